Background: an optimization exercise with open tools, aiming at a short achievable clock period and few clock cycles per item. Do not read the settings as production practice.
At most, simulation tests tie the RTL to the original design; equivalence was not proved.
Order is by start time. A run may have started before the one above it ended, and the first run may already hold edits.
The series may have gaps, and a smaller design here may also do less where the tests do not look.
The RTL of runs 2 to 4, 6 and 7 was laid out without a check of its function.
The flow treats the clock pin as an ideal source, which a real chip does not have.

<file path="run.sh">
#!/bin/bash
# synth_recipe.tcl (not shown) runs the flow's synth.tcl, then flattens the netlist and writes it again
# the make line also repeats each setting of config.mk as NAME=value (left out here)
make -C /OpenROAD-flow-scripts/flow DESIGN_CONFIG=/design/flow/config.mk WORK_HOME=/design/flow/orfs CLKGATE_MAP_FILE= SYNTH_SCRIPT=/design/flow/synth_recipe.tcl finish
</file>
<file path="config.mk">
export PLATFORM = sky130hd
export DESIGN_NAME = page_swap_slot_manager
export DESIGN_NICKNAME = page_swap_slot_manager
export VERILOG_FILES = /design/flow/design.v
export SDC_FILE = /design/flow/constraint.sdc
export NUM_CORES = 4
export LEC_CHECK = 0
export CAP_MARGIN = 20
export CORE_MARGIN = 2
export CORE_UTILIZATION = 40
export PLACE_DENSITY = 0.6
export SLEW_MARGIN = 20
</file>
<file path="constraint.sdc">
create_clock -name core_clock -period 5.0 [get_ports {clk}]
set_input_delay 1.0000 -clock core_clock [delete_from_list [all_inputs] [get_ports {clk}]]
set_output_delay 1.0000 -clock core_clock [all_outputs]
set_load 0.01 [all_outputs]
</file>
<file path="design.v">
package pssm_pkg;
  localparam int PAGE_W  = 6;
  localparam int FRAME_W = 5;
  localparam int LOC_W   = 6;
  localparam int OUT_W   = 6;
  localparam int NUM_PAGES  = 64;
  localparam int SWAP_SLOTS = 64;
  localparam int SLOT_W     = $clog2(SWAP_SLOTS);
  localparam int GROUP_W    = 16;
  localparam int SUB_W      = 4;
  localparam int NUM_GROUPS = NUM_PAGES / GROUP_W;
  localparam int NUM_SUBS   = GROUP_W / SUB_W;
  localparam int GRP_W      = $clog2(NUM_GROUPS);
  localparam int POS_W      = $clog2(GROUP_W);
  localparam int SUBPOS_W   = $clog2(SUB_W);
  localparam int SUBIDX_W   = $clog2(NUM_SUBS);
  localparam int K_W        = $clog2(NUM_GROUPS + 1);
  typedef logic [1:0] opcode_t;
  localparam opcode_t OP_FIND     = 2'd0;
  localparam opcode_t OP_SWAP_OUT = 2'd1;
  localparam opcode_t OP_SWAP_IN  = 2'd2;
  localparam opcode_t OP_LOAD     = 2'd3;
  typedef logic [1:0] status_t;
  localparam status_t ST_DONE      = 2'd0;
  localparam status_t ST_NO_VALID  = 2'd1;
  localparam status_t ST_SWAP_FULL = 2'd2;
  typedef struct packed {
    logic [LOC_W-1:0]  location;
    logic [PAGE_W-1:0] vpage;
    logic              dirty;
  } row_t;
  typedef struct packed {
    logic accept;
    logic scan_step;
    logic rd_issue;
    logic exec;
    logic fail;
    logic load_out;
  } cmd_t;
  typedef struct packed {
    opcode_t op;
    logic    scan_hit;
    logic    scan_last;
    logic    out_free;
  } stat_t;
endpackage
import pssm_pkg::*;
module pssm_ctrl (
  input  logic       clk,
  input  logic       rst,
  input  logic       req_valid,
  input  logic [1:0] req_op,
  output logic       req_ready,
  input  pssm_pkg::stat_t      stat,
  output pssm_pkg::cmd_t       cmd
);
  typedef enum logic [4:0] {
    S_IDLE = 5'b00001,
    S_SCAN = 5'b00010,
    S_READ = 5'b00100,
    S_EXEC = 5'b01000,
    S_RESP = 5'b10000
  } state_t;
  state_t state, state_next;
  always_ff @(posedge clk) begin
    if (rst) begin
      state <= S_IDLE;
    end else begin
      state <= state_next;
    end
  end
  always_comb begin
    state_next = state;
    cmd        = '0;
    req_ready  = 1'b0;
    unique case (state)
      S_IDLE: begin
        req_ready = 1'b1;
        if (req_valid) begin
          cmd.accept = 1'b1;
          case (req_op)
            OP_LOAD:    state_next = S_EXEC;
            OP_SWAP_IN: state_next = S_READ;
            default:    state_next = S_SCAN;
          endcase
        end
      end
      S_SCAN: begin
        cmd.scan_step = 1'b1;
        if (stat.scan_hit) begin
          state_next = S_READ;
        end else if (stat.scan_last) begin
          cmd.fail   = 1'b1;
          state_next = S_RESP;
        end
      end
      S_READ: begin
        cmd.rd_issue = 1'b1;
        state_next   = S_EXEC;
      end
      S_EXEC: begin
        cmd.exec   = 1'b1;
        state_next = S_RESP;
      end
      S_RESP: begin
        if (stat.out_free) begin
          cmd.load_out = 1'b1;
          state_next   = S_IDLE;
        end
      end
      default: state_next = S_IDLE;
    endcase
  end
endmodule
import pssm_pkg::*;
module pssm_datapath (
  input  logic               clk,
  input  logic               rst,
  input  pssm_pkg::cmd_t               cmd,
  output pssm_pkg::stat_t              stat,
  input  logic [1:0]         req_opcode,
  input  logic [PAGE_W-1:0]  req_page_number,
  input  logic [FRAME_W-1:0] req_frame_number,
  input  logic               req_load_valid,
  output logic               rsp_valid,
  input  logic               rsp_ready,
  output logic [OUT_W-1:0]   rsp_victim_page,
  output logic [OUT_W-1:0]   rsp_swap_slot,
  output logic [1:0]         rsp_status
);
  pssm_pkg::opcode_t            op_q;
  logic [PAGE_W-1:0]  page_q;
  logic [FRAME_W-1:0] frame_q;
  logic               lvalid_q;
  logic [NUM_PAGES-1:0]  entry_valid;
  logic [NUM_PAGES-1:0]  written;
  logic [SWAP_SLOTS-1:0] slot_used;
  logic [PAGE_W-1:0]     victim_pointer;
  logic [LOC_W+PAGE_W:0]  mem [NUM_PAGES];
  pssm_pkg::row_t        rdata;
  logic                  written_q;
  pssm_pkg::row_t        row_rd;
  pssm_pkg::row_t        wrow;
  logic                  mem_we;
  logic [PAGE_W-1:0]     raddr;
  logic [K_W-1:0]        scan_k;
  logic [PAGE_W-1:0]     found_idx;
  logic [NUM_PAGES-1:0]  scan_vec;
  logic [PAGE_W-1:0]     base;
  logic [GRP_W-1:0]      grp;
  logic [GROUP_W-1:0]    window;
  logic [GROUP_W-1:0]    mask;
  logic [GROUP_W-1:0]    masked;
  logic [NUM_SUBS-1:0]   sub_any;
  logic [SUBPOS_W-1:0]   sub_pos [NUM_SUBS];
  logic [SUBIDX_W-1:0]   sel_sub;
  logic                  hit;
  logic [PAGE_W-1:0]     hit_idx;
  logic [OUT_W-1:0] res_victim;
  logic [OUT_W-1:0] res_slot;
  pssm_pkg::status_t          res_status;
  always_comb begin
    scan_vec = (op_q == OP_FIND) ? entry_valid : ~slot_used;
    base     = (op_q == OP_FIND) ? victim_pointer : '0;
    grp      = GRP_W'(base[PAGE_W-1 -: GRP_W] + scan_k[GRP_W-1:0]);
    window   = scan_vec[grp*GROUP_W +: GROUP_W];
  end
  always_comb begin
    for (int i = 0; i < GROUP_W; i++) begin
      if (scan_k == '0) begin
        mask[i] = (POS_W'(i) >= base[POS_W-1:0]);
      end else if (scan_k == K_W'(NUM_GROUPS)) begin
        mask[i] = (POS_W'(i) < base[POS_W-1:0]);
      end else begin
        mask[i] = 1'b1;
      end
    end
    masked = window & mask;
  end
  always_comb begin
    for (int s = 0; s < NUM_SUBS; s++) begin
      sub_any[s] = |masked[s*SUB_W +: SUB_W];
      sub_pos[s] = '0;
      for (int j = SUB_W - 1; j >= 0; j--) begin
        if (masked[s*SUB_W + j]) sub_pos[s] = SUBPOS_W'(j);
      end
    end
    sel_sub = '0;
    for (int s = NUM_SUBS - 1; s >= 0; s--) begin
      if (sub_any[s]) sel_sub = SUBIDX_W'(s);
    end
    hit     = |sub_any;
    hit_idx = {grp, sel_sub, sub_pos[sel_sub]};
  end
  assign stat.op        = op_q;
  assign stat.scan_hit  = hit;
  assign stat.scan_last = (scan_k == K_W'(NUM_GROUPS));
  assign stat.out_free  = !rsp_valid || rsp_ready;
  assign row_rd = written_q ? rdata : '0;
  assign raddr  = (op_q == OP_FIND) ? found_idx : page_q;
  assign mem_we = cmd.exec && (op_q != OP_FIND);
  always_comb begin
    case (op_q)
      OP_SWAP_OUT: wrow = {LOC_W'(found_idx), row_rd.vpage, 1'b1};
      OP_SWAP_IN:  wrow = {LOC_W'(frame_q), page_q, 1'b1};
      OP_LOAD:     wrow = {LOC_W'(frame_q), page_q, 1'b0};
      default:     wrow = row_rd;
    endcase
  end
  always_ff @(posedge clk) begin
    if (mem_we) mem[page_q] <= wrow;
    if (cmd.rd_issue) begin
      rdata     <= mem[raddr];
      written_q <= written[raddr];
    end
  end
  always_ff @(posedge clk) begin
    if (rst) begin
      entry_valid    <= '0;
      written        <= '0;
      slot_used      <= '0;
      victim_pointer <= '0;
      scan_k         <= '0;
      rsp_valid      <= 1'b0;
    end else begin
      if (cmd.accept) scan_k <= '0;
      else if (cmd.scan_step) scan_k <= scan_k + 1'b1;
      if (cmd.exec) begin
        case (op_q)
          OP_FIND: victim_pointer <= found_idx;
          OP_SWAP_OUT: begin
            slot_used[found_idx[SLOT_W-1:0]] <= 1'b1;
            entry_valid[page_q]              <= 1'b0;
            written[page_q]                  <= 1'b1;
          end
          OP_SWAP_IN: begin
            slot_used[row_rd.location[SLOT_W-1:0]] <= 1'b0;
            entry_valid[page_q]                    <= 1'b1;
            written[page_q]                        <= 1'b1;
          end
          default: begin
            entry_valid[page_q] <= lvalid_q;
            written[page_q]     <= 1'b1;
          end
        endcase
      end
      if (cmd.load_out) rsp_valid <= 1'b1;
      else if (rsp_ready) rsp_valid <= 1'b0;
    end
  end
  always_ff @(posedge clk) begin
    if (cmd.accept) begin
      op_q     <= req_opcode;
      page_q   <= req_page_number;
      frame_q  <= req_frame_number;
      lvalid_q <= req_load_valid;
    end
    if (cmd.scan_step && hit) found_idx <= hit_idx;
    if (cmd.fail) begin
      res_victim <= '0;
      res_slot   <= '0;
      res_status <= (op_q == OP_FIND) ? ST_NO_VALID : ST_SWAP_FULL;
    end else if (cmd.exec) begin
      res_status <= ST_DONE;
      res_victim <= (op_q == OP_FIND) ? OUT_W'(row_rd.vpage) : '0;
      case (op_q)
        OP_SWAP_OUT: res_slot <= OUT_W'(found_idx);
        OP_SWAP_IN:  res_slot <= OUT_W'(row_rd.location);
        default:     res_slot <= '0;
      endcase
    end
    if (cmd.load_out) begin
      rsp_victim_page <= res_victim;
      rsp_swap_slot   <= res_slot;
      rsp_status      <= res_status;
    end
  end
endmodule
import pssm_pkg::*;
module page_swap_slot_manager (
  input  logic                clk,
  input  logic                rst,
  input  logic                req_valid,
  output logic                req_ready,
  input  logic [1:0]          req_opcode,
  input  logic [PAGE_W-1:0]   req_page_number,
  input  logic [FRAME_W-1:0]  req_frame_number,
  input  logic                req_load_valid,
  output logic                rsp_valid,
  input  logic                rsp_ready,
  output logic [OUT_W-1:0]    rsp_victim_page,
  output logic [OUT_W-1:0]    rsp_swap_slot,
  output logic [1:0]          rsp_status
);
  pssm_pkg::cmd_t  cmd;
  pssm_pkg::stat_t stat;
  pssm_ctrl u_ctrl (
    .clk       (clk),
    .rst       (rst),
    .req_valid (req_valid),
    .req_op    (req_opcode),
    .req_ready (req_ready),
    .stat      (stat),
    .cmd       (cmd)
  );
  pssm_datapath u_datapath (
    .clk              (clk),
    .rst              (rst),
    .cmd              (cmd),
    .stat             (stat),
    .req_opcode       (req_opcode),
    .req_page_number  (req_page_number),
    .req_frame_number (req_frame_number),
    .req_load_valid   (req_load_valid),
    .rsp_valid        (rsp_valid),
    .rsp_ready        (rsp_ready),
    .rsp_victim_page  (rsp_victim_page),
    .rsp_swap_slot    (rsp_swap_slot),
    .rsp_status       (rsp_status)
  );
endmodule
</file>
==> flow_summary.yaml, run 1 <==
finish:
  areaGrowthSynthToFinish_pct: 14.4
  nets: 2971
  drive_gt1_share_pct: 19.7
  n_fill_cell: 9212
yosys:
  ys_dominant_reg_cell: "sky130_fd_sc_hd__edfxtp_1"
  synth.mux.area_fraction_pct: 13.7
  yosys.area.top_type_share_pct: 57.0
  seq_area_frac_synth_pct: 67.2
  mappedNetlistArea_sq_um: 43000
  post_synth_and_or_nand_nor_area_fraction_pct: 7.74
  share_of_flip_flops_with_an_asynchronous_set_or_reset_after_synthesis_pct: 0
  synth_enable_flop_cells: 817
  synth_fa_ha_area_share_pct: 0.581
  synth.ff_latch_count: 1036
  synth_cell_types: 74
  netlist.top_cell.by_area: "sky130_fd_sc_hd__edfxtp_1"
  synth_compound_area_share_pct: 7.78
  gate_count_of_the_mapped_netlist: 2861
  synth_xor_xnor_area_share_pct: 0.506
  synth-warning-count: 3
  netlist_top_cells_area: "sky130_fd_sc_hd__edfxtp_1 57%, sky130_fd_sc_hd__mux4_2 12%, sky130_fd_sc_hd__dfxtp_1 10%"
  synth_comb_area_leader: "multiplexers"
  synth.avg_cell_area_sq_um: 15.0
detailed_routing:
  top_layer: "met4"
  initial_detailed_routing_violation_count: 2804
  routed_wirelength_microns: 119000
  dr_total_vias: 26400
  route.met2.wl_microns: 56300
  routed_via_density: 5.95
  drt_first_pass_iters: 5
  routed_wire_length_per_instance_microns: 26.9
  wl_met3_microns: 8770
  route.layer.met1.wl_microns: 49200
  detail_route.drc_violations: 0
  antenna_violating_nets_post_route: 0
global_route:
  first_global_vias: 25800
  grt_pass1_wl_microns: 174000
  antenna_violations_before_repair: 1
  total_global_route_track_usage_pct: 21.2
  globalRouteOverflowTotal: 0
  grt_start_max_net_pins: 108
worst_setup_path:
  crit_chain: "inv_1 -> ha_2 -> buf_4 -> mux2i_4 -> buf_12 -> buf_4 -> mux4_2 -> and2_1 -> a211oi_1 -> a311oi_1 -> a21oi_1 -> a21oi_1"
  crit_path_max_incr_delay_ps: 550
  required_ps: 5410
  critical-path-slowest-cell: "sky130_fd_sc_hd__mux4_2"
  critical_path.startpoint_type: "flop"
  worst_r2r_path_depth: 12
  critical_path_peak_fanout: 53
  critical_path.endpoint_type: "flop"
  worst-endpoint-arrival_ps: 4940
  timing.setup.critical_path_class: "reg2reg"
clock_tree:
  post-cts-setup-buffers: 0
  tritoncts_clock_tree: "done"
  clkTransAtPathRegs_ps: 60
  cts-root-buf: "sky130_fd_sc_hd__clkbuf_16"
  ctsResizeCount: 0
  clock_sink_count: 1036
  cts_max_level: 3
  clock_tree.buffer_depth: 3
  cts_inserted_buffers: 106
  cts_hold_buf: 0
  worstSkewPairLatency_ps: 700
timing:
  clock_skews_ps: 39.7
  setup_repair_after_global_routing_missed_its_margin: "false"
  setup_tns_ps: 0
  finalHoldWorstSlack_ps: 428
  hold_viol: 0
  timing.final.crit_period_ps: 4520
  max_slew_margin_pct: 20.2
  period_share_pct: 90.5
  max_freq_ghz: 0.221
  setup_viol_count_final: 0
  report.final.slew_viol_count: 0
  worstMarginPinSlew_ps: 1190
run_status:
  outcome: "complete, no violations"
die:
  io_pins: 34
  dieHeight_microns: 332
  die-width_microns: 332
  placeableCoreArea_sq_um: 107000
  fp-row-count: 120
  design.die.area_sq_um: 110000
  starting_density_of_the_core_pct: 40.3
job:
  drv.max_cap_violation_count: 0
placement:
  io_buffer_count: 33
  dp.final_hpwl_microns: 74700
  gp_congestion: 0.894
worst_hold_path:
  hold-path-cell-count: 0
  min_path_type: "reg2reg"
[final timing paths]
kind / slack, ps / to / start
worst max register to register: 480 / u_datapath.rdata[1] / u_datapath.op_q[1]
worst min-delay path: 430 / u_datapath.rsp_status[1] / u_datapath.res_status[1]
worst min register to register: 430 / u_datapath.rsp_status[1] / u_datapath.res_status[1]
worst max-delay path: 480 / u_datapath.rdata[1] / u_datapath.op_q[1]
[cells in the mapped netlist (6+ instances only)]
master	number
sky130_fd_sc_hd__mux2_1	9
sky130_fd_sc_hd__and3_1	6
sky130_fd_sc_hd__nand2_1	204
sky130_fd_sc_hd__buf_6	6
sky130_fd_sc_hd__nor3_1	69
sky130_fd_sc_hd__xor2_1	10
sky130_fd_sc_hd__o21a_1	6
sky130_fd_sc_hd__nand2b_1	8
sky130_fd_sc_hd__nor4_1	7
sky130_fd_sc_hd__mux2i_1	61
sky130_fd_sc_hd__buf_1	10
sky130_fd_sc_hd__nand3b_1	7
sky130_fd_sc_hd__o21ai_0	20
sky130_fd_sc_hd__buf_2	46
sky130_fd_sc_hd__a311oi_1	46
sky130_fd_sc_hd__a31oi_1	68
sky130_fd_sc_hd__nand3_1	47
sky130_fd_sc_hd__a21oi_1	170
sky130_fd_sc_hd__nand4_1	7
sky130_fd_sc_hd__o31ai_1	6
sky130_fd_sc_hd__mux4_2	223
sky130_fd_sc_hd__clkbuf_1	135
sky130_fd_sc_hd__or2_2	6
sky130_fd_sc_hd__dfxtp_1	219
sky130_fd_sc_hd__inv_1	43
sky130_fd_sc_hd__a22oi_1	13
sky130_fd_sc_hd__a32oi_1	18
sky130_fd_sc_hd__mux2_2	11
sky130_fd_sc_hd__a32o_1	7
sky130_fd_sc_hd__or3_1	7
sky130_fd_sc_hd__xnor2_1	13
sky130_fd_sc_hd__ha_1	20
sky130_fd_sc_hd__and2_1	71
sky130_fd_sc_hd__edfxtp_1	817
sky130_fd_sc_hd__a211oi_1	102
sky130_fd_sc_hd__nor2_1	260
sky130_fd_sc_hd__nor2b_1	9
[worst max-delay path, delay by kind of cell, from the launching register on]
family          cells  cell delay [ps]
buf+inv             4             1410
fa+ha+maj           1              190
mux                 2              960
simple gates        1              190
flops               1              430
compound gates      4              990
[registers in the layout, indices dropped and copies added (netlist names)]
| name | count |
|---|---|
| u_ctrl.state | 5 |
| u_datapath.entry_valid | 64 |
| u_datapath.found_idx | 6 |
| u_datapath.frame_q | 5 |
| u_datapath.lvalid_q | 1 |
| u_datapath.mem | 768 |
| u_datapath.op_q | 2 |
| u_datapath.page_q | 6 |
| u_datapath.rdata | 12 |
| u_datapath.res_slot | 6 |
| u_datapath.res_status | 2 |
| u_datapath.res_victim | 6 |
| u_datapath.rsp_status | 2 |
| u_datapath.rsp_swap_slot | 6 |
| u_datapath.rsp_valid | 1 |
| u_datapath.rsp_victim_page | 6 |
| u_datapath.scan_k | 3 |
| u_datapath.slot_used | 64 |
| u_datapath.victim_pointer | 6 |
| u_datapath.written | 64 |
| u_datapath.written_q | 1 |
[metal layers]
metal,vias to the layer above,global-route usage (%)
met2,1167,33.8
met5,-,0
met4,0,8.61
met3,219,3.60
li1,11300,-
met1,13600,29.0
[cell families (layout without fill, tap and decap cells)]
family	after synthesis	after routing
AOI/OAI and AO/OA	498	498
and+or+nand+nor	729	729
adders and majority gates	20	20
muxes	306	306
xor gates and xnor gates	24	24
buffers and inverters	248	412
other	0	2
DFF	1036	1036
[placed cells by master (no fill, tap or decap), types with 71 or more instances in the layout]
| cell | count |
|---|---|
| sky130_fd_sc_hd__nor2_1 | 253 |
| sky130_fd_sc_hd__dfxtp_1 | 219 |
| sky130_fd_sc_hd__buf_4 | 125 |
| sky130_fd_sc_hd__mux4_2 | 223 |
| sky130_fd_sc_hd__clkbuf_16 | 109 |
| sky130_fd_sc_hd__a211oi_1 | 102 |
| sky130_fd_sc_hd__nand2_1 | 204 |
| sky130_fd_sc_hd__and2_1 | 71 |
| sky130_fd_sc_hd__edfxtp_1 | 817 |
| sky130_fd_sc_hd__a21oi_1 | 165 |
[per-stage QoR]
step	worst slack, ps	instances	area (sq um)	utilization, %
after floorplan	700	2861	43000	-
after global placement	428	4227	45500	42.6
after detailed placement	402	4228	45500	42.6
after CTS	401	4428	49200	46.0
after global routing	201	4428	49200	46.0
final	475	4430	49200	46.0
[cell type report]
class                      count  area (sq um)  area share [%]
sequential                  1036         28900            58.8
multi-input combinational   1577         13200            26.9
clock buffer                 136          2890            5.87
tap                         1403          1760            3.57
timing repair buffer         168          1480            3.00
clock inverter                64           771            1.57
inverter                      44           165           0.336
antenna                        2          5.00          0.0102
Testbench counts, summed over its fixed seeds: cycles 63,344, items 12,000.
Power of run 1 is not shown: the default activity estimate is doubtful for this run.
==> run 2: changes to the inputs <==
==> design.v (replaced) <==
package pssm_pkg;
  localparam int PAGE_W  = 6;
  localparam int FRAME_W = 5;
  localparam int LOC_W   = 6;
  localparam int OUT_W   = 6;
  localparam int NUM_PAGES  = 64;
  localparam int SWAP_SLOTS = 64;
  localparam int SLOT_W     = $clog2(SWAP_SLOTS);
  localparam int GROUP_W    = 16;
  localparam int SUB_W      = 4;
  localparam int NUM_GROUPS = NUM_PAGES / GROUP_W;
  localparam int NUM_SUBS   = GROUP_W / SUB_W;
  localparam int GRP_W      = $clog2(NUM_GROUPS);
  localparam int POS_W      = $clog2(GROUP_W);
  localparam int SUBPOS_W   = $clog2(SUB_W);
  localparam int SUBIDX_W   = $clog2(NUM_SUBS);
  localparam int K_W        = $clog2(NUM_GROUPS + 1);
  typedef logic [1:0] opcode_t;
  localparam opcode_t OP_FIND     = 2'd0;
  localparam opcode_t OP_SWAP_OUT = 2'd1;
  localparam opcode_t OP_SWAP_IN  = 2'd2;
  localparam opcode_t OP_LOAD     = 2'd3;
  typedef logic [1:0] status_t;
  localparam status_t ST_DONE      = 2'd0;
  localparam status_t ST_NO_VALID  = 2'd1;
  localparam status_t ST_SWAP_FULL = 2'd2;
  typedef struct packed {
    logic [LOC_W-1:0]  location;
    logic [PAGE_W-1:0] vpage;
    logic              dirty;
  } row_t;
  typedef struct packed {
    logic accept;
    logic scan_step;
    logic rd_issue;
    logic exec;
    logic fail;
    logic load_out;
  } cmd_t;
  typedef struct packed {
    opcode_t op;
    logic    scan_hit;
    logic    scan_last;
    logic    out_free;
  } stat_t;
endpackage
module pssm_nand2 (input logic a, input logic b, output logic y);
  assign y = ~(a & b);
endmodule
module pssm_nor2 (input logic a, input logic b, output logic y);
  assign y = ~(a | b);
endmodule
module pssm_inv (input logic a, output logic y);
  assign y = ~a;
endmodule
module pssm_pfx_or64 (
  input  logic [63:0] x,
  output logic [63:0] y
);
  logic [64*7-1:0] s;
  assign s[63:0] = x;
  for (genvar k = 0; k < 6; k++) begin : g_lvl
    for (genvar i = 0; i < 64; i++) begin : g_bit
      if (i >= (1 << k)) begin : g_op
        if (k % 2 == 0) begin : g_nor
          pssm_nor2 u (.a(s[64*k + i]), .b(s[64*k + i - (1 << k)]), .y(s[64*(k+1) + i]));
        end else begin : g_nand
          pssm_nand2 u (.a(s[64*k + i]), .b(s[64*k + i - (1 << k)]), .y(s[64*(k+1) + i]));
        end
      end else begin : g_pass
        pssm_inv u (.a(s[64*k + i]), .y(s[64*(k+1) + i]));
      end
    end
  end
  assign y = s[64*7-1 -: 64];
endmodule
module pssm_pfx_and64 (
  input  logic [63:0] x,
  output logic [63:0] y
);
  logic [64*7-1:0] s;
  assign s[63:0] = x;
  for (genvar k = 0; k < 6; k++) begin : g_lvl
    for (genvar i = 0; i < 64; i++) begin : g_bit
      if (i >= (1 << k)) begin : g_op
        if (k % 2 == 0) begin : g_nand
          pssm_nand2 u (.a(s[64*k + i]), .b(s[64*k + i - (1 << k)]), .y(s[64*(k+1) + i]));
        end else begin : g_nor
          pssm_nor2 u (.a(s[64*k + i]), .b(s[64*k + i - (1 << k)]), .y(s[64*(k+1) + i]));
        end
      end else begin : g_pass
        pssm_inv u (.a(s[64*k + i]), .y(s[64*(k+1) + i]));
      end
    end
  end
  assign y = s[64*7-1 -: 64];
endmodule
module pssm_sel64 (
  input  logic [63:0] sel,
  input  logic [63:0] d,
  output logic        y_n
);
  logic [127:0] s;    
  for (genvar i = 0; i < 64; i++) begin : g_leaf
    pssm_nand2 u (.a(sel[i]), .b(d[i]), .y(s[64 + i]));
  end
  for (genvar n = 1; n < 64; n++) begin : g_node
    if ((n >= 32) || (n >= 8 && n < 16) || (n >= 2 && n < 4)) begin : g_nand
      pssm_nand2 u (.a(s[2*n]), .b(s[2*n + 1]), .y(s[n]));
    end else begin : g_nor
      pssm_nor2 u (.a(s[2*n]), .b(s[2*n + 1]), .y(s[n]));
    end
  end
  assign y_n = s[1];
endmodule
import pssm_pkg::*;
module page_swap_slot_manager (
  input  logic                clk,
  input  logic                rst,
  input  logic                req_valid,
  output logic                req_ready,
  input  logic [1:0]          req_opcode,
  input  logic [PAGE_W-1:0]   req_page_number,
  input  logic [FRAME_W-1:0]  req_frame_number,
  input  logic                req_load_valid,
  output logic                rsp_valid,
  input  logic                rsp_ready,
  output logic [OUT_W-1:0]    rsp_victim_page,
  output logic [OUT_W-1:0]    rsp_swap_slot,
  output logic [1:0]          rsp_status
);
  localparam int CAP = 6;    
  function automatic logic [5:0] enc64(input logic [63:0] oh);
    logic [5:0] r;
    integer i;
    r = '0;
    for (i = 0; i < 64; i = i + 1) if (oh[i]) r = r | 6'(i);
    enc64 = r;
  endfunction
  logic                 req_ready_q;
  logic                 i_valid;
  logic [1:0]           i_op;
  logic [PAGE_W-1:0]    i_page;
  logic [NUM_PAGES-1:0] i_page_oh;
  logic [FRAME_W-1:0]   i_frame;
  logic                 i_lv;
  assign req_ready = req_ready_q;
  always_ff @(posedge clk) begin
    i_op      <= req_opcode;
    i_page    <= req_page_number;
    i_page_oh <= NUM_PAGES'(1) << req_page_number;
    i_frame   <= req_frame_number;
    i_lv      <= req_load_valid;
    i_valid   <= !rst && req_valid && req_ready_q;
  end
  logic [NUM_PAGES-1:0]  entry_valid;      
  logic [SWAP_SLOTS-1:0] slot_used;        
  logic [NUM_PAGES-1:0]  ptr_mask;         
  logic [LOC_W-1:0]      loc [NUM_PAGES];  
  logic                 d_valid;
  logic                 d_find, d_out, d_in, d_load;
  logic [PAGE_W-1:0]    d_page;
  logic [NUM_PAGES-1:0] d_page_oh;
  logic [FRAME_W-1:0]   d_frame;
  logic                 d_lv;
  logic [LOC_W-1:0]     d_l_bin;           
  logic                 d_fwd_out;         
  logic                 d_fwd_fr;          
  logic                  w_valid;          
  logic [1:0]            w_status;
  logic                  w_find_ok;        
  logic                  w_out_ok;         
  logic [SWAP_SLOTS-1:0] w_new_oh;
  logic [NUM_PAGES-1:0]  w_clr_oh;         
  logic                  w_in;             
  logic [LOC_W-1:0]      w_l_bin;
  logic                  w_we;             
  logic [PAGE_W-1:0]     w_page;
  logic [FRAME_W-1:0]    w_frame;
  logic [LOC_W-1:0]      w_s_bin;
  logic [LOC_W-1:0]      w_loc;
  assign w_s_bin = enc64(w_new_oh);
  assign w_loc   = w_out_ok ? w_s_bin : LOC_W'(w_frame);
  logic                  x_we;
  logic [PAGE_W-1:0]     x_page;
  logic [LOC_W-1:0]      x_loc;
  logic                  match_d, match_w, match_x;
  logic [NUM_PAGES-1:0]  loc_bits [LOC_W];
  logic [LOC_W-1:0]      rd_n;
  always_comb begin
    for (int b = 0; b < LOC_W; b++)
      for (int j = 0; j < NUM_PAGES; j++) loc_bits[b][j] = loc[j][b];
  end
  for (genvar b = 0; b < LOC_W; b++) begin : g_rd
    pssm_sel64 u_rd (.sel(i_page_oh), .d(loc_bits[b]), .y_n(rd_n[b]));
  end
  always_comb begin
    match_d = d_valid && (d_page == i_page);
    match_w = w_we && (w_page == i_page);
    match_x = x_we && (x_page == i_page);
  end
  always_ff @(posedge clk) begin
    d_page    <= i_page;
    d_page_oh <= i_page_oh;
    d_frame   <= i_frame;
    d_lv      <= i_lv;
    d_find    <= i_op == OP_FIND;
    d_out     <= i_op == OP_SWAP_OUT;
    d_in      <= i_op == OP_SWAP_IN;
    d_load    <= i_op == OP_LOAD;
    d_fwd_out <= match_d && d_out;
    d_fwd_fr  <= match_d && (d_in || d_load);
    d_l_bin   <= match_w ? w_loc : match_x ? x_loc : ~rd_n;
  end
  logic                  is_find, is_out, is_in, is_load;
  logic [NUM_PAGES-1:0]  ve, sm, pm, pv, ptr_next;
  logic                  any_m, any_v;
  logic [SWAP_SLOTS-1:0] pa, used_out, used_in, new_oh, loc_oh;
  logic                  full, fwd_hit;
  logic [LOC_W-1:0]      l_sel;
  logic                  v_we, v_new;
  pssm_pfx_or64  u_pm (.x(sm), .y(pm));
  pssm_pfx_or64  u_pv (.x(ve), .y(pv));
  pssm_pfx_and64 u_pa (.x(slot_used), .y(pa));
  always_comb begin
    is_find = d_valid && d_find;
    is_out  = d_valid && d_out;
    is_in   = d_valid && d_in;
    is_load = d_valid && d_load;
    ve       = entry_valid & ~w_clr_oh;
    sm       = ve & ptr_mask;
    any_m    = pm[NUM_PAGES-1];
    any_v    = pv[NUM_PAGES-1];
    ptr_next = pm | (pv & {NUM_PAGES{!any_m}}) | (ptr_mask & {NUM_PAGES{!any_v}});
    full     = pa[SWAP_SLOTS-1];
    used_out = slot_used | {pa[SWAP_SLOTS-2:0], 1'b1};
    new_oh   = ~slot_used & {pa[SWAP_SLOTS-2:0], 1'b1};
    fwd_hit = d_fwd_out && w_out_ok;
    l_sel   = d_fwd_fr ? LOC_W'(w_frame) : d_l_bin;
    loc_oh  = fwd_hit ? w_new_oh : (SWAP_SLOTS'(1) << l_sel);
    used_in = slot_used & ~loc_oh;
    v_we  = is_in || is_load;
    v_new = is_in || d_lv;
  end
  always_ff @(posedge clk) begin
    if (rst) begin
      d_valid     <= 1'b0;
      entry_valid <= '0;
      slot_used   <= '0;
      ptr_mask    <= '1;
      for (int i = 0; i < NUM_PAGES; i++) loc[i] <= '0;
      w_valid     <= 1'b0;
      w_we        <= 1'b0;
      w_clr_oh    <= '0;
      x_we        <= 1'b0;
    end else begin
      d_valid <= i_valid;
      for (int i = 0; i < NUM_PAGES; i++) begin
        if (v_we && d_page_oh[i]) entry_valid[i] <= v_new;
        else if (w_clr_oh[i])     entry_valid[i] <= 1'b0;
      end
      if (is_find) ptr_mask <= ptr_next;
      if (is_out) slot_used <= used_out;
      else if (is_in) slot_used <= used_in;
      w_valid  <= d_valid;
      w_we     <= is_in || is_load || (is_out && !full);
      w_clr_oh <= d_page_oh & {NUM_PAGES{is_out && !full}};
      x_we     <= w_we;
      for (int i = 0; i < NUM_PAGES; i++)
        if (x_we && x_page == PAGE_W'(i)) loc[i] <= x_loc;
    end
  end
  always_ff @(posedge clk) begin
    w_page    <= d_page;
    w_frame   <= d_frame;
    w_new_oh  <= new_oh;
    w_out_ok  <= is_out && !full;
    w_find_ok <= is_find && any_v;
    w_in      <= is_in;
    w_l_bin   <= fwd_hit ? w_s_bin : l_sel;
    w_status  <= (is_find && !any_v) ? ST_NO_VALID :
                 (is_out && full)    ? ST_SWAP_FULL : ST_DONE;
    x_page    <= w_page;
    x_loc     <= w_loc;
  end
  logic [13:0]          w_rsp;    
  logic [NUM_PAGES-1:0] first;    
  always_comb begin
    first = ptr_mask & ~{ptr_mask[NUM_PAGES-2:0], 1'b0};
    w_rsp = {w_find_ok ? OUT_W'(enc64(first)) : OUT_W'(0),
             w_out_ok ? OUT_W'(w_s_bin) : w_in ? OUT_W'(w_l_bin) : OUT_W'(0),
             w_status};
  end
  logic [13:0] q_mem [8];
  logic [2:0]  q_rp, q_wp;
  logic [2:0]  flight;
  logic        h_free, q_empty, q_pop, q_push, acc, pop;
  always_comb begin
    h_free  = !rsp_valid || rsp_ready;
    q_empty = (q_rp == q_wp);
    q_pop   = h_free && !q_empty;
    q_push  = w_valid && !(h_free && q_empty);
    acc     = req_valid && req_ready_q;
    pop     = rsp_valid && rsp_ready;
  end
  always_ff @(posedge clk) begin
    if (rst) begin
      rsp_valid   <= 1'b0;
      q_rp        <= '0;
      q_wp        <= '0;
      flight      <= '0;
      req_ready_q <= 1'b1;
    end else begin
      if (h_free) rsp_valid <= !q_empty || w_valid;
      if (q_pop) q_rp <= q_rp + 1'b1;
      if (q_push) q_wp <= q_wp + 1'b1;
      if (acc && !pop) begin
        flight      <= flight + 1'b1;
        req_ready_q <= (flight < 3'(CAP - 1));
      end else if (!acc && pop) begin
        flight      <= flight - 1'b1;
        req_ready_q <= 1'b1;
      end else begin
        req_ready_q <= (flight < 3'(CAP));
      end
    end
  end
  always_ff @(posedge clk) begin
    if (q_push) q_mem[q_wp] <= w_rsp;
    if (h_free) {rsp_victim_page, rsp_swap_slot, rsp_status} <= q_empty ? w_rsp : q_mem[q_rp];
  end
endmodule
--- a/config.mk
+++ b/config.mk
@@ -5,8 +5,10 @@
 export SDC_FILE = /design/flow/constraint.sdc
 export NUM_CORES = 4
 export LEC_CHECK = 0
-export CAP_MARGIN = 20
+export CAP_MARGIN = 30
 export CORE_MARGIN = 2
 export CORE_UTILIZATION = 40
 export PLACE_DENSITY = 0.6
+export SETUP_SLACK_MARGIN = 3.3
 export SLEW_MARGIN = 20
+export SYNTH_HIERARCHICAL = 1
==> run 2 against run 1 <==
  * Sequential share of layout area fell by 20 points
  * Utilization rose by 5.9 points
  * Via count rose by 56%
  * Count of clock-buffer cells in the layout rose by 17
  * Clock skew barely moved
  * Sequential cell count rose by 13
  * Fmax rose by 95%
  * Non-clock buffer count rose by 243
  * Wire length rose by 38%
  * Critical path depth fell by 7
  * Worst hold slack got worse by 100 ps
  * Critical path type unchanged
  * Highest routed layer is now met5
==> flow_summary.yaml, run 2 <==
detailed_routing:
  routed_wire_length_per_instance_microns: 21.8
  antenna_violating_nets_post_route: 0
  detail_route.drc_violations: 0
  routed_via_density: 5.46
  drt_first_pass_iters: 10
  routed_wirelength_microns: 164000
  dr_total_vias: 41200
  initial_detailed_routing_violation_count: 3994
yosys:
  share_of_flip_flops_with_an_asynchronous_set_or_reset_after_synthesis_pct: 0
  yosys.area.top_type_share_pct: 40.0
  synth.avg_cell_area_sq_um: 7.86
  netlist.top_cell.by_area: "sky130_fd_sc_hd__dfxtp_1"
  mappedNetlistArea_sq_um: 46100
  synth.ff_latch_count: 1049
  synth_cell_types: 67
  synth_enable_flop_cells: 126
  gate_count_of_the_mapped_netlist: 5869
  yosys-top-cells-count: "1545 x sky130_fd_sc_hd__nand2_1, 923 x sky130_fd_sc_hd__dfxtp_1, 857 x sky130_fd_sc_hd__nor2_1"
  netlist_top_cells_area: "sky130_fd_sc_hd__dfxtp_1 40%, sky130_fd_sc_hd__nand2_1 13%, sky130_fd_sc_hd__edfxtp_1 8.2%"
  synth-warning-count: 11
  ys_dominant_reg_cell: "sky130_fd_sc_hd__dfxtp_1"
  seq_area_frac_synth_pct: 48.2
  synth.most_common_cell: "sky130_fd_sc_hd__nand2_1"
placement:
  io_buffer_count: 33
  dp.final_hpwl_microns: 107000
  placement.setup.worst_slack_ps: 1810
  gp_congestion: 1.03
worst_setup_path:
  slack_of_the_worst_reg_to_reg_path_ps: 2680
  timing.setup.critical_path_class: "reg2reg"
  critical_path.endpoint_type: "flop"
  crit_path_max_incr_delay_ps: 510
  critical_path_peak_fanout: 3
  critical-path-top-delay-family: "simple AND/OR/NAND/NOR gates"
  critical_path.startpoint_type: "flop"
  required_ps: 5440
  critical-path-slowest-cell: "sky130_fd_sc_hd__or4_1"
  path_buf_inv: 0
  worst-endpoint-arrival_ps: 2760
  crit_chain: "or4_1 -> or3_4 -> o31a_1 -> a21o_4 -> o21a_4"
global_route:
  total_global_route_track_usage_pct: 26.6
  first_global_vias: 38300
  grt_pass1_wl_microns: 240000
  globalRouteOverflowTotal: 0
  grt_start_max_net_pins: 195
  antenna_violations_before_repair: 10
clock_tree:
  cts_max_level: 3
  worstSkewPairLatency_ps: 720
  tritoncts_clock_tree: "done"
  cts-root-buf: "sky130_fd_sc_hd__clkbuf_16"
  clock_sink_count: 1049
  clkTransAtPathRegs_ps: 60
  cts_hold_buf: 0
  clock_tree.buffer_depth: 3
  cts_inserted_buffers: 109
timing:
  worstMarginPinSlew_ps: 922
  setup_repair_after_global_routing_missed_its_margin: "true"
  post-route-worst-setup-slack_ps: 2680
  setup_tns_ps: 0
  period_share_pct: 46.3
  setup_viol_count_final: 0
  hold_viol: 0
  max_freq_ghz: 0.432
  timing.final.crit_period_ps: 2320
  clock_skews_ps: 39.4
  report.final.slew_viol_count: 0
  max_slew_margin_pct: 38.4
die:
  fp-row-count: 124
  starting_density_of_the_core_pct: 40.4
  die-width_microns: 344
  dieHeight_microns: 344
  design.die.area_sq_um: 118000
  io_pins: 34
  placeableCoreArea_sq_um: 114000
finish:
  biggestRegsByFlops: "loc x384, q_mem x112"
  registers.top_by_ff_count: "loc"
  drive_gt1_share_pct: 27.3
  n_fill_cell: 10400
  largest_register_ff_count: 384
  mostFrequentLayoutCells: "1410 x sky130_fd_sc_hd__nand2_1, 721 x sky130_fd_sc_hd__dfxtp_1, 623 x sky130_fd_sc_hd__nor2_1, 384 x sky130_fd_sc_hd__a21oi_1, 277 x sky130_fd_sc_hd__nand3_1"
  commonest_non_fill_non_tap_cell_in_the_layout: "sky130_fd_sc_hd__nand2_1"
  final_core_utilization_pct: 51.9
  nets: 5966
  areaGrowthSynthToFinish_pct: 28.6
worst_hold_path:
  min_path_type: "reg2reg"
job:
  drv.max_cap_violation_count: 0
run_status:
  outcome: "complete, no violations"
run 2: cell types whose count changed in the layout (fill, tap and decap cells not counted), moves of 89 or more:
cell,previous run,this run
sky130_fd_sc_hd__nand2_1,204,1410
sky130_fd_sc_hd__edfxtp_1,817,126
sky130_fd_sc_hd__dfxtp_1,219,721
sky130_fd_sc_hd__nor2_1,253,623
sky130_fd_sc_hd__nand3_1,47,277
sky130_fd_sc_hd__a21oi_1,165,384
sky130_fd_sc_hd__mux4_2,223,28
sky130_fd_sc_hd__inv_1,43,215
sky130_fd_sc_hd__nor2_4,0,130
sky130_fd_sc_hd__dfxtp_2,0,117
sky130_fd_sc_hd__nor2_2,7,121
sky130_fd_sc_hd__buf_6,1,112
sky130_fd_sc_hd__nand2_2,0,97
sky130_fd_sc_hd__nor2b_1,8,97
run 2: kinds of logic (layout without fill, tap and decap cells):
family                     count (synthesis)  in the layout  synth area share, %
other                                      0              2                    0
DFF                                     1049           1049                 48.2
muxes                                    176            176                 4.60
and+or+nand+nor                         3135           3138                 28.8
buffers and inverters                    684            847                 7.15
AOI/OAI and AO/OA                        794            794                 10.5
xor gates and xnor gates                  26             26                0.494
adders and majority gates                  5              5                0.152
run 2: cell type report:
type / instances / area [sq um] / area share, %
Antenna cell: 2 / 5.00 / 0.00843
Clock buffer: 153 / 3120 / 5.26
Clock inverter: 50 / 583 / 0.983
Inverter: 225 / 905 / 1.52
Multi-Input combinational cell: 4139 / 25100 / 42.3
Sequential cell: 1049 / 22700 / 38.3
Tap cell: 1512 / 1890 / 3.19
Timing Repair Buffer: 411 / 4830 / 8.15
Timing Repair inverter: 8 / 198 / 0.333
run 2: repair_timing:
item	in CTS	in global routing
pin swaps	157	249
setup endpoints to repair	966	888
setup buffers	231	75
gates resized for setup	918	624
gates cloned	28	6
run 2: per-stage QoR:
step	instances	area, sq um	hold WS [ps]
6_report	7549	59300	326
5_1_grt	7548	59300	331
4_1_cts	7465	56300	326
3_5_place_dp	7003	47100	312
2_1_floorplan	5869	47100	310
3_3_place_gp	7001	47100	312
run 2: per-module statistics from Yosys (local to each module, per instance), excerpt:
module                  cells inside  area, sq um  flops+latches
pssm_nand2                         1         3.75              0
pssm_nor2                          1         3.75              0
pssm_inv                           1         3.75              0
page_swap_slot_manager          3763        37500           1049
pssm_pfx_or64                     64          480              0
pssm_pfx_and64                    64          480              0
run 2: layer usage:
layer | up-vias | track usage (%) | routed length [microns]
met1 | 19800 | 36.9 | 71600
met4 | 2 | 11.1 | 6950
li1 | 19300 | - | -
met3 | 394 | 3.67 | 11700
met5 | - | 0 | 13
met2 | 1682 | 41.7 | 74100
run 2: path summary, 6_finish.rpt:
check	startpoint	to	depth (start not counted)
worst max-delay path	w_new_oh[54]	rsp_swap_slot[5]	5
worst min-delay path	d_frame[1]	w_frame[1]	0
worst max register to register	w_new_oh[54]	rsp_swap_slot[5]	5
worst min register to register	d_frame[1]	w_frame[1]	0
Power of run 2 is not shown: the default activity estimate is doubtful for this run.
==> run 3: changes to the inputs <==
--- a/design.v
+++ b/design.v
@@ -50,6 +50,9 @@
 module pssm_nor2 (input logic a, input logic b, output logic y);
   assign y = ~(a | b);
 endmodule
+module pssm_nand3 (input logic a, input logic b, input logic c, output logic y);
+  assign y = ~(a & b & c);
+endmodule
 module pssm_inv (input logic a, output logic y);
   assign y = ~a;
 endmodule
@@ -96,13 +99,14 @@
   assign y = s[64*7-1 -: 64];
 endmodule
 module pssm_sel64 (
-  input  logic [63:0] sel,
+  input  logic [7:0]  hi,
+  input  logic [7:0]  lo,
   input  logic [63:0] d,
   output logic        y_n
 );
   logic [127:0] s;    
   for (genvar i = 0; i < 64; i++) begin : g_leaf
-    pssm_nand2 u (.a(sel[i]), .b(d[i]), .y(s[64 + i]));
+    pssm_nand3 u (.a(hi[i / 8]), .b(lo[i % 8]), .c(d[i]), .y(s[64 + i]));
   end
   for (genvar n = 1; n < 64; n++) begin : g_node
     if ((n >= 32) || (n >= 8 && n < 16) || (n >= 2 && n < 4)) begin : g_nand
@@ -113,6 +117,29 @@
   end
   assign y_n = s[1];
 endmodule
+module pssm_enc64 (
+  input  logic [63:0] x,
+  output logic [5:0]  y_n
+);
+  for (genvar b = 0; b < 6; b++) begin : g_bit
+    logic [31:0] t;
+    logic [63:0] s;    
+    for (genvar i = 0; i < 64; i++) begin : g_pick
+      if ((i >> b) % 2 == 1) begin : g_on
+        assign t[((i >> (b + 1)) << b) | (i % (1 << b))] = x[i];
+      end
+    end
+    assign s[63:32] = t;
+    for (genvar n = 1; n < 32; n++) begin : g_node
+      if ((n >= 8 && n < 16) || (n >= 2 && n < 4)) begin : g_nand
+        pssm_nand2 u (.a(s[2*n]), .b(s[2*n + 1]), .y(s[n]));
+      end else begin : g_nor
+        pssm_nor2 u (.a(s[2*n]), .b(s[2*n + 1]), .y(s[n]));
+      end
+    end
+    assign y_n[b] = s[1];
+  end
+endmodule
 import pssm_pkg::*;
 module page_swap_slot_manager (
   input  logic                clk,
@@ -129,26 +156,23 @@
   output logic [OUT_W-1:0]    rsp_swap_slot,
   output logic [1:0]          rsp_status
 );
-  localparam int CAP = 6;    
-  function automatic logic [5:0] enc64(input logic [63:0] oh);
-    logic [5:0] r;
-    integer i;
-    r = '0;
-    for (i = 0; i < 64; i = i + 1) if (oh[i]) r = r | 6'(i);
-    enc64 = r;
-  endfunction
+  localparam int CAP = 5;    
   logic                 req_ready_q;
   logic                 i_valid;
   logic [1:0]           i_op;
   logic [PAGE_W-1:0]    i_page;
-  logic [NUM_PAGES-1:0] i_page_oh;
+  logic [7:0]           i_pg_hi;           
+  logic [7:0]           i_pg_lo;           
+  logic                 rst_q;             
   logic [FRAME_W-1:0]   i_frame;
   logic                 i_lv;
   assign req_ready = req_ready_q;
   always_ff @(posedge clk) begin
     i_op      <= req_opcode;
     i_page    <= req_page_number;
-    i_page_oh <= NUM_PAGES'(1) << req_page_number;
+    i_pg_hi   <= 8'(1) << req_page_number[5:3];
+    i_pg_lo   <= 8'(1) << req_page_number[2:0];
+    rst_q     <= rst;
     i_frame   <= req_frame_number;
     i_lv      <= req_load_valid;
     i_valid   <= !rst && req_valid && req_ready_q;
@@ -179,7 +203,9 @@
   logic [FRAME_W-1:0]    w_frame;
   logic [LOC_W-1:0]      w_s_bin;
   logic [LOC_W-1:0]      w_loc;
-  assign w_s_bin = enc64(w_new_oh);
+  logic [LOC_W-1:0]      w_s_bin_n;
+  pssm_enc64 u_enc_s (.x(w_new_oh), .y_n(w_s_bin_n));
+  assign w_s_bin = ~w_s_bin_n;
   assign w_loc   = w_out_ok ? w_s_bin : LOC_W'(w_frame);
   logic                  x_we;
   logic [PAGE_W-1:0]     x_page;
@@ -192,7 +218,7 @@
       for (int j = 0; j < NUM_PAGES; j++) loc_bits[b][j] = loc[j][b];
   end
   for (genvar b = 0; b < LOC_W; b++) begin : g_rd
-    pssm_sel64 u_rd (.sel(i_page_oh), .d(loc_bits[b]), .y_n(rd_n[b]));
+    pssm_sel64 u_rd (.hi(i_pg_hi), .lo(i_pg_lo), .d(loc_bits[b]), .y_n(rd_n[b]));
   end
   always_comb begin
     match_d = d_valid && (d_page == i_page);
@@ -201,7 +227,7 @@
   end
   always_ff @(posedge clk) begin
     d_page    <= i_page;
-    d_page_oh <= i_page_oh;
+    for (int j = 0; j < NUM_PAGES; j++) d_page_oh[j] <= i_pg_hi[j / 8] && i_pg_lo[j % 8];
     d_frame   <= i_frame;
     d_lv      <= i_lv;
     d_find    <= i_op == OP_FIND;
@@ -244,17 +270,24 @@
   end
   always_ff @(posedge clk) begin
     if (rst) begin
-      d_valid     <= 1'b0;
+      d_valid <= 1'b0;
+      w_valid <= 1'b0;
+      w_we    <= 1'b0;
+      x_we    <= 1'b0;
+    end else begin
+      d_valid <= i_valid;
+      w_valid <= d_valid;
+      w_we    <= is_in || is_load || (is_out && !full);
+      x_we    <= w_we;
+    end
+  end
+  always_ff @(posedge clk) begin
+    if (rst_q) begin
       entry_valid <= '0;
       slot_used   <= '0;
       ptr_mask    <= '1;
       for (int i = 0; i < NUM_PAGES; i++) loc[i] <= '0;
-      w_valid     <= 1'b0;
-      w_we        <= 1'b0;
-      w_clr_oh    <= '0;
-      x_we        <= 1'b0;
     end else begin
-      d_valid <= i_valid;
       for (int i = 0; i < NUM_PAGES; i++) begin
         if (v_we && d_page_oh[i]) entry_valid[i] <= v_new;
         else if (w_clr_oh[i])     entry_valid[i] <= 1'b0;
@@ -262,16 +295,13 @@
       if (is_find) ptr_mask <= ptr_next;
       if (is_out) slot_used <= used_out;
       else if (is_in) slot_used <= used_in;
-      w_valid  <= d_valid;
-      w_we     <= is_in || is_load || (is_out && !full);
-      w_clr_oh <= d_page_oh & {NUM_PAGES{is_out && !full}};
-      x_we     <= w_we;
       for (int i = 0; i < NUM_PAGES; i++)
         if (x_we && x_page == PAGE_W'(i)) loc[i] <= x_loc;
     end
   end
   always_ff @(posedge clk) begin
     w_page    <= d_page;
+    w_clr_oh  <= d_page_oh & {NUM_PAGES{is_out && !full}};
     w_frame   <= d_frame;
     w_new_oh  <= new_oh;
     w_out_ok  <= is_out && !full;
@@ -285,13 +315,15 @@
   end
   logic [13:0]          w_rsp;    
   logic [NUM_PAGES-1:0] first;    
+  logic [PAGE_W-1:0]    victim_n;
+  assign first = ptr_mask & ~{ptr_mask[NUM_PAGES-2:0], 1'b0};
+  pssm_enc64 u_enc_v (.x(first), .y_n(victim_n));
   always_comb begin
-    first = ptr_mask & ~{ptr_mask[NUM_PAGES-2:0], 1'b0};
-    w_rsp = {w_find_ok ? OUT_W'(enc64(first)) : OUT_W'(0),
+    w_rsp = {w_find_ok ? OUT_W'(~victim_n) : OUT_W'(0),
              w_out_ok ? OUT_W'(w_s_bin) : w_in ? OUT_W'(w_l_bin) : OUT_W'(0),
              w_status};
   end
-  logic [13:0] q_mem [8];
+  logic [13:0] q_mem [4];
   logic [2:0]  q_rp, q_wp;
   logic [2:0]  flight;
   logic        h_free, q_empty, q_pop, q_push, acc, pop;
@@ -326,7 +358,7 @@
     end
   end
   always_ff @(posedge clk) begin
-    if (q_push) q_mem[q_wp] <= w_rsp;
-    if (h_free) {rsp_victim_page, rsp_swap_slot, rsp_status} <= q_empty ? w_rsp : q_mem[q_rp];
+    if (w_valid) q_mem[q_wp[1:0]] <= w_rsp;
+    if (h_free) {rsp_victim_page, rsp_swap_slot, rsp_status} <= q_empty ? w_rsp : q_mem[q_rp[1:0]];
   end
 endmodule
==> run 3 against run 2 <==
  * Critical endpoint is now ptr_mask[53]
  * Register-to-register slack better by 40 ps
  * Count of clock-buffer cells in the layout down 16
  * Fmax up 1.9%
==> flow_summary.yaml, run 3 <==
run_status:
  outcome: "complete, no violations"
timing:
  clock_skews_ps: 42.5
  report.final.slew_viol_count: 0
  setup_viol_count_final: 0
  post-route-worst-setup-slack_ps: 2730
  period_share_pct: 45.5
  hold_viol: 0
  setup_tns_ps: 0
  timing.final.crit_period_ps: 2270
  worstMarginPinSlew_ps: 1070
  setup_repair_after_global_routing_missed_its_margin: "true"
  max_freq_ghz: 0.440
  max_slew_margin_pct: 28.3
worst_setup_path:
  timing.setup.critical_path_class: "reg2reg"
  critical-path-slowest-cell: "sky130_fd_sc_hd__dfxtp_1"
  critical_path_peak_fanout: 4
  crit_chain: "nor2b_2 -> and2_4 -> nor2_2 -> nand2_1 -> nor2_1 -> nand2_1 -> nor2_1 -> nand2_1 -> a21oi_4 -> nor2_1 -> a211o_1"
  critical_path.endpoint_type: "flop"
  worstReg2RegStart: "entry_valid[48]"
  crit_path_max_incr_delay_ps: 290
  critical_path.startpoint_type: "flop"
  required_ps: 5590
  worst_setup_path_startpoint: "entry_valid[48]"
  worst-endpoint-arrival_ps: 2870
finish:
  mostFrequentLayoutCells: "958 x sky130_fd_sc_hd__nand2_1, 701 x sky130_fd_sc_hd__nor2_1, 686 x sky130_fd_sc_hd__dfxtp_1, 593 x sky130_fd_sc_hd__nand3_1, 352 x sky130_fd_sc_hd__a21oi_1"
  final_core_utilization_pct: 53.1
  areaGrowthSynthToFinish_pct: 31.7
  nets: 6142
  drive_gt1_share_pct: 31.9
  largest_register_ff_count: 384
  registers.top_by_ff_count: "loc"
  commonest_non_fill_non_tap_cell_in_the_layout: "sky130_fd_sc_hd__nand2_1"
  num_antenna_cells: 0
  final_design_area_no_fill_sq_um: 59700
  n_fill_cell: 10200
detailed_routing:
  routed_wirelength_microns: 168000
  top_layer: "met5"
  wl_met3_microns: 13800
  antenna_violating_nets_post_route: 0
  drt_first_pass_iters: 8
  route.layer.met1.wl_microns: 71400
  routed_wire_length_per_instance_microns: 21.9
  route.met2.wl_microns: 74900
  initial_detailed_routing_violation_count: 4646
  detail_route.drc_violations: 0
  routed_via_density: 5.55
  dr_total_vias: 42700
die:
  fp-row-count: 123
  dieHeight_microns: 341
  placeableCoreArea_sq_um: 112000
  starting_density_of_the_core_pct: 40.3
  io_pins: 34
  design.die.area_sq_um: 116000
  die-width_microns: 341
global_route:
  globalRouteOverflowTotal: 0
  first_global_vias: 39000
  antenna_violations_before_repair: 3
  grt_pass1_wl_microns: 239000
  grt_start_max_net_pins: 157
  total_global_route_track_usage_pct: 26.4
yosys:
  share_of_flip_flops_with_an_asynchronous_set_or_reset_after_synthesis_pct: 0
  yosys.area.top_type_share_pct: 38.6
  synth_enable_flop_cells: 70
  synth.most_common_cell: "sky130_fd_sc_hd__nand2_1"
  netlist_top_cells_area: "sky130_fd_sc_hd__dfxtp_1 39%, sky130_fd_sc_hd__nand2_1 10%, sky130_fd_sc_hd__nor2_1 9.1%"
  synth-warning-count: 11
  seq_area_frac_synth_pct: 43.3
  ys_dominant_reg_cell: "sky130_fd_sc_hd__dfxtp_1"
  synth.ff_latch_count: 945
  synth_cell_types: 66
  netlist.top_cell.by_area: "sky130_fd_sc_hd__dfxtp_1"
  yosys-top-cells-count: "1212 x sky130_fd_sc_hd__nand2_1, 1103 x sky130_fd_sc_hd__nor2_1, 875 x sky130_fd_sc_hd__dfxtp_1"
  synth.avg_cell_area_sq_um: 7.54
  gate_count_of_the_mapped_netlist: 6015
  mappedNetlistArea_sq_um: 45400
placement:
  gp_congestion: 1.01
  dp.final_hpwl_microns: 96700
  io_buffer_count: 33
  post_dp_cell_area_sq_um: 46300
  placement.setup.worst_slack_ps: 2080
clock_tree:
  worstSkewPairLatency_ps: 700
  tritoncts_clock_tree: "done"
  cts_inserted_buffers: 101
  clock_sink_count: 945
  clkTransAtPathRegs_ps: 70
  cts-root-buf: "sky130_fd_sc_hd__clkbuf_16"
  clock_tree.buffer_depth: 3
  cts_max_level: 3
worst_hold_path:
  hold_path.startpoint: "i_frame[1]"
  min_path_type: "reg2reg"
job:
  drv.max_cap_violation_count: 0
[run 3: changes by cell type in the layout (fill, tap and decap cells not counted), moves of 56 or more]
cell                       change
sky130_fd_sc_hd__nand2_1     -452
sky130_fd_sc_hd__nand3_1     +316
sky130_fd_sc_hd__nand2_2     +107
sky130_fd_sc_hd__nor2_2      +107
sky130_fd_sc_hd__nor2_1       +78
sky130_fd_sc_hd__a211o_1      +63
sky130_fd_sc_hd__edfxtp_1     -56
[run 3: final timing paths]
kind | endpoint | slack [ps] | cells after the start
max | ptr_mask[53] | 2730 | 11
min | d_frame[1] | 320 | 0
max reg2reg | ptr_mask[53] | 2730 | 11
min reg2reg | d_frame[1] | 320 | 0
[run 3: worst max-delay path, delay by kind of cell (launching register included)]
family	cells	cell delay [ps]
compound gates	2	420
simple gates	9	1460
flops	1	290
[run 3: logic make-up (layout without fill, tap and decap cells)]
family | after synthesis | in the layout | share of synthesized area, %
AOI/OAI and AO/OA | 747 | 748 | 9.86
xor gates and xnor gates | 30 | 30 | 0.579
adders and majority gates | 8 | 8 | 0.237
buffers and inverters | 655 | 821 | 7.80
DFF | 945 | 945 | 43.3
muxes | 155 | 155 | 3.85
and+or+nand+nor | 3475 | 3489 | 34.4
[run 3: final cells by class]
class | instances | area, sq um | area share [%]
multi-input cells | 4430 | 27900 | 46.7
repair buffers | 432 | 5510 | 9.22
clock inverters | 46 | 652 | 1.09
flip-flops and latches | 945 | 20100 | 33.6
clock buffers | 137 | 2860 | 4.78
repair inverters | 7 | 133 | 0.222
well taps | 1500 | 1880 | 3.14
inverters | 199 | 768 | 1.29
[run 3: what timing repair did]
action	CTS	global route
hold buffers	0	0
setup endpoints to repair	777	609
resized for setup	968	894
setup buffers	175	114
gates cloned	35	26
pin swaps	244	364
[run 3: stage by stage]
stage                     std cells  hold WS, ps
after floorplan                6015          310
after global placement         7147          313
after detailed placement       7161          313
after CTS                      7554          328
after global routing           7696          328
final                          7696          325
[run 3: Yosys stat by module (local to each module, per instance), a selection]
module / flops+latches / times used / cells / cell area [sq um]
page_swap_slot_manager: 945 / 1 / 3525 / 34800
pssm_pfx_or64: 0 / 2 / 64 / 480
pssm_inv: 0 / 189 / 1 / 3.75
pssm_nor2: 0 / 870 / 1 / 3.75
pssm_enc64: 0 / 2 / 6 / 45.0
pssm_nand2: 0 / 843 / 1 / 3.75
[run 3: routing by layer]
metal | global-route usage (%) | up-vias
met1 | 36.8 | 20300
met3 | 4.46 | 468
met4 | 10.6 | 2
met2 | 40.6 | 1954
li1 | - | 19900
met5 | 0 | -
Power of run 3 is not shown: the default activity estimate is doubtful for this run.
==> run 4: changes to the inputs <==
--- a/design.v
+++ b/design.v
@@ -53,6 +53,9 @@
 module pssm_nand3 (input logic a, input logic b, input logic c, output logic y);
   assign y = ~(a & b & c);
 endmodule
+module pssm_a22oi (input logic a1, input logic a2, input logic b1, input logic b2, output logic y);
+  assign y = ~((a1 & a2) | (b1 & b2));
+endmodule
 module pssm_inv (input logic a, output logic y);
   assign y = ~a;
 endmodule
@@ -77,6 +80,34 @@
   end
   assign y = s[64*7-1 -: 64];
 endmodule
+module pssm_pfx_or64_and (
+  input  logic [63:0] a,
+  input  logic [63:0] b,
+  output logic [63:0] y
+);
+  logic [64*6-1:0] s;    
+  for (genvar i = 0; i < 64; i++) begin : g_first
+    if (i >= 1) begin : g_op
+      pssm_a22oi u (.a1(a[i]), .a2(b[i]), .b1(a[i-1]), .b2(b[i-1]), .y(s[i]));
+    end else begin : g_pass
+      pssm_nand2 u (.a(a[i]), .b(b[i]), .y(s[i]));
+    end
+  end
+  for (genvar k = 1; k < 6; k++) begin : g_lvl
+    for (genvar i = 0; i < 64; i++) begin : g_bit
+      if (i >= (1 << k)) begin : g_op
+        if (k % 2 == 0) begin : g_nor
+          pssm_nor2 u (.a(s[64*(k-1) + i]), .b(s[64*(k-1) + i - (1 << k)]), .y(s[64*k + i]));
+        end else begin : g_nand
+          pssm_nand2 u (.a(s[64*(k-1) + i]), .b(s[64*(k-1) + i - (1 << k)]), .y(s[64*k + i]));
+        end
+      end else begin : g_pass
+        pssm_inv u (.a(s[64*(k-1) + i]), .y(s[64*k + i]));
+      end
+    end
+  end
+  assign y = s[64*6-1 -: 64];
+endmodule
 module pssm_pfx_and64 (
   input  logic [63:0] x,
   output logic [63:0] y
@@ -195,7 +226,6 @@
   logic                  w_find_ok;        
   logic                  w_out_ok;         
   logic [SWAP_SLOTS-1:0] w_new_oh;
-  logic [NUM_PAGES-1:0]  w_clr_oh;         
   logic                  w_in;             
   logic [LOC_W-1:0]      w_l_bin;
   logic                  w_we;             
@@ -239,22 +269,20 @@
     d_l_bin   <= match_w ? w_loc : match_x ? x_loc : ~rd_n;
   end
   logic                  is_find, is_out, is_in, is_load;
-  logic [NUM_PAGES-1:0]  ve, sm, pm, pv, ptr_next;
+  logic [NUM_PAGES-1:0]  pm, pv, ptr_next;
   logic                  any_m, any_v;
   logic [SWAP_SLOTS-1:0] pa, used_out, used_in, new_oh, loc_oh;
   logic                  full, fwd_hit;
   logic [LOC_W-1:0]      l_sel;
   logic                  v_we, v_new;
-  pssm_pfx_or64  u_pm (.x(sm), .y(pm));
-  pssm_pfx_or64  u_pv (.x(ve), .y(pv));
+  pssm_pfx_or64_and u_pm (.a(entry_valid), .b(ptr_mask), .y(pm));
+  pssm_pfx_or64     u_pv (.x(entry_valid), .y(pv));
   pssm_pfx_and64 u_pa (.x(slot_used), .y(pa));
   always_comb begin
     is_find = d_valid && d_find;
     is_out  = d_valid && d_out;
     is_in   = d_valid && d_in;
     is_load = d_valid && d_load;
-    ve       = entry_valid & ~w_clr_oh;
-    sm       = ve & ptr_mask;
     any_m    = pm[NUM_PAGES-1];
     any_v    = pv[NUM_PAGES-1];
     ptr_next = pm | (pv & {NUM_PAGES{!any_m}}) | (ptr_mask & {NUM_PAGES{!any_v}});
@@ -265,8 +293,8 @@
     l_sel   = d_fwd_fr ? LOC_W'(w_frame) : d_l_bin;
     loc_oh  = fwd_hit ? w_new_oh : (SWAP_SLOTS'(1) << l_sel);
     used_in = slot_used & ~loc_oh;
-    v_we  = is_in || is_load;
-    v_new = is_in || d_lv;
+    v_we  = is_in || is_load || (is_out && !full);
+    v_new = is_in || (is_load && d_lv);
   end
   always_ff @(posedge clk) begin
     if (rst) begin
@@ -290,7 +318,6 @@
     end else begin
       for (int i = 0; i < NUM_PAGES; i++) begin
         if (v_we && d_page_oh[i]) entry_valid[i] <= v_new;
-        else if (w_clr_oh[i])     entry_valid[i] <= 1'b0;
       end
       if (is_find) ptr_mask <= ptr_next;
       if (is_out) slot_used <= used_out;
@@ -301,7 +328,6 @@
   end
   always_ff @(posedge clk) begin
     w_page    <= d_page;
-    w_clr_oh  <= d_page_oh & {NUM_PAGES{is_out && !full}};
     w_frame   <= d_frame;
     w_new_oh  <= new_oh;
     w_out_ok  <= is_out && !full;
@@ -323,17 +349,17 @@
              w_out_ok ? OUT_W'(w_s_bin) : w_in ? OUT_W'(w_l_bin) : OUT_W'(0),
              w_status};
   end
-  logic [13:0] q_mem [4];
-  logic [2:0]  q_rp, q_wp;
-  logic [2:0]  flight;
-  logic        h_free, q_empty, q_pop, q_push, acc, pop;
+  logic [13:0] q_mem [8];
+  logic [2:0]  q_rp, q_wp, q_rp1;
+  logic [CAP-1:0] flight;    
+  logic [13:0] head0, head1;
+  logic        acc, pop;
   always_comb begin
-    h_free  = !rsp_valid || rsp_ready;
-    q_empty = (q_rp == q_wp);
-    q_pop   = h_free && !q_empty;
-    q_push  = w_valid && !(h_free && q_empty);
-    acc     = req_valid && req_ready_q;
-    pop     = rsp_valid && rsp_ready;
+    acc   = req_valid && req_ready_q;
+    pop   = rsp_valid && rsp_ready;
+    q_rp1 = q_rp + 1'b1;
+    head0 = (q_rp != q_wp) ? q_mem[q_rp] : w_rsp;     
+    head1 = (q_rp1 != q_wp) ? q_mem[q_rp1] : w_rsp;   
   end
   always_ff @(posedge clk) begin
     if (rst) begin
@@ -343,22 +369,22 @@
       flight      <= '0;
       req_ready_q <= 1'b1;
     end else begin
-      if (h_free) rsp_valid <= !q_empty || w_valid;
-      if (q_pop) q_rp <= q_rp + 1'b1;
-      if (q_push) q_wp <= q_wp + 1'b1;
+      rsp_valid <= (pop ? (q_rp1 != q_wp) : (q_rp != q_wp)) || w_valid;
+      if (pop) q_rp <= q_rp1;
+      if (w_valid) q_wp <= q_wp + 1'b1;
       if (acc && !pop) begin
-        flight      <= flight + 1'b1;
-        req_ready_q <= (flight < 3'(CAP - 1));
+        flight      <= {flight[CAP-2:0], 1'b1};
+        req_ready_q <= !flight[CAP-2];
       end else if (!acc && pop) begin
-        flight      <= flight - 1'b1;
+        flight      <= {1'b0, flight[CAP-1:1]};
         req_ready_q <= 1'b1;
       end else begin
-        req_ready_q <= (flight < 3'(CAP));
+        req_ready_q <= !flight[CAP-1];
       end
     end
   end
   always_ff @(posedge clk) begin
-    if (w_valid) q_mem[q_wp[1:0]] <= w_rsp;
-    if (h_free) {rsp_victim_page, rsp_swap_slot, rsp_status} <= q_empty ? w_rsp : q_mem[q_rp[1:0]];
+    if (w_valid) q_mem[q_wp] <= w_rsp;
+    {rsp_victim_page, rsp_swap_slot, rsp_status} <= pop ? head1 : head0;
   end
 endmodule
==> run 4 against run 3 <==
  * Wire length decreased by 0.41%
  * Final area rose by 1.7%
  * Sequential share of layout area is 0.30 points higher
  * Register-to-register slack improved by 20 ps
  * Sequential cell count down 5
  * Still clean on timing, DRC and antenna
  * Fmax grew 0.90%
  * Highest routed layer is now met4
  * Synthesized cell count grew 0.88%
==> flow_summary.yaml, run 4 <==
detailed_routing:
  routed_via_density: 5.67
  routed_wirelength_microns: 168000
  routed_wire_length_per_instance_microns: 21.6
  initial_detailed_routing_violation_count: 4693
  drt_first_pass_iters: 8
  dr_total_vias: 44000
  detail_route.drc_violations: 0
  antenna_violating_nets_post_route: 0
timing:
  max_slew_margin_pct: 30.9
  setup_repair_after_global_routing_missed_its_margin: "true"
  report.final.slew_viol_count: 0
  hold_viol: 0
  setup_tns_ps: 0
  clock_skews_ps: 42.7
  period_share_pct: 45.1
  worstMarginPinSlew_ps: 1040
  max_freq_ghz: 0.444
  timing.final.crit_period_ps: 2250
  setup_viol_count_final: 0
worst_setup_path:
  critical_path_peak_fanout: 8
  timing.setup.critical_path_class: "reg2reg"
  worstReg2RegStart: "slot_used[57]"
  required_ps: 5620
  worst_setup_path_startpoint: "slot_used[57]"
  worst-endpoint-arrival_ps: 2880
  critical_path.endpoint_type: "flop"
  critical_path.startpoint_type: "flop"
  slack_of_the_worst_reg_to_reg_path_ps: 2750
clock_tree:
  worstSkewPairLatency_ps: 710
  clock_sink_count: 940
  clock_tree.buffer_depth: 3
  cts-root-buf: "sky130_fd_sc_hd__clkbuf_16"
  tritoncts_clock_tree: "done"
  clkTransAtPathRegs_ps: 60
  cts_inserted_buffers: 101
  cts_max_level: 3
yosys:
  netlist_top_cells_area: "sky130_fd_sc_hd__dfxtp_1 36%, sky130_fd_sc_hd__nand2_1 10%, sky130_fd_sc_hd__nor2_1 9.1%"
  mappedNetlistArea_sq_um: 46400
  yosys-top-cells-count: "1281 x sky130_fd_sc_hd__nand2_1, 1131 x sky130_fd_sc_hd__nor2_1, 828 x sky130_fd_sc_hd__dfxtp_1"
  synth.ff_latch_count: 940
  synth_cell_types: 68
  synth_enable_flop_cells: 112
  gate_count_of_the_mapped_netlist: 6068
  ys_dominant_reg_cell: "sky130_fd_sc_hd__dfxtp_1"
  yosys.area.top_type_share_pct: 35.7
  netlist.top_cell.by_area: "sky130_fd_sc_hd__dfxtp_1"
  synth-warning-count: 11
  synth.most_common_cell: "sky130_fd_sc_hd__nand2_1"
  synth.avg_cell_area_sq_um: 7.65
  seq_area_frac_synth_pct: 43.0
  share_of_flip_flops_with_an_asynchronous_set_or_reset_after_synthesis_pct: 0
global_route:
  layer_with_the_highest_usage: "met2"
  grtUsageMet3_pct: 3.31
  met1_usage_pct: 35.6
  globalRouteOverflowTotal: 0
  grt_use_met2_pct: 41.9
  first_global_vias: 40000
  total_global_route_track_usage_pct: 25.9
  grt_pass1_wl_microns: 240000
  grt_start_max_net_pins: 119
  antenna_violations_before_repair: 4
finish:
  drive_gt1_share_pct: 34.1
  nets: 6188
  areaGrowthSynthToFinish_pct: 30.9
  largest_register_ff_count: 384
  mostFrequentLayoutCells: "995 x sky130_fd_sc_hd__nand2_1, 689 x sky130_fd_sc_hd__nor2_1, 604 x sky130_fd_sc_hd__nand3_1, 542 x sky130_fd_sc_hd__dfxtp_1, 348 x sky130_fd_sc_hd__a21oi_1"
  registers.top_by_ff_count: "loc"
  final_design_area_no_fill_sq_um: 60800
  commonest_non_fill_non_tap_cell_in_the_layout: "sky130_fd_sc_hd__nand2_1"
  final_core_utilization_pct: 53.0
  biggestRegsByFlops: "loc x384, q_mem x112"
die:
  die-width_microns: 345
  fp-row-count: 124
  placeableCoreArea_sq_um: 115000
  io_pins: 34
  dieHeight_microns: 345
  design.die.area_sq_um: 119000
  starting_density_of_the_core_pct: 40.5
worst_hold_path:
  hold_path.startpoint: "i_frame[3]"
  min_path_type: "reg2reg"
job:
  drv.max_cap_violation_count: 0
placement:
  post_dp_cell_area_sq_um: 46800
  io_buffer_count: 33
  gp_congestion: 0.978
  dp.final_hpwl_microns: 96800
run_status:
  outcome: "complete, no violations"
[run 4: cell count changes after synthesis, moves of 60 or more]
| cell | delta |
|---|---|
| sky130_fd_sc_hd__and2_1 | -133 |
| sky130_fd_sc_hd__a211oi_1 | -81 |
| sky130_fd_sc_hd__nor2b_1 | -60 |
| sky130_fd_sc_hd__a22oi_1 | +66 |
| sky130_fd_sc_hd__a22oi_2 | +63 |
| sky130_fd_sc_hd__nand2_1 | +69 |
[run 4: modules after synthesis (local to each module, per instance), excerpt]
module,cells,area (sq um)
pssm_pfx_or64,64,480
page_swap_slot_manager,3578,35300
pssm_inv,1,3.75
pssm_enc64,6,45.0
pssm_a22oi,1,12.5
pssm_nor2,1,3.75
pssm_nand2,1,3.75
[run 4: cell families after synthesis]
group | count (synthesis) | synth area share [%]
flops | 940 | 43.0
fa+ha+maj | 4 | 0.108
simple gates | 3416 | 31.7
mux | 205 | 5.96
compound gates | 792 | 11.2
buf+inv | 683 | 7.47
xor+xnor | 28 | 0.585
[run 4: what timing repair did]
| item | CTS | global route |
|---|---|---|
| pin swaps | 259 | 463 |
| resized for setup | 1071 | 941 |
| cloned | 30 | 23 |
| hold buffers | 0 | 0 |
| endpoints found under the setup margin | 828 | 591 |
| setup buffers | 198 | 122 |
[run 4: routing by layer]
| metal | share of wire [%] | up-vias |
|---|---|---|
| met3 | 7.8 | 370 |
| li1 | - | 20400 |
| met2 | 47 | 1981 |
| met1 | 42 | 21300 |
| met5 | 0 | - |
| met4 | 3.6 | 0 |
[run 4: layout make-up]
type                            instances  area, sq um
Antenna cell                            5         12.5
Clock buffer                          139         2940
Clock inverter                         47          677
Fill cell                           10300        53900
Inverter                              211          832
Multi-Input combinational cell       4457        28200
Sequential cell                       940        20600
Tap cell                             1512         1890
Timing Repair Buffer                  448         5460
Timing Repair inverter                  7          173
[run 4: worst max-delay path, cell delays in order (launching register included)]
cell                      delay, ps
sky130_fd_sc_hd__dfxtp_4        370
sky130_fd_sc_hd__nand2_2         60
sky130_fd_sc_hd__nor2_2         130
sky130_fd_sc_hd__nand2_1         80
sky130_fd_sc_hd__nor2_2         140
sky130_fd_sc_hd__nand2_2        100
sky130_fd_sc_hd__nor2_4         180
sky130_fd_sc_hd__nor2b_2         70
sky130_fd_sc_hd__o31a_4         440
sky130_fd_sc_hd__buf_12         180
sky130_fd_sc_hd__buf_16         150
sky130_fd_sc_hd__nand2_1         80
sky130_fd_sc_hd__a22oi_1         70
sky130_fd_sc_hd__nor2_1         110
[run 4: per-stage QoR]
stage               setup WS [ps]  hold slack, ps  std cells
floorplan                    3080             310       6068
global placement             2200             315       7190
detailed placement           2170             312       7197
CTS                          2790             326       7611
global route                 2700             342       7761
finish                       2750             326       7766
[run 4: path summary, 6_finish.rpt]
check	endpoint	cells past startpoint
setup / recovery	entry_valid[8]	13
hold / removal	d_frame[3]	0
setup reg to reg	entry_valid[8]	13
hold reg to reg	d_frame[3]	0
Power of run 4 is not shown: the default activity estimate is doubtful for this run.
==> run 5: changes to the inputs <==
--- a/design.v
+++ b/design.v
@@ -56,6 +56,12 @@
 module pssm_a22oi (input logic a1, input logic a2, input logic b1, input logic b2, output logic y);
   assign y = ~((a1 & a2) | (b1 & b2));
 endmodule
+module pssm_a211oi (input logic a1, input logic a2, input logic b1, input logic c1, output logic y);
+  assign y = ~((a1 & a2) | b1 | c1);
+endmodule
+module pssm_o211ai (input logic a1, input logic a2, input logic b1, input logic c1, output logic y);
+  assign y = ~((a1 | a2) & b1 & c1);
+endmodule
 module pssm_inv (input logic a, output logic y);
   assign y = ~a;
 endmodule
@@ -171,6 +177,27 @@
     assign y_n[b] = s[1];
   end
 endmodule
+module pssm_zeros64 (
+  input  logic [63:0] x,
+  output logic        full_n,
+  output logic        one_n
+);
+  logic [127:0] a;    
+  logic [127:0] t;    
+  assign a[127:64] = x;
+  assign t[127:64] = '1;
+  for (genvar n = 1; n < 64; n++) begin : g_node
+    if ((n >= 32) || (n >= 8 && n < 16) || (n >= 2 && n < 4)) begin : g_pos
+      pssm_nand2   ua (.a(a[2*n]), .b(a[2*n+1]), .y(a[n]));
+      pssm_o211ai  ut (.a1(a[2*n]), .a2(a[2*n+1]), .b1(t[2*n]), .c1(t[2*n+1]), .y(t[n]));
+    end else begin : g_neg
+      pssm_nor2    ua (.a(a[2*n]), .b(a[2*n+1]), .y(a[n]));
+      pssm_a211oi  ut (.a1(a[2*n]), .a2(a[2*n+1]), .b1(t[2*n]), .c1(t[2*n+1]), .y(t[n]));
+    end
+  end
+  assign full_n = a[1];
+  assign one_n  = t[1];
+endmodule
 import pssm_pkg::*;
 module page_swap_slot_manager (
   input  logic                clk,
@@ -211,6 +238,7 @@
   logic [NUM_PAGES-1:0]  entry_valid;      
   logic [SWAP_SLOTS-1:0] slot_used;        
   logic [NUM_PAGES-1:0]  ptr_mask;         
+  logic                  full_q;           
   logic [LOC_W-1:0]      loc [NUM_PAGES];  
   logic                 d_valid;
   logic                 d_find, d_out, d_in, d_load;
@@ -278,6 +306,8 @@
   pssm_pfx_or64_and u_pm (.a(entry_valid), .b(ptr_mask), .y(pm));
   pssm_pfx_or64     u_pv (.x(entry_valid), .y(pv));
   pssm_pfx_and64 u_pa (.x(slot_used), .y(pa));
+  logic full_now, one_free;
+  pssm_zeros64 u_zeros (.x(slot_used), .full_n(full_now), .one_n(one_free));
   always_comb begin
     is_find = d_valid && d_find;
     is_out  = d_valid && d_out;
@@ -286,7 +316,7 @@
     any_m    = pm[NUM_PAGES-1];
     any_v    = pv[NUM_PAGES-1];
     ptr_next = pm | (pv & {NUM_PAGES{!any_m}}) | (ptr_mask & {NUM_PAGES{!any_v}});
-    full     = pa[SWAP_SLOTS-1];
+    full     = full_q;
     used_out = slot_used | {pa[SWAP_SLOTS-2:0], 1'b1};
     new_oh   = ~slot_used & {pa[SWAP_SLOTS-2:0], 1'b1};
     fwd_hit = d_fwd_out && w_out_ok;
@@ -314,12 +344,14 @@
       entry_valid <= '0;
       slot_used   <= '0;
       ptr_mask    <= '1;
+      full_q      <= 1'b0;
       for (int i = 0; i < NUM_PAGES; i++) loc[i] <= '0;
     end else begin
       for (int i = 0; i < NUM_PAGES; i++) begin
         if (v_we && d_page_oh[i]) entry_valid[i] <= v_new;
       end
       if (is_find) ptr_mask <= ptr_next;
+      full_q <= is_in ? 1'b0 : is_out ? one_free : full_now;
       if (is_out) slot_used <= used_out;
       else if (is_in) slot_used <= used_in;
       for (int i = 0; i < NUM_PAGES; i++)
==> run 5 against run 4 <==
  * Setup slack better by 73 ps
  * Count of clock-buffer cells in the layout is 8 higher
  * First-iteration DRC count is 4.8% lower
  * Wire length is 1.4% higher
  * Die area is 2.0% higher
  * Utilization is 1.4 points lower
  * Clock skew is 3.2 ps higher
  * Via count is 1.5% higher
  * Synthesized area is 2.0% higher
  * Largest cell class unchanged
==> flow_summary.yaml, run 5 <==
clock_tree:
  cts_inserted_buffers: 104
  clkTransAtPathRegs_ps: 60
  tritoncts_clock_tree: "done"
  clock_sink_count: 941
  cts_hold_buf: 0
  cts-root-buf: "sky130_fd_sc_hd__clkbuf_16"
  worstSkewPairLatency_ps: 700
  clock_tree.buffer_depth: 3
  cts_max_level: 3
worst_setup_path:
  crit_chain: "buf_6"
  timing.setup.critical_path_class: "reg2out"
  required_ps: 4000
  worst-endpoint-arrival_ps: 1180
  critical_path_depth: 1
  slack_of_the_worst_reg_to_reg_path_ps: 2940
  critical_path_peak_fanout: 1
  worstReg2RegStart: "ptr_mask[57]"
  worstReg2RegEnd: "ptr_mask[38]"
  path_buf_inv: 1
  critical-path-top-delay-family: "flip-flops"
  critical-path-slowest-cell: "sky130_fd_sc_hd__dfxtp_2"
  worst_r2r_path_depth: 12
  critical_path.endpoint_type: "output pin"
  critical_path.startpoint_type: "flop"
  crit_path_max_incr_delay_ps: 370
timing:
  setup_tns_ps: 0
  setup_repair_after_global_routing_missed_its_margin: "true"
  max_slew_margin_pct: 29.5
  timing.final.crit_period_ps: 2180
  clock_skews_ps: 45.9
  report.final.slew_viol_count: 0
  period_share_pct: 43.6
  hold_viol: 0
  finalHoldWorstSlack_ps: 323
  max_freq_ghz: 0.458
  setup_viol_count_final: 0
  worstMarginPinSlew_ps: 1060
  post-route-worst-setup-slack_ps: 2820
finish:
  nets: 6338
  largest_register_ff_count: 384
  commonest_non_fill_non_tap_cell_in_the_layout: "sky130_fd_sc_hd__nand2_1"
  registers.top_by_ff_count: "loc"
  drive_gt1_share_pct: 30.7
  mostFrequentLayoutCells: "1104 x sky130_fd_sc_hd__nand2_1, 776 x sky130_fd_sc_hd__nor2_1, 636 x sky130_fd_sc_hd__nand3_1, 570 x sky130_fd_sc_hd__dfxtp_1, 349 x sky130_fd_sc_hd__a21oi_1"
  areaGrowthSynthToFinish_pct: 28.4
  biggestRegsByFlops: "loc x384, q_mem x112"
die:
  io_pins: 34
  die-width_microns: 348
  design.die.area_sq_um: 121000
  dieHeight_microns: 348
  placeableCoreArea_sq_um: 118000
  fp-row-count: 126
  starting_density_of_the_core_pct: 40.2
yosys:
  mappedNetlistArea_sq_um: 47300
  synth-warning-count: 11
  gate_count_of_the_mapped_netlist: 6191
  synth.avg_cell_area_sq_um: 7.65
global_route:
  grt_use_met2_pct: 40.9
  grt_start_max_net_pins: 129
  globalRouteOverflowTotal: 0
  grtUsageMet3_pct: 4.30
  layer_with_the_highest_usage: "met2"
  total_global_route_track_usage_pct: 26.3
  antenna_violations_before_repair: 3
  first_global_vias: 41300
  met1_usage_pct: 37.2
  grt_pass1_wl_microns: 249000
detailed_routing:
  initial_detailed_routing_violation_count: 4468
  routed_via_density: 5.63
  detail_route.drc_violations: 0
  routed_wirelength_microns: 170000
  routed_wire_length_per_instance_microns: 21.4
  dr_total_vias: 44700
  antenna_violating_nets_post_route: 0
  drt_first_pass_iters: 8
job:
  drv.max_cap_violation_count: 0
placement:
  dp.final_hpwl_microns: 103000
  gp_congestion: 0.993
  placement.setup.worst_slack_ps: 2020
  io_buffer_count: 33
run_status:
  outcome: "complete, no violations"
worst_hold_path:
  hold-path-cell-count: 0
  hold_path.startpoint: "i_frame[2]"
  holdPathEnd: "d_frame[2]"
  min_path_type: "reg2reg"
-- run 5: metrics by stage --
step | instance area (sq um) | util [%] | std cells
finish | 60800 | 51.6 | 7941
global route | 60800 | 51.6 | 7940
CTS | 56900 | 48.3 | 7802
detailed placement | 48100 | 40.9 | 7411
global placement | 48000 | 40.7 | 7403
floorplan | 47900 | - | 6254
-- run 5: how the worst max path moves through the flow --
stage,startpoint,endpoint
after floorplan,rsp_ready,flight[2]
after global placement,q_rp[0],rsp_swap_slot[1]
after detailed placement,q_rp[0],rsp_swap_slot[0]
after CTS,rsp_swap_slot[5],rsp_swap_slot[5]
after global routing,rsp_swap_slot[5],rsp_swap_slot[5]
final,rsp_swap_slot[2],rsp_swap_slot[2]
-- run 5: final cells by class --
class	count	area (sq um)
fill	10900	57000
multi-input combinational	4643	28900
sequential	941	20600
timing repair buffer	413	4760
clock buffer	147	3050
tap	1536	1920
inverter	211	822
clock inverter	47	729
timing repair inverter	2	40.0
antenna	1	2.50
-- run 5: metal layers --
layer	share of wire [%]	up-vias
met5	0.0076	-
met4	3.3	2
met3	8.7	355
met2	45	1970
met1	43	21500
li1	-	20900
-- run 5: timing repair --
action,in CTS,in global routing
gates cloned,22,12
pin swaps,248,334
setup buffers,175,126
setup endpoints to repair,841,494
gates resized for setup,1112,733
Testbench counts for the RTL of run 5, summed over its fixed seeds: cycles 12,032, items 12,000.
Power of run 5 is not shown: the default activity estimate is doubtful for this run.
==> run 6: changes to the inputs <==
--- a/design.v
+++ b/design.v
@@ -216,6 +216,7 @@
 );
   localparam int CAP = 5;    
   logic                 req_ready_q;
+  logic [CAP-1:0]       flight;            
   logic                 i_valid;
   logic [1:0]           i_op;
   logic [PAGE_W-1:0]    i_page;
@@ -233,7 +234,7 @@
     rst_q     <= rst;
     i_frame   <= req_frame_number;
     i_lv      <= req_load_valid;
-    i_valid   <= !rst && req_valid && req_ready_q;
+    i_valid   <= !rst && req_valid && !flight[CAP-1];
   end
   logic [NUM_PAGES-1:0]  entry_valid;      
   logic [SWAP_SLOTS-1:0] slot_used;        
@@ -383,14 +384,14 @@
   end
   logic [13:0] q_mem [8];
   logic [2:0]  q_rp, q_wp, q_rp1;
-  logic [CAP-1:0] flight;    
   logic [13:0] head0, head1;
-  logic        acc, pop;
+  logic        q_any, acc, pop;
   always_comb begin
-    acc   = req_valid && req_ready_q;
-    pop   = rsp_valid && rsp_ready;
+    q_any = (q_rp != q_wp);            
+    acc   = req_valid && !flight[CAP-1];   
+    pop   = q_any && rsp_ready;
     q_rp1 = q_rp + 1'b1;
-    head0 = (q_rp != q_wp) ? q_mem[q_rp] : w_rsp;     
+    head0 = q_any ? q_mem[q_rp] : w_rsp;              
     head1 = (q_rp1 != q_wp) ? q_mem[q_rp1] : w_rsp;   
   end
   always_ff @(posedge clk) begin
@@ -401,7 +402,7 @@
       flight      <= '0;
       req_ready_q <= 1'b1;
     end else begin
-      rsp_valid <= (pop ? (q_rp1 != q_wp) : (q_rp != q_wp)) || w_valid;
+      rsp_valid <= (pop ? (q_rp1 != q_wp) : q_any) || w_valid;
       if (pop) q_rp <= q_rp1;
       if (w_valid) q_wp <= q_wp + 1'b1;
       if (acc && !pop) begin
--- a/config.mk
+++ b/config.mk
@@ -7,8 +7,8 @@
 export LEC_CHECK = 0
 export CAP_MARGIN = 30
 export CORE_MARGIN = 2
-export CORE_UTILIZATION = 40
-export PLACE_DENSITY = 0.6
+export CORE_UTILIZATION = 60
+export PLACE_DENSITY = 0.72
 export SETUP_SLACK_MARGIN = 3.3
 export SLEW_MARGIN = 20
 export SYNTH_HIERARCHICAL = 1
==> run 6 against run 5 <==
  * Wire length is 4.7% higher
  * Sequential cell count stayed put
  * Critical path depth is 9 higher
  * Synthesized area hardly changed
  * Utilization is 25 points higher
  * Highest routed layer unchanged
==> flow_summary.yaml, run 6 <==
run_status:
  outcome: "complete, no violations"
placement:
  post_dp_cell_area_sq_um: 47400
  io_buffer_count: 33
  gp_congestion: 1.05
  dp.final_hpwl_microns: 96900
timing:
  timing.final.crit_period_ps: 2280
  setup_tns_ps: 0
  clock_skews_ps: 38.5
  setup_viol_count_final: 0
  hold_viol: 0
  max_freq_ghz: 0.439
  period_share_pct: 45.6
  max_slew_margin_pct: 32.3
  report.final.slew_viol_count: 0
  setup_repair_after_global_routing_missed_its_margin: "true"
  worstMarginPinSlew_ps: 1020
detailed_routing:
  routed_wirelength_microns: 178000
  drt_first_pass_iters: 7
  antenna_violating_nets_post_route: 0
  detail_route.drc_violations: 0
  routed_wire_length_per_instance_microns: 24.2
  initial_detailed_routing_violation_count: 6664
  routed_via_density: 6.38
  dr_total_vias: 46900
clock_tree:
  worstSkewPairLatency_ps: 680
  tritoncts_clock_tree: "done"
  cts-root-buf: "sky130_fd_sc_hd__clkbuf_16"
  clock_tree.buffer_depth: 3
  clock_sink_count: 941
  cts_inserted_buffers: 98
  cts_hold_buf: 0
  clkTransAtPathRegs_ps: 70
  cts_max_level: 3
finish:
  drive_gt1_share_pct: 31.1
  nets: 6255
  final_core_utilization_pct: 77.1
  final_design_area_no_fill_sq_um: 59900
  commonest_non_fill_non_tap_cell_in_the_layout: "sky130_fd_sc_hd__nand2_1"
  n_fill_cell: 5155
  largest_register_ff_count: 384
  biggestRegsByFlops: "loc x384, q_mem x112"
  registers.top_by_ff_count: "loc"
  mostFrequentLayoutCells: "1090 x sky130_fd_sc_hd__nand2_1, 735 x sky130_fd_sc_hd__nor2_1, 608 x sky130_fd_sc_hd__nand3_1, 556 x sky130_fd_sc_hd__dfxtp_1, 334 x sky130_fd_sc_hd__a21oi_1"
  areaGrowthSynthToFinish_pct: 26.6
die:
  starting_density_of_the_core_pct: 60.9
  io_pins: 34
  placeableCoreArea_sq_um: 77700
  fp-row-count: 102
  die-width_microns: 285
  design.die.area_sq_um: 81100
  dieHeight_microns: 285
global_route:
  globalRouteOverflowTotal: 0
  grt_pass1_wl_microns: 249000
  total_global_route_track_usage_pct: 39.0
  grt_start_max_net_pins: 149
  first_global_vias: 42300
  antenna_violations_before_repair: 5
worst_setup_path:
  critPathMostFrequentCell: "sky130_fd_sc_hd__nand2_1"
  critical_path.endpoint_type: "flop"
  critical-path-slowest-cell: "sky130_fd_sc_hd__dfxtp_4"
  crit_chain: "a22oi_2 -> nand2_1 -> nor2_2 -> buf_4 -> nand2_1 -> nor2_1 -> nand2_1 -> a21oi_2 -> nor2_1 -> a211o_1"
  critical_path_peak_fanout: 5
  crit_path_max_incr_delay_ps: 390
  worst-endpoint-arrival_ps: 2840
  required_ps: 5560
  timing.setup.critical_path_class: "reg2reg"
  critical_path.startpoint_type: "flop"
job:
  drv.max_cap_violation_count: 0
worst_hold_path:
  min_path_type: "reg2reg"
yosys:
  gate_count_of_the_mapped_netlist: 6103
  mappedNetlistArea_sq_um: 47300
  synth-warning-count: 11
  synth.avg_cell_area_sq_um: 7.75
## run 6: cell count changes in the layout (fill, tap and decap cells not counted), moves of 24 or more
| cell | delta |
|---|---|
| sky130_fd_sc_hd__a32o_1 | +24 |
| sky130_fd_sc_hd__buf_12 | +25 |
| sky130_fd_sc_hd__buf_4 | -42 |
| sky130_fd_sc_hd__nand3_1 | -28 |
| sky130_fd_sc_hd__nand3_2 | +24 |
| sky130_fd_sc_hd__nor2_1 | -41 |
| sky130_fd_sc_hd__nor2_2 | +83 |
| sky130_fd_sc_hd__nor2_4 | -62 |
| sky130_fd_sc_hd__nor2b_1 | +30 |
| sky130_fd_sc_hd__nor2b_2 | -24 |
## run 6: final timing paths
path,from,endpoint,slack [ps],depth (start not counted)
max,ptr_mask[33],ptr_mask[55],2720,10
min,d_frame[3],w_frame[3],330,0
max reg2reg,ptr_mask[33],ptr_mask[55],2720,10
min reg2reg,d_frame[3],w_frame[3],330,0
## run 6: worst max-delay path, delay by kind of cell (launching register included)
family,cells,cell delay [ps]
simple gates,6,1040
compound gates,3,580
buf+inv,1,130
flops,1,390
## run 6: cell type report
type | instances | area [sq um] | share of cell area (%)
Multi-Input combinational cell | 4539 | 28000 | 46.7
Clock buffer | 137 | 2830 | 4.73
Antenna cell | 3 | 7.51 | 0.0125
Timing Repair inverter | 2 | 32.5 | 0.0543
Tap cell | 1040 | 1300 | 2.17
Inverter | 220 | 846 | 1.41
Clock inverter | 42 | 505 | 0.844
Timing Repair Buffer | 431 | 5720 | 9.54
Sequential cell | 941 | 20700 | 34.5
## run 6: routing by layer
layer  GRT usage (%)  up-vias  routed length [microns]  share of wire (%)
li1                -    20600                        -                  -
met1            50.7    22000                    65500                 37
met2            61.4     3302                    78600                 44
met3            7.87      945                    20400                 11
met4            20.9        6                    13400                7.5
met5               0        -                      133              0.075
## run 6: per-stage QoR
stage / hold WS [ps] / instances / worst slack, ps
3_3_place_gp: 310 / 6829 / 2150
5_1_grt: 325 / 7352 / 2590
4_1_cts: 324 / 7225 / 2840
2_1_floorplan: 310 / 6166 / 3080
3_5_place_dp: 312 / 6840 / 2040
6_report: 326 / 7355 / 2720
## run 6: repair_timing
action / in CTS / in global routing
pin swaps: 215 / 344
setup buffers: 171 / 104
resized for setup: 977 / 800
gates cloned: 35 / 23
endpoints found under the setup margin: 762 / 658
Power of run 6 is not shown: the default activity estimate is doubtful for this run.
==> run 7: changes to the inputs <==
--- a/design.v
+++ b/design.v
@@ -216,7 +216,6 @@
 );
   localparam int CAP = 5;    
   logic                 req_ready_q;
-  logic [CAP-1:0]       flight;            
   logic                 i_valid;
   logic [1:0]           i_op;
   logic [PAGE_W-1:0]    i_page;
@@ -234,7 +233,7 @@
     rst_q     <= rst;
     i_frame   <= req_frame_number;
     i_lv      <= req_load_valid;
-    i_valid   <= !rst && req_valid && !flight[CAP-1];
+    i_valid   <= !rst && req_valid && req_ready_q;
   end
   logic [NUM_PAGES-1:0]  entry_valid;      
   logic [SWAP_SLOTS-1:0] slot_used;        
@@ -383,28 +382,37 @@
              w_status};
   end
   logic [13:0] q_mem [8];
-  logic [2:0]  q_rp, q_wp, q_rp1;
-  logic [13:0] head0, head1;
-  logic        q_any, acc, pop;
+  logic [7:0]  q_rp, q_wp;            
+  logic [CAP:0] q_cnt;                
+  logic [CAP-1:0] flight;             
+  logic [13:0] at_rp, at_rp1, head0, head1;
+  logic        acc, pop, push;
   always_comb begin
-    q_any = (q_rp != q_wp);            
-    acc   = req_valid && !flight[CAP-1];   
-    pop   = q_any && rsp_ready;
-    q_rp1 = q_rp + 1'b1;
-    head0 = q_any ? q_mem[q_rp] : w_rsp;              
-    head1 = (q_rp1 != q_wp) ? q_mem[q_rp1] : w_rsp;   
+    acc    = req_valid && req_ready_q;
+    pop    = rsp_valid && rsp_ready;
+    push   = w_valid;
+    at_rp  = '0;
+    at_rp1 = '0;
+    for (int k = 0; k < 8; k++) begin
+      at_rp  = at_rp  | (q_rp[k] ? q_mem[k] : 14'd0);
+      at_rp1 = at_rp1 | (q_rp[(k + 7) % 8] ? q_mem[k] : 14'd0);
+    end
+    head0 = q_cnt[0] ? at_rp  : w_rsp;    
+    head1 = q_cnt[1] ? at_rp1 : w_rsp;    
   end
+  assign rsp_valid = q_cnt[0];
   always_ff @(posedge clk) begin
     if (rst) begin
-      rsp_valid   <= 1'b0;
-      q_rp        <= '0;
-      q_wp        <= '0;
+      q_rp        <= 8'd1;
+      q_wp        <= 8'd1;
+      q_cnt       <= '0;
       flight      <= '0;
       req_ready_q <= 1'b1;
     end else begin
-      rsp_valid <= (pop ? (q_rp1 != q_wp) : q_any) || w_valid;
-      if (pop) q_rp <= q_rp1;
-      if (w_valid) q_wp <= q_wp + 1'b1;
+      if (pop)  q_rp <= {q_rp[6:0], q_rp[7]};
+      if (push) q_wp <= {q_wp[6:0], q_wp[7]};
+      if (push && !pop)      q_cnt <= {q_cnt[CAP-1:0], 1'b1};
+      else if (!push && pop) q_cnt <= {1'b0, q_cnt[CAP:1]};
       if (acc && !pop) begin
         flight      <= {flight[CAP-2:0], 1'b1};
         req_ready_q <= !flight[CAP-2];
@@ -417,7 +425,7 @@
     end
   end
   always_ff @(posedge clk) begin
-    if (w_valid) q_mem[q_wp] <= w_rsp;
+    for (int k = 0; k < 8; k++) if (push && q_wp[k]) q_mem[k] <= w_rsp;
     {rsp_victim_page, rsp_swap_slot, rsp_status} <= pop ? head1 : head0;
   end
 endmodule
--- a/config.mk
+++ b/config.mk
@@ -7,8 +7,8 @@
 export LEC_CHECK = 0
 export CAP_MARGIN = 30
 export CORE_MARGIN = 2
-export CORE_UTILIZATION = 60
-export PLACE_DENSITY = 0.72
+export CORE_UTILIZATION = 40
+export PLACE_DENSITY = 0.6
 export SETUP_SLACK_MARGIN = 3.3
 export SLEW_MARGIN = 20
 export SYNTH_HIERARCHICAL = 1
==> run 7 against run 6 <==
  * Synthesized cell count grew 2.6%
  * Critical path depth shrank 9
  * Count of clock-buffer cells in the layout shrank 5
  * Critical endpoint is now rsp_victim_page[0]
  * Highest routed layer is now met4
==> flow_summary.yaml, run 7 <==
die:
  placeableCoreArea_sq_um: 118000
  design.die.area_sq_um: 121000
  starting_density_of_the_core_pct: 40.3
  fp-row-count: 126
  io_pins: 34
  die-width_microns: 349
  dieHeight_microns: 349
worst_setup_path:
  path_buf_inv: 1
  critical_path_peak_fanout: 1
  worst-endpoint-arrival_ps: 1180
  critical-path-top-delay-family: "flip-flops"
  critical_path.endpoint_type: "output pin"
  worstReg2RegStart: "i_pg_lo[0]"
  crit_path_max_incr_delay_ps: 360
  worst_setup_path_startpoint: "rsp_victim_page[0]"
  required_ps: 4000
  crit_chain: "buf_6"
  critical_path.startpoint_type: "flop"
  critical-path-slowest-cell: "sky130_fd_sc_hd__dfxtp_4"
  timing.setup.critical_path_class: "reg2out"
global_route:
  grt_pass1_wl_microns: 248000
  grtUsageMet3_pct: 3.37
  total_global_route_track_usage_pct: 26.1
  globalRouteOverflowTotal: 0
  met1_usage_pct: 35.6
  first_global_vias: 41900
  grt_start_max_net_pins: 161
  antenna_violations_before_repair: 4
  grt_use_met2_pct: 41.4
  layer_with_the_highest_usage: "met2"
yosys:
  gate_count_of_the_mapped_netlist: 6261
  synth-warning-count: 13
  mappedNetlistArea_sq_um: 47500
  synth.avg_cell_area_sq_um: 7.58
timing:
  timing.final.crit_period_ps: 2180
  hold_viol: 0
  report.final.slew_viol_count: 0
  setup_tns_ps: 0
  setup_repair_after_global_routing_missed_its_margin: "true"
  period_share_pct: 43.5
  worstMarginPinSlew_ps: 926
  max_freq_ghz: 0.460
  max_slew_margin_pct: 38.2
  setup_viol_count_final: 0
  clock_skews_ps: 40.4
detailed_routing:
  drt_first_pass_iters: 7
  antenna_violating_nets_post_route: 0
  dr_total_vias: 45300
  routed_via_density: 5.70
  detail_route.drc_violations: 0
  routed_wirelength_microns: 173000
  routed_wire_length_per_instance_microns: 21.8
  initial_detailed_routing_violation_count: 4422
worst_hold_path:
  min_path_type: "reg2reg"
  hold_path.startpoint: "d_frame[2]"
job:
  drv.max_cap_violation_count: 0
clock_tree:
  cts_hold_buf: 0
  cts_max_level: 3
  tritoncts_clock_tree: "done"
  worstSkewPairLatency_ps: 710
  clock_sink_count: 953
  cts_inserted_buffers: 101
  cts-root-buf: "sky130_fd_sc_hd__clkbuf_16"
  clkTransAtPathRegs_ps: 60
  clock_tree.buffer_depth: 3
finish:
  nets: 6356
  areaGrowthSynthToFinish_pct: 29.5
  registers.top_by_ff_count: "loc"
  largest_register_ff_count: 384
  drive_gt1_share_pct: 30.9
  regArea_sq_um: 20800
  biggestRegsByFlops: "loc x384, q_mem x112"
  mostFrequentLayoutCells: "1032 x sky130_fd_sc_hd__nand2_1, 719 x sky130_fd_sc_hd__nor2_1, 576 x sky130_fd_sc_hd__dfxtp_1, 551 x sky130_fd_sc_hd__nand3_1, 323 x sky130_fd_sc_hd__a21oi_1"
  multi_input_comb_area_sq_um: 28800
  n_fill_cell: 10700
  commonest_non_fill_non_tap_cell_in_the_layout: "sky130_fd_sc_hd__nand2_1"
placement:
  dp.final_hpwl_microns: 99700
  gp_congestion: 1.00
  io_buffer_count: 33
run_status:
  outcome: "complete, no violations"
[run 7: what timing repair did]
action | in CTS | in global routing
setup buffers | 145 | 89
cloned | 34 | 26
pin swaps | 193 | 424
endpoints found under the setup margin | 819 | 615
resized for setup | 987 | 998
[run 7: worst reg2reg max path, delay by kind of cell (launching register included)]
kind                   cells  cell delay (ps)
AO/OA/AOI/OAI              2              270
buffers and inverters      3              460
flip-flops                 1              360
AND/OR/NAND/NOR            7              740
[run 7: path summary, 6_finish.rpt]
path	depth (start not counted)	end	slack [ps]
max reg2reg	12	d_l_bin[3]	3040
min reg2reg	0	w_frame[2]	330
max	1	rsp_victim_page[0]	2820
min	0	w_frame[2]	330
[run 7: layout make-up]
class | count | share of cell area (%)
multi-input cells | 4623 | 46.9
inverters | 273 | 1.73
clock inverters | 58 | 1.15
well taps | 1536 | 3.13
diodes | 2 | 0.00814
clock buffers | 132 | 4.56
repair buffers | 376 | 8.33
flip-flops and latches | 953 | 33.8
repair inverters | 7 | 0.326
[run 7: metrics by stage]
step	instance area [sq um]	util, %	worst slack (ps)	instances	hold WS [ps]
after floorplan	47900	-	3020	6324	310
after global placement	47800	40.5	2180	7460	311
after detailed placement	48100	40.8	2200	7472	312
after CTS	56100	47.6	2780	7841	327
after global routing	61500	52.1	2780	7959	337
final	61500	52.1	2820	7960	328
[run 7: routing by layer]
layer / wire (microns) / vias up
met4: 8440 / 0
met2: 77600 / 2054
met3: 13800 / 495
met1: 73600 / 21700
li1: - / 21100
met5: 0 / -
Power of run 7 is not shown: the default activity estimate is doubtful for this run.
==> run 8: changes to the inputs <==
--- a/design.v
+++ b/design.v
@@ -67,7 +67,8 @@
 endmodule
 module pssm_pfx_or64 (
   input  logic [63:0] x,
-  output logic [63:0] y
+  output logic [63:0] y,
+  output logic [3:0]  any    
 );
   logic [64*7-1:0] s;
   assign s[63:0] = x;
@@ -85,11 +86,15 @@
     end
   end
   assign y = s[64*7-1 -: 64];
+  for (genvar c = 0; c < 4; c++) begin : g_any
+    pssm_nand2 u (.a(s[64*5 + 63]), .b(s[64*5 + 31]), .y(any[c]));
+  end
 endmodule
 module pssm_pfx_or64_and (
   input  logic [63:0] a,
   input  logic [63:0] b,
-  output logic [63:0] y
+  output logic [63:0] y,
+  output logic [3:0]  any    
 );
   logic [64*6-1:0] s;    
   for (genvar i = 0; i < 64; i++) begin : g_first
@@ -113,6 +118,9 @@
     end
   end
   assign y = s[64*6-1 -: 64];
+  for (genvar c = 0; c < 4; c++) begin : g_any
+    pssm_nand2 u (.a(s[64*4 + 63]), .b(s[64*4 + 31]), .y(any[c]));
+  end
 endmodule
 module pssm_pfx_and64 (
   input  logic [63:0] x,
@@ -303,8 +311,9 @@
   logic                  full, fwd_hit;
   logic [LOC_W-1:0]      l_sel;
   logic                  v_we, v_new;
-  pssm_pfx_or64_and u_pm (.a(entry_valid), .b(ptr_mask), .y(pm));
-  pssm_pfx_or64     u_pv (.x(entry_valid), .y(pv));
+  logic [3:0]            any_m4, any_v4;
+  pssm_pfx_or64_and u_pm (.a(entry_valid), .b(ptr_mask), .y(pm), .any(any_m4));
+  pssm_pfx_or64     u_pv (.x(entry_valid), .y(pv), .any(any_v4));
   pssm_pfx_and64 u_pa (.x(slot_used), .y(pa));
   logic full_now, one_free;
   pssm_zeros64 u_zeros (.x(slot_used), .full_n(full_now), .one_n(one_free));
@@ -315,7 +324,8 @@
     is_load = d_valid && d_load;
     any_m    = pm[NUM_PAGES-1];
     any_v    = pv[NUM_PAGES-1];
-    ptr_next = pm | (pv & {NUM_PAGES{!any_m}}) | (ptr_mask & {NUM_PAGES{!any_v}});
+    for (int i = 0; i < NUM_PAGES; i++)
+      ptr_next[i] = pm[i] | (pv[i] & !any_m4[i / 16]) | (ptr_mask[i] & !any_v4[i / 16]);
     full     = full_q;
     used_out = slot_used | {pa[SWAP_SLOTS-2:0], 1'b1};
     new_oh   = ~slot_used & {pa[SWAP_SLOTS-2:0], 1'b1};
==> run 8 against run 7 <==
  * Wire length shrank 1.1%
  * Utilization down 1.0 points
  * Highest routed layer unchanged
  * Clock skew fell by 0.67 ps
  * Still clean on timing, DRC and antenna
  * Sequential cell count stayed put
  * Synthesized cell count increased by 0.42%
  * Global-route usage is 0.51 points higher
  * Critical path depth increased by 1
  * Register-to-register slack got worse by 180 ps
==> flow_summary.yaml, run 8 <==
run_status:
  outcome: "complete, no violations"
die:
  placeableCoreArea_sq_um: 118000
  starting_density_of_the_core_pct: 40.3
  die-width_microns: 349
  dieHeight_microns: 349
  io_pins: 34
  design.die.area_sq_um: 121000
  fp-row-count: 126
placement:
  io_buffer_count: 33
  placedCellCount: 7501
  dp.final_hpwl_microns: 100000
  post_dp_cell_area_sq_um: 48100
  gp_congestion: 0.964
global_route:
  grt_pass1_wl_microns: 253000
  globalRouteOverflowTotal: 0
  total_global_route_track_usage_pct: 26.6
  antenna_violations_before_repair: 2
  first_global_vias: 41800
  grt_start_max_net_pins: 139
clock_tree:
  cts-root-buf: "sky130_fd_sc_hd__clkbuf_16"
  worstSkewPairLatency_ps: 720
  clock_tree.buffer_depth: 3
  clock_sink_count: 953
  cts_max_level: 3
  clkTransAtPathRegs_ps: 60
  tritoncts_clock_tree: "done"
  cts_inserted_buffers: 106
detailed_routing:
  antenna_violating_nets_post_route: 0
  drt_first_pass_iters: 6
  routed_via_density: 5.63
  routed_wire_length_per_instance_microns: 21.3
  detail_route.drc_violations: 0
  dr_total_vias: 45300
  initial_detailed_routing_violation_count: 4932
  routed_wirelength_microns: 171000
worst_setup_path:
  required_ps: 4000
  critical_path.endpoint_type: "output pin"
  critical_path.startpoint_type: "flop"
  crit_path_max_incr_delay_ps: 330
  critical_path_peak_fanout: 2
  critical-path-slowest-cell: "sky130_fd_sc_hd__dfxtp_2"
  crit_chain: "buf_12 -> buf_6"
  timing.setup.critical_path_class: "reg2out"
  worst-endpoint-arrival_ps: 1270
yosys:
  synth.avg_cell_area_sq_um: 7.55
  gate_count_of_the_mapped_netlist: 6287
  synth-warning-count: 13
  mappedNetlistArea_sq_um: 47500
finish:
  n_fill_cell: 10900
  biggestRegsByFlops: "loc x384, q_mem x112"
  final_design_area_no_fill_sq_um: 60300
  drive_gt1_share_pct: 27.9
  areaGrowthSynthToFinish_pct: 27.0
  multi_input_comb_area_sq_um: 27700
  nets: 6436
  commonest_non_fill_non_tap_cell_in_the_layout: "sky130_fd_sc_hd__nand2_1"
  mostFrequentLayoutCells: "1083 x sky130_fd_sc_hd__nand2_1, 740 x sky130_fd_sc_hd__nor2_1, 653 x sky130_fd_sc_hd__nand3_1, 586 x sky130_fd_sc_hd__dfxtp_1, 420 x sky130_fd_sc_hd__a21oi_1"
  fin_cells: 8045
  registers.top_by_ff_count: "loc"
  largest_register_ff_count: 384
  regArea_sq_um: 20900
timing:
  timing.final.crit_period_ps: 2270
  period_share_pct: 45.4
  clock_skews_ps: 39.7
  max_freq_ghz: 0.440
  setup_repair_after_global_routing_missed_its_margin: "true"
  worstMarginPinSlew_ps: 1040
  hold_viol: 0
  setup_tns_ps: 0
  max_slew_margin_pct: 30.4
  finalHoldWorstSlack_ps: 306
  setup_viol_count_final: 0
  report.final.slew_viol_count: 0
worst_hold_path:
  min_path_type: "reg2reg"
job:
  drv.max_cap_violation_count: 0
[run 8: area by class of cell]
type | count | share of cell area [%]
Clock buffer | 157 | 5.14
Inverter | 271 | 1.72
Tap cell | 1536 | 3.19
Antenna cell | 3 | 0.0125
Timing Repair Buffer | 425 | 8.52
Sequential cell | 953 | 34.7
Clock inverter | 42 | 0.770
Multi-Input combinational cell | 4658 | 46.0
[run 8: what timing repair did]
item	4_1_cts	5_1_grt
cloned	26	11
endpoints found under the setup margin	835	624
resized for setup	1066	631
setup buffers	209	93
hold buffers	0	0
pin swaps	258	283
[run 8: final timing paths]
check             slack (ps)  cells after the start           start            to
setup / recovery        2730                      2        q_cnt[0]     rsp_valid
hold / removal           310                      0      d_frame[4]    w_frame[4]
setup reg to reg        2860                     12  entry_valid[3]  ptr_mask[63]
hold reg to reg          310                      0      d_frame[4]    w_frame[4]
[run 8: worst max-delay path: cells and delay by family (launching register included)]
kind | cells | cell delay [ps]
flops | 1 | 330
buf+inv | 2 | 240
[run 8: per-layer routing]
metal | part of all wire [%] | up-vias | global-route usage [%]
met5 | 0 | - | 0
met2 | 44 | 1931 | 42.1
li1 | - | 21200 | -
met4 | 4.3 | 0 | 9.36
met1 | 43 | 21700 | 36.6
met3 | 8.1 | 403 | 4.16
[run 8: stage by stage]
step | setup slack, ps | util (%)
after floorplan | 3020 | -
after global placement | 1980 | 40.6
after CTS | 2700 | 48.3
final | 2730 | 51.1
after global routing | 2700 | 51.1
after detailed placement | 1950 | 40.8
Testbench counts for the RTL of run 8, summed over its fixed seeds: cycles 12,032, items 12,000.
Power of run 8 is not shown: the default activity estimate is doubtful for this run.
==> run 9: changes to the inputs <==
==> flow/run.sh (new file) <==
#!/bin/bash
# the standard layout, with one addition before clock tree synthesis: each
# flip-flop that drives an output port's buffer is moved next to that buffer
# (flow/place_out.tcl), so the register-to-port wire is short
set -euo pipefail
export PRE_CTS_TCL="$(pwd)/flow/place_out.tcl"
bash standard.sh > standard_flow.log 2>&1
==> flow/place_out.tcl (new file) <==
# move the flip-flops that drive output buffers next to those buffers, then
# legalize; runs in cts.tcl after the placed design is loaded
set block [ord::get_db_block]
set moved 0
foreach bterm [$block getBTerms] {
  if {[$bterm getIoType] ne "OUTPUT"} { continue }
  set net [$bterm getNet]
  if {$net eq "NULL"} { continue }
  set buf ""
  foreach it [$net getITerms] {
    if {[$it isOutputSignal]} { set buf [$it getInst] }
  }
  if {$buf eq ""} { continue }
  set innet ""
  foreach it [$buf getITerms] {
    if {[$it isInputSignal] && [$it getNet] ne "NULL"} { set innet [$it getNet] }
  }
  if {$innet eq ""} { continue }
  set ff ""
  foreach it [$innet getITerms] {
    if {[$it isOutputSignal]} { set ff [$it getInst] }
  }
  if {$ff eq "" || ![[$ff getMaster] isSequential]} { continue }
  set loc [$buf getLocation]
  $ff setLocation [lindex $loc 0] [lindex $loc 1]
  $ff setPlacementStatus PLACED
  incr moved
  puts "place_out: [$ff getName] next to [$buf getName] ([$bterm getName])"
}
puts "place_out: moved $moved flip-flops"
detailed_placement
==> standard.sh (new file) <==
#!/bin/bash
# synth_recipe.tcl (not shown) runs the flow's synth.tcl, then flattens the netlist and writes it again
# the make line also repeats each setting of config.mk as NAME=value (left out here)
make -C /OpenROAD-flow-scripts/flow DESIGN_CONFIG=/design/flow/config.mk WORK_HOME=/design/flow/orfs CLKGATE_MAP_FILE= SYNTH_SCRIPT=/design/flow/synth_recipe.tcl "${@:-finish}"
removed: run.sh
==> run 9 against run 8 <==
  * Sequential cell count stayed put
  * Via count fell by 0.11%
  * Final area down 0.52%
  * Die area unchanged
  * Synthesized cell count is the same
  * Largest cell class unchanged
==> flow_summary.yaml, run 9 <==
worst_setup_path:
  required_ps: 4000
  critical_path.startpoint_type: "flop"
  crit_chain: "buf_12 -> buf_6"
  worst-endpoint-arrival_ps: 1250
  critical_path.endpoint_type: "output pin"
  critical-path-top-delay-family: "flip-flops"
  timing.setup.critical_path_class: "reg2out"
  path_buf_inv: 2
  critical-path-slowest-cell: "sky130_fd_sc_hd__dfxtp_2"
  crit_path_max_incr_delay_ps: 330
  critical_path_peak_fanout: 2
timing:
  worstMarginPinSlew_ps: 1070
  max_slew_margin_pct: 28.7
  max_freq_ghz: 0.444
  report.final.slew_viol_count: 0
  period_share_pct: 45.0
  setup_repair_after_global_routing_missed_its_margin: "true"
  clock_skews_ps: 18.8
  setup_tns_ps: 0
  timing.final.crit_period_ps: 2250
  post-route-worst-setup-slack_ps: 2750
  setup_viol_count_final: 0
  hold_viol: 0
detailed_routing:
  routed_wire_length_per_instance_microns: 21.4
  drt_first_pass_iters: 8
  routed_wirelength_microns: 171000
  initial_detailed_routing_violation_count: 4963
  routed_via_density: 5.64
  detail_route.drc_violations: 0
  dr_total_vias: 45300
  antenna_violating_nets_post_route: 0
finish:
  mostFrequentLayoutCells: "1112 x sky130_fd_sc_hd__nand2_1, 766 x sky130_fd_sc_hd__nor2_1, 643 x sky130_fd_sc_hd__nand3_1, 585 x sky130_fd_sc_hd__dfxtp_1, 418 x sky130_fd_sc_hd__a21oi_1"
  commonest_non_fill_non_tap_cell_in_the_layout: "sky130_fd_sc_hd__nand2_1"
  largest_register_ff_count: 384
  registers.top_by_ff_count: "loc"
  multi_input_comb_area_sq_um: 27600
  final_core_utilization_pct: 50.9
  drive_gt1_share_pct: 27.3
  areaGrowthSynthToFinish_pct: 26.3
  biggestRegsByFlops: "loc x384, q_mem x112"
  nets: 6411
  regArea_sq_um: 20900
  n_fill_cell: 11000
yosys:
  mappedNetlistArea_sq_um: 47500
  gate_count_of_the_mapped_netlist: 6287
  synth.avg_cell_area_sq_um: 7.55
  synth-warning-count: 13
clock_tree:
  cts_hold_buf: 0
  worstSkewPairLatency_ps: 700
  tritoncts_clock_tree: "done"
  clock_sink_count: 953
  cts_inserted_buffers: 105
  clkTransAtPathRegs_ps: 60
global_route:
  antenna_violations_before_repair: 1
  globalRouteOverflowTotal: 0
  first_global_vias: 41500
  total_global_route_track_usage_pct: 26.2
  grt_pass1_wl_microns: 250000
  grt_start_max_net_pins: 139
die:
  design.die.area_sq_um: 121000
  fp-row-count: 126
  starting_density_of_the_core_pct: 40.3
  placeableCoreArea_sq_um: 118000
  io_pins: 34
  dieHeight_microns: 349
  die-width_microns: 349
placement:
  placement.setup.worst_slack_ps: 1950
  dp.final_hpwl_microns: 100000
  io_buffer_count: 33
  gp_congestion: 0.964
job:
  drv.max_cap_violation_count: 0
worst_hold_path:
  min_path_type: "reg2reg"
run_status:
  outcome: "complete, no violations"
run 9: worst reg2reg max path: cells and delay by family (launching register included):
kind	cells	cell delay [ps]
and+or+nand+nor	6	720
buffers and inverters	4	530
AOI/OAI and AO/OA	3	400
DFF	1	370
run 9: stage by stage:
step / cell area (sq um) / std cells / hold WS [ps]
6_report: 60000 / 8018 / 319
5_1_grt: 60000 / 8016 / 333
4_1_cts: 56400 / 7910 / 324
3_5_place_dp: 48100 / 7501 / 314
3_3_place_gp: 47900 / 7491 / 312
2_1_floorplan: 47900 / 6350 / 310
run 9: repair_timing:
action | CTS | global route
cloned | 22 | 20
gates resized for setup | 958 | 688
setup buffers | 190 | 83
setup endpoints to repair | 837 | 557
pin swaps | 143 | 263
run 9: final timing paths:
kind	from	to	slack [ps]	cells after the start
min reg2reg	i_frame[0]	d_frame[0]	320	0
max reg2reg	entry_valid[57]	ptr_mask[10]	2920	13
min	i_frame[0]	d_frame[0]	320	0
max	q_cnt[0]	rsp_valid	2750	2
run 9: cell type report:
class                      instances  share of cell area, %
multi-input combinational       4660                   46.1
timing repair buffer             399                   8.00
clock inverter                    57                   1.04
antenna                            2                0.00834
tap                             1536                   3.20
clock buffer                     140                   5.02
sequential                       953                   34.9
inverter                         271                   1.73
run 9: per-layer routing:
metal / up-vias / GRT usage (%) / routed length, microns
met4: 0 / 8.79 / 6680
met5: - / 0 / 0
li1: 21200 / - / -
met1: 21800 / 36.8 / 75100
met3: 365 / 3.90 / 13200
met2: 1923 / 41.1 / 76400
Power of run 9 is not shown: the default activity estimate is doubtful for this run.
==> run 10: changes to the inputs <==
--- a/design.v
+++ b/design.v
@@ -223,7 +223,8 @@
   output logic [1:0]          rsp_status
 );
   localparam int CAP = 5;    
-  logic                 req_ready_q;
+  logic                 req_ready_q;       
+  logic [CAP-1:0]       flight;            
   logic                 i_valid;
   logic [1:0]           i_op;
   logic [PAGE_W-1:0]    i_page;
@@ -241,7 +242,7 @@
     rst_q     <= rst;
     i_frame   <= req_frame_number;
     i_lv      <= req_load_valid;
-    i_valid   <= !rst && req_valid && req_ready_q;
+    i_valid   <= !rst && req_valid && !flight[CAP-1];
   end
   logic [NUM_PAGES-1:0]  entry_valid;      
   logic [SWAP_SLOTS-1:0] slot_used;        
@@ -394,12 +395,11 @@
   logic [13:0] q_mem [8];
   logic [7:0]  q_rp, q_wp;            
   logic [CAP:0] q_cnt;                
-  logic [CAP-1:0] flight;             
   logic [13:0] at_rp, at_rp1, head0, head1;
   logic        acc, pop, push;
   always_comb begin
-    acc    = req_valid && req_ready_q;
-    pop    = rsp_valid && rsp_ready;
+    acc    = req_valid && !flight[CAP-1];
+    pop    = q_cnt[0] && rsp_ready;
     push   = w_valid;
     at_rp  = '0;
     at_rp1 = '0;
@@ -410,17 +410,18 @@
     head0 = q_cnt[0] ? at_rp  : w_rsp;    
     head1 = q_cnt[1] ? at_rp1 : w_rsp;    
   end
-  assign rsp_valid = q_cnt[0];
   always_ff @(posedge clk) begin
     if (rst) begin
       q_rp        <= 8'd1;
       q_wp        <= 8'd1;
       q_cnt       <= '0;
+      rsp_valid   <= 1'b0;
       flight      <= '0;
       req_ready_q <= 1'b1;
     end else begin
       if (pop)  q_rp <= {q_rp[6:0], q_rp[7]};
       if (push) q_wp <= {q_wp[6:0], q_wp[7]};
+      rsp_valid <= push || q_cnt[1] || (q_cnt[0] && !rsp_ready);
       if (push && !pop)      q_cnt <= {q_cnt[CAP-1:0], 1'b1};
       else if (!push && pop) q_cnt <= {1'b0, q_cnt[CAP:1]};
       if (acc && !pop) begin
==> run 10 against run 9 <==
  * Final cell count is 0.14% higher
  * Synthesized area is 0.56% higher
  * Sequential cell count increased by 1
  * Global-route usage down 0.44 points
  * Still clean
==> flow_summary.yaml, run 10 <==
yosys:
  synth-warning-count: 13
  synth.avg_cell_area_sq_um: 7.56
  gate_count_of_the_mapped_netlist: 6311
  mappedNetlistArea_sq_um: 47700
die:
  die-width_microns: 349
  placeableCoreArea_sq_um: 118000
  io_pins: 34
  starting_density_of_the_core_pct: 40.4
  dieHeight_microns: 349
  design.die.area_sq_um: 122000
  fp-row-count: 126
timing:
  timing.final.crit_period_ps: 2150
  setup_tns_ps: 0
  max_freq_ghz: 0.465
  report.final.slew_viol_count: 0
  setup_viol_count_final: 0
  finalHoldWorstSlack_ps: 313
  worstMarginPinSlew_ps: 1050
  setup_repair_after_global_routing_missed_its_margin: "true"
  clock_skews_ps: 51.5
  max_slew_margin_pct: 29.9
  hold_viol: 0
  period_share_pct: 43.1
global_route:
  total_global_route_track_usage_pct: 25.8
  grt_start_max_net_pins: 137
  antenna_violations_before_repair: 7
  first_global_vias: 41500
  grt_pass1_wl_microns: 247000
  globalRouteOverflowTotal: 0
worst_setup_path:
  critical-path-slowest-cell: "sky130_fd_sc_hd__dfxtp_1"
  worstReg2RegStart: "entry_valid[44]"
  crit_chain: "buf_2"
  slack_of_the_worst_reg_to_reg_path_ps: 2880
  critical_path_peak_fanout: 1
  timing.setup.critical_path_class: "reg2out"
  required_ps: 4000
  crit_path_max_incr_delay_ps: 310
  path_buf_inv: 1
  worst-endpoint-arrival_ps: 1150
  critical-path-top-delay-family: "flip-flops"
  worst_r2r_path_depth: 13
  critical_path.startpoint_type: "flop"
  worstReg2RegEnd: "ptr_mask[60]"
  critical_path_depth: 1
  critical_path.endpoint_type: "output pin"
  worst_setup_path_startpoint: "rsp_victim_page[0]"
detailed_routing:
  antenna_violating_nets_post_route: 0
  initial_detailed_routing_violation_count: 4393
  routed_wire_length_per_instance_microns: 21.1
  detail_route.drc_violations: 0
  routed_via_density: 5.59
  routed_wirelength_microns: 169000
  drt_first_pass_iters: 6
  dr_total_vias: 44900
clock_tree:
  clock_sink_count: 954
  worstSkewPairLatency_ps: 730
  clkTransAtPathRegs_ps: 60
  cts_inserted_buffers: 102
  cts_hold_buf: 0
  tritoncts_clock_tree: "done"
finish:
  drive_gt1_share_pct: 28.0
  nets: 6420
  largest_register_ff_count: 384
  commonest_non_fill_non_tap_cell_in_the_layout: "sky130_fd_sc_hd__nand2_1"
  biggestRegsByFlops: "loc x384, q_mem x112"
  mostFrequentLayoutCells: "1111 x sky130_fd_sc_hd__nand2_1, 757 x sky130_fd_sc_hd__nor2_1, 648 x sky130_fd_sc_hd__nand3_1, 569 x sky130_fd_sc_hd__dfxtp_1, 429 x sky130_fd_sc_hd__a21oi_1"
  registers.top_by_ff_count: "loc"
  areaGrowthSynthToFinish_pct: 25.6
worst_hold_path:
  min_path_type: "reg2reg"
  hold-path-cell-count: 0
  hold_path.startpoint: "d_frame[3]"
  holdPathEnd: "w_frame[3]"
placement:
  io_buffer_count: 33
  dp.final_hpwl_microns: 99800
  gp_congestion: 0.955
run_status:
  outcome: "complete, no violations"
job:
  drv.max_cap_violation_count: 0
run 10: area by class of cell:
cell class | instances | area [sq um]
Antenna cell | 5 | 12.5
Fill cell | 11100 | 58300
Clock buffer | 141 | 2920
Multi-Input combinational cell | 4693 | 27800
Timing Repair Buffer | 380 | 4720
Clock inverter | 52 | 527
Sequential cell | 954 | 21000
Inverter | 268 | 1040
Tap cell | 1536 | 1920
run 10: stage by stage:
stage	setup slack [ps]	instance area (sq um)	instances	utilization (%)
after floorplan	3160	48100	6374	-
after global placement	2080	48100	7531	40.7
after detailed placement	2100	48300	7541	40.8
after CTS	2800	56300	7914	47.6
after global routing	2800	60000	8024	50.7
final	2850	60000	8029	50.7
run 10: worst max-delay path by stage:
| stage | endpoint |
|---|---|
| 2_1_floorplan | q_cnt[1] |
| 3_3_place_gp | rsp_victim_page[5] |
| 3_5_place_dp | rsp_victim_page[5] |
| 4_1_cts | rsp_victim_page[0] |
| 5_1_grt | rsp_victim_page[0] |
| 6_report | rsp_victim_page[0] |
run 10: timing repair:
| item | in CTS | in global routing |
|---|---|---|
| resized for setup | 1013 | 722 |
| pin swaps | 193 | 314 |
| cloned | 19 | 24 |
| setup endpoints to repair | 845 | 592 |
| setup buffers | 161 | 86 |
run 10: layer usage:
| metal | routed length [microns] | track usage [%] | up-vias |
|---|---|---|---|
| met5 | 0 | 0 | - |
| met4 | 7420 | 10.1 | 0 |
| met3 | 13300 | 3.69 | 439 |
| met2 | 76600 | 40.9 | 1862 |
| met1 | 71800 | 35.4 | 21400 |
| li1 | - | - | 21200 |
Testbench counts for the RTL of run 10, summed over its fixed seeds: cycles 12,032, items 12,000.
Power of run 10 is not shown: the default activity estimate is doubtful for this run.
==> run 11: changes to the inputs <==
==> run.sh (new file) <==
#!/bin/bash
# synth_recipe.tcl (not shown) runs the flow's synth.tcl, then flattens the netlist and writes it again
# the make line also repeats each setting of config.mk as NAME=value (left out here)
make -C /OpenROAD-flow-scripts/flow DESIGN_CONFIG=/design/flow/config.mk WORK_HOME=/design/flow/orfs CLKGATE_MAP_FILE= SYNTH_SCRIPT=/design/flow/synth_recipe.tcl finish
removed: flow/run.sh
removed: flow/place_out.tcl
removed: standard.sh
==> run 11 against run 10 <==
  * First-iteration DRC count fell by 6.0%
  * Highest routed layer is now met5
  * Critical path depth is the same
  * Final area is 1.0% lower
==> flow_summary.yaml, run 11 <==
die:
  placeableCoreArea_sq_um: 118000
  die-width_microns: 349
  design.die.area_sq_um: 122000
  io_pins: 34
  dieHeight_microns: 349
  starting_density_of_the_core_pct: 40.4
  fp-row-count: 126
placement:
  gp_congestion: 0.955
  dp.final_hpwl_microns: 99800
  io_buffer_count: 33
worst_setup_path:
  crit_path_max_incr_delay_ps: 360
  critical-path-top-delay-family: "flip-flops"
  crit_chain: "buf_6"
  critical_path_peak_fanout: 1
  worst_r2r_path_depth: 14
  timing.setup.critical_path_class: "reg2out"
  critical_path.startpoint_type: "flop"
  worst_setup_path_startpoint: "rsp_swap_slot[2]"
  required_ps: 4000
  worst-endpoint-arrival_ps: 1190
  worstReg2RegStart: "ptr_mask[9]"
  critical-path-slowest-cell: "sky130_fd_sc_hd__dfxtp_2"
  path_buf_inv: 1
  critical_path.endpoint_type: "output pin"
  worstReg2RegEnd: "ptr_mask[62]"
  slack_of_the_worst_reg_to_reg_path_ps: 2830
finish:
  areaGrowthSynthToFinish_pct: 24.3
  final_core_utilization_pct: 50.2
  multi_input_comb_area_sq_um: 27500
  largest_register_ff_count: 384
  regArea_sq_um: 21000
  nets: 6400
  mostFrequentLayoutCells: "1149 x sky130_fd_sc_hd__nand2_1, 783 x sky130_fd_sc_hd__nor2_1, 654 x sky130_fd_sc_hd__nand3_1, 566 x sky130_fd_sc_hd__dfxtp_1, 435 x sky130_fd_sc_hd__a21oi_1"
  drive_gt1_share_pct: 26.4
  biggestRegsByFlops: "loc x384, q_mem x112"
  n_fill_cell: 11100
  registers.top_by_ff_count: "loc"
  commonest_non_fill_non_tap_cell_in_the_layout: "sky130_fd_sc_hd__nand2_1"
timing:
  hold_viol: 0
  worstMarginPinSlew_ps: 1030
  setup_viol_count_final: 0
  report.final.slew_viol_count: 0
  max_freq_ghz: 0.456
  finalHoldWorstSlack_ps: 325
  setup_repair_after_global_routing_missed_its_margin: "true"
  timing.final.crit_period_ps: 2190
  clock_skews_ps: 72.4
  setup_tns_ps: 0
  period_share_pct: 43.9
  max_slew_margin_pct: 31.6
clock_tree:
  worstSkewPairLatency_ps: 730
  tritoncts_clock_tree: "done"
  cts_hold_buf: 0
  cts_inserted_buffers: 103
  clock_sink_count: 954
  cts-root-buf: "sky130_fd_sc_hd__clkbuf_16"
  cts_max_level: 3
  clkTransAtPathRegs_ps: 60
  clock_tree.buffer_depth: 3
yosys:
  synth-warning-count: 13
  mappedNetlistArea_sq_um: 47700
  synth.avg_cell_area_sq_um: 7.56
  gate_count_of_the_mapped_netlist: 6311
run_status:
  outcome: "complete, no violations"
global_route:
  grt_pass1_wl_microns: 247000
  globalRouteOverflowTotal: 0
  grt_start_max_net_pins: 137
  antenna_violations_before_repair: 6
  total_global_route_track_usage_pct: 25.8
  first_global_vias: 41500
worst_hold_path:
  holdPathEnd: "w_frame[4]"
  hold_path.startpoint: "d_frame[4]"
  min_path_type: "reg2reg"
  hold-path-cell-count: 0
detailed_routing:
  routed_wirelength_microns: 169000
  initial_detailed_routing_violation_count: 4128
  routed_via_density: 5.61
  antenna_violating_nets_post_route: 0
  dr_total_vias: 44900
  routed_wire_length_per_instance_microns: 21.1
  detail_route.drc_violations: 0
  drt_first_pass_iters: 7
job:
  drv.max_cap_violation_count: 0
-- run 11: cell count changes in the layout (fill, tap and decap cells not counted), moves of 18 or more --
| cell | before | now |
|---|---|---|
| sky130_fd_sc_hd__nand2_1 | 1111 | 1149 |
| sky130_fd_sc_hd__nand2_2 | 186 | 167 |
| sky130_fd_sc_hd__nand2_4 | 47 | 28 |
| sky130_fd_sc_hd__nor2_1 | 757 | 783 |
| sky130_fd_sc_hd__dfxtp_2 | 103 | 121 |
-- run 11: repair_timing --
action                     CTS  global route
setup endpoints to repair  843           606
setup buffers              162            68
gates cloned                20            19
pin swaps                  202           278
gates resized for setup    997           599
-- run 11: metrics by stage --
stage,setup slack (ps),area [sq um],cells
final,2810,59300,8002
after global placement,2080,48100,7531
after detailed placement,2100,48300,7541
after CTS,2760,56300,7912
after global routing,2750,59300,8001
after floorplan,3160,48100,6374
-- run 11: how the worst max path moves through the flow --
| stage | endpoint | cells past startpoint |
|---|---|---|
| 4_1_cts | rsp_swap_slot[2] | 1 |
| 3_5_place_dp | rsp_victim_page[5] | 5 |
| 2_1_floorplan | q_cnt[1] | 7 |
| 5_1_grt | ptr_mask[62] | 14 |
| 3_3_place_gp | rsp_victim_page[5] | 5 |
| 6_report | rsp_swap_slot[2] | 1 |
-- run 11: layout make-up --
type / count / area share [%]
Antenna cell: 3 / 0.0127
Clock buffer: 146 / 4.94
Clock inverter: 43 / 0.892
Inverter: 268 / 1.74
Multi-Input combinational cell: 4692 / 46.3
Sequential cell: 954 / 35.3
Tap cell: 1536 / 3.24
Timing Repair Buffer: 360 / 7.58
-- run 11: routing by layer --
| layer | share of wire [%] | GRT usage (%) | wire [microns] |
|---|---|---|---|
| met3 | 7.0 | 3.36 | 11800 |
| met1 | 44 | 35.9 | 73700 |
| met2 | 46 | 41.5 | 77400 |
| met5 | 0.016 | 0 | 27 |
| met4 | 3.7 | 8.37 | 6190 |
Power of run 11 is not shown: the default activity estimate is doubtful for this run.
==> run 12: changes to the inputs <==
--- a/design.v
+++ b/design.v
@@ -67,8 +67,7 @@
 endmodule
 module pssm_pfx_or64 (
   input  logic [63:0] x,
-  output logic [63:0] y,
-  output logic [3:0]  any    
+  output logic [63:0] y
 );
   logic [64*7-1:0] s;
   assign s[63:0] = x;
@@ -86,9 +85,6 @@
     end
   end
   assign y = s[64*7-1 -: 64];
-  for (genvar c = 0; c < 4; c++) begin : g_any
-    pssm_nand2 u (.a(s[64*5 + 63]), .b(s[64*5 + 31]), .y(any[c]));
-  end
 endmodule
 module pssm_pfx_or64_and (
   input  logic [63:0] a,
@@ -248,6 +244,7 @@
   logic [SWAP_SLOTS-1:0] slot_used;        
   logic [NUM_PAGES-1:0]  ptr_mask;         
   logic                  full_q;           
+  logic                  any_v_q;          
   logic [LOC_W-1:0]      loc [NUM_PAGES];  
   logic                 d_valid;
   logic                 d_find, d_out, d_in, d_load;
@@ -312,9 +309,11 @@
   logic                  full, fwd_hit;
   logic [LOC_W-1:0]      l_sel;
   logic                  v_we, v_new;
-  logic [3:0]            any_m4, any_v4;
+  logic [3:0]            any_m4;
   pssm_pfx_or64_and u_pm (.a(entry_valid), .b(ptr_mask), .y(pm), .any(any_m4));
-  pssm_pfx_or64     u_pv (.x(entry_valid), .y(pv), .any(any_v4));
+  pssm_pfx_or64     u_pv (.x(entry_valid), .y(pv));
+  logic others_any;
+  assign others_any = |(entry_valid & ~d_page_oh);
   pssm_pfx_and64 u_pa (.x(slot_used), .y(pa));
   logic full_now, one_free;
   pssm_zeros64 u_zeros (.x(slot_used), .full_n(full_now), .one_n(one_free));
@@ -324,9 +323,9 @@
     is_in   = d_valid && d_in;
     is_load = d_valid && d_load;
     any_m    = pm[NUM_PAGES-1];
-    any_v    = pv[NUM_PAGES-1];
+    any_v    = any_v_q;
     for (int i = 0; i < NUM_PAGES; i++)
-      ptr_next[i] = pm[i] | (pv[i] & !any_m4[i / 16]) | (ptr_mask[i] & !any_v4[i / 16]);
+      ptr_next[i] = pm[i] | (pv[i] & !any_m4[i / 16]);
     full     = full_q;
     used_out = slot_used | {pa[SWAP_SLOTS-2:0], 1'b1};
     new_oh   = ~slot_used & {pa[SWAP_SLOTS-2:0], 1'b1};
@@ -356,12 +355,14 @@
       slot_used   <= '0;
       ptr_mask    <= '1;
       full_q      <= 1'b0;
+      any_v_q     <= 1'b0;
       for (int i = 0; i < NUM_PAGES; i++) loc[i] <= '0;
     end else begin
       for (int i = 0; i < NUM_PAGES; i++) begin
         if (v_we && d_page_oh[i]) entry_valid[i] <= v_new;
       end
-      if (is_find) ptr_mask <= ptr_next;
+      if (is_find && any_v) ptr_mask <= ptr_next;
+      if (v_we) any_v_q <= v_new || others_any;
       full_q <= is_in ? 1'b0 : is_out ? one_free : full_now;
       if (is_out) slot_used <= used_out;
       else if (is_in) slot_used <= used_in;
==> flow/run.sh (new file) <==
#!/bin/bash
# the standard layout, with one addition before clock tree synthesis: each
# flip-flop that drives an output port's buffer is moved next to that buffer
# (flow/place_out.tcl), so the register-to-port wire is short
set -euo pipefail
export PRE_CTS_TCL="$(pwd)/flow/place_out.tcl"
bash standard.sh > standard_flow.log 2>&1
==> flow/place_out.tcl (new file) <==
# move the flip-flops that drive output buffers next to those buffers, then
# legalize; runs in cts.tcl after the placed design is loaded
set block [ord::get_db_block]
set moved 0
foreach bterm [$block getBTerms] {
  if {[$bterm getIoType] ne "OUTPUT"} { continue }
  set net [$bterm getNet]
  if {$net eq "NULL"} { continue }
  set buf ""
  foreach it [$net getITerms] {
    if {[$it isOutputSignal]} { set buf [$it getInst] }
  }
  if {$buf eq ""} { continue }
  set innet ""
  foreach it [$buf getITerms] {
    if {[$it isInputSignal] && [$it getNet] ne "NULL"} { set innet [$it getNet] }
  }
  if {$innet eq ""} { continue }
  set ff ""
  foreach it [$innet getITerms] {
    if {[$it isOutputSignal]} { set ff [$it getInst] }
  }
  if {$ff eq "" || ![[$ff getMaster] isSequential]} { continue }
  set loc [$buf getLocation]
  $ff setLocation [lindex $loc 0] [lindex $loc 1]
  $ff setPlacementStatus PLACED
  incr moved
  puts "place_out: [$ff getName] next to [$buf getName] ([$bterm getName])"
}
puts "place_out: moved $moved flip-flops"
detailed_placement
==> standard.sh (new file) <==
#!/bin/bash
# synth_recipe.tcl (not shown) runs the flow's synth.tcl, then flattens the netlist and writes it again
# the make line also repeats each setting of config.mk as NAME=value (left out here)
make -C /OpenROAD-flow-scripts/flow DESIGN_CONFIG=/design/flow/config.mk WORK_HOME=/design/flow/orfs CLKGATE_MAP_FILE= SYNTH_SCRIPT=/design/flow/synth_recipe.tcl "${@:-finish}"
removed: run.sh
==> run 12 against run 11 <==
  * Die area down 0.27%
  * Global-route usage up 1.0 points
  * Synthesized cell count up 0.22%
  * Sequential share of layout area grew 0.14 points
  * Final area decreased by 0.67%
  * Fmax up 2.6%
  * Synthesized area decreased by 0.27%
  * Critical path type unchanged
  * Sequential cell count up 1
  * Register-to-register slack improved by 110 ps
  * Final cell count shrank 0.21%
  * Highest routed layer unchanged
==> flow_summary.yaml, run 12 <==
global_route:
  met1_usage_pct: 35.3
  antenna_violations_before_repair: 6
  globalRouteOverflowTotal: 0
  grt_use_met2_pct: 43.2
  grtUsageMet3_pct: 3.91
  grt_pass1_wl_microns: 255000
  total_global_route_track_usage_pct: 26.9
  grt_start_max_net_pins: 161
  layer_with_the_highest_usage: "met2"
  first_global_vias: 42400
placement:
  io_buffer_count: 33
  post_dp_cell_area_sq_um: 48300
  dp.final_hpwl_microns: 104000
  gp_congestion: 1.00
worst_setup_path:
  path_buf_inv: 1
  crit_chain: "buf_2"
  worst-endpoint-arrival_ps: 1140
  timing.setup.critical_path_class: "reg2out"
  critical_path.endpoint_type: "output pin"
  critical-path-top-delay-family: "flip-flops"
  required_ps: 4000
  critical-path-slowest-cell: "sky130_fd_sc_hd__dfxtp_2"
  critical_path_peak_fanout: 1
  critical_path.startpoint_type: "flop"
  crit_path_max_incr_delay_ps: 310
finish:
  commonest_non_fill_non_tap_cell_in_the_layout: "sky130_fd_sc_hd__nand2_1"
  drive_gt1_share_pct: 25.6
  final_core_utilization_pct: 49.9
  biggestRegsByFlops: "loc x384, q_mem x112"
  mostFrequentLayoutCells: "1181 x sky130_fd_sc_hd__nand2_1, 802 x sky130_fd_sc_hd__nor2_1, 658 x sky130_fd_sc_hd__nand3_1, 587 x sky130_fd_sc_hd__dfxtp_1, 373 x sky130_fd_sc_hd__a21oi_1"
  largest_register_ff_count: 384
  areaGrowthSynthToFinish_pct: 23.8
  final_design_area_no_fill_sq_um: 58900
  num_antenna_cells: 0
  nets: 6383
  registers.top_by_ff_count: "loc"
worst_hold_path:
  min_path_type: "reg2reg"
timing:
  period_share_pct: 42.8
  report.final.slew_viol_count: 0
  setup_viol_count_final: 0
  setup_tns_ps: 0
  timing.final.crit_period_ps: 2140
  max_slew_margin_pct: 31.6
  max_freq_ghz: 0.467
  hold_viol: 0
  worstMarginPinSlew_ps: 1030
  setup_repair_after_global_routing_missed_its_margin: "true"
  clock_skews_ps: 69.2
clock_tree:
  clock_sink_count: 955
  tritoncts_clock_tree: "done"
  cts_hold_buf: 0
  cts_inserted_buffers: 105
  worstSkewPairLatency_ps: 730
  clkTransAtPathRegs_ps: 60
detailed_routing:
  routed_wire_length_per_instance_microns: 21.4
  routed_via_density: 5.60
  drt_first_pass_iters: 6
  routed_wirelength_microns: 171000
  antenna_violating_nets_post_route: 0
  dr_total_vias: 44700
  initial_detailed_routing_violation_count: 4550
  detail_route.drc_violations: 0
job:
  drv.max_cap_violation_count: 0
yosys:
  synth-warning-count: 13
  mappedNetlistArea_sq_um: 47600
  synth.avg_cell_area_sq_um: 7.53
  gate_count_of_the_mapped_netlist: 6325
die:
  fp-row-count: 126
  io_pins: 34
  dieHeight_microns: 349
  starting_density_of_the_core_pct: 40.3
  design.die.area_sq_um: 122000
  placeableCoreArea_sq_um: 118000
  die-width_microns: 349
run_status:
  outcome: "complete, no violations"
==> run 12: cell count changes in the layout (fill, tap and decap cells not counted), moves of 24 or more <==
cell,before,now
sky130_fd_sc_hd__o21ai_0,97,7
sky130_fd_sc_hd__a21oi_1,435,373
sky130_fd_sc_hd__a221oi_1,0,41
sky130_fd_sc_hd__a22o_1,0,41
sky130_fd_sc_hd__nor2_2,205,245
sky130_fd_sc_hd__nand2_1,1149,1181
sky130_fd_sc_hd__a32o_1,0,26
sky130_fd_sc_hd__nand2_2,167,142
sky130_fd_sc_hd__a211oi_2,24,48
==> run 12: metrics by stage <==
| stage | hold WS (ps) | std cells | setup slack, ps |
|---|---|---|---|
| after detailed placement | 312 | 7545 | 1920 |
| final | 267 | 7985 | 2860 |
| after global routing | 279 | 7985 | 2820 |
| after CTS | 278 | 7935 | 2810 |
| after floorplan | 310 | 6388 | 3010 |
| after global placement | 313 | 7537 | 1900 |
==> run 12: area by class of cell <==
cell class	count	area [sq um]
clock buffers	144	3010
clock inverters	50	621
fillers	11200	59100
inverters	267	1040
multi-input cells	4691	27100
flip-flops and latches	955	20900
well taps	1536	1920
repair buffers	342	4310
==> run 12: metal layers <==
| layer | share of wire (%) | wire, microns | up-vias |
|---|---|---|---|
| met3 | 6.9 | 11800 | 450 |
| met1 | 42 | 72000 | 21400 |
| li1 | - | - | 21200 |
| met5 | 0.033 | 56 | - |
| met2 | 46 | 78000 | 1721 |
| met4 | 5.3 | 9140 | 8 |
==> run 12: worst paths after layout <==
path | startpoint | to | slack [ps] | depth (start not counted)
hold / removal | d_frame[1] | w_frame[1] | 270 | 0
hold reg to reg | d_frame[1] | w_frame[1] | 270 | 0
setup / recovery | rsp_swap_slot[4] | rsp_swap_slot[4] | 2860 | 1
setup reg to reg | i_pg_hi[5] | d_l_bin[1] | 2940 | 11
==> run 12: timing repair <==
item,in CTS,in global routing
pin swaps,293,229
endpoints found under the setup margin,790,567
gates resized for setup,1055,440
setup buffers,167,38
cloned,29,10
Testbench counts for the RTL of run 12, summed over its fixed seeds: cycles 12,032, items 12,000.
Power of run 12 is not shown: the default activity estimate is doubtful for this run.
==> run 13: changes to the inputs <==
==> run.sh (new file) <==
#!/bin/bash
# synth_recipe.tcl (not shown) runs the flow's synth.tcl, then flattens the netlist and writes it again
# the make line also repeats each setting of config.mk as NAME=value (left out here)
make -C /OpenROAD-flow-scripts/flow DESIGN_CONFIG=/design/flow/config.mk WORK_HOME=/design/flow/orfs CLKGATE_MAP_FILE= SYNTH_SCRIPT=/design/flow/synth_recipe.tcl finish
removed: flow/run.sh
removed: flow/place_out.tcl
removed: standard.sh
==> run 13 against run 12 <==
  * Final area is 1.1% higher
  * Wire length grew 0.18%
  * Sequential share of layout area fell by 0.44 points
  * Worst hold slack worse by 13 ps
  * Setup slack worse by 63 ps
  * Clock skew grew 13 ps
  * Via count about the same
  * Fmax decreased by 2.9%
==> flow_summary.yaml, run 13 <==
run_status:
  outcome: "complete, no violations"
finish:
  nets: 6390
  regArea_sq_um: 20900
  registers.top_by_ff_count: "loc"
  biggestRegsByFlops: "loc x384, q_mem x112"
  mostFrequentLayoutCells: "1137 x sky130_fd_sc_hd__nand2_1, 806 x sky130_fd_sc_hd__nor2_1, 633 x sky130_fd_sc_hd__nand3_1, 586 x sky130_fd_sc_hd__dfxtp_1, 373 x sky130_fd_sc_hd__a21oi_1"
  commonest_non_fill_non_tap_cell_in_the_layout: "sky130_fd_sc_hd__nand2_1"
  largest_register_ff_count: 384
  multi_input_comb_area_sq_um: 27600
  drive_gt1_share_pct: 26.6
  num_antenna_cells: 0
  areaGrowthSynthToFinish_pct: 25.2
  n_fill_cell: 11100
die:
  io_pins: 34
  die-width_microns: 349
  starting_density_of_the_core_pct: 40.3
  fp-row-count: 126
  placeableCoreArea_sq_um: 118000
  dieHeight_microns: 349
  design.die.area_sq_um: 122000
clock_tree:
  cts-root-buf: "sky130_fd_sc_hd__clkbuf_16"
  clock_sink_count: 955
  clock_tree.buffer_depth: 3
  tritoncts_clock_tree: "done"
  cts_inserted_buffers: 106
  worstSkewPairLatency_ps: 740
  clkTransAtPathRegs_ps: 60
  cts_hold_buf: 0
  cts_max_level: 3
detailed_routing:
  route.met2.wl_microns: 79200
  top_layer: "met5"
  initial_detailed_routing_violation_count: 4377
  dr_total_vias: 44800
  antenna_violating_nets_post_route: 0
  routed_wire_length_per_instance_microns: 21.4
  route.layer.met1.wl_microns: 72100
  wl_met3_microns: 12300
  drt_first_pass_iters: 6
  routed_wirelength_microns: 171000
  detail_route.drc_violations: 0
  routed_via_density: 5.60
timing:
  setup_tns_ps: 0
  setup_viol_count_final: 0
  clock_skews_ps: 81.8
  setup_repair_after_global_routing_missed_its_margin: "true"
  max_slew_margin_pct: 30.0
  period_share_pct: 44.0
  worstMarginPinSlew_ps: 1050
  finalHoldWorstSlack_ps: 254
  max_freq_ghz: 0.454
  hold_viol: 0
  timing.final.crit_period_ps: 2200
  report.final.slew_viol_count: 0
worst_setup_path:
  critical_path_peak_fanout: 1
  destination_of_the_critical_timing_path: "rsp_swap_slot[4]"
  worst_r2r_path_depth: 12
  worst-endpoint-arrival_ps: 1200
  critical_path.endpoint_type: "output pin"
  worst_setup_path_startpoint: "rsp_swap_slot[4]"
  slack_of_the_worst_reg_to_reg_path_ps: 2850
  worstReg2RegEnd: "ptr_mask[61]"
  worstReg2RegStart: "entry_valid[13]"
  critical_path.startpoint_type: "flop"
  path_buf_inv: 1
  critical-path-slowest-cell: "sky130_fd_sc_hd__dfxtp_4"
  crit_path_max_incr_delay_ps: 360
  required_ps: 4000
  crit_chain: "buf_6"
  critical_path_depth: 1
  critical-path-top-delay-family: "flip-flops"
  timing.setup.critical_path_class: "reg2out"
global_route:
  antenna_violations_before_repair: 6
  total_global_route_track_usage_pct: 27.0
  globalRouteOverflowTotal: 0
  grt_start_max_net_pins: 161
  first_global_vias: 42400
  grt_pass1_wl_microns: 256000
yosys:
  gate_count_of_the_mapped_netlist: 6325
  mappedNetlistArea_sq_um: 47600
  synth-warning-count: 13
  synth.avg_cell_area_sq_um: 7.53
placement:
  io_buffer_count: 33
  dp.final_hpwl_microns: 104000
  gp_congestion: 1.00
worst_hold_path:
  hold-path-cell-count: 0
  min_path_type: "reg2reg"
job:
  drv.max_cap_violation_count: 0
==> run 13: area by class of cell <==
| type | instances | area share [%] |
|---|---|---|
| Multi-Input combinational cell | 4689 | 46.3 |
| Sequential cell | 955 | 35.0 |
| Timing Repair Buffer | 350 | 7.38 |
| Clock buffer | 148 | 5.14 |
| Tap cell | 1536 | 3.23 |
| Inverter | 267 | 1.74 |
| Clock inverter | 49 | 1.23 |
==> run 13: worst min-delay path by stage <==
stage | startpoint | endpoint
after floorplan | i_frame[0] | d_frame[0]
after global placement | d_frame[2] | w_frame[2]
after detailed placement | i_frame[3] | d_frame[3]
after CTS | d_frame[1] | w_frame[1]
after global routing | d_frame[1] | w_frame[1]
final | d_frame[1] | w_frame[1]
==> run 13: per-stage QoR <==
stage	area (sq um)	std cells	setup slack (ps)	utilization (%)
floorplan	48000	6388	3010	-
global placement	48200	7537	1900	40.8
detailed placement	48300	7545	1920	40.9
CTS	57300	7947	2760	48.5
global route	59600	7994	2770	50.5
finish	59600	7994	2800	50.5
==> run 13: routing by layer <==
metal	global-route usage [%]	vias to the layer above
met2	43.8	1764
met1	35.5	21400
li1	-	21200
met3	4.04	390
met5	0	-
met4	11.7	10
==> run 13: what timing repair did <==
action                     in CTS  in global routing
gates resized for setup      1053                534
setup buffers                 174                 38
cloned                         31                  7
setup endpoints to repair     795                547
pin swaps                     297                267
==> run 13: worst reg2reg max path, stage by stage, from the launching register on <==
cell                         delay (ps)
sky130_fd_sc_hd__dfxtp_4            370
sky130_fd_sc_hd__a22oi_2            280
sky130_fd_sc_hd__nand2_2            140
sky130_fd_sc_hd__nor2_4             170
sky130_fd_sc_hd__nand2_4             80
sky130_fd_sc_hd__nor2_4             210
sky130_fd_sc_hd__nand2_2             90
sky130_fd_sc_hd__clkinvlp_4         120
sky130_fd_sc_hd__buf_12             120
sky130_fd_sc_hd__buf_16             160
sky130_fd_sc_hd__a21oi_4            100
sky130_fd_sc_hd__nor2_2             100
sky130_fd_sc_hd__a211o_1            110
Power of run 13 is not shown: the default activity estimate is doubtful for this run.
==> run 14: changes to the inputs <==
==> flow/run.sh (new file) <==
#!/bin/bash
# the standard layout, with one addition before clock tree synthesis: each
# flip-flop that drives an output port's buffer is moved next to that buffer
# (flow/place_out.tcl), so the register-to-port wire is short
set -euo pipefail
export PRE_CTS_TCL="$(pwd)/flow/place_out.tcl"
bash standard.sh > standard_flow.log 2>&1
==> flow/place_out.tcl (new file) <==
# move the flip-flops that drive output buffers next to those buffers, then
# legalize; runs in cts.tcl after the placed design is loaded
set block [ord::get_db_block]
set moved 0
foreach bterm [$block getBTerms] {
  if {[$bterm getIoType] ne "OUTPUT"} { continue }
  set net [$bterm getNet]
  if {$net eq "NULL"} { continue }
  set buf ""
  foreach it [$net getITerms] {
    if {[$it isOutputSignal]} { set buf [$it getInst] }
  }
  if {$buf eq ""} { continue }
  set innet ""
  foreach it [$buf getITerms] {
    if {[$it isInputSignal] && [$it getNet] ne "NULL"} { set innet [$it getNet] }
  }
  if {$innet eq ""} { continue }
  set ff ""
  foreach it [$innet getITerms] {
    if {[$it isOutputSignal]} { set ff [$it getInst] }
  }
  if {$ff eq "" || ![[$ff getMaster] isSequential]} { continue }
  set loc [$buf getLocation]
  $ff setLocation [lindex $loc 0] [lindex $loc 1]
  $ff setPlacementStatus PLACED
  incr moved
  puts "place_out: [$ff getName] next to [$buf getName] ([$bterm getName])"
}
puts "place_out: moved $moved flip-flops"
detailed_placement
==> standard.sh (new file) <==
#!/bin/bash
# synth_recipe.tcl (not shown) runs the flow's synth.tcl, then flattens the netlist and writes it again
# the make line also repeats each setting of config.mk as NAME=value (left out here)
make -C /OpenROAD-flow-scripts/flow DESIGN_CONFIG=/design/flow/config.mk WORK_HOME=/design/flow/orfs CLKGATE_MAP_FILE= SYNTH_SCRIPT=/design/flow/synth_recipe.tcl "${@:-finish}"
--- a/config.mk
+++ b/config.mk
@@ -7,8 +7,8 @@
 export LEC_CHECK = 0
 export CAP_MARGIN = 30
 export CORE_MARGIN = 2
-export CORE_UTILIZATION = 40
-export PLACE_DENSITY = 0.6
+export CORE_UTILIZATION = 55
+export PLACE_DENSITY = 0.7
 export SETUP_SLACK_MARGIN = 3.3
 export SLEW_MARGIN = 20
 export SYNTH_HIERARCHICAL = 1
removed: run.sh
==> run 14 against run 13 <==
  * Worst hold slack better by 68 ps
  * Global-route usage grew 9.0 points
  * Sequential share of layout area is 0.66 points higher
  * Setup slack improved by 77 ps
  * Critical path depth is the same
  * Sequential cell count is the same
  * Wire length increased by 0.42%
  * Critical endpoint is now rsp_victim_page[0]
==> flow_summary.yaml, run 14 <==
die:
  die-width_microns: 298
  io_pins: 34
  starting_density_of_the_core_pct: 55.7
  dieHeight_microns: 298
  design.die.area_sq_um: 88900
  placeableCoreArea_sq_um: 85400
  fp-row-count: 107
worst_setup_path:
  timing.setup.critical_path_class: "reg2out"
  slack_of_the_worst_reg_to_reg_path_ps: 2920
  worst-endpoint-arrival_ps: 1130
  critical_path_peak_fanout: 1
  required_ps: 4000
  critical_path.endpoint_type: "output pin"
  critical-path-top-delay-family: "flip-flops"
  crit_chain: "buf_2"
  critical_path.startpoint_type: "flop"
  critical-path-slowest-cell: "sky130_fd_sc_hd__dfxtp_1"
  crit_path_max_incr_delay_ps: 310
  path_buf_inv: 1
timing:
  period_share_pct: 42.5
  timing.final.crit_period_ps: 2130
  report.final.slew_viol_count: 0
  max_freq_ghz: 0.470
  worstMarginPinSlew_ps: 1030
  post-route-worst-setup-slack_ps: 2870
  clock_skews_ps: 45.6
  setup_tns_ps: 0
  setup_viol_count_final: 0
  hold_viol: 0
  max_slew_margin_pct: 31.2
  setup_repair_after_global_routing_missed_its_margin: "true"
job:
  drv.max_cap_violation_count: 0
detailed_routing:
  routed_via_density: 6.07
  drt_first_pass_iters: 9
  routed_wirelength_microns: 172000
  dr_total_vias: 46300
  antenna_violating_nets_post_route: 0
  routed_wire_length_per_instance_microns: 22.6
  initial_detailed_routing_violation_count: 5396
  detail_route.drc_violations: 0
placement:
  gp_congestion: 1.01
  io_buffer_count: 33
  dp.final_hpwl_microns: 102000
  placement.setup.worst_slack_ps: 1950
yosys:
  synth.avg_cell_area_sq_um: 7.53
  synth-warning-count: 13
  gate_count_of_the_mapped_netlist: 6325
  mappedNetlistArea_sq_um: 47600
finish:
  commonest_non_fill_non_tap_cell_in_the_layout: "sky130_fd_sc_hd__nand2_1"
  largest_register_ff_count: 384
  registers.top_by_ff_count: "loc"
  biggestRegsByFlops: "loc x384, q_mem x112"
  drive_gt1_share_pct: 26.3
  mostFrequentLayoutCells: "1186 x sky130_fd_sc_hd__nand2_1, 789 x sky130_fd_sc_hd__nor2_1, 652 x sky130_fd_sc_hd__nand3_1, 581 x sky130_fd_sc_hd__dfxtp_1, 373 x sky130_fd_sc_hd__a21oi_1"
  areaGrowthSynthToFinish_pct: 23.2
  nets: 6415
clock_tree:
  clkTransAtPathRegs_ps: 70
  worstSkewPairLatency_ps: 710
  cts_hold_buf: 0
  cts_inserted_buffers: 99
  clock_sink_count: 955
  tritoncts_clock_tree: "done"
global_route:
  antenna_violations_before_repair: 3
  total_global_route_track_usage_pct: 36.0
  grt_pass1_wl_microns: 251000
  globalRouteOverflowTotal: 0
  first_global_vias: 42800
  grt_start_max_net_pins: 185
worst_hold_path:
  min_path_type: "reg2reg"
run_status:
  outcome: "complete, no violations"
-- run 14: cell count changes in the layout (fill, tap and decap cells not counted), sizes merged, moves of 2 or more --
cell	delta
and3b	+2
buf	+13
bufinv	-4
clkbuf	+6
clkinv	-12
clkinvlp	-4
diode	+4
inv	+3
nand3	+3
-- run 14: area by class of cell --
| cell class | instances | area [sq um] |
|---|---|---|
| Clock inverter | 32 | 450 |
| Multi-Input combinational cell | 4699 | 27400 |
| Sequential cell | 955 | 20900 |
| Timing Repair Buffer | 372 | 4460 |
| Clock buffer | 145 | 2910 |
| Fill cell | 7061 | 26800 |
| Antenna cell | 4 | 10.0 |
| Inverter | 267 | 1040 |
| Tap cell | 1144 | 1430 |
-- run 14: worst paths after layout --
check                          start                  to  cells after the start
hold / removal            i_frame[3]          d_frame[3]                      0
setup / recovery  rsp_victim_page[0]  rsp_victim_page[0]                      1
setup reg to reg        ptr_mask[12]         ptr_mask[4]                     13
hold reg to reg           i_frame[3]          d_frame[3]                      0
-- run 14: repair_timing --
item	4_1_cts	5_1_grt
setup buffers	167	75
gates resized for setup	988	600
pin swaps	271	271
setup endpoints to repair	816	649
cloned	27	16
-- run 14: metrics by stage --
step / hold slack [ps] / area, sq um / utilization [%] / instances
floorplan: 310 / 48000 / - / 6388
global placement: 312 / 47700 / 55.8 / 7146
detailed placement: 312 / 47800 / 55.9 / 7152
CTS: 324 / 55700 / 65.2 / 7523
global route: 330 / 58700 / 68.7 / 7616
finish: 323 / 58700 / 68.7 / 7618
-- run 14: layer usage --
metal	track usage [%]	wire length [microns]	vias to the layer above
met5	0	0	-
met4	18.4	9840	0
met3	6.30	16200	534
met2	57.2	77900	2336
met1	46.9	68000	22100
li1	-	-	21300
Power of run 14 is not shown: the default activity estimate is doubtful for this run.
==> run 15: changes to the inputs <==
--- a/config.mk
+++ b/config.mk
@@ -7,8 +7,10 @@
 export LEC_CHECK = 0
 export CAP_MARGIN = 30
 export CORE_MARGIN = 2
-export CORE_UTILIZATION = 55
-export PLACE_DENSITY = 0.7
+export CORE_UTILIZATION = 40
+export CTS_CLUSTER_DIAMETER = 60
+export CTS_CLUSTER_SIZE = 24
+export PLACE_DENSITY = 0.6
 export SETUP_SLACK_MARGIN = 3.3
 export SLEW_MARGIN = 20
 export SYNTH_HIERARCHICAL = 1
==> run 15 against run 14 <==
  * Count of clock-buffer cells in the layout fell by 49
  * Wire length fell by 0.39%
  * Non-clock buffer count rose by 21
  * Synthesized area did not move
  * Utilization fell by 18 points
  * Die area rose by 37%
  * First-iteration DRC count fell by 14%
  * Largest cell class unchanged
  * Synthesized cell count did not move
  * Clock skew rose by 8.4 ps
  * Still clean
  * Via count fell by 2.8%
  * Worst hold slack improved by 6.2 ps
  * Sequential cell count did not move
==> flow_summary.yaml, run 15 <==
timing:
  setup_repair_after_global_routing_missed_its_margin: "true"
  setup_tns_ps: 0
  finalHoldWorstSlack_ps: 329
  post-route-worst-setup-slack_ps: 2870
  max_freq_ghz: 0.469
  worstMarginPinSlew_ps: 1030
  max_slew_margin_pct: 31.6
  timing.final.crit_period_ps: 2130
  report.final.slew_viol_count: 0
  hold_viol: 0
  setup_viol_count_final: 0
  clock_skews_ps: 54.0
  period_share_pct: 42.6
worst_setup_path:
  crit_path_max_incr_delay_ps: 330
  required_ps: 4000
  critical_path.startpoint_type: "flop"
  critical-path-top-delay-family: "flip-flops"
  timing.setup.critical_path_class: "reg2out"
  critical_path.endpoint_type: "output pin"
  worstReg2RegStart: "entry_valid[9]"
  critical-path-slowest-cell: "sky130_fd_sc_hd__dfxtp_2"
  worstReg2RegEnd: "ptr_mask[31]"
  worst-endpoint-arrival_ps: 1130
  slack_of_the_worst_reg_to_reg_path_ps: 2920
  critical_path_peak_fanout: 1
  crit_chain: "buf_6"
  worst_r2r_path_depth: 12
  path_buf_inv: 1
clock_tree:
  clkTransAtPathRegs_ps: 80
  tritoncts_clock_tree: "done"
  cts_inserted_buffers: 88
  cts_hold_buf: 0
  worstSkewPairLatency_ps: 690
  clock_sink_count: 955
detailed_routing:
  routed_wire_length_per_instance_microns: 21.4
  detail_route.drc_violations: 0
  routed_wirelength_microns: 171000
  antenna_violating_nets_post_route: 0
  routed_via_density: 5.61
  drt_first_pass_iters: 7
  dr_total_vias: 45000
  initial_detailed_routing_violation_count: 4622
run_status:
  outcome: "complete, no violations"
placement:
  gp_congestion: 1.00
  io_buffer_count: 33
  placement.setup.worst_slack_ps: 1920
  dp.final_hpwl_microns: 104000
  placedCellCount: 7545
die:
  starting_density_of_the_core_pct: 40.3
  die-width_microns: 349
  io_pins: 34
  placeableCoreArea_sq_um: 118000
  dieHeight_microns: 349
  design.die.area_sq_um: 122000
  fp-row-count: 126
finish:
  drive_gt1_share_pct: 27.2
  fin_cells: 8007
  multi_input_comb_area_sq_um: 27500
  registers.top_by_ff_count: "loc"
  commonest_non_fill_non_tap_cell_in_the_layout: "sky130_fd_sc_hd__nand2_1"
  areaGrowthSynthToFinish_pct: 24.6
  biggestRegsByFlops: "loc x384, q_mem x112"
  n_fill_cell: 11200
  largest_register_ff_count: 384
  num_antenna_cells: 0
  regArea_sq_um: 21000
  mostFrequentLayoutCells: "1142 x sky130_fd_sc_hd__nand2_1, 777 x sky130_fd_sc_hd__nor2_1, 649 x sky130_fd_sc_hd__nand3_1, 578 x sky130_fd_sc_hd__dfxtp_1, 373 x sky130_fd_sc_hd__a21oi_1"
  nets: 6417
global_route:
  layer_with_the_highest_usage: "met2"
  total_global_route_track_usage_pct: 27.0
  grt_start_max_net_pins: 161
  grtUsageMet3_pct: 4.10
  grt_use_met2_pct: 43.6
  globalRouteOverflowTotal: 0
  grt_pass1_wl_microns: 256000
  antenna_violations_before_repair: 4
  met1_usage_pct: 35.5
  first_global_vias: 42300
worst_hold_path:
  holdPathEnd: "w_frame[1]"
  min_path_type: "reg2reg"
  hold_path.startpoint: "d_frame[1]"
  hold-path-cell-count: 0
yosys:
  synth.avg_cell_area_sq_um: 7.53
  synth-warning-count: 13
  gate_count_of_the_mapped_netlist: 6325
  mappedNetlistArea_sq_um: 47600
job:
  drv.max_cap_violation_count: 0
## run 15: metrics by stage
| stage | util [%] | cell area [sq um] |
|---|---|---|
| floorplan | - | 48000 |
| global placement | 40.8 | 48200 |
| detailed placement | 40.9 | 48300 |
| CTS | 48.1 | 56800 |
| global route | 50.2 | 59300 |
| finish | 50.2 | 59300 |
## run 15: worst max path at each step
stage | cells past startpoint | slack [ps] | startpoint | end
3_3_place_gp | 7 | 1900 | rsp_ready | rsp_status[1]
2_1_floorplan | 8 | 3010 | rsp_ready | q_cnt[1]
4_1_cts | 1 | 2820 | rsp_victim_page[4] | rsp_victim_page[4]
6_report | 1 | 2870 | rsp_victim_page[4] | rsp_victim_page[4]
3_5_place_dp | 7 | 1920 | rsp_ready | rsp_victim_page[4]
5_1_grt | 12 | 2800 | entry_valid[9] | ptr_mask[31]
## run 15: routing by layer
layer,vias to the layer above,share of wire [%]
met5,-,0.022
met4,6,4.7
met3,432,7.2
met2,1779,46
met1,21500,42
li1,21300,-
## run 15: what timing repair did
action / CTS / global route
setup endpoints to repair: 796 / 625
gates cloned: 28 / 7
pin swaps: 303 / 265
resized for setup: 1067 / 561
setup buffers: 202 / 58
## run 15: layout make-up
cell class              instances  area share [%]
inverters                     267            1.76
multi-input cells            4691            46.4
clock buffers                  96            3.90
repair buffers                393            7.82
flip-flops and latches        955            35.3
clock inverters                69            1.56
well taps                    1536            3.24
Power of run 15 is not shown: the default activity estimate is doubtful for this run.

==> static timing again, ports no longer ideal <==
The flow's constraints put no driver on any port. The routed layouts listed below were extracted and timed again, unchanged, in two steps.
Step 1 (the two cells are an assumption about what drives the block):
set clk [get_ports {clk}]
set_driving_cell -lib_cell sky130_fd_sc_hd__clkbuf_16 $clk
set_driving_cell -lib_cell sky130_fd_sc_hd__buf_2 [delete_from_list [all_inputs] $clk]
Step 2 moves the port delays by t, midway between the first and last clock arrival at a register: inputs arrive t later, outputs are due t later. That takes back most of the time a late clock gives input paths.
a / b / c = ideal / step 1 / step 2; a / b = the first two.
run	t (ns)	slack for setup (ns)	worst slew at a driven data input, ns
run 1	0.751	0.475 / 0.475 / 0.475	0.04
run 2	0.773	2.683 / 2.640 / 2.301	0.15
run 3	0.758	2.725 / 2.704 / 2.532	0.08
run 4	0.756	2.745 / 2.721 / 2.643	0.18
run 5	0.754	2.819 / 2.750 / 2.657	0.16
run 6	0.730	2.721 / 2.721 / 2.408	0.17
run 7	0.764	2.824 / 2.751 / 2.663	0.11
run 8	0.770	2.729 / 2.657 / 2.640	0.16
run 9	0.766	2.748 / 2.675 / 2.636	0.14
run 10	0.780	2.847 / 2.775 / 2.510	0.18
run 11	0.769	2.806 / 2.732 / 2.612	0.19
run 12	0.762	2.861 / 2.792 / 2.594	0.10
run 13	0.765	2.798 / 2.729 / 2.636	0.09
run 14	0.756	2.874 / 2.801 / 2.641	0.11
run 15	0.738	2.869 / 2.803 / 2.579	0.09
After both steps setup and hold are still met in every run listed. The setup slack of run 2, which loses most, moves by -0.043 ns with the drivers and by -0.382 ns with both steps.
